Context: an optimization exercise on an open-source flow, tuned for small area and a short achievable clock period. The choices shown serve that exercise and are no tape-out recipe.
At most, simulation tests tie the RTL to the original design; equivalence was not proved.
The runs stand in the order in which they began. Some may have run side by side, so a run need not build on the results above it, and the first need not be the original design.
Some runs may be left out. An edit can pass the tests and still lose a function that they never use.
No functional check of the RTL was part of runs 4, 5, 7, 9 to 11 and 18.
Power is estimated from default activity; no workload was simulated.

### design/flow/run.sh
#!/bin/bash
# synth_recipe.tcl (not shown) runs the flow's synth.tcl, then flattens the netlist and writes it again
# the make line also repeats each setting of config.mk as NAME=value (left out here)
make -C /OpenROAD-flow-scripts/flow DESIGN_CONFIG=/design/flow/config.mk WORK_HOME=/design/flow/orfs CLKGATE_MAP_FILE= SYNTH_SCRIPT=/design/flow/synth_recipe.tcl finish
### design/flow/config.mk
export PLATFORM = sky130hd
export DESIGN_NAME = usb_device
export DESIGN_NICKNAME = usb_device
export VERILOG_FILES = /design/flow/design.v
export SDC_FILE = /design/flow/constraint.sdc
export NUM_CORES = 4
export LEC_CHECK = 0
export CAP_MARGIN = 20
export CORE_MARGIN = 2
export CORE_UTILIZATION = 40
export SLEW_MARGIN = 20
### design/flow/constraint.sdc
create_clock -name core_clock -period 4.2 [get_ports {clk}]
set_input_delay 0.8400 -clock core_clock [delete_from_list [all_inputs] [get_ports {clk}]]
set_output_delay 0.8400 -clock core_clock [all_outputs]
set_load 0.01 [all_outputs]
### design/flow/design.v
package usb_pkg;
   typedef enum logic [3:0] {
      RESERVED = 4'b0000,
      OUT      = 4'b0001,                  
      IN       = 4'b1001,                  
      SETUP    = 4'b1101,                  
      DATA0    = 4'b0011,                  
      DATA1    = 4'b1011,                  
      ACK      = 4'b0010,                  
      NAK      = 4'b1010,                  
      STALL    = 4'b1110                   
   } pid_t;
   typedef enum logic [1:0] {
      CFG_SET_ADDR  = 2'd0,                
      CFG_SET_STALL = 2'd1,                
      CFG_CLR_STALL = 2'd2                 
   } cfg_op_t;
   typedef struct packed {
      pid_t       pid;
      logic [3:0] pidx;                    
      logic [6:0] addr;
      logic [3:0] endp;
      logic [4:0] crc5;
   } token_t;
   typedef struct packed {
      logic       valid;                   
      logic       active;                  
      logic [7:0] data;
   } utmi_rx_t;
   typedef struct packed {
      logic       valid;                   
      logic [7:0] data;
   } utmi_tx_t;
   localparam logic [4:0]  CRC5_POLY      = 5'b10100;
   localparam logic [4:0]  CRC5_RESIDUAL  = 5'b00110;
   localparam logic [15:0] CRC16_POLY     = 16'hA001;
   localparam logic [15:0] CRC16_RESIDUAL = 16'hB001;
   function automatic logic crc5_ok(input logic [15:0] d);
      logic [4:0] crc;
      crc = 5'h1f;                         
      for (int i = 0; i < 16; i++)
      begin
         crc = (crc >> 1) ^ (CRC5_POLY & {5{crc[0] ^ d[i]}});
      end
      crc5_ok = (crc == CRC5_RESIDUAL);
   endfunction
   function automatic logic [15:0] crc16_step(input logic [15:0] crc, input logic [7:0] d);
      logic [15:0] c;
      c = crc;
      for (int i = 0; i < 8; i++)
      begin
         c = (c >> 1) ^ (CRC16_POLY & {16{c[0] ^ d[i]}});
      end
      crc16_step = c;
   endfunction
endpackage
`timescale 1ns/1ps
module usb_endp_fifo #(
   parameter int DEPTH = 64                
) (
   input  logic       clk,
   input  logic       rst,
   input  logic       clr,                 
   input  logic       wr,
   input  logic       commit,
   input  logic       abort,
   input  logic [7:0] din,
   input  logic       rd,
   output logic [7:0] q,
   output logic       empty,
   output logic       full
);
   localparam int AW = $clog2(DEPTH);
   logic [7:0]  mem [DEPTH];
   logic [AW:0] rd_ptr;                    
   logic [AW:0] wr_ptr;                    
   logic [AW:0] cm_ptr;                    
   logic [AW:0] wr_next;
   logic        do_wr;
   logic        do_rd;
   assign empty   = (rd_ptr == cm_ptr);    
   assign full    = (wr_ptr[AW-1:0] == rd_ptr[AW-1:0]) && (wr_ptr[AW] != rd_ptr[AW]);
   assign do_wr   = wr && !full;
   assign do_rd   = rd && !empty;
   assign wr_next = do_wr ? wr_ptr + 1'b1 : wr_ptr;
   always_ff @(posedge clk)
   begin
      if (rst || clr)
      begin
         rd_ptr <= '0;
         wr_ptr <= '0;
         cm_ptr <= '0;
      end
      else
      begin
         if (abort)
            wr_ptr <= cm_ptr;              
         else
         begin
            wr_ptr <= wr_next;
            if (commit)
               cm_ptr <= wr_next;          
         end
         if (do_rd)
            rd_ptr <= rd_ptr + 1'b1;
      end
   end
   always_ff @(posedge clk)
   begin
      if (do_wr)
         mem[wr_ptr[AW-1:0]] <= din;
      if (do_rd)
         q <= mem[rd_ptr[AW-1:0]];         
   end
endmodule
`timescale 1ns/1ps
module usb_dev_regs (
   input  logic              clk,
   input  logic              rst,
   input  logic              usb_reset,
   input  logic              cfg_req,
   input  usb_pkg::cfg_op_t  cfg_op,
   input  logic              cfg_ep,      
   input  logic [6:0]        cfg_data,    
   output logic              cfg_ack,
   output logic [6:0]        dev_addr,
   output logic [1:0]        stall        
);
   typedef enum logic {
      S_IDLE,                              
      S_ACK                                
   } state_t;
   state_t state;
   logic   apply;
   assign apply   = (state == S_IDLE) && cfg_req;    
   assign cfg_ack = (state == S_ACK);
   always_ff @(posedge clk)
   begin
      if (rst)
         state <= S_IDLE;
      else
      begin
         case (state)
            S_IDLE:
               if (cfg_req)
                  state <= S_ACK;
            S_ACK:
               if (!cfg_req)
                  state <= S_IDLE;         
            default:
               state <= S_IDLE;
         endcase
      end
   end
   always_ff @(posedge clk)
   begin
      if (rst || usb_reset)
      begin
         dev_addr <= 7'd0;                 
         stall    <= 2'b00;
      end
      else if (apply)
      begin
         case (cfg_op)
            usb_pkg::CFG_SET_ADDR:
               dev_addr <= cfg_data;
            usb_pkg::CFG_SET_STALL:
               stall[cfg_ep] <= 1'b1;
            usb_pkg::CFG_CLR_STALL:
               stall[cfg_ep] <= 1'b0;
            default:
               ;                           
         endcase
      end
   end
endmodule
`timescale 1ns/1ps
module usb_sie (
   input  logic              clk,
   input  logic              rst,
   input  logic              usb_reset,
   input  usb_pkg::utmi_rx_t rx,
   output usb_pkg::utmi_tx_t tx,
   input  logic              tx_ready,
   input  logic [6:0]        dev_addr,
   input  logic [1:0]        stall,
   input  logic              ep0o_full,
   output logic              ep0o_wr,
   output logic              ep0o_commit,
   output logic              ep0o_abort,
   output logic [7:0]        ep0o_din,
   input  logic [1:0]        epi_empty,
   input  logic [7:0]        epi_q0,
   input  logic [7:0]        epi_q1,
   output logic [1:0]        epi_rd
);
   typedef enum logic [3:0] {
      S_TOKEN0,                            
      S_TOKEN1,                            
      S_TOKEN2,                            
      S_TOKEN3,                            
      S_SKIP,                              
      S_OUT_PID,
      S_OUT_DATA,
      S_IN_PID,
      S_IN_DATA,
      S_IN_CRC0,
      S_IN_CRC1,
      S_ACK,
      S_STALL
   } state_t;
   state_t            state;
   state_t            state_next;
   usb_pkg::token_t   token;
   usb_pkg::pid_t     rx_pid;
   logic [15:0]       crc;
   logic [7:0]        hold0;               
   logic [7:0]        hold1;               
   logic [1:0]        held;                
   logic              tok_ok;
   logic              tok_pid;
   logic              data_pid_ok;
   logic              stalled;
   logic              ep_sel;
   logic              in_empty;
   logic [7:0]        in_q;
   logic              in_rd;
   logic              rx_end;
   logic              crc_good;
   assign rx_pid   = usb_pkg::pid_t'(rx.data[3:0]);
   assign rx_end   = !rx.valid && !rx.active;
   assign crc_good = (crc == usb_pkg::CRC16_RESIDUAL);
   assign tok_pid  = (rx_pid == usb_pkg::OUT) || (rx_pid == usb_pkg::IN) ||
                     (rx_pid == usb_pkg::SETUP);
   assign ep_sel   = token.endp[0];
   assign in_empty = ep_sel ? epi_empty[1] : epi_empty[0];
   assign in_q     = ep_sel ? epi_q1 : epi_q0;
   assign epi_rd   = {in_rd & ep_sel, in_rd & ~ep_sel};
   assign stalled  = stall[ep_sel] && (token.pid != usb_pkg::SETUP);    
   always_comb
   begin
      tok_ok = (token.pidx == ~token.pid) &&
               usb_pkg::crc5_ok({token.crc5, token.endp, token.addr}) &&
               (token.addr == dev_addr) && (token.endp[3:1] == 3'd0);
      if (token.pid != usb_pkg::IN && token.endp[0])
         tok_ok = 1'b0;                    
   end
   assign data_pid_ok = (rx.data[7:4] == ~rx.data[3:0]) &&
                        ((rx_pid == usb_pkg::DATA0) ||
                         (rx_pid == usb_pkg::DATA1 && token.pid != usb_pkg::SETUP));
   always_ff @(posedge clk)
   begin
      if (rst || usb_reset)
         state <= S_TOKEN0;
      else
         state <= state_next;
   end
   always_comb
   begin
      state_next = state;
      case (state)
         S_TOKEN0:
            if (rx.valid)
               state_next = tok_pid ? S_TOKEN1 : S_SKIP;
         S_TOKEN1:
            if (rx.valid)
               state_next = S_TOKEN2;
            else if (!rx.active)
               state_next = S_TOKEN0;      
         S_TOKEN2:
            if (rx.valid)
               state_next = S_TOKEN3;
            else if (!rx.active)
               state_next = S_TOKEN0;
         S_TOKEN3:
            if (rx.valid)
               state_next = S_SKIP;        
            else if (!rx.active)
            begin
               if (!tok_ok)
                  state_next = S_TOKEN0;
               else if (token.pid == usb_pkg::IN)
                  state_next = stalled ? S_STALL : S_IN_PID;
               else
                  state_next = S_OUT_PID;
            end
         S_SKIP:
            if (!rx.active)
               state_next = S_TOKEN0;
         S_OUT_PID:
            if (rx.valid)
               state_next = data_pid_ok ? S_OUT_DATA : S_SKIP;
         S_OUT_DATA:
            if (ep0o_wr && ep0o_full)
               state_next = S_SKIP;        
            else if (rx_end)
            begin
               if (!crc_good)
                  state_next = S_TOKEN0;
               else
                  state_next = stalled ? S_STALL : S_ACK;
            end
         S_IN_PID:
            if (tx_ready)
               state_next = in_empty ? S_IN_CRC0 : S_IN_DATA;
         S_IN_DATA:
            if (tx_ready && in_empty)
               state_next = S_IN_CRC0;
         S_IN_CRC0:
            if (tx_ready)
               state_next = S_IN_CRC1;
         S_IN_CRC1, S_ACK, S_STALL:
            if (tx_ready)
               state_next = S_TOKEN0;
         default:
            state_next = S_TOKEN0;
      endcase
   end
   always_ff @(posedge clk)
   begin
      case (state)
         S_TOKEN0:
            if (rx.valid)
            begin
               token.pidx <= rx.data[7:4];
               token.pid  <= rx_pid;
            end
         S_TOKEN1:
            if (rx.valid)
            begin
               token.addr    <= rx.data[6:0];
               token.endp[0] <= rx.data[7];
            end
         S_TOKEN2:
            if (rx.valid)
            begin
               token.endp[3:1] <= rx.data[2:0];
               token.crc5      <= rx.data[7:3];
            end
         S_TOKEN3:
            crc <= 16'hffff;               
         S_OUT_PID:
         begin
            crc  <= 16'hffff;              
            held <= 2'd0;
         end
         S_OUT_DATA:
            if (rx.valid)
            begin
               crc   <= usb_pkg::crc16_step(crc, rx.data);
               hold0 <= rx.data;
               hold1 <= hold0;
               if (held != 2'd2)
                  held <= held + 2'd1;
            end
         S_IN_DATA:
            if (tx_ready)
               crc <= usb_pkg::crc16_step(crc, in_q);
         default:
            ;
      endcase
   end
   assign ep0o_wr     = (state == S_OUT_DATA) && rx.valid && (held == 2'd2);
   assign ep0o_din    = hold1;
   assign ep0o_commit = (state == S_OUT_DATA) && rx_end && crc_good && !stalled;
   assign ep0o_abort  = (state == S_OUT_DATA) &&
                        ((ep0o_wr && ep0o_full) || (rx_end && (!crc_good || stalled)));
   always_comb
   begin
      tx.valid = 1'b0;
      tx.data  = 8'h00;
      in_rd    = 1'b0;
      case (state)
         S_IN_PID:
         begin
            tx.valid = 1'b1;
            tx.data  = {~usb_pkg::DATA0, usb_pkg::DATA0};
            in_rd    = tx_ready && !in_empty;    
         end
         S_IN_DATA:
         begin
            tx.valid = 1'b1;
            tx.data  = in_q;               
            in_rd    = tx_ready && !in_empty;
         end
         S_IN_CRC0:
         begin
            tx.valid = 1'b1;
            tx.data  = ~crc[7:0];          
         end
         S_IN_CRC1:
         begin
            tx.valid = 1'b1;
            tx.data  = ~crc[15:8];
         end
         S_ACK:
         begin
            tx.valid = 1'b1;
            tx.data  = {~usb_pkg::ACK, usb_pkg::ACK};
         end
         S_STALL:
         begin
            tx.valid = 1'b1;
            tx.data  = {~usb_pkg::STALL, usb_pkg::STALL};
         end
         default:
            ;
      endcase
   end
endmodule
`timescale 1ns/1ps
module usb_device #(
   parameter int EP_DEPTH = 64             
) (
   input  logic              clk,
   input  logic              rst,
   input  logic              usb_reset,    
   input  logic              rx_valid,     
   input  logic              rx_active,    
   input  logic [7:0]        rx_data,
   output logic              tx_valid,     
   output logic [7:0]        tx_data,
   input  logic              tx_ready,
   input  logic              cfg_req,
   input  logic [1:0]        cfg_op,
   input  logic              cfg_ep,
   input  logic [6:0]        cfg_data,
   output logic              cfg_ack,
   input  logic              ep0_out_rd,
   output logic [7:0]        ep0_out_dout,
   output logic              ep0_out_empty,
   input  logic              ep0_in_wr,
   input  logic [7:0]        ep0_in_din,
   output logic              ep0_in_full,
   input  logic              ep1_in_wr,
   input  logic [7:0]        ep1_in_din,
   output logic              ep1_in_full
);
   logic [6:0] dev_addr;
   logic [1:0] stall;
   logic       ep0o_full;
   logic       ep0o_wr;
   logic       ep0o_commit;
   logic       ep0o_abort;
   logic [7:0] ep0o_din;
   logic [1:0] epi_empty;
   logic [7:0] epi_q0;
   logic [7:0] epi_q1;
   logic [1:0] epi_rd;
   usb_pkg::utmi_rx_t rx;
   usb_pkg::utmi_tx_t tx;
   assign rx       = {rx_valid, rx_active, rx_data};
   assign tx_valid = tx.valid;
   assign tx_data  = tx.data;
   usb_dev_regs usb_dev_regs_i (
      .clk(clk), .rst(rst), .usb_reset(usb_reset),
      .cfg_req(cfg_req), .cfg_op(usb_pkg::cfg_op_t'(cfg_op)), .cfg_ep(cfg_ep), .cfg_data(cfg_data),
      .cfg_ack(cfg_ack), .dev_addr(dev_addr), .stall(stall)
   );
   usb_sie usb_sie_i (
      .clk(clk), .rst(rst), .usb_reset(usb_reset),
      .rx(rx), .tx(tx), .tx_ready(tx_ready),
      .dev_addr(dev_addr), .stall(stall),
      .ep0o_full(ep0o_full), .ep0o_wr(ep0o_wr), .ep0o_commit(ep0o_commit),
      .ep0o_abort(ep0o_abort), .ep0o_din(ep0o_din),
      .epi_empty(epi_empty), .epi_q0(epi_q0), .epi_q1(epi_q1), .epi_rd(epi_rd)
   );
   usb_endp_fifo #(.DEPTH(EP_DEPTH)) ep0_out_fifo_i (
      .clk(clk), .rst(rst), .clr(usb_reset),
      .wr(ep0o_wr), .commit(ep0o_commit), .abort(ep0o_abort), .din(ep0o_din),
      .rd(ep0_out_rd), .q(ep0_out_dout), .empty(ep0_out_empty), .full(ep0o_full)
   );
   usb_endp_fifo #(.DEPTH(EP_DEPTH)) ep0_in_fifo_i (
      .clk(clk), .rst(rst), .clr(usb_reset),
      .wr(ep0_in_wr), .commit(1'b1), .abort(1'b0), .din(ep0_in_din),
      .rd(epi_rd[0]), .q(epi_q0), .empty(epi_empty[0]), .full(ep0_in_full)
   );
   usb_endp_fifo #(.DEPTH(EP_DEPTH)) ep1_in_fifo_i (
      .clk(clk), .rst(rst), .clr(usb_reset),
      .wr(ep1_in_wr), .commit(1'b1), .abort(1'b0), .din(ep1_in_din),
      .rd(epi_rd[1]), .q(epi_q1), .empty(epi_empty[1]), .full(ep1_in_full)
   );
endmodule
==> results of run 1 <==
cell type report:
cell class                 instances  area (um^2)  area share, %
clock inverter                   108         1160           1.51
clock buffer                     212         4490           5.83
antenna                            3         7.51        0.00975
timing repair buffer             325         2660           3.45
sequential                      1681        49900           64.8
inverter                          12         45.0         0.0585
multi-input combinational       1259        16000           20.8
tap                             2189         2740           3.56
worst register-to-register path: stages, from the launching register on:
cell	delay (ps)
edfxtp_1	760
buf_4	310
mux2i_1	470
xnor2_1	250
xor2_1	340
xnor3_1	320
xnor2_1	260
o21ai_1	110
o21ba_1	170
cells in the mapped netlist (4+ instances only):
master and instances:
inv_1 11, buf_4 27, nand4_1 12, nand3b_1 18, nand2b_1 12, buf_2 10
nor3_1 7, nor4_1 6, a211oi_1 6, or3_1 7, o21ai_1 4, ha_1 9
mux2i_1 29, nor2_1 274, or3b_2 6, xnor2_1 58, nand2_1 53, o221a_2 4
xor2_1 65, dfxtp_1 63, clkbuf_1 99, o21ai_0 25, buf_1 37, and3_1 4
nand3_1 26, a21oi_1 22, mux4_2 504, o22ai_1 4, nor4b_1 6, or2_2 13
edfxtp_1 1618, and2_1 5, nor2b_1 11
power by group:
part | switching, mW | internal (mW)
Clock | 6.46 | 8.67
Sequential | 0.0160 | 18.3
Combinational | 0.317 | 0.124
Total | 6.79 | 27.1
layout by cell type (no fill, tap or decap), types with 6 or more instances in the layout:
master	instances
bufinv_16	16
or3_1	7
xor2_1	65
edfxtp_1	1618
clkinv_1	34
xnor2_1	58
nand2b_1	12
clkdlybuf4s50_1	48
inv_1	11
nor4_1	6
dfxtp_2	7
mux4_2	504
or3b_2	6
buf_2	16
clkinvlp_4	11
clkbuf_1	36
nor2_1	274
nand2_1	53
dfxtp_1	50
o21ai_0	24
buf_12	11
buf_4	250
or2_2	13
nand3b_1	18
a211oi_1	6
clkinv_2	24
nor2b_1	11
nand3_1	26
nor3_1	7
clkinv_8	8
nand4_1	12
a21oi_1	22
mux2i_1	29
clkbuf_16	172
dfxtp_4	6
ha_1	9
registers in the layout, summed over array words and instances, names as in the netlist, 4 cells and up, named ones only:
register                 cells
ep0_in_fifo_i.cm_ptr         7
ep0_in_fifo_i.mem          512
ep0_in_fifo_i.q              8
ep0_in_fifo_i.rd_ptr         7
ep0_out_fifo_i.cm_ptr        7
ep0_out_fifo_i.mem         512
ep0_out_fifo_i.q             8
ep0_out_fifo_i.rd_ptr        7
ep0_out_fifo_i.wr_ptr        7
ep1_in_fifo_i.cm_ptr         7
ep1_in_fifo_i.mem          512
ep1_in_fifo_i.q              8
ep1_in_fifo_i.rd_ptr         7
usb_dev_regs_i.dev_addr      7
usb_sie_i.crc               16
usb_sie_i.hold0              8
usb_sie_i.hold1              8
usb_sie_i.state              4
usb_sie_i.token             24
timing repair:
item                       in CTS  in global routing
hold buffers                    0                  0
resized for setup               0                  1
hold endpoints to repair        0                  0
setup endpoints to repair       0                  2
kinds of logic after synthesis:
kind of cell	Yosys count	synth area share, %
flip-flops	1681	74.7
multiplexers	533	17.5
AND/OR/NAND/NOR	481	3.44
buffers and inverters	186	1.23
XOR/XNOR	129	1.80
AO/OA/AOI/OAI	107	1.17
adder cells (fa/ha/maj)	9	0.169
metrics by stage:
step	hold WS [ps]	area [um^2]	power (mW)	util (%)
global placement	407	71400	19.1	43.2
global route	432	77000	34.9	46.6
detailed placement	406	71400	19.1	43.2
finish	417	77000	33.9	46.6
CTS	420	77000	34.2	46.6
floorplan	400	66700	18.8	-
metal layers:
metal	global-route usage, %	wire length [um]	vias to the layer above
li1	-	-	13600
met3	3.16	8750	176
met1	26.9	69100	17000
met5	0	27	-
met4	3.76	2370	4
met2	28.3	73000	958
worst max-delay path by stage:
stage                                           to               start  slack [ps]
final                                   tx_data[2]  usb_sie_i.state[1]         140
after global placement    ep0_in_fifo_i.mem[51][1]           ep0_in_wr         690
after CTS                               tx_data[3]  usb_sie_i.state[0]          80
after floorplan                   usb_sie_i.crc[0]            rx_valid        1380
after global routing                    tx_data[2]  usb_sie_i.state[1]          10
after detailed placement  ep0_in_fifo_i.mem[11][4]           ep0_in_wr         600
==> results by group, run 1 <==
Timing
  • Unrepaired setup endpoints after global routing: no
  • Worst-Margin Slew: approximately 1000 ps
  • Rel. slew slack: approximately 34%
  • Hold Violations, Final: 0
  • Achievable frequency: 246 MHz
  • Setup Viol. Count Final: 0
  • Setup TNS: 0 ps
  • Tmin final: 4060 ps
  • Final worst-path cycle share: about 97%
  • Slew Limit Fails: 0
  • Post-layout worst setup margin: ~140 ps
  • Clock Skew: 35.8 ps

Critical path
  • Startpoint types: flop
  • CP max FO: 14
  • Worst setup EP type: primary output
  • R2R cell count: 8
  • Crit Path Class: flop to primary output
  • Reg-to-reg startpoint: usb_sie_i.token[5]
  • Top cell family by delay on the critical path: simple AND/OR/NAND/NOR gates
  • Worst EP required: 3360 ps
  • CP Cell Sequence: nand2b_1 > o22a_1 > o2bb2ai_1 > and2_1 > clkdlybuf4s50_1
  • Reg-to-reg slack, setup: 960 ps
  • Critical Path Stages: 5
  • Critical path buffer and inverter count: 1
  • Critical path arrival: ~3200 ps
  • RR Endpoint: usb_sie_i.crc[0]
  • Slowest cell on the critical path: dfxtp_1
  • Largest stage delay, worst path: 670 ps

Synthesis
  • Syn avg cell area: ~21 um^2
  • Cells after Synth: 3126
  • Count of cell types in the netlist: a little under 80
  • Synth Register Bits: 1681
  • Post-synth EDFFs: 1618
  • Top_reg_cell synth: edfxtp_1
  • Post-synthesis async set-or-reset flop share: 0%
  • Syn nets: 3179
  • Synth top area cells: edfxtp_1 (73%), mux4_2 (17%), dfxtp_1 (1.9%)
  • Sequential-to-total area share from yosys stat: around 75%
  • Most area-hungry cell type in the Yosys netlist: edfxtp_1
  • Ys Warns: 3
  • Synth top area share: 72.8%
  • Mapped Area: roughly 67000 um^2

Layout
  • Share of cells above drive strength 1: 30.2%
  • Non-filler cells, final: 5789
  • Layout Nets: 3504
  • Area Growth Syn to Fin: 15.5%
  • FILL cells: 13600

Clock tree
  • Total CTS buffers: approximately 170
  • Post-CTS setup buffer count: 0
  • Worst-Skew Late Latency: 780 ps
  • Clk root buf: clkbuf_16
  • Clk pin slew, worst setup/hold paths: 60 ps
  • CTS tree: built
  • Htree depth: 4
  • Clock tree buffer depth: 3
  • Clk sink count: 1681

Floorplan
  • Core Region: 165000 um^2
  • DIE AREA: 170000 um^2
  • IO Count: 65
  • Die width: roughly 400 um
  • Row Count: between 100 and 150
  • Die height: between 400 and 500 um
  • Initial Utilization: 40.3%

Run
  • Max-Cap Viols: 0

Global route
  • GRT overflow: 0
  • Vias in the first global route: 32000
  • First-pass GRT wire length: 225000 um
  • Initial antenna violation count: 8
  • GRT Total Usage: 18.1%
  • Pin count of the biggest net entering global routing: 101

Routing
  • First DRT Iteration DRCs: 3459
  • Drt total wl: about 150000 um
  • 1st-pass router iterations: 5
  • DR vias: 31800
  • Vias per inst: 5.49
  • Wirelength per Cell: 26.5 um
  • Residual DRC: 0
  • Post-route antenna net violation count: 0

Power and ir drop
  • PwrDens: 440 nW/um^2
  • Peak supply drop: a little over 0.0004 V
  • Static Leak: ~24 nW

Hold path
  • Hold Crit Class: flop to flop
  • Worst Hold Path EP: usb_sie_i.hold1[0]
  • Hold_sp: usb_sie_i.hold0[0]
  • Worst hold path depth: 0

Place
  • Dpl ws: about 600 ps
  • Hpwl dp: 97700 um
  • Inst Count DP: 5466
  • PortBufs: 64
  • GPL Wtd Cong: 0.814

Status
  • Status: finished clean
==> run 2, diff against run 1 <==
==> design/flow/design.v (replaced) <==
package usb_pkg;
   typedef enum logic [3:0] {
      RESERVED = 4'b0000,
      OUT      = 4'b0001,                  
      IN       = 4'b1001,                  
      SETUP    = 4'b1101,                  
      DATA0    = 4'b0011,                  
      DATA1    = 4'b1011,                  
      ACK      = 4'b0010,                  
      NAK      = 4'b1010,                  
      STALL    = 4'b1110                   
   } pid_t;
   typedef enum logic [1:0] {
      CFG_SET_ADDR  = 2'd0,                
      CFG_SET_STALL = 2'd1,                
      CFG_CLR_STALL = 2'd2                 
   } cfg_op_t;
   typedef struct packed {
      logic       valid;                   
      logic       active;                  
      logic [7:0] data;
   } utmi_rx_t;
   typedef struct packed {
      logic       valid;                   
      logic [7:0] data;
   } utmi_tx_t;
   localparam logic [4:0]  CRC5_POLY      = 5'b10100;
   localparam logic [15:0] CRC16_POLY     = 16'hA001;
   localparam logic [15:0] CRC16_RESIDUAL = 16'hB001;
   function automatic logic [4:0] crc5_field(input logic [10:0] f);
      logic [4:0] c;
      c = 5'h1f;                           
      for (int i = 0; i < 11; i++)
      begin
         c = (c >> 1) ^ (CRC5_POLY & {5{c[0] ^ f[i]}});
      end
      crc5_field = ~c;
   endfunction
   function automatic logic [15:0] crc16_step(input logic [15:0] crc, input logic [7:0] d);
      logic [15:0] c;
      c = crc;
      for (int i = 0; i < 8; i++)
      begin
         c = (c >> 1) ^ (CRC16_POLY & {16{c[0] ^ d[i]}});
      end
      crc16_step = c;
   endfunction
endpackage
`timescale 1ns/1ps
module usb_out_fifo (
   input  logic       clk,
   input  logic       rst,
   input  logic       clr,                 
   input  logic       wr,
   input  logic       commit,
   input  logic       abort,
   input  logic [7:0] din,
   input  logic       rd,
   output logic [7:0] q,
   output logic       empty,
   output logic       full
);
   logic [511:0] mem;
   logic [5:0]   rd_ptr;
   logic [5:0]   wr_ptr;                   
   logic [5:0]   cm_ptr;                   
   logic [6:0]   tot;                      
   logic [6:0]   avail;                    
   logic         empty_r;
   logic         do_wr;
   logic         do_rd;
   logic         take;                     
   logic [63:0]  wsel;
   logic [63:0]  rsel;
   logic [7:0]   rdata;
   assign empty = empty_r;                 
   assign full  = tot[6];
   assign do_wr = wr && !tot[6];
   assign do_rd = rd && !empty_r;
   assign take  = commit && !abort;
   always_ff @(posedge clk)
   begin
      if (rst || clr)
      begin
         rd_ptr  <= '0;
         wr_ptr  <= '0;
         cm_ptr  <= '0;
         tot     <= '0;
         avail   <= '0;
         empty_r <= 1'b1;
      end
      else
      begin
         if (abort)
            wr_ptr <= cm_ptr;              
         else if (do_wr)
            wr_ptr <= wr_ptr + 1'b1;
         if (take)
            cm_ptr <= do_wr ? wr_ptr + 1'b1 : wr_ptr;
         if (do_rd)
            rd_ptr <= rd_ptr + 1'b1;
         tot   <= (abort ? avail : tot + {6'd0, do_wr}) - {6'd0, do_rd};
         avail <= (take ? tot + {6'd0, do_wr} : avail) - {6'd0, do_rd};
         if (take)
            empty_r <= !do_wr && (do_rd ? (tot == 7'd1) : (tot == 7'd0));
         else
            empty_r <= do_rd ? (avail == 7'd1) : empty_r;
      end
   end
   always_comb
   begin
      for (int i = 0; i < 64; i++)
      begin
         wsel[i] = (wr_ptr == 6'(i));
         rsel[i] = (rd_ptr == 6'(i));
      end
   end
   always_ff @(posedge clk)
   begin
      for (int i = 0; i < 64; i++)
         if (do_wr && wsel[i])
            mem[i*8 +: 8] <= din;
   end
   always_comb
   begin
      rdata = 8'd0;
      for (int i = 0; i < 64; i++)
         rdata = rdata | (mem[i*8 +: 8] & {8{rsel[i]}});
   end
   always_ff @(posedge clk)
   begin
      if (do_rd)
         q <= rdata;                       
   end
endmodule
module usb_in_fifo (
   input  logic       clk,
   input  logic       rst,
   input  logic       clr,                 
   input  logic       wr,
   input  logic [7:0] din,
   input  logic       rd,
   output logic [7:0] rdata,
   output logic       empty,
   output logic       full
);
   logic [511:0] mem;
   logic [5:0]   rd_ptr;
   logic [5:0]   wr_ptr;
   logic [6:0]   count;                    
   logic         empty_r;
   logic         do_wr;
   logic [63:0]  wsel;
   logic [63:0]  rsel;
   assign empty = empty_r;
   assign full  = count[6];
   assign do_wr = wr && !count[6];
   always_ff @(posedge clk)
   begin
      if (rst || clr)
      begin
         rd_ptr  <= '0;
         wr_ptr  <= '0;
         count   <= '0;
         empty_r <= 1'b1;
      end
      else
      begin
         if (do_wr)
            wr_ptr <= wr_ptr + 1'b1;
         if (rd)
            rd_ptr <= rd_ptr + 1'b1;
         if (do_wr && !rd)
            count <= count + 1'b1;
         else if (!do_wr && rd)
            count <= count - 1'b1;
         empty_r <= !do_wr && (rd ? (count == 7'd1) : empty_r);
      end
   end
   always_comb
   begin
      for (int i = 0; i < 64; i++)
      begin
         wsel[i] = (wr_ptr == 6'(i));
         rsel[i] = (rd_ptr == 6'(i));
      end
   end
   always_ff @(posedge clk)
   begin
      for (int i = 0; i < 64; i++)
         if (do_wr && wsel[i])
            mem[i*8 +: 8] <= din;
   end
   always_comb
   begin
      rdata = 8'd0;
      for (int i = 0; i < 64; i++)
         rdata = rdata | (mem[i*8 +: 8] & {8{rsel[i]}});
   end
endmodule
`timescale 1ns/1ps
module usb_dev_regs (
   input  logic              clk,
   input  logic              rst,
   input  logic              usb_reset,
   input  logic              cfg_req,
   input  usb_pkg::cfg_op_t  cfg_op,
   input  logic              cfg_ep,      
   input  logic [6:0]        cfg_data,    
   output logic              cfg_ack,
   output logic [6:0]        dev_addr,
   output logic [1:0]        stall        
);
   typedef enum logic {
      S_IDLE,                              
      S_ACK                                
   } state_t;
   state_t state;
   logic   apply;
   assign apply   = (state == S_IDLE) && cfg_req;    
   assign cfg_ack = (state == S_ACK);
   always_ff @(posedge clk)
   begin
      if (rst)
         state <= S_IDLE;
      else
      begin
         case (state)
            S_IDLE:
               if (cfg_req)
                  state <= S_ACK;
            S_ACK:
               if (!cfg_req)
                  state <= S_IDLE;         
            default:
               state <= S_IDLE;
         endcase
      end
   end
   always_ff @(posedge clk)
   begin
      if (rst || usb_reset)
      begin
         dev_addr <= 7'd0;                 
         stall    <= 2'b00;
      end
      else if (apply)
      begin
         case (cfg_op)
            usb_pkg::CFG_SET_ADDR:
               dev_addr <= cfg_data;
            usb_pkg::CFG_SET_STALL:
               stall[cfg_ep] <= 1'b1;
            usb_pkg::CFG_CLR_STALL:
               stall[cfg_ep] <= 1'b0;
            default:
               ;                           
         endcase
      end
   end
endmodule
`timescale 1ns/1ps
module usb_sie (
   input  logic              clk,
   input  logic              rst,
   input  logic              usb_reset,
   input  usb_pkg::utmi_rx_t rx,
   output usb_pkg::utmi_tx_t tx,
   input  logic              tx_ready,
   input  logic [6:0]        dev_addr,
   input  logic [1:0]        stall,
   input  logic              ep0o_full,
   output logic              ep0o_wr,
   output logic              ep0o_commit,
   output logic              ep0o_abort,
   output logic [7:0]        ep0o_din,
   input  logic [1:0]        epi_empty,
   input  logic [7:0]        epi_q0,     
   input  logic [7:0]        epi_q1,
   output logic [1:0]        epi_rd
);
   localparam int T0 = 0;                  
   localparam int T1 = 1;                  
   localparam int T2 = 2;                  
   localparam int T3 = 3;                  
   localparam int SK = 4;                  
   localparam int OP = 5;                  
   localparam int OD = 6;                  
   localparam int IP = 7;                  
   localparam int ID = 8;                  
   localparam int C0 = 9;                  
   localparam int C1 = 10;                 
   localparam int AK = 11;
   localparam int SL = 12;
   logic [12:0]       st;
   logic [12:0]       nx;
   usb_pkg::pid_t     tok_pid_r;           
   logic [6:0]        tok_addr;
   logic              tok_endp0;
   logic              tok_pid_ok;          
   logic              tok_crc_ok;          
   usb_pkg::pid_t     rx_pid;
   logic [15:0]       crc;
   logic [15:0]       crc_next;
   logic [7:0]        crc_din;
   logic [7:0]        hold0;               
   logic [7:0]        hold1;               
   logic              held1;               
   logic              held2;               
   logic              tok_ok;
   logic              tok_pid;
   logic              data_pid_ok;
   logic              stalled;
   logic              is_in;
   logic              ep_sel;
   logic              in_empty;
   logic [7:0]        in_q;
   logic              in_rd;
   logic              v;
   logic              a;
   logic              rx_end;
   logic              r;
   logic              crc_good;
   logic              ovf;
   logic              tx_valid_r;
   logic [7:0]        tx_data_r;
   logic [7:0]        tx_load;
   assign v        = rx.valid;
   assign a        = rx.active;
   assign r        = tx_ready;
   assign rx_pid   = usb_pkg::pid_t'(rx.data[3:0]);
   assign rx_end   = !v && !a;
   assign crc_good = (crc == usb_pkg::CRC16_RESIDUAL);
   assign tok_pid  = (rx_pid == usb_pkg::OUT) || (rx_pid == usb_pkg::IN) ||
                     (rx_pid == usb_pkg::SETUP);
   assign is_in    = (tok_pid_r == usb_pkg::IN);
   assign ep_sel   = tok_endp0;
   assign in_empty = ep_sel ? epi_empty[1] : epi_empty[0];
   assign in_q     = ep_sel ? epi_q1 : epi_q0;
   assign epi_rd   = {in_rd & ep_sel, in_rd & ~ep_sel};
   assign stalled  = stall[ep_sel] && (tok_pid_r != usb_pkg::SETUP);    
   assign tok_ok = tok_pid_ok && tok_crc_ok && (tok_addr == dev_addr) &&
                   !(!is_in && tok_endp0);
   assign data_pid_ok = (rx.data[7:4] == ~rx.data[3:0]) &&
                        ((rx_pid == usb_pkg::DATA0) ||
                         (rx_pid == usb_pkg::DATA1 && tok_pid_r != usb_pkg::SETUP));
   assign ovf = st[OD] && v && held2 && ep0o_full;    
   always_comb
   begin
      nx = '0;
      nx[T0] = (st[T0] && !v) || ((st[T1] || st[T2]) && rx_end) ||
               (st[T3] && rx_end && !tok_ok) || (st[SK] && !a) ||
               (st[OD] && rx_end && !crc_good) ||
               ((st[C1] || st[AK] || st[SL]) && r);
      nx[T1] = (st[T0] && v && tok_pid) || (st[T1] && !v && a);
      nx[T2] = (st[T1] && v) || (st[T2] && !v && a);
      nx[T3] = (st[T2] && v) || (st[T3] && !v && a);
      nx[SK] = (st[T0] && v && !tok_pid) || (st[T3] && v) || (st[SK] && a) ||
               (st[OP] && v && !data_pid_ok) || ovf;
      nx[OP] = (st[T3] && rx_end && tok_ok && !is_in) || (st[OP] && !v);
      nx[OD] = (st[OP] && v && data_pid_ok) || (st[OD] && !ovf && !rx_end);
      nx[IP] = (st[T3] && rx_end && tok_ok && is_in && !stalled) || (st[IP] && !r);
      nx[ID] = (st[IP] && r && !in_empty) || (st[ID] && !(r && in_empty));
      nx[C0] = ((st[IP] || st[ID]) && r && in_empty) || (st[C0] && !r);
      nx[C1] = (st[C0] && r) || (st[C1] && !r);
      nx[AK] = (st[OD] && rx_end && crc_good && !stalled) || (st[AK] && !r);
      nx[SL] = (st[T3] && rx_end && tok_ok && is_in && stalled) ||
               (st[OD] && rx_end && crc_good && stalled) || (st[SL] && !r);
   end
   always_ff @(posedge clk)
   begin
      if (rst || usb_reset)
      begin
         st         <= 13'd1 << T0;
         tx_valid_r <= 1'b0;
      end
      else
      begin
         st         <= nx;
         tx_valid_r <= nx[IP] || nx[ID] || nx[C0] || nx[C1] || nx[AK] || nx[SL];
      end
   end
   assign crc_din  = st[OD] ? rx.data : tx_data_r;
   assign crc_next = usb_pkg::crc16_step(crc, crc_din);
   always_ff @(posedge clk)
   begin
      if (st[T0] && v)
      begin
         tok_pid_r  <= rx_pid;
         tok_pid_ok <= (rx.data[7:4] == ~rx.data[3:0]);
      end
      if (st[T1] && v)
      begin
         tok_addr  <= rx.data[6:0];
         tok_endp0 <= rx.data[7];
      end
      if (st[T2] && v)
         tok_crc_ok <= (rx.data[7:3] == usb_pkg::crc5_field({3'd0, tok_endp0, tok_addr})) &&
                       (rx.data[2:0] == 3'd0);
      if (st[T3] || st[OP])
         crc <= 16'hffff;                  
      else if ((st[OD] && v) || (st[ID] && r))
         crc <= crc_next;
      if (st[OP])
      begin
         held1 <= 1'b0;
         held2 <= 1'b0;
      end
      else if (st[OD] && v)
      begin
         held1 <= 1'b1;
         held2 <= held1;
      end
      if (st[OD] && v)
      begin
         hold0 <= rx.data;
         hold1 <= hold0;
      end
   end
   assign ep0o_wr     = st[OD] && v && held2;
   assign ep0o_din    = hold1;
   assign ep0o_commit = st[OD] && rx_end && crc_good && !stalled;
   assign ep0o_abort  = ovf || (st[OD] && rx_end && (!crc_good || stalled));
   assign in_rd = (st[IP] || st[ID]) && r && !in_empty;    
   always_comb
   begin
      if (st[T3])
         tx_load = stalled ? {~usb_pkg::STALL, usb_pkg::STALL} : {~usb_pkg::DATA0, usb_pkg::DATA0};
      else if (st[OD])
         tx_load = stalled ? {~usb_pkg::STALL, usb_pkg::STALL} : {~usb_pkg::ACK, usb_pkg::ACK};
      else if (st[C0])
         tx_load = ~crc[15:8];
      else if (!in_empty)
         tx_load = in_q;
      else if (st[ID])
         tx_load = ~crc_next[7:0];         
      else
         tx_load = 8'h00;                  
   end
   always_ff @(posedge clk)
   begin
      if (!((st[IP] || st[ID] || st[C0]) && !r) && !st[C1] && !st[AK] && !st[SL])
         tx_data_r <= tx_load;
   end
   assign tx.valid = tx_valid_r;
   assign tx.data  = tx_data_r;
endmodule
`timescale 1ns/1ps
module usb_device #(
   parameter int EP_DEPTH = 64             
) (
   input  logic              clk,
   input  logic              rst,
   input  logic              usb_reset,    
   input  logic              rx_valid,     
   input  logic              rx_active,    
   input  logic [7:0]        rx_data,
   output logic              tx_valid,     
   output logic [7:0]        tx_data,
   input  logic              tx_ready,
   input  logic              cfg_req,
   input  logic [1:0]        cfg_op,
   input  logic              cfg_ep,
   input  logic [6:0]        cfg_data,
   output logic              cfg_ack,
   input  logic              ep0_out_rd,
   output logic [7:0]        ep0_out_dout,
   output logic              ep0_out_empty,
   input  logic              ep0_in_wr,
   input  logic [7:0]        ep0_in_din,
   output logic              ep0_in_full,
   input  logic              ep1_in_wr,
   input  logic [7:0]        ep1_in_din,
   output logic              ep1_in_full
);
   logic [6:0] dev_addr;
   logic [1:0] stall;
   logic       ep0o_full;
   logic       ep0o_wr;
   logic       ep0o_commit;
   logic       ep0o_abort;
   logic [7:0] ep0o_din;
   logic [1:0] epi_empty;
   logic [7:0] epi_q0;
   logic [7:0] epi_q1;
   logic [1:0] epi_rd;
   usb_pkg::utmi_rx_t rx;
   usb_pkg::utmi_tx_t tx;
   assign rx       = {rx_valid, rx_active, rx_data};
   assign tx_valid = tx.valid;
   assign tx_data  = tx.data;
   usb_dev_regs usb_dev_regs_i (
      .clk(clk), .rst(rst), .usb_reset(usb_reset),
      .cfg_req(cfg_req), .cfg_op(usb_pkg::cfg_op_t'(cfg_op)), .cfg_ep(cfg_ep), .cfg_data(cfg_data),
      .cfg_ack(cfg_ack), .dev_addr(dev_addr), .stall(stall)
   );
   usb_sie usb_sie_i (
      .clk(clk), .rst(rst), .usb_reset(usb_reset),
      .rx(rx), .tx(tx), .tx_ready(tx_ready),
      .dev_addr(dev_addr), .stall(stall),
      .ep0o_full(ep0o_full), .ep0o_wr(ep0o_wr), .ep0o_commit(ep0o_commit),
      .ep0o_abort(ep0o_abort), .ep0o_din(ep0o_din),
      .epi_empty(epi_empty), .epi_q0(epi_q0), .epi_q1(epi_q1), .epi_rd(epi_rd)
   );
   usb_out_fifo ep0_out_fifo_i (
      .clk(clk), .rst(rst), .clr(usb_reset),
      .wr(ep0o_wr), .commit(ep0o_commit), .abort(ep0o_abort), .din(ep0o_din),
      .rd(ep0_out_rd), .q(ep0_out_dout), .empty(ep0_out_empty), .full(ep0o_full)
   );
   usb_in_fifo ep0_in_fifo_i (
      .clk(clk), .rst(rst), .clr(usb_reset),
      .wr(ep0_in_wr), .din(ep0_in_din),
      .rd(epi_rd[0]), .rdata(epi_q0), .empty(epi_empty[0]), .full(ep0_in_full)
   );
   usb_in_fifo ep1_in_fifo_i (
      .clk(clk), .rst(rst), .clr(usb_reset),
      .wr(ep1_in_wr), .din(ep1_in_din),
      .rd(epi_rd[1]), .rdata(epi_q1), .empty(epi_empty[1]), .full(ep1_in_full)
   );
endmodule
==> run 2 against run 1 <==
Power up 1.9%; register-to-register slack worse by 730 ps; hold slack better by 3.4 ps; critical path type is now flop to flop; synthesized area down 3.1%; flip-flop and latch count up 16; largest power group unchanged; global-route usage up 11 points; cell count up 19%; clock skew up 22 ps; non-clock buffer count up 138; routed wire length up 58%.
==> results by group, run 2 <==
Status
  • Status: finished clean

Routing
  • Residual DRC: 0
  • Wirelength per Cell: 35.0 um
  • DR vias: 43600
  • First DRT Iteration DRCs: 7847
  • Post-route antenna net violation count: 0
  • Drt total wl: approximately 240000 um
  • 1st-pass router iterations: 6
  • Vias per inst: 6.31

Power and ir drop
  • Static Leak: around 25 nW
  • PwrDens: between 400 and 500 nW/um^2
  • Peak supply drop: between 0.0004 and 0.0005 V

Global route
  • GRT overflow: 0
  • Met1 usage: 40.5%
  • Vias in the first global route: between 40000 and 50000
  • GRT Total Usage: between 20% and 30%
  • Initial antenna violation count: 9
  • Grt met2 use: 41.6%
  • First-pass GRT wire length: 329000 um
  • Gr busiest metal: met2
  • Met3 Use GR: 7.86%
  • Pin count of the biggest net entering global routing: between 60 and 70

Critical path
  • Reg-to-reg startpoint: ep0_in_fifo_i.rd_ptr[0]
  • R2R cell count: 10
  • Worst setup EP type: flop
  • Critical path arrival: ~4500 ps
  • Startpoint types: flop
  • RR Endpoint: usb_sie_i.tx_data_r[7]
  • Reg-to-reg slack, setup: ~230 ps
  • Crit Path Class: flop to flop
  • CP max FO: 10
  • Worst EP required: 4750 ps

Timing
  • Unrepaired setup endpoints after global routing: no
  • Rel. slew slack: about an eighth
  • WHS: 421 ps
  • Tmin final: 3970 ps
  • Slew Limit Fails: 0
  • Clock Skew: approximately 58 ps
  • Final worst-path cycle share: 94.5%
  • Setup TNS: 0 ps
  • Hold Violations, Final: 0
  • Achievable frequency: approximately 250 MHz
  • Worst-Margin Slew: 1310 ps
  • Setup Viol. Count Final: 0

Synthesis
  • Synth top cells by count: edfxtp_1 (1582), nor2_1 (536), a22oi_1 (356), nand2_1 (215), a22o_1 (185)
  • Mapped Area: around 65000 um^2
  • Post-synth EDFFs: 1582
  • Most common cell in the netlist: edfxtp_1
  • Sequential-to-total area share from yosys stat: between 70 and 80%
  • Cells after Synth: 4074
  • Top_reg_cell synth: edfxtp_1
  • Syn avg cell area: 15.9 um^2
  • Most area-hungry cell type in the Yosys netlist: edfxtp_1
  • Ys Warns: 4
  • Synth Register Bits: 1697
  • Post-synthesis async set-or-reset flop share: 0%
  • Synth top area cells: edfxtp_1 (74%), a22oi_1 (4.1%), dfxtp_1 (3.6%)
  • Synth top area share: 73.5%
  • Count of cell types in the netlist: 81
  • Syn nets: around 4200

Layout
  • Layout Nets: 4683
  • FILL cells: 13700
  • Most common cell after layout, fill and taps aside: edfxtp_1
  • Non-filler cells, final: ~6900
  • Commonest non-fill, non-tap cells in the layout: edfxtp_1 (1582), nor2_1 (528), buf_4 (397)
  • Share of cells above drive strength 1: ~15%
  • Multi-input logic area: 14200 um^2
  • Area Growth Syn to Fin: 17.8%
  • Post-route cell area: about 76000 um^2
  • Register cell area after layout: 49800 um^2

Clock tree
  • Clk sink count: 1697
  • Clock tree buffer depth: 3
  • Post-CTS Resized: 0
  • Clk root buf: clkbuf_16
  • Post-CTS setup buffer count: 0
  • Clk pin slew, worst setup/hold paths: 60 ps
  • CTS tree: built
  • Worst-Skew Late Latency: 830 ps
  • Total CTS buffers: 174
  • Cts hold-fix bufs: 0
  • Htree depth: 4

Floorplan
  • Initial Utilization: about 40%
  • DIE AREA: 165000 um^2
  • Core Region: ~160000 um^2
  • IO Count: between 60 and 70
  • Die width: 406 um
  • Die height: 406 um
  • Row Count: between 100 and 150

Place
  • GPL Wtd Cong: 1.04
  • Placed cell area: 70400 um^2
  • PortBufs: 64
  • Inst Count DP: 6583
  • Hpwl dp: about 170000 um

Hold path
  • Hold Crit Class: flop to flop
  • Worst hold path depth: 0
  • Worst Hold Path EP: usb_sie_i.hold1[7]
  • Hold_sp: usb_sie_i.hold0[7]

Run
  • Max-Cap Viols: 0
[run 2: changes by cell type after synthesis, sizes merged, moves of 34 or more]
cell    before   now
nand2       53   215
dfxtp       63   115
nand3       26    79
a221oi       4   178
buf         75    41
a22o         0   185
edfxtp    1618  1582
mux4       504     1
nor3         8    44
a22oi        2   358
nor2       275   539
nand4       12   124
[run 2: cell families (layout without fill, tap and decap cells)]
family	count (synthesis)	after routing	share of synthesized area, %
buffers and inverters	144	816	0.989
AO/OA/AOI/OAI	880	880	10.7
XOR/XNOR	109	109	1.49
flip-flops	1697	1697	77.1
adder cells (fa/ha/maj)	40	40	0.775
other	0	2	0
AND/OR/NAND/NOR	1168	1168	8.40
multiplexers	36	36	0.589
[run 2: worst max path at each step]
stage,start,endpoint
after detailed placement,rx_valid,ep0_out_fifo_i.mem[91]
final,ep0_in_fifo_i.rd_ptr[0],usb_sie_i.tx_data_r[7]
after global routing,ep0_in_fifo_i.rd_ptr[0],usb_sie_i.tx_data_r[7]
after CTS,ep0_in_fifo_i.rd_ptr[0],usb_sie_i.tx_data_r[7]
after floorplan,rx_valid,ep0_out_fifo_i.tot[4]
after global placement,rx_valid,ep0_out_fifo_i.mem[91]
[run 2: routing by layer]
metal | vias to the layer above | wire length, um
met5 | - | 56
met4 | 10 | 14500
met1 | 21900 | 92900
li1 | 17500 | -
met3 | 702 | 32400
met2 | 3506 | 102000
[run 2: per-stage QoR]
| stage | power (mW) | util, % | worst slack, ps |
|---|---|---|---|
| 2_1_floorplan | 18.9 | - | 419 |
| 3_3_place_gp | 19.3 | 43.8 | 315 |
| 3_5_place_dp | 19.3 | 43.9 | 258 |
| 4_1_cts | 34.6 | 47.4 | 324 |
| 5_1_grt | 35.3 | 47.4 | 234 |
| 6_report | 34.5 | 47.4 | 229 |
[run 2: final cells by class]
type,count,area share (%)
clock inverters,110,1.44
inverters,30,0.148
repair buffers,463,4.71
multi-input cells,2233,18.7
clock buffers,213,6.06
well taps,2160,3.55
flip-flops and latches,1697,65.4
diodes,2,0.00657
[run 2: worst max-delay path, stage by stage, from the launching register on]
cell and delay (ps):
dfxtp_1 410, inv_1 110, ha_1 430, or3b_2 360, nor2_1 190, a22oi_1 320, nand2_1 90, nor4_1 690
nand4_1 300, o311ai_0 650, a31oi_1 160
[run 2: where the power goes]
group          switching [mW]  total (mW)  internal [mW]
sequential             0.0256        18.4           18.4
combinational           0.395       0.534          0.139
clock                    6.77        15.6           8.79
total                    7.19        34.5           27.3
==> run 3, diff against run 2 <==
--- a/design/flow/config.mk
+++ b/design/flow/config.mk
@@ -8,4 +8,5 @@
 export CAP_MARGIN = 20
 export CORE_MARGIN = 2
 export CORE_UTILIZATION = 40
+export SETUP_SLACK_MARGIN = 2.0
 export SLEW_MARGIN = 20
==> run 3 against run 2 <==
Sequential power is essentially flat; cell count grew 3.3%; clock power is essentially flat; flip-flop and latch count is the same; combinational power grew 15%; still clean; core utilization grew 5.4 points.
==> results by group, run 3 <==
Synthesis
  • Most common cell in the netlist: edfxtp_1
  • Sequential-to-total area share from yosys stat: 77.1%
  • Count of cell types in the netlist: 81
  • Top_reg_cell synth: edfxtp_1
  • Cells after Synth: approximately 4100
  • Mapped Area: between 60000 and 70000 um^2
  • Synth top cells by count: edfxtp_1 (1582), nor2_1 (536), a22oi_1 (356), nand2_1 (215), a22o_1 (185)
  • Post-synthesis async set-or-reset flop share: 0%
  • Synth top area share: 73.5%
  • Synth top area cells: edfxtp_1 (74%), a22oi_1 (4.1%), dfxtp_1 (3.6%)
  • Ys Warns: 4
  • Synth Register Bits: 1697
  • Syn nets: ~4200
  • Syn avg cell area: between 15 and 20 um^2
  • Most area-hungry cell type in the Yosys netlist: edfxtp_1
  • Post-synth EDFFs: between 1500 and 2000

Power and ir drop
  • Static Leak: around 27 nW
  • Peak supply drop: 0.000410 V
  • PwrDens: 411 nW/um^2

Layout
  • Commonest non-fill, non-tap cells in the layout: edfxtp_1 (1582), buf_4 (437), a22oi_1 (295)
  • Post-layout util: 52.8%
  • Share of cells above drive strength 1: 34.1%
  • Layout Nets: 4914
  • Area Growth Syn to Fin: 31.1%
  • Most common cell after layout, fill and taps aside: edfxtp_1

Clock tree
  • Worst-Skew Late Latency: between 800 and 900 ps
  • CTS tree: built
  • Clk root buf: clkbuf_16
  • Total CTS buffers: around 180
  • Clk pin slew, worst setup/hold paths: 60 ps
  • Htree depth: 4
  • Clock tree buffer depth: 3
  • Clk sink count: 1697

Routing
  • Residual DRC: 0
  • First DRT Iteration DRCs: about 7600
  • Post-route antenna net violation count: 0
  • DR vias: 45700
  • Vias per inst: between 6 and 7
  • Wirelength per Cell: approximately 36 um
  • Drt total wl: 254000 um
  • 1st-pass router iterations: 6

Floorplan
  • DIE AREA: roughly 160000 um^2
  • Die width: 406 um
  • Die height: between 400 and 500 um
  • Core Region: between 150000 and 200000 um^2
  • Row Count: 147
  • IO Count: 65
  • Initial Utilization: 40.2%

Timing
  • Setup TNS: 0 ps
  • Worst-Margin Slew: 1110 ps
  • Clock Skew: 66.7 ps
  • Final worst-path cycle share: 72.5%
  • Achievable frequency: 328 MHz
  • Hold Violations, Final: 0
  • WHS: 417 ps
  • Rel. slew slack: 26.3%
  • Slew Limit Fails: 0
  • Setup Viol. Count Final: 0
  • Unrepaired setup endpoints after global routing: yes
  • Tmin final: 3040 ps

Critical path
  • CP max FO: 10
  • Reg-to-reg slack, setup: 1160 ps
  • Startpoint types: flop
  • Worst EP required: 4760 ps
  • Critical path arrival: 3610 ps
  • R2R cell count: 10
  • Crit Path Class: flop to flop
  • RR Endpoint: usb_sie_i.tx_data_r[0]
  • Reg-to-reg startpoint: ep0_in_fifo_i.rd_ptr[3]
  • Worst setup EP type: flop

Place
  • Hpwl dp: about 170000 um
  • PortBufs: 64
  • GPL Wtd Cong: 1.04

Global route
  • Initial antenna violation count: 10
  • Vias in the first global route: 42700
  • First-pass GRT wire length: 345000 um
  • GRT overflow: 0
  • Pin count of the biggest net entering global routing: 65
  • GRT Total Usage: 30.3%

Hold path
  • Hold_sp: usb_sie_i.hold0[5]
  • Worst Hold Path EP: usb_sie_i.hold1[5]
  • Hold Crit Class: flop to flop
  • Worst hold path depth: 0

Run
  • Max-Cap Viols: 0

Status
  • Status: finished clean
-- run 3: per-layer routing --
layer / wire (um) / part of all wire, % / vias to the layer above / GRT usage [%]
met2: 106000 / 42 / 3941 / 43.0
li1: - / - / 18000 / -
met5: 64 / 0.025 / - / 0
met1: 93300 / 37 / 22900 / 41.3
met3: 36600 / 14 / 828 / 9.51
met4: 17400 / 6.9 / 10 / 16.8
-- run 3: area by class of cell --
class | instances | area, um^2
Fill cell | 12700 | 75800
Clock inverter | 96 | 1090
Inverter | 30 | 138
Clock buffer | 225 | 4720
Sequential cell | 1697 | 49900
Timing Repair Buffer | 690 | 6840
Multi-Input combinational cell | 2235 | 19400
Antenna cell | 5 | 12.5
Tap cell | 2160 | 2700
-- run 3: per-stage QoR --
step	setup WS (ps)	std cells	total power, mW	cell area, um^2
5_1_grt	1190	7134	35.5	84700
2_1_floorplan	1460	4074	19.0	66300
3_5_place_dp	422	6463	19.3	70900
3_3_place_gp	443	6462	19.3	70900
4_1_cts	1230	7043	34.8	82800
6_report	1160	7138	34.8	84700
-- run 3: timing repair --
action	4_1_cts	5_1_grt
pin swaps	224	143
gates cloned	5	1
setup buffers	254	89
endpoints found under the setup margin	1163	727
gates resized for setup	797	182
hold buffers	0	0
-- run 3: worst max-delay path by stage --
| stage | cells past startpoint | to | startpoint | slack, ps |
|---|---|---|---|---|
| after floorplan | 12 | ep0_out_fifo_i.tot[4] | rx_valid | 1460 |
| after global placement | 9 | usb_sie_i.tx_data_r[0] | rx_data[4] | 440 |
| after detailed placement | 9 | usb_sie_i.tx_data_r[0] | rx_data[4] | 420 |
| after CTS | 11 | usb_sie_i.tx_data_r[7] | ep0_in_fifo_i.rd_ptr[1] | 1230 |
| after global routing | 12 | usb_sie_i.tx_data_r[4] | ep1_in_fifo_i.rd_ptr[1] | 1190 |
| final | 10 | usb_sie_i.tx_data_r[0] | ep0_in_fifo_i.rd_ptr[3] | 1160 |
-- run 3: where the power goes --
| group | total [mW] | switching, mW | leakage, nW | internal (mW) |
|---|---|---|---|---|
| Sequential | 18.4 | 0.0290 | 15.2 | 18.4 |
| Clock | 15.8 | 6.83 | 2.82 | 8.94 |
| Combinational | 0.614 | 0.437 | 9.43 | 0.177 |
| Total | 34.8 | 7.29 | 27.5 | 27.5 |
-- run 3: kinds of logic (layout without fill, tap and decap cells) --
family	count (synthesis)	after routing	synth area share [%]
xor gates and xnor gates	109	109	1.49
buffers and inverters	144	1041	0.989
muxes	36	36	0.589
other	0	5	0
DFF	1697	1697	77.1
AOI/OAI and AO/OA	880	880	10.7
adders and majority gates	40	40	0.775
and+or+nand+nor	1168	1170	8.40
-- run 3: critical path, stage by stage, from the launching register on --
cell       delay, ps
dfxtp_2          370
buf_4            220
nand2b_4         160
buf_4            140
nor2_4            50
a22oi_2          390
nand4_1          150
or4_4            600
or4_4            480
o2111ai_2        100
o211ai_2         120
==> run 4, diff against run 3 <==
--- a/design/flow/design.v
+++ b/design/flow/design.v
@@ -47,6 +47,26 @@
    endfunction
 endpackage
 `timescale 1ns/1ps
+module usb_fifo_rdmux (
+   input  logic [511:0] mem,
+   input  logic [7:0]   lo,
+   input  logic [7:0]   hi,
+   output logic [7:0]   rdata
+);
+   logic [7:0] grp [8];
+   always_comb
+   begin
+      for (int j = 0; j < 8; j++)
+      begin
+         grp[j] = 8'd0;
+         for (int k = 0; k < 8; k++)
+            grp[j] = grp[j] | (mem[(8*j+k)*8 +: 8] & {8{lo[k]}});
+      end
+      rdata = 8'd0;
+      for (int j = 0; j < 8; j++)
+         rdata = rdata | (grp[j] & {8{hi[j]}});
+   end
+endmodule
 module usb_out_fifo (
    input  logic       clk,
    input  logic       rst,
@@ -61,28 +81,47 @@
    output logic       full
 );
    logic [511:0] mem;
-   logic [5:0]   rd_ptr;
+   logic [7:0]   rd_lo;                    
+   logic [7:0]   rd_hi;                    
    logic [5:0]   wr_ptr;                   
    logic [5:0]   cm_ptr;                   
    logic [6:0]   tot;                      
    logic [6:0]   avail;                    
+   logic [6:0]   tot_wr;                   
+   logic [6:0]   tot_next;
+   logic [6:0]   avail_next;
    logic         empty_r;
    logic         do_wr;
    logic         do_rd;
    logic         take;                     
-   logic [63:0]  wsel;
-   logic [63:0]  rsel;
    logic [7:0]   rdata;
    assign empty = empty_r;                 
    assign full  = tot[6];
    assign do_wr = wr && !tot[6];
    assign do_rd = rd && !empty_r;
    assign take  = commit && !abort;
+   always_comb
+   begin
+      case ({do_wr, do_rd})
+         2'b10:   tot_wr = tot + 7'd1;
+         2'b01:   tot_wr = tot - 7'd1;
+         default: tot_wr = tot;
+      endcase
+      if (abort)
+         tot_next = do_rd ? avail - 7'd1 : avail;
+      else
+         tot_next = tot_wr;
+      if (take)
+         avail_next = tot_wr;
+      else
+         avail_next = do_rd ? avail - 7'd1 : avail;
+   end
    always_ff @(posedge clk)
    begin
       if (rst || clr)
       begin
-         rd_ptr  <= '0;
+         rd_lo   <= 8'd1;
+         rd_hi   <= 8'd1;
          wr_ptr  <= '0;
          cm_ptr  <= '0;
          tot     <= '0;
@@ -98,35 +137,26 @@
          if (take)
             cm_ptr <= do_wr ? wr_ptr + 1'b1 : wr_ptr;
          if (do_rd)
-            rd_ptr <= rd_ptr + 1'b1;
-         tot   <= (abort ? avail : tot + {6'd0, do_wr}) - {6'd0, do_rd};
-         avail <= (take ? tot + {6'd0, do_wr} : avail) - {6'd0, do_rd};
+         begin
+            rd_lo <= {rd_lo[6:0], rd_lo[7]};
+            if (rd_lo[7])
+               rd_hi <= {rd_hi[6:0], rd_hi[7]};
+         end
+         tot   <= tot_next;
+         avail <= avail_next;
          if (take)
             empty_r <= !do_wr && (do_rd ? (tot == 7'd1) : (tot == 7'd0));
          else
             empty_r <= do_rd ? (avail == 7'd1) : empty_r;
       end
    end
-   always_comb
-   begin
-      for (int i = 0; i < 64; i++)
-      begin
-         wsel[i] = (wr_ptr == 6'(i));
-         rsel[i] = (rd_ptr == 6'(i));
-      end
-   end
    always_ff @(posedge clk)
    begin
       for (int i = 0; i < 64; i++)
-         if (do_wr && wsel[i])
+         if (do_wr && wr_ptr == 6'(i))
             mem[i*8 +: 8] <= din;
    end
-   always_comb
-   begin
-      rdata = 8'd0;
-      for (int i = 0; i < 64; i++)
-         rdata = rdata | (mem[i*8 +: 8] & {8{rsel[i]}});
-   end
+   usb_fifo_rdmux rdmux_i (.mem(mem), .lo(rd_lo), .hi(rd_hi), .rdata(rdata));
    always_ff @(posedge clk)
    begin
       if (do_rd)
@@ -145,13 +175,12 @@
    output logic       full
 );
    logic [511:0] mem;
-   logic [5:0]   rd_ptr;
+   logic [7:0]   rd_lo;                    
+   logic [7:0]   rd_hi;                    
    logic [5:0]   wr_ptr;
    logic [6:0]   count;                    
    logic         empty_r;
    logic         do_wr;
-   logic [63:0]  wsel;
-   logic [63:0]  rsel;
    assign empty = empty_r;
    assign full  = count[6];
    assign do_wr = wr && !count[6];
@@ -159,7 +188,8 @@
    begin
       if (rst || clr)
       begin
-         rd_ptr  <= '0;
+         rd_lo   <= 8'd1;
+         rd_hi   <= 8'd1;
          wr_ptr  <= '0;
          count   <= '0;
          empty_r <= 1'b1;
@@ -169,7 +199,11 @@
          if (do_wr)
             wr_ptr <= wr_ptr + 1'b1;
          if (rd)
-            rd_ptr <= rd_ptr + 1'b1;
+         begin
+            rd_lo <= {rd_lo[6:0], rd_lo[7]};
+            if (rd_lo[7])
+               rd_hi <= {rd_hi[6:0], rd_hi[7]};
+         end
          if (do_wr && !rd)
             count <= count + 1'b1;
          else if (!do_wr && rd)
@@ -177,26 +211,13 @@
          empty_r <= !do_wr && (rd ? (count == 7'd1) : empty_r);
       end
    end
-   always_comb
-   begin
-      for (int i = 0; i < 64; i++)
-      begin
-         wsel[i] = (wr_ptr == 6'(i));
-         rsel[i] = (rd_ptr == 6'(i));
-      end
-   end
    always_ff @(posedge clk)
    begin
       for (int i = 0; i < 64; i++)
-         if (do_wr && wsel[i])
+         if (do_wr && wr_ptr == 6'(i))
             mem[i*8 +: 8] <= din;
    end
-   always_comb
-   begin
-      rdata = 8'd0;
-      for (int i = 0; i < 64; i++)
-         rdata = rdata | (mem[i*8 +: 8] & {8{rsel[i]}});
-   end
+   usb_fifo_rdmux rdmux_i (.mem(mem), .lo(rd_lo), .hi(rd_hi), .rdata(rdata));
 endmodule
 `timescale 1ns/1ps
 module usb_dev_regs (
@@ -324,6 +345,8 @@
    logic              ovf;
    logic              tx_valid_r;
    logic [7:0]        tx_data_r;
+   logic [7:0]        pay_r;               
+   logic [15:0]       crc_in;              
    logic [7:0]        tx_load;
    assign v        = rx.valid;
    assign a        = rx.active;
@@ -380,8 +403,9 @@
          tx_valid_r <= nx[IP] || nx[ID] || nx[C0] || nx[C1] || nx[AK] || nx[SL];
       end
    end
-   assign crc_din  = st[OD] ? rx.data : tx_data_r;
+   assign crc_din  = st[OD] ? rx.data : pay_r;
    assign crc_next = usb_pkg::crc16_step(crc, crc_din);
+   assign crc_in   = usb_pkg::crc16_step(crc, pay_r);
    always_ff @(posedge clk)
    begin
       if (st[T0] && v)
@@ -433,12 +457,17 @@
       else if (!in_empty)
          tx_load = in_q;
       else if (st[ID])
-         tx_load = ~crc_next[7:0];         
+         tx_load = ~crc_in[7:0];           
       else
          tx_load = 8'h00;                  
    end
    always_ff @(posedge clk)
    begin
+      if (in_rd)
+         pay_r <= in_q;
+   end
+   always_ff @(posedge clk)
+   begin
       if (!((st[IP] || st[ID] || st[C0]) && !r) && !st[C1] && !st[AK] && !st[SL])
          tx_data_r <= tx_load;
    end
==> run 4 against run 3 <==
Combinational power is 15% lower; cell count decreased by 5.9%; routed wire length down 26%; clock-buffer cell count up 8; global-route usage fell by 8.2 points; hold slack worse by 13 ps; via count is 13% lower; synthesized area rose by 0.71%; clock power fell by 5%; non-clock buffer count shrank 285; power down 1.3%; sequential share of layout area rose by 5.2 points.
==> results by group, run 4 <==
Status
  • Status: finished clean

Layout
  • FILL cells: 13500
  • Commonest non-fill, non-tap cells in the layout: edfxtp_1 (1590), a22oi_1 (716), buf_4 (232)
  • Area Growth Syn to Fin: 21.7%
  • Layout Nets: 4467
  • Most common cell after layout, fill and taps aside: edfxtp_1
  • Share of cells above drive strength 1: between 20% and 30%
  • Non-filler cells, final: 6716

Timing
  • Achievable frequency: 394 MHz
  • Rel. slew slack: 26.0%
  • Slew Limit Fails: 0
  • Setup Viol. Count Final: 0
  • Hold Violations, Final: 0
  • Tmin final: about 2500 ps
  • Setup TNS: 0 ps
  • Final worst-path cycle share: 60.4%
  • Clock Skew: 58.6 ps
  • Unrepaired setup endpoints after global routing: yes
  • Post-layout worst setup margin: 1660 ps
  • Worst-Margin Slew: 1110 ps

Floorplan
  • Die height: 407 um
  • IO Count: 65
  • Core Region: ~160000 um^2
  • Die width: 407 um
  • Initial Utilization: 40.1%
  • DIE AREA: 166000 um^2
  • Row Count: 148

Critical path
  • Reg-to-reg startpoint: ep0_in_fifo_i.rd_lo[7]
  • Startpoint types: flop
  • CP max FO: 8
  • Worst setup EP type: flop
  • Worst EP required: 4770 ps
  • Crit Path Class: flop to flop
  • Critical path arrival: a little over 3000 ps
  • Setup crit start: ep0_in_fifo_i.rd_lo[7]

Power and ir drop
  • Peak supply drop: 0.000343 V
  • Sw frac: 20.9%
  • Clk network pwr share: 43.8%
  • Static Leak: ~24 nW
  • Net Sw Power: 7.17 mW
  • Comb pwr share: ~1.5%
  • PwrDens: 434 nW/um^2
  • Reg power frac: 54.7%
  • Internal Power: 27.2 mW

Synthesis
  • Syn nets: 4146
  • Most common cell in the netlist: edfxtp_1
  • Synth top cells by count: edfxtp_1 (1590), a22oi_1 (819), nor2_1 (296), clkbuf_1 (210), nand2_1 (193)
  • Most area-hungry cell type in the Yosys netlist: edfxtp_1
  • Post-synth EDFFs: 1590
  • Syn avg cell area: 16.0 um^2
  • Post-synthesis async set-or-reset flop share: 0%
  • Synth top area share: 73.4%
  • Synth Register Bits: 1735
  • Top_reg_cell synth: edfxtp_1
  • Synth top area cells: edfxtp_1 (73%), a22oi_1 (9.4%), dfxtp_1 (4.5%)
  • Count of cell types in the netlist: 68
  • Ys Warns: 6
  • Mapped Area: around 65000 um^2
  • Sequential-to-total area share from yosys stat: between 70 and 80%
  • Cells after Synth: 4072

Routing
  • Residual DRC: 0
  • Vias per inst: 5.93
  • DR vias: 39800
  • Drt total wl: approximately 190000 um
  • Post-route antenna net violation count: 0
  • Wirelength per Cell: 28.1 um
  • 1st-pass router iterations: 6
  • First DRT Iteration DRCs: 4788

Global route
  • GRT overflow: 0
  • Pin count of the biggest net entering global routing: 67
  • GRT Total Usage: 22.1%
  • Initial antenna violation count: 8
  • Vias in the first global route: 38500
  • First-pass GRT wire length: 271000 um

Hold path
  • Hold Crit Class: flop to flop
  • Hold_sp: usb_sie_i.hold0[0]

Place
  • GPL Wtd Cong: 0.859
  • Inst Count DP: 6208
  • Dpl ws: 913 ps
  • PortBufs: 64
  • Hpwl dp: ~110000 um

Run
  • Max-Cap Viols: 0

Clock tree
  • Clk pin slew, worst setup/hold paths: about 60 ps
  • CTS tree: built
  • Clk sink count: 1735
  • Worst-Skew Late Latency: 830 ps
  • Clk root buf: clkbuf_16
  • Clock tree buffer depth: 3
  • Htree depth: 4
  • Total CTS buffers: 176
[run 4: metal layers]
layer | GRT usage (%) | wire length [um]
met1 | 31.9 | 79400
met3 | 4.14 | 17100
met5 | 0 | 48
met2 | 33.9 | 87100
met4 | 6.58 | 5140
[run 4: critical path, cell delays in order (launching register included)]
cell and delay [ps]:
dfxtp_4 440, buf_12 180, a22oi_2 140, nand4_1 220
a222oi_1 640, and3_4 340, o31ai_1 90, a21bo_2 210
[run 4: cell families (layout without fill, tap and decap cells)]
family,after synthesis,in the layout,share of synthesized area [%]
compound gates,1064,1064,11.9
xor+xnor,92,92,1.45
fa+ha+maj,30,30,0.577
buf+inv,298,763,1.74
flops,1735,1735,77.8
mux,22,22,0.348
other cells,0,4,0
simple gates,831,831,6.13
[run 4: layout make-up]
type,count,area [um^2],area share (%)
sequential,1735,50800,64.1
clock inverter,89,885,1.12
tap,2175,2720,3.44
antenna,4,10.0,0.0126
timing repair buffer,405,4410,5.57
multi-input combinational,2039,15600,19.7
inverter,36,168,0.212
clock buffer,233,4660,5.88
[run 4: path summary, 6_finish.rpt]
path	endpoint	slack, ps	depth (start not counted)
max reg2reg	usb_sie_i.tx_data_r[7]	1660	7
min reg2reg	usb_sie_i.hold1[0]	400	0
min	usb_sie_i.hold1[0]	400	0
max	usb_sie_i.tx_data_r[7]	1660	7
[run 4: per-stage QoR]
stage / hold WS, ps / util, % / power [mW] / instance area, um^2
6_report: 405 / 48.8 / 34.4 / 79200
3_3_place_gp: 403 / 43.2 / 19.7 / 70100
4_1_cts: 408 / 48.2 / 34.5 / 78200
5_1_grt: 425 / 48.8 / 35.3 / 79200
3_5_place_dp: 406 / 43.2 / 19.7 / 70100
2_1_floorplan: 400 / - / 19.3 / 66600
[run 4: what timing repair did]
item,4_1_cts,5_1_grt
pin swaps,82,90
resized for setup,307,106
hold endpoints to repair,0,0
setup buffers,121,39
gates cloned,14,8
hold buffers,0,0
setup endpoints to repair,900,478
[run 4: power by group through the flow]
stage	sequential [mW]	combinational [mW]	clock [mW]
2_1_floorplan	19.2	0.177	0
3_5_place_dp	19.2	0.497	0
3_3_place_gp	19.2	0.489	0
5_1_grt	18.8	0.556	15.9
6_report	18.8	0.522	15.0
4_1_cts	18.8	0.509	15.2
==> run 5, diff against run 4 <==
--- a/design/flow/config.mk
+++ b/design/flow/config.mk
@@ -7,6 +7,7 @@
 export LEC_CHECK = 0
 export CAP_MARGIN = 20
 export CORE_MARGIN = 2
-export CORE_UTILIZATION = 40
+export CORE_UTILIZATION = 65
+export PLACE_DENSITY = 0.75
 export SETUP_SLACK_MARGIN = 2.0
 export SLEW_MARGIN = 20
==> run 5 against run 4 <==
Clock-buffer cell count shrank 2; combinational power shrank 0.8%; routed wire length shrank 1.3%; still clean; register-to-register slack lost 170 ps; global-route usage grew 14 points; largest power group unchanged; flip-flop and latch count is the same; synthesized cell count is the same; sequential power is essentially flat; setup slack lost 170 ps; final area shrank 2.2%.
==> results by group, run 5 <==
Hold path
  • Hold Crit Class: flop to flop

Synthesis
  • Synth Register Bits: between 1500 and 2000
  • Compound-Gate Fraction of Synth Area: 11.9%
  • Synth top cells by count: edfxtp_1 (1590), a22oi_1 (819), nor2_1 (296), clkbuf_1 (210), nand2_1 (193)
  • Post-synthesis async set-or-reset flop share: 0%
  • Most common cell in the netlist: edfxtp_1
  • Largest family of logic cells by synthesized area: compound AO/OA/AOI/OAI gates
  • Mapped Area: approximately 65000 um^2
  • Post-synth EDFFs: 1590
  • Simple-gate share of the synthesized area: 6.13%
  • Syn avg cell area: approximately 16 um^2
  • Most area-hungry cell type in the Yosys netlist: edfxtp_1
  • Cells after Synth: 4072
  • Post-synthesis mux area share: 0.348%
  • Count of cell types in the netlist: about 70
  • Ys Warns: 6
  • Xor/xnor cell area share of the yosys netlist: 1.45%
  • Syn nets: ~4100
  • Sequential-to-total area share from yosys stat: 77.8%
  • Synth top area share: roughly 73%
  • Synth top area cells: edfxtp_1 (73%), a22oi_1 (9.4%), dfxtp_1 (4.5%)
  • Adder-cell area share of the yosys netlist: 0.577%
  • Top_reg_cell synth: edfxtp_1

Clock tree
  • Htree depth: 4
  • Worst-Skew Late Latency: 780 ps
  • Clock tree buffer depth: 3
  • Clk pin slew, worst setup/hold paths: 60 ps
  • Cts hold-fix bufs: 0
  • Clk sink count: 1735
  • Total CTS buffers: 167
  • CTS tree: built
  • Clk root buf: clkbuf_16

Routing
  • First DRT Iteration DRCs: 6866
  • Wirelength per Cell: 32.0 um
  • Post-route antenna net violation count: 0
  • DR vias: roughly 42000
  • 1st-pass router iterations: 8
  • Drt total wl: between 150000 and 200000 um
  • Residual DRC: 0
  • Vias per inst: 7.14

Global route
  • Initial antenna violation count: 6
  • Vias in the first global route: 39800
  • First-pass GRT wire length: ~270000 um
  • Pin count of the biggest net entering global routing: 66
  • GRT overflow: 0
  • GRT Total Usage: 35.9%

Critical path
  • Crit Path Class: flop to flop
  • Worst setup EP type: flop
  • CP max FO: 25
  • Worst EP required: 4690 ps
  • Critical path arrival: between 3000 and 4000 ps
  • Startpoint types: flop

Power and ir drop
  • PwrDens: 437 nW/um^2
  • Comb pwr share: approximately 1.5%
  • Total power draw: 33.8 mW
  • Net Sw Power: 6.69 mW
  • Peak supply drop: 0.000416 V
  • Internal Power: 27.2 mW
  • Clk network pwr share: 42.9%
  • Sw frac: around 20%
  • Static Leak: 24.2 nW
  • Reg power frac: 55.5%

Timing
  • Setup TNS: 0 ps
  • Hold Violations, Final: 0
  • Slew Limit Fails: 0
  • Worst-Margin Slew: 1090 ps
  • Unrepaired setup endpoints after global routing: yes
  • Post-layout worst setup margin: about 1500 ps
  • Setup Viol. Count Final: 0
  • Final worst-path cycle share: 64.6%
  • WHS: 418 ps
  • Rel. slew slack: 27.3%
  • Tmin final: 2710 ps
  • Clock Skew: 26.9 ps
  • Achievable frequency: 369 MHz

Floorplan
  • DIE AREA: 103000 um^2
  • Row Count: 116
  • Die width: 320 um
  • Initial Utilization: around two thirds
  • Core Region: around 100000 um^2
  • Die height: 320 um
  • IO Count: 65

Layout
  • Area Growth Syn to Fin: 19.1%
  • Layout Nets: roughly 4500
  • Most common cell after layout, fill and taps aside: edfxtp_1
  • Commonest non-fill, non-tap cells in the layout: edfxtp_1 (1590), a22oi_1 (752), buf_4 (241)
  • Share of cells above drive strength 1: 21.6%
  • FILL cells: approximately 5200

Place
  • GPL Wtd Cong: 0.914
  • Hpwl dp: 106000 um
  • Dpl ws: 698 ps
  • PortBufs: 64

Run
  • Max-Cap Viols: 0

Status
  • Status: finished clean
## run 5: power by group through the flow
stage,Clock [mW],Sequential (mW),Combinational [mW]
floorplan,0,19.2,0.177
global placement,0,19.2,0.456
detailed placement,0,19.2,0.469
CTS,14.5,18.8,0.483
global route,15.2,18.8,0.549
finish,14.5,18.8,0.518
## run 5: worst paths after layout
| kind | startpoint | endpoint | slack (ps) | cells past startpoint |
|---|---|---|---|---|
| worst min register to register | usb_sie_i.hold0[0] | usb_sie_i.hold1[0] | 420 | 0 |
| worst min-delay path | usb_sie_i.hold0[0] | usb_sie_i.hold1[0] | 420 | 0 |
| worst max-delay path | ep1_in_fifo_i.rd_lo[1] | usb_sie_i.tx_data_r[0] | 1490 | 7 |
| worst max register to register | ep1_in_fifo_i.rd_lo[1] | usb_sie_i.tx_data_r[0] | 1490 | 7 |
## run 5: metal layers
metal | part of all wire (%) | up-vias | GRT usage, %
met5 | 0.029 | - | 0
met4 | 4.4 | 8 | 14.9
met3 | 14 | 585 | 9.89
met2 | 46 | 3397 | 53.7
met1 | 36 | 20500 | 50.5
li1 | - | 17100 | -
## run 5: critical path, stage by stage, from the launching register on
cell	delay (ps)
dfxtp_4	390
buf_12	180
a22oi_2	250
nand4_1	180
a222oi_1	820
and4_2	400
o31a_1	130
o41ai_1	70
## run 5: logic make-up after synthesis
group	count (synthesis)
flip-flops	1735
AO/OA/AOI/OAI	1064
AND/OR/NAND/NOR	831
multiplexers	22
XOR/XNOR	92
buffers and inverters	298
adder cells (fa/ha/maj)	30
## run 5: layout make-up
class                           instances  area (um^2)  area share, %
Sequential cell                      1735        50800           65.5
Multi-Input combinational cell       2040        15500           20.0
Clock buffer                          231         4620           5.97
Timing Repair Buffer                  397         4150           5.35
Tap cell                             1298         1620           2.10
Clock inverter                         76          641          0.827
Inverter                               36          181          0.234
Antenna cell                            1         2.50        0.00323
## run 5: timing repair
item / 4_1_cts / 5_1_grt
gates cloned: 15 / 4
endpoints found under the setup margin: 1029 / 414
setup buffers: 108 / 47
hold endpoints to repair: 0 / 0
gates resized for setup: 290 / 127
pin swaps: 55 / 74
## run 5: stage by stage
step                instance area, um^2  instances  utilization [%]
finish                            77500       5814             77.7
global route                      77500       5813             77.7
CTS                               76400       5762             76.6
detailed placement                69000       5332             69.2
global placement                  69000       5331             69.2
floorplan                         66600       4072                -
==> run 6, diff against run 5 <==
--- a/design/flow/design.v
+++ b/design/flow/design.v
@@ -81,8 +81,10 @@
    output logic       full
 );
    logic [511:0] mem;
-   logic [7:0]   rd_lo;                    
-   logic [7:0]   rd_hi;                    
+   logic [7:0]   nx_lo;                    
+   logic [7:0]   nx_hi;                    
+   logic [7:0]   head;                     
+   logic [7:0]   q_hold;                   
    logic [5:0]   wr_ptr;                   
    logic [5:0]   cm_ptr;                   
    logic [6:0]   tot;                      
@@ -120,8 +122,8 @@
    begin
       if (rst || clr)
       begin
-         rd_lo   <= 8'd1;
-         rd_hi   <= 8'd1;
+         nx_lo   <= 8'd2;
+         nx_hi   <= 8'd1;
          wr_ptr  <= '0;
          cm_ptr  <= '0;
          tot     <= '0;
@@ -138,9 +140,9 @@
             cm_ptr <= do_wr ? wr_ptr + 1'b1 : wr_ptr;
          if (do_rd)
          begin
-            rd_lo <= {rd_lo[6:0], rd_lo[7]};
-            if (rd_lo[7])
-               rd_hi <= {rd_hi[6:0], rd_hi[7]};
+            nx_lo <= {nx_lo[6:0], nx_lo[7]};
+            if (nx_lo[7])
+               nx_hi <= {nx_hi[6:0], nx_hi[7]};
          end
          tot   <= tot_next;
          avail <= avail_next;
@@ -156,11 +158,19 @@
          if (do_wr && wr_ptr == 6'(i))
             mem[i*8 +: 8] <= din;
    end
-   usb_fifo_rdmux rdmux_i (.mem(mem), .lo(rd_lo), .hi(rd_hi), .rdata(rdata));
+   usb_fifo_rdmux rdmux_i (.mem(mem), .lo(nx_lo), .hi(nx_hi), .rdata(rdata));
    always_ff @(posedge clk)
    begin
       if (do_rd)
-         q <= rdata;                       
+         head <= (tot == 7'd1) ? din : rdata;
+      else if (tot == 7'd0)
+         head <= din;
+   end
+   always_ff @(posedge clk)
+   begin
+      if (do_rd)
+         q_hold <= head;
+      q <= do_rd ? head : q_hold;          
    end
 endmodule
 module usb_in_fifo (
@@ -175,8 +185,10 @@
    output logic       full
 );
    logic [511:0] mem;
-   logic [7:0]   rd_lo;                    
-   logic [7:0]   rd_hi;                    
+   logic [7:0]   nx_lo;                    
+   logic [7:0]   nx_hi;                    
+   logic [7:0]   head;                     
+   logic [7:0]   rd_next;                  
    logic [5:0]   wr_ptr;
    logic [6:0]   count;                    
    logic         empty_r;
@@ -188,8 +200,8 @@
    begin
       if (rst || clr)
       begin
-         rd_lo   <= 8'd1;
-         rd_hi   <= 8'd1;
+         nx_lo   <= 8'd2;
+         nx_hi   <= 8'd1;
          wr_ptr  <= '0;
          count   <= '0;
          empty_r <= 1'b1;
@@ -200,9 +212,9 @@
             wr_ptr <= wr_ptr + 1'b1;
          if (rd)
          begin
-            rd_lo <= {rd_lo[6:0], rd_lo[7]};
-            if (rd_lo[7])
-               rd_hi <= {rd_hi[6:0], rd_hi[7]};
+            nx_lo <= {nx_lo[6:0], nx_lo[7]};
+            if (nx_lo[7])
+               nx_hi <= {nx_hi[6:0], nx_hi[7]};
          end
          if (do_wr && !rd)
             count <= count + 1'b1;
@@ -217,7 +229,15 @@
          if (do_wr && wr_ptr == 6'(i))
             mem[i*8 +: 8] <= din;
    end
-   usb_fifo_rdmux rdmux_i (.mem(mem), .lo(rd_lo), .hi(rd_hi), .rdata(rdata));
+   usb_fifo_rdmux rdmux_i (.mem(mem), .lo(nx_lo), .hi(nx_hi), .rdata(rd_next));
+   always_ff @(posedge clk)
+   begin
+      if (rd)
+         head <= (count == 7'd1) ? din : rd_next;
+      else if (empty_r)
+         head <= din;
+   end
+   assign rdata = head;
 endmodule
 `timescale 1ns/1ps
 module usb_dev_regs (
@@ -348,6 +368,7 @@
    logic [7:0]        pay_r;               
    logic [15:0]       crc_in;              
    logic [7:0]        tx_load;
+   logic [7:0]        tx_cur;
    assign v        = rx.valid;
    assign a        = rx.active;
    assign r        = tx_ready;
@@ -466,9 +487,27 @@
       if (in_rd)
          pay_r <= in_q;
    end
+   always_comb
+   begin
+      tx_cur = 8'h00;
+      if (st[IP])
+         tx_cur = {~usb_pkg::DATA0, usb_pkg::DATA0};
+      if (st[ID])
+         tx_cur = tx_cur | pay_r;
+      if (st[C0])
+         tx_cur = tx_cur | ~crc[7:0];
+      if (st[C1])
+         tx_cur = tx_cur | ~crc[15:8];
+      if (st[AK])
+         tx_cur = tx_cur | {~usb_pkg::ACK, usb_pkg::ACK};
+      if (st[SL])
+         tx_cur = tx_cur | {~usb_pkg::STALL, usb_pkg::STALL};
+   end
    always_ff @(posedge clk)
    begin
-      if (!((st[IP] || st[ID] || st[C0]) && !r) && !st[C1] && !st[AK] && !st[SL])
+      if (((st[IP] || st[ID] || st[C0]) && !r) || st[C1] || st[AK] || st[SL])
+         tx_data_r <= tx_cur;              
+      else
          tx_data_r <= tx_load;
    end
    assign tx.valid = tx_valid_r;
--- a/design/flow/config.mk
+++ b/design/flow/config.mk
@@ -7,7 +7,6 @@
 export LEC_CHECK = 0
 export CAP_MARGIN = 20
 export CORE_MARGIN = 2
-export CORE_UTILIZATION = 65
-export PLACE_DENSITY = 0.75
+export CORE_UTILIZATION = 40
 export SETUP_SLACK_MARGIN = 2.0
 export SLEW_MARGIN = 20
==> run 6 against run 5 <==
Still clean on timing, DRC and antenna; core utilization fell by 30 points; maximum frequency rose by 22%; register-to-register slack improved by 490 ps; power rose by 5.4%; critical endpoint is now ep0_out_fifo_i.head[7]; largest power group unchanged.
==> results by group, run 6 <==
Status
  • Status: finished clean

Timing
  • Setup Viol. Count Final: 0
  • Achievable frequency: around 450 MHz
  • Worst-Margin Slew: roughly 1000 ps
  • Final worst-path cycle share: a little over half
  • Hold Violations, Final: 0
  • Tmin final: 2220 ps
  • WHS: between 300 and 400 ps
  • Rel. slew slack: 30.4%
  • Clock Skew: 66.2 ps
  • Setup TNS: 0 ps
  • Unrepaired setup endpoints after global routing: yes
  • Slew Limit Fails: 0

Global route
  • Pin count of the biggest net entering global routing: between 60 and 70
  • First-pass GRT wire length: 269000 um
  • GRT Total Usage: 21.5%
  • Initial antenna violation count: 7
  • Vias in the first global route: roughly 39000
  • GRT overflow: 0

Place
  • GPL Wtd Cong: 0.854
  • PortBufs: 64
  • Hpwl dp: 111000 um

Synthesis
  • Sequential-to-total area share from yosys stat: between 70% and 80%
  • Xor/xnor cell area share of the yosys netlist: 1.27%
  • Synth top cells by count: edfxtp_1 (1606), a22oi_1 (834), nor2_1 (311), clkbuf_1 (218), nand4_1 (209)
  • Post-synthesis async set-or-reset flop share: 0%
  • Cells after Synth: 4200
  • Ys Warns: 6
  • Post-synthesis mux area share: less than 1%
  • Top_reg_cell synth: edfxtp_1
  • Adder-cell area share of the yosys netlist: 0.567%
  • Synth Register Bits: 1759
  • Largest family of logic cells by synthesized area: compound AO/OA/AOI/OAI gates
  • Compound-Gate Fraction of Synth Area: 12.0%
  • Synth top area cells: edfxtp_1 (73%), a22oi_1 (9.5%), dfxtp_1 (4.6%)
  • Most common cell in the netlist: edfxtp_1
  • Post-synth EDFFs: approximately 1600
  • Syn nets: 4274
  • Simple-gate share of the synthesized area: 6.46%
  • Synth top area share: 72.9%
  • Most area-hungry cell type in the Yosys netlist: edfxtp_1
  • Syn avg cell area: 15.8 um^2
  • Count of cell types in the netlist: 65
  • Mapped Area: 66200 um^2

Clock tree
  • Htree depth: 4
  • CTS tree: built
  • Clock tree buffer depth: 3
  • Clk pin slew, worst setup/hold paths: 60 ps
  • Total CTS buffers: 177
  • Clk sink count: ~1800
  • Clk root buf: clkbuf_16
  • Worst-Skew Late Latency: ~820 ps
  • Cts hold-fix bufs: 0

Layout
  • Share of cells above drive strength 1: 19.4%
  • Area Growth Syn to Fin: 19.4%
  • Layout Nets: 4513
  • Commonest non-fill, non-tap cells in the layout: edfxtp_1 (1606), a22oi_1 (787), nand4_1 (209)
  • Most common cell after layout, fill and taps aside: edfxtp_1
  • FILL cells: ~14000

Hold path
  • Worst hold path depth: 2
  • Hold Crit Class: input port to flop

Floorplan
  • Core Region: 165000 um^2
  • DIE AREA: ~170000 um^2
  • IO Count: 65
  • Row Count: 149
  • Die height: 411 um
  • Initial Utilization: 40.2%
  • Die width: ~400 um

Power and ir drop
  • Total power draw: 35.7 mW
  • Static Leak: 24.4 nW
  • Peak supply drop: 0.000410 V
  • PwrDens: 452 nW/um^2

Critical path
  • CP max FO: 16
  • Critical path arrival: between 2000 and 3000 ps
  • Worst EP required: about 4700 ps
  • Startpoint types: flop
  • Crit Path Class: flop to flop
  • R2R cell count: 6
  • Worst setup EP type: flop

Routing
  • First DRT Iteration DRCs: 4785
  • Residual DRC: 0
  • Post-route antenna net violation count: 0
  • 1st-pass router iterations: 6
  • Drt total wl: 186000 um
  • DR vias: 40000
  • Wirelength per Cell: between 20 and 30 um
  • Vias per inst: approximately 6

Run
  • Max-Cap Viols: 0
## run 6: cell types whose count changed after synthesis, sizes merged, moves of 9 or more
| cell | change |
|---|---|
| a41oi | -25 |
| a221oi | +19 |
| nand4 | +18 |
| edfxtp | +16 |
| a222oi | -15 |
| a22o | +15 |
| a22oi | +15 |
| nand2 | +15 |
| nor2 | +15 |
| a21oi | +12 |
| o21ai | +11 |
| mux2 | +9 |
## run 6: cell type report
cell class / instances / area (um^2) / area share (%)
sequential: 1759 / 51400 / 65.1
clock buffer: 231 / 4790 / 6.06
timing repair buffer: 332 / 3100 / 3.93
clock inverter: 100 / 1210 / 1.53
tap: 2189 / 2740 / 3.47
multi-input combinational: 2133 / 15500 / 19.7
antenna: 2 / 5.00 / 0.00634
inverter: 35 / 174 / 0.220
timing repair inverter: 1 / 8.76 / 0.0111
## run 6: kinds of logic (layout without fill, tap and decap cells)
family / Yosys count / after routing
and+or+nand+nor: 886 / 886
xor gates and xnor gates: 93 / 93
muxes: 24 / 24
DFF: 1759 / 1759
AOI/OAI and AO/OA: 1100 / 1100
adders and majority gates: 30 / 30
buffers and inverters: 308 / 699
other: 0 / 2
## run 6: worst paths after layout
kind / from / end / slack, ps
worst max-delay path: ep0_out_fifo_i.nx_lo[2] / ep0_out_fifo_i.head[7] / 1980
worst max register to register: ep0_out_fifo_i.nx_lo[2] / ep0_out_fifo_i.head[7] / 1980
worst min-delay path: rx_data[3] / usb_sie_i.tok_addr[3] / 380
worst min register to register: ep0_out_fifo_i.head[7] / ep0_out_fifo_i.q[7] / 420
## run 6: repair_timing
action / 4_1_cts / 5_1_grt
resized for setup: 218 / 66
gates cloned: 1 / 0
setup buffers: 43 / 56
hold endpoints to repair: 0 / 0
pin swaps: 29 / 44
endpoints found under the setup margin: 902 / 253
## run 6: through the flow
stage	cell area, um^2	worst slack [ps]	std cells	util [%]
final	79000	1980	6782	48.0
after global placement	71100	726	6349	43.2
after detailed placement	71100	713	6349	43.2
after floorplan	67500	1510	4200	-
after CTS	78000	1840	6724	47.4
after global routing	79000	1910	6780	48.0
## run 6: metal layers
| layer | track usage [%] | vias to the layer above | share of wire, % |
|---|---|---|---|
| met5 | 0 | - | 0.023 |
| met4 | 6.56 | 6 | 2.6 |
| met3 | 4.40 | 281 | 8.2 |
| met2 | 33.9 | 1813 | 48 |
| met1 | 29.9 | 20500 | 42 |
| li1 | - | 17400 | - |
## run 6: worst max-delay path: stages, from the launching register on
cell and delay [ps]:
dfxtp_4 420, buf_4 240, a22oi_2 240, nand4_1 160, a22o_1 360, a221oi_2 320, a31oi_2 180
## run 6: power breakdown
part           switching [mW]  leakage [nW]  total, mW  internal (mW)
sequential             0.0319          15.7       19.1           19.0
combinational           0.373          5.72      0.513          0.140
clock                    6.80          2.92       16.1           9.30
total                    7.21          24.4       35.7           28.5
==> run 7, diff against run 6 <==
--- a/design/flow/design.v
+++ b/design/flow/design.v
@@ -250,7 +250,9 @@
    input  logic [6:0]        cfg_data,    
    output logic              cfg_ack,
    output logic [6:0]        dev_addr,
-   output logic [1:0]        stall        
+   output logic [1:0]        stall,       
+   output logic [6:0]        dev_addr_next,
+   output logic [1:0]        stall_next
 );
    typedef enum logic {
       S_IDLE,                              
@@ -278,27 +280,34 @@
          endcase
       end
    end
-   always_ff @(posedge clk)
+   always_comb
    begin
+      dev_addr_next = dev_addr;
+      stall_next    = stall;
       if (rst || usb_reset)
       begin
-         dev_addr <= 7'd0;                 
-         stall    <= 2'b00;
+         dev_addr_next = 7'd0;             
+         stall_next    = 2'b00;
       end
       else if (apply)
       begin
          case (cfg_op)
             usb_pkg::CFG_SET_ADDR:
-               dev_addr <= cfg_data;
+               dev_addr_next = cfg_data;
             usb_pkg::CFG_SET_STALL:
-               stall[cfg_ep] <= 1'b1;
+               stall_next[cfg_ep] = 1'b1;
             usb_pkg::CFG_CLR_STALL:
-               stall[cfg_ep] <= 1'b0;
+               stall_next[cfg_ep] = 1'b0;
             default:
                ;                           
          endcase
       end
    end
+   always_ff @(posedge clk)
+   begin
+      dev_addr <= dev_addr_next;
+      stall    <= stall_next;
+   end
 endmodule
 `timescale 1ns/1ps
 module usb_sie (
@@ -308,8 +317,8 @@
    input  usb_pkg::utmi_rx_t rx,
    output usb_pkg::utmi_tx_t tx,
    input  logic              tx_ready,
-   input  logic [6:0]        dev_addr,
-   input  logic [1:0]        stall,
+   input  logic [6:0]        dev_addr_next,    
+   input  logic [1:0]        stall_next,
    input  logic              ep0o_full,
    output logic              ep0o_wr,
    output logic              ep0o_commit,
@@ -343,6 +352,8 @@
    usb_pkg::pid_t     rx_pid;
    logic [15:0]       crc;
    logic [15:0]       crc_next;
+   logic [15:0]       crc_d;               
+   logic              addr_match;          
    logic [7:0]        crc_din;
    logic [7:0]        hold0;               
    logic [7:0]        hold1;               
@@ -361,7 +372,7 @@
    logic              a;
    logic              rx_end;
    logic              r;
-   logic              crc_good;
+   logic              crc_good;            
    logic              ovf;
    logic              tx_valid_r;
    logic [7:0]        tx_data_r;
@@ -374,7 +385,6 @@
    assign r        = tx_ready;
    assign rx_pid   = usb_pkg::pid_t'(rx.data[3:0]);
    assign rx_end   = !v && !a;
-   assign crc_good = (crc == usb_pkg::CRC16_RESIDUAL);
    assign tok_pid  = (rx_pid == usb_pkg::OUT) || (rx_pid == usb_pkg::IN) ||
                      (rx_pid == usb_pkg::SETUP);
    assign is_in    = (tok_pid_r == usb_pkg::IN);
@@ -382,8 +392,7 @@
    assign in_empty = ep_sel ? epi_empty[1] : epi_empty[0];
    assign in_q     = ep_sel ? epi_q1 : epi_q0;
    assign epi_rd   = {in_rd & ep_sel, in_rd & ~ep_sel};
-   assign stalled  = stall[ep_sel] && (tok_pid_r != usb_pkg::SETUP);    
-   assign tok_ok = tok_pid_ok && tok_crc_ok && (tok_addr == dev_addr) &&
+   assign tok_ok = tok_pid_ok && tok_crc_ok && addr_match &&
                    !(!is_in && tok_endp0);
    assign data_pid_ok = (rx.data[7:4] == ~rx.data[3:0]) &&
                         ((rx_pid == usb_pkg::DATA0) ||
@@ -427,6 +436,15 @@
    assign crc_din  = st[OD] ? rx.data : pay_r;
    assign crc_next = usb_pkg::crc16_step(crc, crc_din);
    assign crc_in   = usb_pkg::crc16_step(crc, pay_r);
+   always_comb
+   begin
+      if (st[T3] || st[OP])
+         crc_d = 16'hffff;                 
+      else if ((st[OD] && v) || (st[ID] && r))
+         crc_d = crc_next;
+      else
+         crc_d = crc;
+   end
    always_ff @(posedge clk)
    begin
       if (st[T0] && v)
@@ -442,10 +460,10 @@
       if (st[T2] && v)
          tok_crc_ok <= (rx.data[7:3] == usb_pkg::crc5_field({3'd0, tok_endp0, tok_addr})) &&
                        (rx.data[2:0] == 3'd0);
-      if (st[T3] || st[OP])
-         crc <= 16'hffff;                  
-      else if ((st[OD] && v) || (st[ID] && r))
-         crc <= crc_next;
+      crc      <= crc_d;
+      crc_good <= (crc_d == usb_pkg::CRC16_RESIDUAL);
+      addr_match <= (tok_addr == dev_addr_next);
+      stalled    <= stall_next[ep_sel] && (tok_pid_r != usb_pkg::SETUP);    
       if (st[OP])
       begin
          held1 <= 1'b0;
@@ -543,6 +561,8 @@
 );
    logic [6:0] dev_addr;
    logic [1:0] stall;
+   logic [6:0] dev_addr_next;
+   logic [1:0] stall_next;
    logic       ep0o_full;
    logic       ep0o_wr;
    logic       ep0o_commit;
@@ -560,12 +580,13 @@
    usb_dev_regs usb_dev_regs_i (
       .clk(clk), .rst(rst), .usb_reset(usb_reset),
       .cfg_req(cfg_req), .cfg_op(usb_pkg::cfg_op_t'(cfg_op)), .cfg_ep(cfg_ep), .cfg_data(cfg_data),
-      .cfg_ack(cfg_ack), .dev_addr(dev_addr), .stall(stall)
+      .cfg_ack(cfg_ack), .dev_addr(dev_addr), .stall(stall),
+      .dev_addr_next(dev_addr_next), .stall_next(stall_next)
    );
    usb_sie usb_sie_i (
       .clk(clk), .rst(rst), .usb_reset(usb_reset),
       .rx(rx), .tx(tx), .tx_ready(tx_ready),
-      .dev_addr(dev_addr), .stall(stall),
+      .dev_addr_next(dev_addr_next), .stall_next(stall_next),
       .ep0o_full(ep0o_full), .ep0o_wr(ep0o_wr), .ep0o_commit(ep0o_commit),
       .ep0o_abort(ep0o_abort), .ep0o_din(ep0o_din),
       .epi_empty(epi_empty), .epi_q0(epi_q0), .epi_q1(epi_q1), .epi_rd(epi_rd)
==> run 7 against run 6 <==
Setup slack worse by 65 ps; maximum frequency shrank 2.8%; global-route usage increased by 0.53 points; still clean on timing, DRC and antenna; combinational power shrank 4.5%; synthesized area about the same; final area hardly changed; clock power about the same; cell count decreased by 0.31%; critical endpoint is now usb_sie_i.crc_good; via count about the same.
==> results by group, run 7 <==
Hold path
  • Hold Crit Class: flop to flop

Layout
  • Register cell area after layout: between 50000 and 60000 um^2
  • Commonest non-fill, non-tap cells in the layout: edfxtp_1 (1606), a22oi_1 (775), nand4_1 (206)
  • Post-layout util: 48.0%
  • Layout Nets: approximately 4500
  • Multi-input logic area: 15800 um^2
  • FILL cells: 13700
  • Most common cell after layout, fill and taps aside: edfxtp_1
  • Area Growth Syn to Fin: 19.4%
  • Share of cells above drive strength 1: 19.5%

Place
  • GPL Wtd Cong: 0.903
  • PortBufs: 64
  • Hpwl dp: 115000 um
  • Dpl ws: roughly 730 ps

Power and ir drop
  • Reg power frac: a little over half
  • Total power draw: around 35 mW
  • Static Leak: 24.2 nW
  • Internal Power: 28.2 mW
  • Comb pwr share: 1.4%
  • PwrDens: around 450 nW/um^2
  • Peak supply drop: 0.000479 V
  • Sw frac: 20.4%
  • Clk network pwr share: 44.8%
  • Net Sw Power: 7.21 mW

Floorplan
  • DIE AREA: 169000 um^2
  • Die height: between 400 and 500 um
  • Die width: 411 um
  • Row Count: 149
  • IO Count: 65
  • Core Region: 165000 um^2
  • Initial Utilization: 40.2%

Timing
  • Clock Skew: 59.6 ps
  • Rel. slew slack: 25.3%
  • Achievable frequency: 438 MHz
  • Post-layout worst setup margin: 1920 ps
  • Final worst-path cycle share: 54.3%
  • Hold Violations, Final: 0
  • Unrepaired setup endpoints after global routing: yes
  • Slew Limit Fails: 0
  • Tmin final: 2280 ps
  • Setup TNS: 0 ps
  • Setup Viol. Count Final: 0
  • Worst-Margin Slew: 1120 ps

Critical path
  • Slowest cell on the critical path: dfxtp_4
  • Crit Path Class: flop to flop
  • Startpoint types: flop
  • Worst setup EP type: flop
  • Largest stage delay, worst path: 360 ps
  • Worst EP required: just under 5000 ps
  • Critical path arrival: 3010 ps
  • CP Cell Sequence: buf_8 > buf_4 > mux2i_2 > xnor2_1 > xnor2_2 > xnor3_2 > xnor2_2 > o211ai_1 > and4bb_1
  • CP most frequent cell: xnor2_2
  • CP max FO: 5

Routing
  • Vias per inst: 5.92
  • 1st-pass router iterations: 7
  • First DRT Iteration DRCs: 4985
  • Wirelength per Cell: 28.1 um
  • Residual DRC: 0
  • Post-route antenna net violation count: 0
  • DR vias: 40000
  • Drt total wl: around 190000 um

Synthesis
  • Most area-hungry cell type in the Yosys netlist: edfxtp_1
  • Sequential-to-total area share from yosys stat: 77.6%
  • Count of cell types in the netlist: 63
  • Synth Register Bits: 1762
  • Post-synthesis async set-or-reset flop share: 0%
  • Top_reg_cell synth: edfxtp_1
  • Most common cell in the netlist: edfxtp_1
  • Syn nets: 4278
  • Ys Warns: 6
  • Cells after Synth: about 4200
  • Mapped Area: roughly 66000 um^2
  • Synth top cells by count: edfxtp_1 (1606), a22oi_1 (804), nor2_1 (318), clkbuf_1 (214), nand4_1 (206)
  • Synth top area cells: edfxtp_1 (73%), a22oi_1 (9.1%), dfxtp_1 (4.7%)
  • Post-synth EDFFs: ~1600
  • Synth top area share: between 70% and 80%
  • Syn avg cell area: 15.7 um^2

Clock tree
  • Clk sink count: 1762
  • Clk pin slew, worst setup/hold paths: 60 ps
  • Clock tree buffer depth: 3
  • CTS tree: built
  • Cts hold-fix bufs: 0
  • Total CTS buffers: 181
  • Worst-Skew Late Latency: 830 ps
  • Clk root buf: clkbuf_16
  • Htree depth: 4

Global route
  • GRT Total Usage: 22.0%
  • Pin count of the biggest net entering global routing: 74
  • First-pass GRT wire length: between 200000 and 300000 um
  • Vias in the first global route: 39300
  • GRT overflow: 0
  • Initial antenna violation count: 4

Status
  • Status: finished clean

Run
  • Max-Cap Viols: 0
==> run 7: cell count changes after synthesis, moves of 9 or more <==
cell      previous run  this run
nand2_1            208       199
a22oi_1            834       804
nand3_1             40        53
a221oi_1            20        34
a22o_1              16        32
==> run 7: layout make-up <==
class / count / area share (%)
Clock inverter: 95 / 1.16
Timing Repair Buffer: 308 / 3.79
Antenna cell: 3 / 0.00950
Tap cell: 2189 / 3.47
Inverter: 31 / 0.173
Sequential cell: 1762 / 65.1
Multi-Input combinational cell: 2134 / 20.0
Clock buffer: 239 / 6.32
==> run 7: power by group through the flow <==
| stage | Clock [mW] | Combinational [mW] | Sequential [mW] |
|---|---|---|---|
| after global routing | 16.7 | 0.530 | 19.1 |
| final | 15.9 | 0.490 | 19.1 |
| after floorplan | 0 | 0.175 | 19.5 |
| after CTS | 16.1 | 0.480 | 19.1 |
| after detailed placement | 0 | 0.475 | 19.5 |
| after global placement | 0 | 0.467 | 19.5 |
==> run 7: worst max-delay path: cells and delay by family (launching register included) <==
kind	cells	cell delay (ps)
xor+xnor	4	990
compound gates	1	210
flops	1	360
simple gates	1	200
mux	1	140
buf+inv	2	290
==> run 7: cell families after synthesis <==
family	after synthesis	synth area share, %
and+or+nand+nor	885	6.38
buffers and inverters	309	1.77
adders and majority gates	30	0.567
muxes	23	0.363
DFF	1762	77.6
AOI/OAI and AO/OA	1101	12.0
xor gates and xnor gates	94	1.32
==> run 7: timing repair <==
| item | 4_1_cts | 5_1_grt |
|---|---|---|
| gates cloned | 0 | 1 |
| pin swaps | 37 | 34 |
| resized for setup | 259 | 76 |
| setup buffers | 68 | 18 |
| setup endpoints to repair | 880 | 404 |
==> run 7: through the flow <==
| step | std cells | cell area, um^2 | hold WS [ps] |
|---|---|---|---|
| after floorplan | 4204 | 67800 | 400 |
| after global placement | 6336 | 71100 | 401 |
| after detailed placement | 6336 | 71100 | 406 |
| after CTS | 6738 | 78500 | 421 |
| after global routing | 6759 | 79000 | 427 |
| final | 6761 | 79000 | 419 |
==> run 7: worst paths after layout <==
kind	cells past startpoint	end	slack (ps)	startpoint
min	0	ep0_out_fifo_i.q[3]	420	ep0_out_fifo_i.head[3]
max	9	usb_sie_i.crc_good	1920	usb_sie_i.st[6]
min reg2reg	0	ep0_out_fifo_i.q[3]	420	ep0_out_fifo_i.head[3]
max reg2reg	9	usb_sie_i.crc_good	1920	usb_sie_i.st[6]
==> run 7: per-layer routing <==
| metal | vias up | track usage, % | part of all wire [%] |
|---|---|---|---|
| li1 | 17400 | - | - |
| met1 | 20400 | 30.3 | 41 |
| met2 | 1908 | 35.2 | 48 |
| met3 | 333 | 4.07 | 8.2 |
| met4 | 2 | 7.42 | 3.2 |
| met5 | - | 0 | 0.0068 |
==> run 8, diff against run 7 <==
==> design/flow/design.v: back to that of run 6 <==
--- a/design/flow/config.mk
+++ b/design/flow/config.mk
@@ -8,5 +8,7 @@
 export CAP_MARGIN = 20
 export CORE_MARGIN = 2
 export CORE_UTILIZATION = 40
+export CTS_CLUSTER_DIAMETER = 120
+export CTS_CLUSTER_SIZE = 30
 export SETUP_SLACK_MARGIN = 2.0
 export SLEW_MARGIN = 20
==> run 8 against run 7 <==
Non-clock buffer count rose by 36; critical path depth shrank 1; hold slack gained 10 ps; final area fell by 4.9%; core utilization decreased by 2.4 points; clock power shrank 45%.
==> results by group, run 8 <==
Timing
  • Achievable frequency: ~450 MHz
  • Hold Violations, Final: 0
  • Final worst-path cycle share: 53.0%
  • Unrepaired setup endpoints after global routing: yes
  • Rel. slew slack: around 29%
  • Setup Viol. Count Final: 0
  • Slew Limit Fails: 0
  • Worst-Margin Slew: 1070 ps
  • WHS: 429 ps
  • Tmin final: 2220 ps
  • Setup TNS: 0 ps
  • Clock Skew: 68.0 ps

Global route
  • Vias in the first global route: around 37000
  • GRT Total Usage: 21.1%
  • First-pass GRT wire length: 265000 um
  • GRT overflow: 0
  • Pin count of the biggest net entering global routing: between 60 and 70
  • Initial antenna violation count: 5

Hold path
  • Hold Crit Class: flop to flop

Clock tree
  • CTS tree: built
  • Htree depth: 3
  • Clk sink count: 1759
  • Total CTS buffers: 70
  • Clk pin slew, worst setup/hold paths: 110 ps
  • Clk root buf: clkbuf_16
  • Clock tree buffer depth: 3
  • Worst-Skew Late Latency: 730 ps

Place
  • GPL Wtd Cong: approximately 0.85
  • Hpwl dp: 111000 um
  • PortBufs: 64

Synthesis
  • Mapped Area: ~66000 um^2
  • Largest family of logic cells by synthesized area: compound AO/OA/AOI/OAI gates
  • Compound-Gate Fraction of Synth Area: around 12%
  • Simple-gate share of the synthesized area: between 6 and 7%
  • Top_reg_cell synth: edfxtp_1
  • Most area-hungry cell type in the Yosys netlist: edfxtp_1
  • Synth top area share: 72.9%
  • Synth top area cells: edfxtp_1 (73%), a22oi_1 (9.5%), dfxtp_1 (4.6%)
  • Syn avg cell area: 15.8 um^2
  • Syn nets: 4274
  • Sequential-to-total area share from yosys stat: 77.5%
  • Ys Warns: 6
  • Post-synthesis mux area share: 0.384%
  • Synth top cells by count: edfxtp_1 (1606), a22oi_1 (834), nor2_1 (311), clkbuf_1 (218), nand4_1 (209)
  • Post-synthesis async set-or-reset flop share: 0%
  • Post-synth EDFFs: 1606
  • Count of cell types in the netlist: 65
  • Adder-cell area share of the yosys netlist: 0.567%
  • Cells after Synth: 4200
  • Most common cell in the netlist: edfxtp_1
  • Xor/xnor cell area share of the yosys netlist: 1.27%
  • Synth Register Bits: 1759

Floorplan
  • Die width: 411 um
  • Die height: 411 um
  • DIE AREA: ~170000 um^2
  • Initial Utilization: 40.2%
  • Core Region: between 150000 and 200000 um^2
  • Row Count: 149
  • IO Count: 65

Routing
  • Post-route antenna net violation count: 0
  • Drt total wl: about 180000 um
  • Residual DRC: 0
  • Wirelength per Cell: approximately 28 um
  • 1st-pass router iterations: 6
  • DR vias: a little under 40000
  • Vias per inst: 5.96
  • First DRT Iteration DRCs: just over 5000

Critical path
  • CP Cell Sequence: buf_2 > buf_4 > mux2i_1 > xnor2_1 > xor2_1 > xnor3_2 > nor3_1 > a311oi_2
  • Top cell family by delay on the critical path: XOR/XNOR gates
  • Startpoint types: flop
  • Critical path buffer and inverter count: 2
  • Worst EP required: between 4000 and 5000 ps
  • CP max FO: 5
  • Critical path arrival: approximately 2800 ps
  • Largest stage delay, worst path: 390 ps
  • Crit Path Class: flop to flop
  • Worst setup EP type: flop
  • Slowest cell on the critical path: dfxtp_4

Layout
  • FILL cells: between 10000 and 15000
  • Area Growth Syn to Fin: 13.6%
  • Layout Nets: 4418
  • Multi-input logic area: between 15000 and 20000 um^2
  • Share of cells above drive strength 1: approximately 16%
  • N_diodes: 0
  • Most common cell after layout, fill and taps aside: edfxtp_1
  • Register cell area after layout: 51400 um^2
  • Commonest non-fill, non-tap cells in the layout: edfxtp_1 (1606), a22oi_1 (795), buf_4 (215)

Power and ir drop
  • Peak supply drop: 0.000372 V
  • PwrDens: 376 nW/um^2
  • Static Leak: 22.5 nW
  • Total power draw: 28.3 mW

Run
  • Max-Cap Viols: 0

Status
  • Status: finished clean
run 8: cells by family (layout without fill, tap and decap cells):
| logic type | after synthesis | count (layout) |
|---|---|---|
| muxes | 24 | 24 |
| xor gates and xnor gates | 93 | 93 |
| AOI/OAI and AO/OA | 1100 | 1100 |
| DFF | 1759 | 1759 |
| buffers and inverters | 308 | 501 |
| and+or+nand+nor | 886 | 886 |
| adders and majority gates | 30 | 30 |
run 8: stage by stage:
stage | std cells | instance area, um^2 | utilization, % | setup WS [ps]
6_report | 6582 | 75100 | 45.7 | 1980
5_1_grt | 6582 | 75100 | 45.7 | 1910
4_1_cts | 6520 | 74300 | 45.1 | 1850
3_5_place_dp | 6349 | 71100 | 43.2 | 713
3_3_place_gp | 6349 | 71100 | 43.2 | 726
2_1_floorplan | 4200 | 67500 | - | 1510
run 8: layout make-up:
class / instances / area share [%]
clock buffers: 112 / 2.63
inverters: 35 / 0.231
repair buffers: 344 / 4.31
repair inverters: 1 / 0.0117
clock inverters: 9 / 0.271
well taps: 2189 / 3.64
flip-flops and latches: 1759 / 68.4
multi-input cells: 2133 / 20.5
run 8: repair_timing:
item,in CTS,in global routing
hold buffers,0,0
setup buffers,49,62
gates cloned,1,0
gates resized for setup,188,70
pin swaps,24,33
setup endpoints to repair,978,391
run 8: worst paths after layout:
check                          from                   to  slack (ps)  cells after the start
max                 usb_sie_i.st[6]    usb_sie_i.crc[15]        1980                      8
min          ep0_out_fifo_i.head[7]  ep0_out_fifo_i.q[7]         430                      0
max reg2reg         usb_sie_i.st[6]    usb_sie_i.crc[15]        1980                      8
min reg2reg  ep0_out_fifo_i.head[7]  ep0_out_fifo_i.q[7]         430                      0
run 8: layer usage:
layer	track usage, %	wire length [um]	share of wire [%]	vias up
met2	33.8	87600	48	1655
met5	0	32	0.017	-
met1	30.4	78100	43	20300
met3	3.16	13300	7.3	206
met4	4.93	4070	2.2	6
li1	-	-	-	17100
run 8: worst reg2reg max path, cell delays in order (launching register included):
cell and delay [ps]:
dfxtp_4 390, buf_2 200, buf_4 140, mux2i_1 260
xnor2_1 200, xor2_1 250, xnor3_2 350, nor3_1 250
a311oi_2 70
run 8: power breakdown:
part           internal [mW]  switching, mW  total [mW]
registers               19.0         0.0317        19.0
logic                  0.141          0.374       0.515
clock network           3.44           5.31        8.74
total                   22.6           5.71        28.3
==> run 9, diff against run 8 <==
--- a/design/flow/design.v
+++ b/design/flow/design.v
@@ -250,7 +250,9 @@
    input  logic [6:0]        cfg_data,    
    output logic              cfg_ack,
    output logic [6:0]        dev_addr,
-   output logic [1:0]        stall        
+   output logic [1:0]        stall,       
+   output logic [6:0]        dev_addr_next,
+   output logic [1:0]        stall_next
 );
    typedef enum logic {
       S_IDLE,                              
@@ -278,27 +280,34 @@
          endcase
       end
    end
-   always_ff @(posedge clk)
+   always_comb
    begin
+      dev_addr_next = dev_addr;
+      stall_next    = stall;
       if (rst || usb_reset)
       begin
-         dev_addr <= 7'd0;                 
-         stall    <= 2'b00;
+         dev_addr_next = 7'd0;             
+         stall_next    = 2'b00;
       end
       else if (apply)
       begin
          case (cfg_op)
             usb_pkg::CFG_SET_ADDR:
-               dev_addr <= cfg_data;
+               dev_addr_next = cfg_data;
             usb_pkg::CFG_SET_STALL:
-               stall[cfg_ep] <= 1'b1;
+               stall_next[cfg_ep] = 1'b1;
             usb_pkg::CFG_CLR_STALL:
-               stall[cfg_ep] <= 1'b0;
+               stall_next[cfg_ep] = 1'b0;
             default:
                ;                           
          endcase
       end
    end
+   always_ff @(posedge clk)
+   begin
+      dev_addr <= dev_addr_next;
+      stall    <= stall_next;
+   end
 endmodule
 `timescale 1ns/1ps
 module usb_sie (
@@ -308,8 +317,8 @@
    input  usb_pkg::utmi_rx_t rx,
    output usb_pkg::utmi_tx_t tx,
    input  logic              tx_ready,
-   input  logic [6:0]        dev_addr,
-   input  logic [1:0]        stall,
+   input  logic [6:0]        dev_addr_next,    
+   input  logic [1:0]        stall_next,
    input  logic              ep0o_full,
    output logic              ep0o_wr,
    output logic              ep0o_commit,
@@ -343,7 +352,8 @@
    usb_pkg::pid_t     rx_pid;
    logic [15:0]       crc;
    logic [15:0]       crc_next;
-   logic [7:0]        crc_din;
+   logic [15:0]       crc_d;               
+   logic              addr_match;          
    logic [7:0]        hold0;               
    logic [7:0]        hold1;               
    logic              held1;               
@@ -361,7 +371,7 @@
    logic              a;
    logic              rx_end;
    logic              r;
-   logic              crc_good;
+   logic              crc_good;            
    logic              ovf;
    logic              tx_valid_r;
    logic [7:0]        tx_data_r;
@@ -374,7 +384,6 @@
    assign r        = tx_ready;
    assign rx_pid   = usb_pkg::pid_t'(rx.data[3:0]);
    assign rx_end   = !v && !a;
-   assign crc_good = (crc == usb_pkg::CRC16_RESIDUAL);
    assign tok_pid  = (rx_pid == usb_pkg::OUT) || (rx_pid == usb_pkg::IN) ||
                      (rx_pid == usb_pkg::SETUP);
    assign is_in    = (tok_pid_r == usb_pkg::IN);
@@ -382,8 +391,7 @@
    assign in_empty = ep_sel ? epi_empty[1] : epi_empty[0];
    assign in_q     = ep_sel ? epi_q1 : epi_q0;
    assign epi_rd   = {in_rd & ep_sel, in_rd & ~ep_sel};
-   assign stalled  = stall[ep_sel] && (tok_pid_r != usb_pkg::SETUP);    
-   assign tok_ok = tok_pid_ok && tok_crc_ok && (tok_addr == dev_addr) &&
+   assign tok_ok = tok_pid_ok && tok_crc_ok && addr_match &&
                    !(!is_in && tok_endp0);
    assign data_pid_ok = (rx.data[7:4] == ~rx.data[3:0]) &&
                         ((rx_pid == usb_pkg::DATA0) ||
@@ -424,9 +432,19 @@
          tx_valid_r <= nx[IP] || nx[ID] || nx[C0] || nx[C1] || nx[AK] || nx[SL];
       end
    end
-   assign crc_din  = st[OD] ? rx.data : pay_r;
-   assign crc_next = usb_pkg::crc16_step(crc, crc_din);
+   assign crc_next = usb_pkg::crc16_step(crc, rx.data);
    assign crc_in   = usb_pkg::crc16_step(crc, pay_r);
+   always_comb
+   begin
+      if (st[T3] || st[OP])
+         crc_d = 16'hffff;                 
+      else if (st[OD] && v)
+         crc_d = crc_next;
+      else if (st[ID] && r)
+         crc_d = crc_in;
+      else
+         crc_d = crc;
+   end
    always_ff @(posedge clk)
    begin
       if (st[T0] && v)
@@ -442,10 +460,10 @@
       if (st[T2] && v)
          tok_crc_ok <= (rx.data[7:3] == usb_pkg::crc5_field({3'd0, tok_endp0, tok_addr})) &&
                        (rx.data[2:0] == 3'd0);
-      if (st[T3] || st[OP])
-         crc <= 16'hffff;                  
-      else if ((st[OD] && v) || (st[ID] && r))
-         crc <= crc_next;
+      crc      <= crc_d;
+      crc_good <= (crc_d == usb_pkg::CRC16_RESIDUAL);
+      addr_match <= (tok_addr == dev_addr_next);
+      stalled    <= stall_next[ep_sel] && (tok_pid_r != usb_pkg::SETUP);    
       if (st[OP])
       begin
          held1 <= 1'b0;
@@ -543,6 +561,8 @@
 );
    logic [6:0] dev_addr;
    logic [1:0] stall;
+   logic [6:0] dev_addr_next;
+   logic [1:0] stall_next;
    logic       ep0o_full;
    logic       ep0o_wr;
    logic       ep0o_commit;
@@ -560,12 +580,13 @@
    usb_dev_regs usb_dev_regs_i (
       .clk(clk), .rst(rst), .usb_reset(usb_reset),
       .cfg_req(cfg_req), .cfg_op(usb_pkg::cfg_op_t'(cfg_op)), .cfg_ep(cfg_ep), .cfg_data(cfg_data),
-      .cfg_ack(cfg_ack), .dev_addr(dev_addr), .stall(stall)
+      .cfg_ack(cfg_ack), .dev_addr(dev_addr), .stall(stall),
+      .dev_addr_next(dev_addr_next), .stall_next(stall_next)
    );
    usb_sie usb_sie_i (
       .clk(clk), .rst(rst), .usb_reset(usb_reset),
       .rx(rx), .tx(tx), .tx_ready(tx_ready),
-      .dev_addr(dev_addr), .stall(stall),
+      .dev_addr_next(dev_addr_next), .stall_next(stall_next),
       .ep0o_full(ep0o_full), .ep0o_wr(ep0o_wr), .ep0o_commit(ep0o_commit),
       .ep0o_abort(ep0o_abort), .ep0o_din(ep0o_din),
       .epi_empty(epi_empty), .epi_q0(epi_q0), .epi_q1(epi_q1), .epi_rd(epi_rd)
==> run 9 against run 8 <==
Still clean; power fell by 0.43%; maximum frequency fell by 12%; routed wire length rose by 0.89%; die area rose by 0.43%; critical path type is now input port to flop; largest cell class unchanged.
==> results by group, run 9 <==
Status
  • Status: finished clean

Power and ir drop
  • Clk network pwr share: 30.1%
  • Peak supply drop: 0.000269 V
  • PwrDens: 373 nW/um^2
  • Internal Power: 22.4 mW
  • Sw frac: 20.3%
  • Reg power frac: approximately 68%
  • Comb pwr share: 2.2%
  • Static Leak: 22.5 nW
  • Net Sw Power: 5.73 mW

Timing
  • Slew Limit Fails: 0
  • Setup Viol. Count Final: 0
  • Unrepaired setup endpoints after global routing: yes
  • Worst-Margin Slew: 1060 ps
  • Rel. slew slack: between 20 and 30%
  • Clock Skew: 45.4 ps
  • Final worst-path cycle share: 59.9%
  • Setup TNS: 0 ps
  • Tmin final: 2510 ps
  • Achievable frequency: 398 MHz
  • Post-layout worst setup margin: 1690 ps
  • Hold Violations, Final: 0

Synthesis
  • Syn nets: about 4300
  • Synth top area share: 72.6%
  • Cells after Synth: 4229
  • Sequential-to-total area share from yosys stat: 77.3%
  • Most common cell in the netlist: edfxtp_1
  • Synth top cells by count: edfxtp_1 (1606), a22oi_1 (804), nor2_1 (310), nand4_1 (208), nand2_1 (202)
  • Ys Warns: 6
  • Top_reg_cell synth: edfxtp_1
  • Synth Register Bits: 1762
  • Post-synthesis async set-or-reset flop share: 0%
  • Mapped Area: 66400 um^2
  • Post-synth EDFFs: 1606
  • Synth top area cells: edfxtp_1 (73%), a22oi_1 (9.1%), dfxtp_1 (4.7%)
  • Syn avg cell area: between 15 and 20 um^2
  • Most area-hungry cell type in the Yosys netlist: edfxtp_1
  • Count of cell types in the netlist: between 60 and 70

Floorplan
  • Core Region: 165000 um^2
  • Die width: 412 um
  • Initial Utilization: 40.3%
  • Row Count: 149
  • DIE AREA: 169000 um^2
  • Die height: approximately 410 um
  • IO Count: 65

Global route
  • Pin count of the biggest net entering global routing: 67
  • Initial antenna violation count: 9
  • Vias in the first global route: 38000
  • First-pass GRT wire length: 267000 um
  • GRT Total Usage: between 20% and 30%
  • GRT overflow: 0

Routing
  • DR vias: 39400
  • Vias per inst: 5.98
  • Drt total wl: 185000 um
  • Post-route antenna net violation count: 0
  • Residual DRC: 0
  • 1st-pass router iterations: 20
  • Wirelength per Cell: 28.0 um
  • First DRT Iteration DRCs: approximately 5000

Place
  • PortBufs: 64
  • Placed cell area: 71100 um^2
  • Dpl ws: 589 ps
  • GPL Wtd Cong: ~0.86
  • Hpwl dp: 110000 um
  • Inst Count DP: between 6000 and 7000

Layout
  • Share of cells above drive strength 1: 16.4%
  • Commonest non-fill, non-tap cells in the layout: edfxtp_1 (1606), a22oi_1 (785), nand4_1 (208)
  • Area Growth Syn to Fin: 13.6%
  • Layout Nets: between 4000 and 5000
  • Post-route cell area: 75500 um^2
  • Most common cell after layout, fill and taps aside: edfxtp_1
  • Non-filler cells, final: 6589

Critical path
  • Crit Path Class: input port to flop
  • Critical path arrival: ~3100 ps
  • Worst EP required: 4830 ps
  • Worst setup EP type: flop
  • Startpoint types: input port
  • CP max FO: 6

Clock tree
  • Total CTS buffers: 69
  • Clk pin slew, worst setup/hold paths: 120 ps
  • Clock tree buffer depth: 3
  • Clk root buf: clkbuf_16
  • Clk sink count: around 1800
  • Htree depth: 3
  • Worst-Skew Late Latency: 720 ps
  • CTS tree: built

Hold path
  • Hold Crit Class: flop to flop

Run
  • Max-Cap Viols: 0
## run 9: changes by cell type in the layout (fill, tap and decap cells not counted), sizes merged, moves of 9 or more
cell / change
a22o: +16
buf: -13
a22oi: -30
and4: -9
xnor2: +14
a221oi: +15
nand3: +18
## run 9: power groups by stage
stage | Clock (mW) | Combinational, mW | Sequential [mW]
after floorplan | 0 | 0.277 | 19.5
after global placement | 0 | 0.571 | 19.5
after detailed placement | 0 | 0.580 | 19.5
after CTS | 8.61 | 0.597 | 19.1
after global routing | 9.14 | 0.672 | 19.1
final | 8.47 | 0.622 | 19.1
## run 9: worst paths after layout
path | slack (ps) | from | cells past startpoint | end
min reg2reg | 430 | ep0_out_fifo_i.head[7] | 0 | ep0_out_fifo_i.q[7]
max reg2reg | 1710 | usb_sie_i.pay_r[3] | 8 | usb_sie_i.crc_good
min | 430 | ep0_out_fifo_i.head[7] | 0 | ep0_out_fifo_i.q[7]
max | 1690 | rx_data[7] | 7 | usb_sie_i.crc_good
## run 9: timing repair
action	CTS	global route
setup buffers	82	42
endpoints found under the setup margin	1350	510
hold buffers	0	0
pin swaps	54	44
endpoints found under the hold margin	0	0
gates resized for setup	253	69
## run 9: through the flow
| step | total power [mW] | hold WS (ps) | utilization [%] |
|---|---|---|---|
| finish | 28.2 | 427 | 45.7 |
| global route | 28.9 | 439 | 45.7 |
| CTS | 28.3 | 428 | 45.3 |
| detailed placement | 20.1 | 405 | 43.1 |
| global placement | 20.1 | 401 | 43.1 |
| floorplan | 19.8 | 400 | - |
## run 9: cell type report
type                            count  area [um^2]
Fill cell                       14200        89500
Timing Repair Buffer              328         3250
Tap cell                         2189         2740
Multi-Input combinational cell   2151        15800
Inverter                           35          144
Antenna cell                        2         5.00
Clock buffer                      114         1900
Clock inverter                      8          104
Sequential cell                  1762        51500
## run 9: worst max-delay path, cell delays in order
cell and delay (ps):
clkdlybuf4s50_1 730, xor2_1 260, xnor2_2 170, a211o_2 170
nand4_1 100, or4_4 520, a2111oi_4 340
## run 9: cell families after synthesis
| group | Yosys count | synth area share (%) |
|---|---|---|
| buffers and inverters | 316 | 1.87 |
| AND/OR/NAND/NOR | 882 | 6.31 |
| flip-flops | 1762 | 77.3 |
| adder cells (fa/ha/maj) | 30 | 0.565 |
| XOR/XNOR | 106 | 1.47 |
| multiplexers | 18 | 0.290 |
| AO/OA/AOI/OAI | 1115 | 12.2 |
## run 9: layer usage
metal  vias up  global-route usage, %  share of wire, %
li1      17100                      -                 -
met1     20300                   30.3                42
met2      1689                   33.9                47
met3       263                   3.54               8.0
met4         8                   5.72               2.9
met5         -                      0             0.034
==> run 10, diff against run 9 <==
--- a/design/flow/design.v
+++ b/design/flow/design.v
@@ -384,6 +384,7 @@
    assign r        = tx_ready;
    assign rx_pid   = usb_pkg::pid_t'(rx.data[3:0]);
    assign rx_end   = !v && !a;
+   assign crc_good = (crc == usb_pkg::CRC16_RESIDUAL);
    assign tok_pid  = (rx_pid == usb_pkg::OUT) || (rx_pid == usb_pkg::IN) ||
                      (rx_pid == usb_pkg::SETUP);
    assign is_in    = (tok_pid_r == usb_pkg::IN);
@@ -461,7 +462,6 @@
          tok_crc_ok <= (rx.data[7:3] == usb_pkg::crc5_field({3'd0, tok_endp0, tok_addr})) &&
                        (rx.data[2:0] == 3'd0);
       crc      <= crc_d;
-      crc_good <= (crc_d == usb_pkg::CRC16_RESIDUAL);
       addr_match <= (tok_addr == dev_addr_next);
       stalled    <= stall_next[ep_sel] && (tok_pid_r != usb_pkg::SETUP);    
       if (st[OP])
==> run 10 against run 9 <==
Still clean; critical endpoint is now ep0_in_fifo_i.head[3]; largest power group unchanged; core utilization increased by 0.23 points; power decreased by 0.14%; clock skew increased by 2.1 ps; synthesized area about the same.
==> results by group, run 10 <==
Clock tree
  • Worst-Skew Late Latency: roughly 740 ps
  • Clock tree buffer depth: 3
  • Clk sink count: between 1500 and 2000
  • Clk pin slew, worst setup/hold paths: 120 ps
  • Total CTS buffers: 69
  • Cts hold-fix bufs: 0
  • Clk root buf: clkbuf_16
  • Htree depth: 3
  • CTS tree: built

Layout
  • FILL cells: 14100
  • Register cell area after layout: 51500 um^2
  • Non-filler cells, final: 6602
  • Share of cells above drive strength 1: 17.4%
  • Area Growth Syn to Fin: 14.2%
  • Most common cell after layout, fill and taps aside: edfxtp_1
  • Layout Nets: 4441
  • Commonest non-fill, non-tap cells in the layout: edfxtp_1 (1606), a22oi_1 (778), buf_4 (213)
  • Multi-input logic area: 15900 um^2

Routing
  • 1st-pass router iterations: 21
  • DR vias: 39600
  • Vias per inst: between 6 and 7
  • Drt total wl: 186000 um
  • Residual DRC: 0
  • First DRT Iteration DRCs: 5204
  • Post-route antenna net violation count: 0
  • Wirelength per Cell: 28.2 um

Timing
  • Worst-Margin Slew: 1070 ps
  • Achievable frequency: 453 MHz
  • Setup Viol. Count Final: 0
  • Hold Violations, Final: 0
  • Clock Skew: 47.6 ps
  • Setup TNS: 0 ps
  • Unrepaired setup endpoints after global routing: yes
  • WHS: 428 ps
  • Slew Limit Fails: 0
  • Rel. slew slack: 29.0%
  • Final worst-path cycle share: 52.6%
  • Tmin final: 2210 ps

Synthesis
  • Synth top cells by count: edfxtp_1 (1606), a22oi_1 (802), nor2_1 (316), nand4_1 (209), clkbuf_1 (202)
  • Synth Register Bits: 1761
  • Post-synthesis async set-or-reset flop share: 0%
  • Most area-hungry cell type in the Yosys netlist: edfxtp_1
  • Post-synth EDFFs: 1606
  • Synth top area share: 72.6%
  • Ys Warns: 6
  • Cells after Synth: 4218
  • Top_reg_cell synth: edfxtp_1
  • Mapped Area: 66400 um^2
  • Synth top area cells: edfxtp_1 (73%), a22oi_1 (9.1%), dfxtp_1 (4.7%)
  • Count of cell types in the netlist: 73
  • Sequential-to-total area share from yosys stat: slightly below 80%
  • Most common cell in the netlist: edfxtp_1
  • Syn avg cell area: 15.7 um^2
  • Syn nets: approximately 4300

Critical path
  • Startpoint types: flop
  • CP Cell Sequence: buf_12 > a22oi_1 > nand4_1 > a22oi_2 > and4_1 > o21ai_0
  • Top cell family by delay on the critical path: compound AO/OA/AOI/OAI gates
  • CP max FO: 40
  • Largest stage delay, worst path: 470 ps
  • Worst setup EP type: flop
  • Crit Path Class: flop to flop
  • Critical path buffer and inverter count: 1
  • Critical path arrival: 2670 ps
  • Worst EP required: 4660 ps
  • Slowest cell on the critical path: dfxtp_4

Run
  • Max-Cap Viols: 0

Power and ir drop
  • PwrDens: 371 nW/um^2
  • Sw frac: 20.2%
  • Clk network pwr share: 30.4%
  • Reg power frac: 67.7%
  • Comb pwr share: 1.9%
  • Net Sw Power: 5.68 mW
  • Peak supply drop: ~0.00036 V
  • Static Leak: 22.7 nW
  • Internal Power: 22.4 mW

Hold path
  • Hold Crit Class: flop to flop

Place
  • Hpwl dp: roughly 110000 um
  • PortBufs: 64
  • GPL Wtd Cong: 0.889
  • Inst Count DP: 6358

Floorplan
  • DIE AREA: 169000 um^2
  • Die height: 411 um
  • IO Count: 65
  • Core Region: 165000 um^2
  • Row Count: 149
  • Initial Utilization: around two fifths
  • Die width: 411 um

Status
  • Status: finished clean

Global route
  • GRT overflow: 0
  • Pin count of the biggest net entering global routing: 66
  • Vias in the first global route: 37900
  • Initial antenna violation count: 8
  • First-pass GRT wire length: 268000 um
  • GRT Total Usage: 21.4%
-- run 10: cell count changes after synthesis, moves of 5 or more --
cell      before  now
buf_1         73   66
clkbuf_1     197  202
nand3_1       58   46
o21ai_0       41   35
nor2_1       310  316
o22ai_1       15   10
nor3_1        17   11
-- run 10: layout make-up --
| cell class | count | share of cell area [%] |
|---|---|---|
| Sequential cell | 1761 | 67.9 |
| Multi-Input combinational cell | 2140 | 21.0 |
| Timing Repair Buffer | 358 | 4.59 |
| Tap cell | 2189 | 3.61 |
| Clock buffer | 107 | 2.52 |
| Inverter | 36 | 0.218 |
| Clock inverter | 8 | 0.196 |
| Timing Repair inverter | 1 | 0.0115 |
| Antenna cell | 2 | 0.00660 |
-- run 10: worst paths after layout --
kind,endpoint,cells after the start,from,slack [ps]
worst max-delay path,ep0_in_fifo_i.head[3],6,ep0_in_fifo_i.nx_lo[5],1990
worst min-delay path,usb_sie_i.hold1[4],0,usb_sie_i.hold0[4],430
worst max register to register,ep0_in_fifo_i.head[3],6,ep0_in_fifo_i.nx_lo[5],1990
worst min register to register,usb_sie_i.hold1[4],0,usb_sie_i.hold0[4],430
-- run 10: kinds of logic (layout without fill, tap and decap cells) --
family	Yosys count	in the layout	synth area share (%)
buf+inv	317	510	1.86
flops	1761	1761	77.3
mux	23	23	0.369
xor+xnor	103	103	1.48
other cells	0	2	0
fa+ha+maj	30	30	0.565
simple gates	874	874	6.29
compound gates	1110	1110	12.1
-- run 10: power by group through the flow --
stage / logic, mW / clock network, mW / registers, mW
finish: 0.530 / 8.55 / 19.0
detailed placement: 0.507 / 0 / 19.5
global placement: 0.500 / 0 / 19.5
global route: 0.576 / 9.21 / 19.1
floorplan: 0.208 / 0 / 19.5
CTS: 0.517 / 8.68 / 19.0
-- run 10: metrics by stage --
stage,utilization [%],setup WS [ps],power (mW),cell area (um^2)
floorplan,-,1510,19.7,67900
global placement,43.3,643,20.0,71400
detailed placement,43.3,537,20.0,71400
CTS,45.5,1900,28.2,75000
global route,46.0,1870,28.8,75800
finish,46.0,1990,28.1,75800
-- run 10: timing repair --
item,4_1_cts,5_1_grt
setup buffers,80,45
setup endpoints to repair,1113,303
resized for setup,237,82
cloned,1,0
pin swaps,33,33
-- run 10: worst register-to-register path: stages, from the launching register on --
cell	delay (ps)
dfxtp_4	470
buf_12	250
a22oi_1	230
nand4_1	200
a22oi_2	350
and4_1	320
o21ai_0	130
-- run 10: metal layers --
layer	global-route usage [%]	up-vias	share of wire, %
li1	-	17200	-
met1	31.1	20300	42
met2	34.0	1916	47
met3	2.94	254	8.4
met4	5.63	8	2.9
met5	0	-	0.024
==> run 11, diff against run 10 <==
--- a/design/flow/config.mk
+++ b/design/flow/config.mk
@@ -10,5 +10,5 @@
 export CORE_UTILIZATION = 40
 export CTS_CLUSTER_DIAMETER = 120
 export CTS_CLUSTER_SIZE = 30
-export SETUP_SLACK_MARGIN = 2.0
+export SETUP_SLACK_MARGIN = 2.07
 export SLEW_MARGIN = 20
==> run 11 against run 10 <==
Still clean; register-to-register slack barely moved; setup slack got worse by 14 ps; die area did not move; non-clock buffer count fell by 7; via count rose by 0.22%; clock power rose by 2%; hold slack improved by 2.7 ps; clock skew rose by 15 ps; sequential power barely moved; first-iteration DRC count fell by 8.6%.
==> results by group, run 11 <==
Floorplan
  • DIE AREA: 169000 um^2
  • Die height: 411 um
  • Initial Utilization: 40.3%
  • Die width: slightly above 400 um
  • Core Region: 165000 um^2
  • Row Count: ~150
  • IO Count: 65

Timing
  • Slew Limit Fails: 0
  • Setup Viol. Count Final: 0
  • Hold Violations, Final: 0
  • Setup TNS: 0 ps
  • Clock Skew: about 62 ps
  • Worst-Margin Slew: 1120 ps
  • Final worst-path cycle share: 52.9%
  • Rel. slew slack: about a quarter
  • Achievable frequency: between 400 and 500 MHz
  • Unrepaired setup endpoints after global routing: yes
  • Tmin final: 2220 ps

Global route
  • Vias in the first global route: around 38000
  • GRT Total Usage: 21.8%
  • First-pass GRT wire length: 273000 um
  • Initial antenna violation count: 4
  • GRT overflow: 0
  • Pin count of the biggest net entering global routing: 84

Layout
  • Commonest non-fill, non-tap cells in the layout: edfxtp_1 (1606), a22oi_1 (755), nand4_1 (209)
  • Non-filler cells, final: between 6000 and 7000
  • FILL cells: 13900
  • Most common cell after layout, fill and taps aside: edfxtp_1
  • Share of cells above drive strength 1: 19.1%
  • Area Growth Syn to Fin: 15.5%
  • Layout Nets: 4435

Synthesis
  • Syn avg cell area: 15.7 um^2
  • Synth top area share: 72.6%
  • Ys Warns: 6
  • Post-synthesis async set-or-reset flop share: 0%
  • Most area-hungry cell type in the Yosys netlist: edfxtp_1
  • Synth top cells by count: edfxtp_1 (1606), a22oi_1 (802), nor2_1 (316), nand4_1 (209), clkbuf_1 (202)
  • Top_reg_cell synth: edfxtp_1
  • Most common cell in the netlist: edfxtp_1
  • Count of cell types in the netlist: 73
  • Syn nets: approximately 4300
  • Synth top area cells: edfxtp_1 (73%), a22oi_1 (9.1%), dfxtp_1 (4.7%)
  • Mapped Area: 66400 um^2
  • Cells after Synth: 4218
  • Sequential-to-total area share from yosys stat: 77.3%
  • Synth Register Bits: ~1800
  • Post-synth EDFFs: 1606

Routing
  • Vias per inst: about 6.0
  • Wirelength per Cell: 28.7 um
  • Post-route antenna net violation count: 0
  • First DRT Iteration DRCs: between 4000 and 5000
  • Residual DRC: 0
  • DR vias: a little under 40000
  • Drt total wl: 190000 um
  • 1st-pass router iterations: 20

Place
  • PortBufs: 64
  • Hpwl dp: 112000 um
  • Inst Count DP: 6323
  • GPL Wtd Cong: around 0.92

Clock tree
  • Total CTS buffers: 69
  • Clk sink count: 1761
  • Worst-Skew Late Latency: 740 ps
  • Clk root buf: clkbuf_16
  • Clk pin slew, worst setup/hold paths: 110 ps
  • CTS tree: built
  • Htree depth: 3
  • Clock tree buffer depth: 3

Run
  • Max-Cap Viols: 0

Critical path
  • Worst EP required: 4810 ps
  • CP max FO: 6
  • Startpoint types: input port
  • Reg-to-reg slack, setup: between 1500 and 2000 ps
  • Crit Path Class: input port to flop
  • Critical path arrival: 2830 ps
  • Worst setup EP type: flop

Power and ir drop
  • Peak supply drop: 0.000272 V
  • Static Leak: 22.9 nW
  • PwrDens: ~370 nW/um^2

Status
  • Status: finished clean

Hold path
  • Hold Crit Class: flop to flop
==> run 11: changes by cell type in the layout (fill, tap and decap cells not counted), moves of 13 or more <==
cell | before | now
a22oi_1 | 778 | 755
a22oi_2 | 24 | 47
buf_4 | 213 | 183
buf_6 | 23 | 45
nor2_1 | 170 | 147
nor2_4 | 137 | 150
==> run 11: metrics by stage <==
| step | util (%) | instance area (um^2) | total power, mW | setup slack [ps] | hold WS [ps] |
|---|---|---|---|---|---|
| after floorplan | - | 68100 | 19.7 | 1510 | 400 |
| after CTS | 45.7 | 75500 | 28.5 | 1980 | 434 |
| after global routing | 46.5 | 76700 | 29.0 | 1880 | 435 |
| after global placement | 43.3 | 71400 | 20.0 | 441 | 402 |
| final | 46.5 | 76700 | 28.3 | 1980 | 430 |
| after detailed placement | 43.3 | 71400 | 20.0 | 423 | 406 |
==> run 11: worst paths after layout <==
kind	end	cells past startpoint	startpoint
hold / removal	usb_sie_i.hold1[0]	0	usb_sie_i.hold0[0]
setup reg to reg	ep0_in_fifo_i.count[5]	10	usb_sie_i.tok_endp0
setup / recovery	ep0_in_fifo_i.count[5]	11	ep0_in_wr
hold reg to reg	usb_sie_i.hold1[0]	0	usb_sie_i.hold0[0]
==> run 11: layout make-up <==
type | count | area, um^2 | share of cell area (%)
antenna | 2 | 5.00 | 0.00653
clock buffer | 120 | 2000 | 2.61
clock inverter | 8 | 135 | 0.176
inverter | 36 | 179 | 0.233
multi-input combinational | 2140 | 16400 | 21.4
sequential | 1761 | 51500 | 67.1
tap | 2189 | 2740 | 3.57
timing repair buffer | 351 | 3730 | 4.86
timing repair inverter | 2 | 17.5 | 0.0228
==> run 11: layer usage <==
layer  part of all wire, %  track usage (%)  vias up  routed length [um]
met2                    48             34.8     1772               90200
met5                 0.020                0        -                  37
met4                   2.8             6.05        6                5320
met3                   7.5             2.93      241               14200
li1                      -                -    17200                   -
met1                    42             31.5    20600               79700
==> run 11: critical path, stage by stage <==
cell and delay (ps):
clkdlybuf4s50_1 520, nor2b_4 250, buf_6 160, ha_4 150
buf_4 110, buf_4 110, nand4_1 150, a21oi_4 230
o21ai_2 80, xor2_1 150, nor2_1 60
==> run 11: repair_timing <==
item	4_1_cts	5_1_grt
resized for setup	306	128
pin swaps	57	80
hold buffers	0	0
gates cloned	2	2
setup endpoints to repair	1441	643
setup buffers	110	40
==> run 11: report_power, final <==
group | internal, mW | switching [mW]
clock network | 3.39 | 5.35
logic | 0.176 | 0.377
registers | 19.0 | 0.0367
==> run 11: logic make-up (layout without fill, tap and decap cells) <==
family	after synthesis	in the layout	synth area share, %
AND/OR/NAND/NOR	874	874	6.29
adder cells (fa/ha/maj)	30	30	0.565
other	0	2	0
flip-flops	1761	1761	77.3
XOR/XNOR	103	103	1.48
AO/OA/AOI/OAI	1110	1110	12.1
buffers and inverters	317	517	1.86
multiplexers	23	23	0.369
==> run 12, diff against run 11 <==
==> design/flow/design.v: back to that of run 6 <==
--- a/design/flow/config.mk
+++ b/design/flow/config.mk
@@ -10,5 +10,6 @@
 export CORE_UTILIZATION = 40
 export CTS_CLUSTER_DIAMETER = 120
 export CTS_CLUSTER_SIZE = 30
-export SETUP_SLACK_MARGIN = 2.07
+export SETUP_SLACK_MARGIN = 2.0
 export SLEW_MARGIN = 20
+export TNS_END_PERCENT = 20
==> run 12 against run 11 <==
Still clean; hold slack hardly changed; non-clock buffer count is 12 higher; routed wire length is 2.9% lower; first-iteration DRC count is 0.38% higher; core utilization is 1.2 points lower; clock skew hardly changed; sequential power hardly changed; power is 1.2% lower; final area is 2.8% lower; critical endpoint is now ep0_in_fifo_i.mem[318]; largest cell class unchanged; highest routed layer unchanged.
==> results by group, run 12 <==
Power and ir drop
  • Reg power frac: 67.9%
  • Net Sw Power: roughly 5.6 mW
  • Static Leak: 22.5 nW
  • Sw frac: 19.9%
  • Peak supply drop: just under 0.0003 V
  • Internal Power: 22.4 mW
  • Total power draw: 28.0 mW
  • Comb pwr share: ~1.7%
  • PwrDens: between 300 and 400 nW/um^2
  • Clk network pwr share: 30.4%

Layout
  • Share of cells above drive strength 1: 14.4%
  • Most common cell after layout, fill and taps aside: edfxtp_1
  • Area Growth Syn to Fin: 12.7%
  • Non-filler cells, final: ~6600
  • Layout Nets: ~4400
  • Post-layout util: 45.3%
  • FILL cells: 14200
  • Commonest non-fill, non-tap cells in the layout: edfxtp_1 (1606), a22oi_1 (801), nor2_1 (249)

Timing
  • Tmin final: between 2000 and 2500 ps
  • Rel. slew slack: 22.8%
  • Final worst-path cycle share: a little under three fifths
  • Achievable frequency: 430 MHz
  • WHS: 431 ps
  • Setup TNS: 0 ps
  • Slew Limit Fails: 0
  • Clock Skew: roughly 62 ps
  • Hold Violations, Final: 0
  • Worst-Margin Slew: approximately 1200 ps
  • Unrepaired setup endpoints after global routing: yes
  • Setup Viol. Count Final: 0

Clock tree
  • Clk sink count: 1759
  • CTS tree: built
  • Worst-Skew Late Latency: 720 ps
  • Htree depth: 3
  • Cts hold-fix bufs: 0
  • Clk root buf: clkbuf_16
  • Clock tree buffer depth: 3
  • Total CTS buffers: 69
  • Clk pin slew, worst setup/hold paths: 110 ps

Routing
  • 1st-pass router iterations: 8
  • DR vias: between 30000 and 40000
  • Residual DRC: 0
  • Post-route antenna net violation count: 0
  • Drt total wl: 184000 um
  • Wirelength per Cell: 27.9 um
  • Vias per inst: 5.97
  • First DRT Iteration DRCs: 4776

Synthesis
  • Post-synth EDFFs: 1606
  • Most common cell in the netlist: edfxtp_1
  • Synth Register Bits: roughly 1800
  • Synth top area share: 72.9%
  • Synth top area cells: edfxtp_1 (73%), a22oi_1 (9.5%), dfxtp_1 (4.6%)
  • Ys Warns: 6
  • Sequential-to-total area share from yosys stat: 77.5%
  • Syn avg cell area: 15.8 um^2
  • Most area-hungry cell type in the Yosys netlist: edfxtp_1
  • Synth top cells by count: edfxtp_1 (1606), a22oi_1 (834), nor2_1 (311), clkbuf_1 (218), nand4_1 (209)
  • Mapped Area: 66200 um^2
  • Post-synthesis async set-or-reset flop share: 0%
  • Syn nets: between 4000 and 5000
  • Count of cell types in the netlist: 65
  • Cells after Synth: 4200
  • Top_reg_cell synth: edfxtp_1

Critical path
  • Worst setup EP type: flop
  • Critical path arrival: 2740 ps
  • CP max FO: 12
  • Crit Path Class: input port to flop
  • Worst EP required: roughly 4600 ps
  • R2R cell count: 6
  • Reg-to-reg slack, setup: 1880 ps
  • Startpoint types: input port
  • RR Endpoint: ep0_in_fifo_i.head[0]
  • Reg-to-reg startpoint: ep0_in_fifo_i.nx_lo[4]

Floorplan
  • IO Count: 65
  • Die height: 411 um
  • Core Region: 165000 um^2
  • Initial Utilization: 40.2%
  • DIE AREA: between 150000 and 200000 um^2
  • Row Count: 149
  • Die width: 411 um

Status
  • Status: finished clean

Global route
  • Vias in the first global route: 37100
  • Initial antenna violation count: 7
  • GRT Total Usage: a little over a fifth
  • GRT overflow: 0
  • Pin count of the biggest net entering global routing: 72
  • First-pass GRT wire length: 262000 um

Run
  • Max-Cap Viols: 0

Hold path
  • Hold Crit Class: flop to flop
  • Worst hold path depth: 0
  • Hold_sp: usb_sie_i.hold0[6]
  • Worst Hold Path EP: usb_sie_i.hold1[6]

Place
  • GPL Wtd Cong: 0.867
  • Inst Count DP: roughly 6400
  • Hpwl dp: ~110000 um
  • PortBufs: between 60 and 70
## run 12: cell types whose count changed after synthesis, moves of 6 or more
cell      previous run  this run
a221oi_1            38        20
a22o_1              32        16
a22oi_1            802       834
a31oi_1             21        14
and4_1               8        16
buf_1               66        52
clkbuf_1           202       218
nand2_1            200       208
nand3_1             46        40
o21ai_0             35        42
xnor2_1             61        51
## run 12: area by class of cell
cell class,instances,area [um^2],share of cell area (%)
antenna,1,2.50,0.00336
clock buffer,120,1960,2.63
clock inverter,5,103,0.138
inverter,35,171,0.230
multi-input combinational,2133,14800,19.9
sequential,1759,51400,69.0
tap,2189,2740,3.67
timing repair buffer,363,3330,4.46
timing repair inverter,1,8.76,0.0117
## run 12: how the worst max path moves through the flow
stage                                start                       to  slack [ps]
finish                           ep0_in_wr   ep0_in_fifo_i.mem[318]        1870
global route            usb_sie_i.pay_r[0]   usb_sie_i.tx_data_r[0]        1760
CTS                 usb_sie_i.tx_data_r[7]               tx_data[7]        1730
detailed placement                rx_valid  ep0_out_fifo_i.mem[441]         590
global placement                  rx_valid  ep0_out_fifo_i.mem[441]         690
floorplan                         tx_ready   ep0_in_fifo_i.count[5]        1510
## run 12: logic make-up (layout without fill, tap and decap cells)
group	Yosys count	in the layout	synth area share, %
buf+inv	308	524	1.76
other cells	0	1	0
flops	1759	1759	77.5
mux	24	24	0.384
fa+ha+maj	30	30	0.567
xor+xnor	93	93	1.27
simple gates	886	886	6.46
compound gates	1100	1100	12.0
## run 12: worst max-delay path, cell delays in order
cell and delay, ps:
clkdlybuf4s50_1 450, nor2b_1 130, buf_4 240, nand3b_1 380, buf_4 320, nor2_1 110
buf_4 230
## run 12: what timing repair did
| item | CTS | global route |
|---|---|---|
| setup endpoints to repair | 1130 | 1015 |
| gates cloned | 1 | 0 |
| setup buffers | 38 | 34 |
| pin swaps | 10 | 26 |
| gates resized for setup | 145 | 98 |
## run 12: per-layer routing
metal	vias to the layer above	GRT usage [%]	share of wire, %
met1	20200	29.8	42
met2	1828	33.5	47
li1	17100	-	-
met4	8	5.71	2.9
met5	-	0	0.024
met3	237	3.05	8.0
## run 12: per-stage QoR
| stage | setup WS, ps | cell area [um^2] |
|---|---|---|
| after global routing | 1760 | 74500 |
| final | 1870 | 74500 |
| after detailed placement | 595 | 70800 |
| after global placement | 691 | 70800 |
| after floorplan | 1510 | 66700 |
| after CTS | 1730 | 73700 |
## run 12: power groups by stage
stage          registers, mW  clock network, mW  logic, mW
2_1_floorplan           19.4                  0      0.154
3_3_place_gp            19.4                  0      0.459
3_5_place_dp            19.4                  0      0.468
4_1_cts                 19.0               8.67      0.471
5_1_grt                 19.0               9.19      0.514
6_report                19.0               8.51      0.474
==> run 13, diff against run 12 <==
--- a/design/flow/config.mk
+++ b/design/flow/config.mk
@@ -7,9 +7,9 @@
 export LEC_CHECK = 0
 export CAP_MARGIN = 20
 export CORE_MARGIN = 2
-export CORE_UTILIZATION = 40
+export CORE_UTILIZATION = 55
 export CTS_CLUSTER_DIAMETER = 120
 export CTS_CLUSTER_SIZE = 30
+export PLACE_DENSITY = 0.68
 export SETUP_SLACK_MARGIN = 2.0
 export SLEW_MARGIN = 20
-export TNS_END_PERCENT = 20
==> run 13 against run 12 <==
Non-clock buffer count fell by 9; first-iteration DRC count is 23% higher; largest cell class unchanged; critical path depth decreased by 1.
==> results by group, run 13 <==
Clock tree
  • Htree depth: 3
  • Clk sink count: 1759
  • Clk pin slew, worst setup/hold paths: 110 ps
  • CTS tree: built
  • Worst-Skew Late Latency: 700 ps
  • Total CTS buffers: 68
  • Clock tree buffer depth: 3
  • Clk root buf: clkbuf_16

Synthesis
  • Top_reg_cell synth: edfxtp_1
  • Count of cell types in the netlist: 65
  • Post-synth EDFFs: 1606
  • Mapped Area: ~66000 um^2
  • Synth top area cells: edfxtp_1 (73%), a22oi_1 (9.5%), dfxtp_1 (4.6%)
  • Post-synthesis async set-or-reset flop share: 0%
  • Syn avg cell area: 15.8 um^2
  • Most area-hungry cell type in the Yosys netlist: edfxtp_1
  • Cells after Synth: 4200
  • Most common cell in the netlist: edfxtp_1
  • Ys Warns: 6
  • Syn nets: around 4300
  • Synth top cells by count: edfxtp_1 (1606), a22oi_1 (834), nor2_1 (311), clkbuf_1 (218), nand4_1 (209)
  • Synth Register Bits: 1759
  • Synth top area share: around 73%
  • Sequential-to-total area share from yosys stat: 77.5%

Global route
  • GRT Total Usage: 29.0%
  • Initial antenna violation count: 10
  • Pin count of the biggest net entering global routing: 67
  • First-pass GRT wire length: 260000 um
  • Vias in the first global route: 37800
  • GRT overflow: 0

Layout
  • Most common cell after layout, fill and taps aside: edfxtp_1
  • Share of cells above drive strength 1: 16.8%
  • Area Growth Syn to Fin: 13.0%
  • Post-layout util: 62.5%
  • FILL cells: 8504
  • Multi-input logic area: 15600 um^2
  • Register cell area after layout: 51400 um^2
  • Commonest non-fill, non-tap cells in the layout: edfxtp_1 (1606), a22oi_1 (781), buf_4 (215)
  • Layout Nets: 4426

Timing
  • WHS: approximately 430 ps
  • Rel. slew slack: 27.2%
  • Achievable frequency: 437 MHz
  • Tmin final: 2290 ps
  • Slew Limit Fails: 0
  • Hold Violations, Final: 0
  • Final worst-path cycle share: a little over half
  • Setup Viol. Count Final: 0
  • Unrepaired setup endpoints after global routing: yes
  • Clock Skew: between 30 and 40 ps
  • Worst-Margin Slew: 1090 ps
  • Setup TNS: 0 ps

Routing
  • First DRT Iteration DRCs: 5851
  • DR vias: 40200
  • Wirelength per Cell: approximately 30 um
  • Drt total wl: 181000 um
  • Vias per inst: 6.67
  • Residual DRC: 0
  • Post-route antenna net violation count: 0
  • 1st-pass router iterations: 7

Critical path
  • Startpoint types: input port
  • RR Endpoint: usb_sie_i.tx_data_r[7]
  • Critical Path Stages: 6
  • R2R cell count: 8
  • Largest stage delay, worst path: 500 ps
  • Critical path arrival: approximately 2700 ps
  • CP Cell Sequence: clkdlybuf4s50_1 > nor2b_2 > buf_4 > nand2_1 > or2_4 > nor2_2
  • Top cell family by delay on the critical path: simple AND/OR/NAND/NOR gates
  • CP max FO: 15
  • Reg-to-reg startpoint: usb_sie_i.tok_endp0
  • Crit path to: ep0_in_fifo_i.mem[213]
  • Worst setup EP type: flop
  • Crit Path Class: input port to flop
  • Reg-to-reg slack, setup: 1970 ps
  • Critical path buffer and inverter count: 2
  • Setup crit start: ep0_in_wr
  • Worst EP required: 4560 ps
  • Slowest cell on the critical path: clkdlybuf4s50_1

Power and ir drop
  • Peak supply drop: 0.000315 V
  • Static Leak: 22.6 nW
  • PwrDens: 374 nW/um^2

Floorplan
  • IO Count: 65
  • DIE AREA: 123000 um^2
  • Die height: 351 um
  • Die width: 351 um
  • Core Region: 120000 um^2
  • Initial Utilization: between 50% and 60%
  • Row Count: 127

Place
  • PortBufs: 64
  • Hpwl dp: 109000 um
  • GPL Wtd Cong: 0.902

Run
  • Max-Cap Viols: 0

Hold path
  • Hold Crit Class: flop to flop

Status
  • Status: finished clean
## run 13: cell counts after synthesis
Identical to the previous run, type by type.
## run 13: final cells by class
type | count | area share, %
clock inverter | 5 | 0.0820
timing repair inverter | 1 | 0.0117
antenna | 4 | 0.0134
tap | 1612 | 2.70
clock buffer | 121 | 2.64
sequential | 1759 | 68.8
multi-input combinational | 2133 | 20.9
inverter | 35 | 0.233
timing repair buffer | 354 | 4.66
## run 13: worst min path at each step
stage	slack (ps)	to	startpoint	depth (start not counted)
after CTS	410	ep1_in_fifo_i.mem[239]	ep1_in_din[7]	1
final	430	ep0_out_fifo_i.q[0]	ep0_out_fifo_i.head[0]	0
after detailed placement	400	ep0_out_fifo_i.q[0]	ep0_out_fifo_i.head[0]	0
after global routing	430	ep1_in_fifo_i.mem[207]	ep1_in_din[7]	1
after global placement	400	usb_sie_i.hold1[7]	usb_sie_i.hold0[7]	0
after floorplan	400	ep0_out_fifo_i.q[0]	ep0_out_fifo_i.head[0]	0
## run 13: power by group
group	switching (mW)	internal (mW)	total (mW)
clock	5.12	3.29	8.41
sequential	0.0293	19.0	19.0
combinational	0.358	0.139	0.497
## run 13: worst reg2reg max path: cells and delay by family, from the launching register on
kind,cells,cell delay (ps)
AOI/OAI and AO/OA,4,930
buffers and inverters,2,320
DFF,1,460
muxes,1,270
and+or+nand+nor,1,100
## run 13: cells by family after synthesis
logic type | share of synthesized area (%)
flip-flops | 77.5
AO/OA/AOI/OAI | 12.0
AND/OR/NAND/NOR | 6.46
buffers and inverters | 1.76
XOR/XNOR | 1.27
adder cells (fa/ha/maj) | 0.567
multiplexers | 0.384
## run 13: repair_timing
item                       in CTS  in global routing
hold buffers                    0                  0
resized for setup             191                106
setup buffers                  70                 51
cloned                          2                  0
pin swaps                      35                 75
setup endpoints to repair    1392                366
## run 13: per-stage QoR
step / cell area [um^2] / setup WS, ps / total power, mW / instances
floorplan: 67500 / 1510 / 19.6 / 4200
global placement: 70400 / 738 / 19.9 / 5771
detailed placement: 70400 / 729 / 19.9 / 5771
CTS: 73700 / 1820 / 28.0 / 5969
global route: 74800 / 1860 / 28.6 / 6021
finish: 74800 / 1910 / 27.9 / 6024
## run 13: per-layer routing
metal	vias to the layer above	global-route usage [%]	wire length, um
met2	2426	44.5	84200
met5	-	0	27
met1	20300	42.6	72100
met4	4	9.39	5750
li1	17100	-	-
met3	286	4.86	19100
==> run 14, diff against run 13 <==
--- a/design/flow/config.mk
+++ b/design/flow/config.mk
@@ -7,9 +7,9 @@
 export LEC_CHECK = 0
 export CAP_MARGIN = 20
 export CORE_MARGIN = 2
-export CORE_UTILIZATION = 55
+export CORE_UTILIZATION = 50
 export CTS_CLUSTER_DIAMETER = 120
 export CTS_CLUSTER_SIZE = 30
-export PLACE_DENSITY = 0.68
-export SETUP_SLACK_MARGIN = 2.0
+export PLACE_DENSITY = 0.65
+export SETUP_SLACK_MARGIN = 2.05
 export SLEW_MARGIN = 20
==> run 14 against run 13 <==
Hold slack better by 1.0 ps; core utilization fell by 5.7 points; maximum frequency up 3.4%; routed wire length shrank 0.43%; first-iteration DRC count is 5.7% higher; setup slack improved by 76 ps; critical endpoint is now ep0_out_fifo_i.avail[5].
==> results by group, run 14 <==
Global route
  • Initial antenna violation count: 5
  • Vias in the first global route: 37400
  • Pin count of the biggest net entering global routing: 76
  • GRT Total Usage: 26.0%
  • GRT overflow: 0
  • First-pass GRT wire length: 260000 um

Layout
  • Commonest non-fill, non-tap cells in the layout: edfxtp_1 (1606), a22oi_1 (772), nand4_1 (209)
  • Layout Nets: around 4400
  • Share of cells above drive strength 1: approximately 18%
  • Post-layout util: 56.8%
  • Area Growth Syn to Fin: 12.9%
  • FILL cells: 9982
  • Most common cell after layout, fill and taps aside: edfxtp_1

Place
  • Dpl ws: 680 ps
  • GPL Wtd Cong: 0.917
  • PortBufs: 64
  • Hpwl dp: 109000 um

Floorplan
  • Core Region: 131000 um^2
  • Die width: 368 um
  • Die height: 368 um
  • Row Count: about 130
  • DIE AREA: around 140000 um^2
  • Initial Utilization: 50.3%
  • IO Count: 65

Critical path
  • Worst EP required: 4830 ps
  • Worst setup EP type: flop
  • R2R cell count: 10
  • RR Endpoint: ep0_out_fifo_i.avail[5]
  • Reg-to-reg startpoint: ep0_out_fifo_i.empty_r
  • Crit path to: ep0_out_fifo_i.avail[5]
  • Setup crit start: ep0_out_fifo_i.empty_r
  • Startpoint types: flop
  • CP max FO: 3
  • Reg-to-reg slack, setup: ~2000 ps
  • Critical path arrival: 2850 ps
  • Crit Path Class: flop to flop

Clock tree
  • Worst-Skew Late Latency: approximately 740 ps
  • Total CTS buffers: 68
  • Clk root buf: clkbuf_16
  • Clk pin slew, worst setup/hold paths: around 110 ps
  • Clock tree buffer depth: 3
  • Clk sink count: 1759
  • Htree depth: 3
  • CTS tree: built

Power and ir drop
  • Reg power frac: 68.3%
  • Sw frac: 19.8%
  • Peak supply drop: 0.000336 V
  • PwrDens: 373 nW/um^2
  • Static Leak: 22.4 nW
  • Internal Power: 22.3 mW
  • Total power draw: 27.9 mW
  • Comb pwr share: 1.8%
  • Clk network pwr share: ~30%
  • Net Sw Power: 5.50 mW

Synthesis
  • Most common cell in the netlist: edfxtp_1
  • Synth top cells by count: edfxtp_1 (1606), a22oi_1 (834), nor2_1 (311), clkbuf_1 (218), nand4_1 (209)
  • Post-synth EDFFs: around 1600
  • Cells after Synth: 4200
  • Mapped Area: 66200 um^2
  • Synth Register Bits: 1759
  • Most area-hungry cell type in the Yosys netlist: edfxtp_1
  • Post-synthesis async set-or-reset flop share: 0%
  • Count of cell types in the netlist: 65
  • Syn avg cell area: 15.8 um^2
  • Top_reg_cell synth: edfxtp_1
  • Synth top area share: 72.9%
  • Synth top area cells: edfxtp_1 (73%), a22oi_1 (9.5%), dfxtp_1 (4.6%)
  • Ys Warns: 6
  • Syn nets: ~4300
  • Sequential-to-total area share from yosys stat: approximately 78%

Timing
  • Clock Skew: 48.2 ps
  • Tmin final: 2210 ps
  • Achievable frequency: between 400 and 500 MHz
  • Slew Limit Fails: 0
  • Hold Violations, Final: 0
  • Rel. slew slack: between 20% and 30%
  • Setup TNS: 0 ps
  • Worst-Margin Slew: 1180 ps
  • Post-layout worst setup margin: 1990 ps
  • Unrepaired setup endpoints after global routing: yes
  • Final worst-path cycle share: 52.7%
  • Setup Viol. Count Final: 0

Routing
  • Vias per inst: 6.50
  • 1st-pass router iterations: 6
  • Wirelength per Cell: 29.5 um
  • First DRT Iteration DRCs: 6185
  • DR vias: 39800
  • Drt total wl: 180000 um
  • Residual DRC: 0
  • Post-route antenna net violation count: 0

Run
  • Max-Cap Viols: 0

Status
  • Status: finished clean

Hold path
  • Hold Crit Class: flop to flop
## run 14: what timing repair did
action,4_1_cts,5_1_grt
hold buffers,0,0
gates resized for setup,242,114
endpoints found under the setup margin,1563,493
pin swaps,39,76
gates cloned,1,1
setup buffers,73,60
## run 14: layout make-up
cell class	count	area [um^2]	area share, %
inverters	35	174	0.233
clock buffers	106	1910	2.55
multi-input cells	2134	15800	21.1
flip-flops and latches	1759	51400	68.8
clock inverters	5	66.3	0.0888
well taps	1755	2200	2.94
diodes	3	7.51	0.0100
repair inverters	1	8.76	0.0117
repair buffers	322	3140	4.21
## run 14: per-layer routing
metal	vias to the layer above	global-route usage [%]	routed length (um)	share of wire (%)
met4	4	7.53	5370	3.0
met5	-	0	17	0.0094
met2	2197	39.7	82800	46
met3	300	4.40	17700	9.8
li1	17000	-	-	-
met1	20300	38.8	74600	41
## run 14: cell families (layout without fill, tap and decap cells)
kind of cell | after synthesis | in the layout | synth area share [%]
flops | 1759 | 1759 | 77.5
fa+ha+maj | 30 | 30 | 0.567
simple gates | 886 | 887 | 6.46
buf+inv | 308 | 469 | 1.76
other cells | 0 | 3 | 0
xor+xnor | 93 | 93 | 1.27
mux | 24 | 24 | 0.384
compound gates | 1100 | 1100 | 12.0
## run 14: power groups by stage
stage          logic [mW]  clock network [mW]  registers [mW]
2_1_floorplan       0.169                   0            19.4
5_1_grt             0.539                8.97            19.0
4_1_cts             0.480                8.43            19.0
6_report            0.501                8.33            19.0
3_5_place_dp        0.472                   0            19.4
3_3_place_gp        0.466                   0            19.4
## run 14: worst min-delay path by stage
| stage | start | to | slack, ps | depth (start not counted) |
|---|---|---|---|---|
| after detailed placement | ep0_out_fifo_i.head[0] | ep0_out_fifo_i.q[0] | 400 | 0 |
| after global routing | ep0_out_fifo_i.head[4] | ep0_out_fifo_i.q[4] | 440 | 0 |
| after floorplan | ep0_out_fifo_i.head[0] | ep0_out_fifo_i.q[0] | 400 | 0 |
| final | ep0_out_fifo_i.head[7] | ep0_out_fifo_i.q[7] | 430 | 0 |
| after global placement | usb_sie_i.hold0[5] | usb_sie_i.hold1[5] | 400 | 0 |
| after CTS | ep0_out_fifo_i.head[7] | ep0_out_fifo_i.q[7] | 430 | 0 |
## run 14: through the flow
stage,area (um^2),cells,hold slack (ps)
CTS,73500,6056,430
floorplan,67600,4200,400
global placement,70200,5869,403
detailed placement,70200,5871,405
finish,74700,6120,429
global route,74700,6119,437
## run 14: critical path, cell delays in order (launching register included)
cell and delay [ps]:
dfxtp_4 360, buf_4 130, nand2b_4 180, inv_12 70, ha_4 120, or4b_4 490
o22ai_4 180, a21oi_2 80, a41oi_2 180, nor2_1 70, a211oi_1 230
==> run 15, diff against run 14 <==
--- a/design/flow/config.mk
+++ b/design/flow/config.mk
@@ -6,10 +6,11 @@
 export NUM_CORES = 4
 export LEC_CHECK = 0
 export CAP_MARGIN = 20
+export CELL_PAD_IN_SITES_GLOBAL_PLACEMENT = 0
 export CORE_MARGIN = 2
 export CORE_UTILIZATION = 50
 export CTS_CLUSTER_DIAMETER = 120
 export CTS_CLUSTER_SIZE = 30
 export PLACE_DENSITY = 0.65
-export SETUP_SLACK_MARGIN = 2.05
+export SETUP_SLACK_MARGIN = 2.0
 export SLEW_MARGIN = 20
==> run 15 against run 14 <==
Final area down 0.28%; flip-flop and latch count unchanged; synthesized cell count unchanged; sequential share of layout area up 0.17 points; via count down 0.52%; routed wire length down 0.97%; clock skew up 7.7 ps.
==> results by group, run 15 <==
Layout
  • FILL cells: 10000
  • Multi-input logic area: ~15000 um^2
  • Most common cell after layout, fill and taps aside: edfxtp_1
  • Post-layout util: 56.7%
  • Layout Nets: 4398
  • Share of cells above drive strength 1: 15.9%
  • Area Growth Syn to Fin: 12.6%
  • Commonest non-fill, non-tap cells in the layout: edfxtp_1 (1606), a22oi_1 (785), nand4_1 (209)
  • Register cell area after layout: 51400 um^2
  • Non-filler cells, final: 6137

Synthesis
  • Ys Warns: 6
  • Count of cell types in the netlist: 65
  • Xor/xnor cell area share of the yosys netlist: 1.27%
  • Post-synthesis mux area share: 0.384%
  • Simple-gate share of the synthesized area: under 10%
  • Post-synthesis async set-or-reset flop share: 0%
  • Compound-Gate Fraction of Synth Area: between 10 and 15%
  • Synth top cells by count: edfxtp_1 (1606), a22oi_1 (834), nor2_1 (311), clkbuf_1 (218), nand4_1 (209)
  • Largest family of logic cells by synthesized area: compound AO/OA/AOI/OAI gates
  • Syn avg cell area: 15.8 um^2
  • Synth top area share: between 70% and 80%
  • Synth top area cells: edfxtp_1 (73%), a22oi_1 (9.5%), dfxtp_1 (4.6%)
  • Mapped Area: 66200 um^2
  • Syn nets: around 4300
  • Sequential-to-total area share from yosys stat: 77.5%
  • Adder-cell area share of the yosys netlist: 0.567%
  • Synth Register Bits: about 1800
  • Top_reg_cell synth: edfxtp_1
  • Most common cell in the netlist: edfxtp_1
  • Cells after Synth: 4200
  • Post-synth EDFFs: 1606
  • Most area-hungry cell type in the Yosys netlist: edfxtp_1

Place
  • GPL Wtd Cong: 0.864
  • Inst Count DP: 5915
  • Hpwl dp: 108000 um
  • PortBufs: 64

Power and ir drop
  • Static Leak: 22.4 nW
  • Peak supply drop: 0.000352 V
  • PwrDens: 377 nW/um^2

Timing
  • Achievable frequency: 454 MHz
  • Unrepaired setup endpoints after global routing: yes
  • Hold Violations, Final: 0
  • Rel. slew slack: between 20% and 30%
  • Slew Limit Fails: 0
  • Final worst-path cycle share: a little over half
  • WHS: between 400 and 500 ps
  • Setup Viol. Count Final: 0
  • Clock Skew: 55.8 ps
  • Setup TNS: 0 ps
  • Worst-Margin Slew: 1110 ps
  • Tmin final: 2200 ps

Routing
  • Drt total wl: 179000 um
  • Routed met2 length: 83800 um
  • Post-route antenna net violation count: 0
  • Met1 Wirelength: between 70000 and 80000 um
  • Wirelength per Cell: 29.1 um
  • Residual DRC: 0
  • Uppermost layer routed: met5
  • Vias per inst: 6.45
  • 1st-pass router iterations: 6
  • DR vias: 39600
  • First DRT Iteration DRCs: around 5700
  • Met3 wire len: roughly 16000 um

Clock tree
  • Worst-Skew Late Latency: 730 ps
  • Clk pin slew, worst setup/hold paths: 110 ps
  • Clock tree buffer depth: 3
  • Clk sink count: about 1800
  • CTS tree: built
  • Htree depth: 3
  • Cts hold-fix bufs: 0
  • Clk root buf: clkbuf_16
  • Total CTS buffers: 69

Floorplan
  • Row Count: about 130
  • Die width: approximately 370 um
  • DIE AREA: 135000 um^2
  • IO Count: 65
  • Initial Utilization: between 50 and 60%
  • Core Region: 131000 um^2
  • Die height: about 370 um

Global route
  • GRT overflow: 0
  • GRT Total Usage: approximately 26%
  • First-pass GRT wire length: 259000 um
  • Pin count of the biggest net entering global routing: 67
  • Initial antenna violation count: 5
  • Vias in the first global route: 37100

Run
  • Max-Cap Viols: 0

Critical path
  • Critical path arrival: 2800 ps
  • Top cell family by delay on the critical path: simple AND/OR/NAND/NOR gates
  • Slowest cell on the critical path: or4_4
  • CP Cell Sequence: clkdlybuf4s15_2 > o21ai_4 > nor3_4 > clkinv_2 > buf_8 > ha_4 > or4_4 > a21oi_2 > buf_4 > xnor2_2 > nor2_1
  • Largest stage delay, worst path: 410 ps
  • Startpoint types: input port
  • Worst setup EP type: flop
  • Crit Path Class: input port to flop
  • Worst EP required: 4790 ps
  • CP max FO: 8
  • Critical path buffer and inverter count: 4

Hold path
  • Hold Crit Class: flop to flop

Status
  • Status: finished clean
## run 15: what timing repair did
item                                    in CTS  in global routing
resized for setup                          178                 95
gates cloned                                 0                  1
pin swaps                                   31                 57
endpoints found under the setup margin    1064                717
setup buffers                               50                 42
## run 15: cell type report
class | count | share of cell area [%]
antenna | 1 | 0.00336
clock buffer | 121 | 2.69
clock inverter | 7 | 0.121
inverter | 35 | 0.233
multi-input combinational | 2133 | 20.8
sequential | 1759 | 69.0
tap | 1755 | 2.95
timing repair buffer | 326 | 4.19
## run 15: per-layer routing
metal,track usage [%],vias up
li1,-,17000
met1,39.0,20300
met2,40.4,2061
met3,3.62,232
met4,5.17,4
met5,0,-
## run 15: cell families (layout without fill, tap and decap cells)
kind of cell	count (synthesis)	count (layout)
other cells	0	1
mux	24	24
simple gates	886	886
xor+xnor	93	93
compound gates	1100	1100
buf+inv	308	489
fa+ha+maj	30	30
flops	1759	1759
## run 15: worst paths after layout
| kind | slack [ps] | start | depth (start not counted) | to |
|---|---|---|---|---|
| max | 2000 | tx_ready | 11 | ep0_in_fifo_i.count[3] |
| min | 410 | usb_sie_i.hold0[5] | 0 | usb_sie_i.hold1[5] |
| max reg2reg | 2000 | ep1_in_fifo_i.nx_lo[1] | 6 | ep1_in_fifo_i.head[4] |
| min reg2reg | 410 | usb_sie_i.hold0[5] | 0 | usb_sie_i.hold1[5] |
## run 15: report_power, final
group	switching [mW]	leakage, nW	internal (mW)
clock	5.20	0.998	3.37
combinational	0.364	5.65	0.135
sequential	0.0321	15.7	19.0
## run 15: stage by stage
step / setup slack (ps) / power [mW] / cell area (um^2)
6_report: 2000 / 28.1 / 74500
5_1_grt: 1890 / 28.8 / 74500
4_1_cts: 1880 / 28.2 / 73600
3_5_place_dp: 715 / 19.9 / 70600
3_3_place_gp: 715 / 19.9 / 70600
2_1_floorplan: 1510 / 19.6 / 67500
## run 15: worst reg2reg max path: stages, from the launching register on
cell     delay (ps)
dfxtp_4         450
buf_6           240
a22oi_1         240
nand4_1         310
a22oi_2         370
and4_1          280
o21ai_0          80
==> run 16, diff against run 15 <==
==> design/flow/config.mk (replaced) <==
export PLATFORM = sky130hd
export DESIGN_NAME = usb_device
export DESIGN_NICKNAME = usb_device
export VERILOG_FILES = /design/flow/design.v
export SDC_FILE = /design/flow/constraint.sdc
export NUM_CORES = 4
export LEC_CHECK = 0
export CAP_MARGIN = 20
export CORE_MARGIN = 2
export CORE_UTILIZATION = 50
export CTS_CLUSTER_DIAMETER = 100
export CTS_CLUSTER_SIZE = 24
export PLACE_DENSITY = 0.65
export SETUP_SLACK_MARGIN = 2.0
export SLEW_MARGIN = 20
==> run 16 against run 15 <==
Synthesized area is the same; clock skew shrank 6.7 ps; register-to-register slack lost 20 ps; synthesized cell count is the same; hold slack improved by 12 ps; largest cell class unchanged; final area is 0.14% higher; die area stayed put; combinational power is essentially flat; sequential share of layout area decreased by 0.097 points.
==> results by group, run 16 <==
Critical path
  • Worst EP required: 4670 ps
  • Critical path arrival: 2700 ps
  • Worst setup EP type: flop
  • Largest stage delay, worst path: 460 ps
  • CP max FO: 18
  • Crit Path Class: flop to flop
  • Slowest cell on the critical path: dfxtp_4
  • Startpoint types: flop
  • Reg-to-reg slack, setup: 1970 ps
  • CP Cell Sequence: buf_4 > a22oi_1 > nand4_1 > a22oi_2 > and4_1 > o21ai_0

Hold path
  • Hold Crit Class: flop to flop

Clock tree
  • Clk sink count: between 1500 and 2000
  • CTS tree: built
  • Clock tree buffer depth: 3
  • Htree depth: 3
  • Total CTS buffers: 84
  • Cts hold-fix bufs: 0
  • Worst-Skew Late Latency: 740 ps
  • Clk root buf: clkbuf_16
  • Clk pin slew, worst setup/hold paths: 100 ps

Routing
  • Post-route antenna net violation count: 0
  • Residual DRC: 0
  • Vias per inst: 6.44
  • First DRT Iteration DRCs: 5368
  • 1st-pass router iterations: 6
  • DR vias: 39500
  • Wirelength per Cell: 29.1 um
  • Drt total wl: approximately 180000 um

Synthesis
  • Synth top area cells: edfxtp_1 (73%), a22oi_1 (9.5%), dfxtp_1 (4.6%)
  • Top_reg_cell synth: edfxtp_1
  • Most area-hungry cell type in the Yosys netlist: edfxtp_1
  • Mapped Area: 66200 um^2
  • Synth Register Bits: 1759
  • Syn avg cell area: 15.8 um^2
  • Synth top cells by count: edfxtp_1 (1606), a22oi_1 (834), nor2_1 (311), clkbuf_1 (218), nand4_1 (209)
  • Sequential-to-total area share from yosys stat: 77.5%
  • Ys Warns: 6
  • Syn nets: 4274
  • Cells after Synth: 4200
  • Count of cell types in the netlist: 65
  • Most common cell in the netlist: edfxtp_1
  • Post-synthesis async set-or-reset flop share: 0%
  • Synth top area share: 72.9%
  • Post-synth EDFFs: 1606

Global route
  • GRT Total Usage: 25.7%
  • GRT overflow: 0
  • Vias in the first global route: 37100
  • Pin count of the biggest net entering global routing: 67
  • First-pass GRT wire length: about 260000 um
  • Initial antenna violation count: 5

Layout
  • Share of cells above drive strength 1: 16.0%
  • N_diodes: 0
  • Commonest non-fill, non-tap cells in the layout: edfxtp_1 (1606), a22oi_1 (778), nand4_1 (209)
  • Area Growth Syn to Fin: 12.8%
  • Layout Nets: 4396
  • Most common cell after layout, fill and taps aside: edfxtp_1

Place
  • GPL Wtd Cong: 0.864
  • Hpwl dp: 108000 um
  • Dpl ws: 715 ps
  • PortBufs: 64

Floorplan
  • IO Count: 65
  • Core Region: roughly 130000 um^2
  • Die width: 368 um
  • DIE AREA: about 140000 um^2
  • Initial Utilization: 50.3%
  • Row Count: around 130
  • Die height: 368 um

Status
  • Status: finished clean

Timing
  • Tmin final: 2230 ps
  • Unrepaired setup endpoints after global routing: yes
  • Achievable frequency: 449 MHz
  • Setup Viol. Count Final: 0
  • Final worst-path cycle share: between 50% and 60%
  • Setup TNS: 0 ps
  • Clock Skew: 49.2 ps
  • Worst-Margin Slew: 1110 ps
  • Post-layout worst setup margin: about 2000 ps
  • Slew Limit Fails: 0
  • Rel. slew slack: 25.7%
  • Hold Violations, Final: 0

Power and ir drop
  • PwrDens: 386 nW/um^2
  • Peak supply drop: 0.000414 V
  • Total power draw: between 20 and 30 mW
  • Static Leak: about 22 nW

Run
  • Max-Cap Viols: 0
run 16: cell counts after synthesis:
Identical to the previous run, type by type.
run 16: per-layer routing:
layer  routed length, um  track usage [%]
met4                3690             5.99
met1               75100             38.6
met2               83600             40.0
met5                  37                0
met3               16000             3.79
run 16: cells by family after synthesis:
group                    share of synthesized area, %
flip-flops                                       77.5
AO/OA/AOI/OAI                                    12.0
AND/OR/NAND/NOR                                  6.46
buffers and inverters                            1.76
XOR/XNOR                                         1.27
adder cells (fa/ha/maj)                         0.567
multiplexers                                    0.384
run 16: worst paths after layout:
| path | cells after the start | from | end |
|---|---|---|---|
| setup / recovery | 6 | ep0_in_fifo_i.nx_lo[2] | ep0_in_fifo_i.head[4] |
| hold / removal | 0 | ep0_out_fifo_i.head[1] | ep0_out_fifo_i.q[1] |
| setup reg to reg | 6 | ep0_in_fifo_i.nx_lo[2] | ep0_in_fifo_i.head[4] |
| hold reg to reg | 0 | ep0_out_fifo_i.head[1] | ep0_out_fifo_i.q[1] |
run 16: critical path: cells and delay by family (launching register included):
kind                   cells  cell delay [ps]
AO/OA/AOI/OAI              3              630
AND/OR/NAND/NOR            2              600
flip-flops                 1              460
buffers and inverters      1              270
run 16: final cells by class:
cell class                      instances  area [um^2]
Clock buffer                          139         2350
Clock inverter                          8          104
Fill cell                           10000        56900
Inverter                               35          160
Multi-Input combinational cell       2133        15500
Sequential cell                      1759        51400
Tap cell                             1755         2200
Timing Repair Buffer                  309         2900
run 16: stage by stage:
stage	instance area [um^2]	cells	utilization, %	hold WS [ps]
after CTS	73800	6101	56.2	428
after global routing	74600	6138	56.7	438
after floorplan	67500	4200	-	400
final	74600	6138	56.7	426
after detailed placement	70600	5915	53.7	406
after global placement	70600	5915	53.7	403
run 16: power breakdown:
group / leakage, nW / switching, mW / internal, mW
logic: 5.56 / 0.366 / 0.136
registers: 15.7 / 0.0331 / 19.0
clock network: 1.17 / 5.35 / 3.91
run 16: what timing repair did:
item / CTS / global route
gates resized for setup: 177 / 95
pin swaps: 28 / 45
gates cloned: 0 / 0
setup buffers: 39 / 37
endpoints found under the setup margin: 1051 / 480
==> run 17, diff against run 16 <==
--- a/design/flow/config.mk
+++ b/design/flow/config.mk
@@ -8,8 +8,8 @@
 export CAP_MARGIN = 20
 export CORE_MARGIN = 2
 export CORE_UTILIZATION = 50
-export CTS_CLUSTER_DIAMETER = 100
-export CTS_CLUSTER_SIZE = 24
+export CTS_CLUSTER_DIAMETER = 120
+export CTS_CLUSTER_SIZE = 30
 export PLACE_DENSITY = 0.65
 export SETUP_SLACK_MARGIN = 2.0
 export SLEW_MARGIN = 20
==> run 17 against run 16 <==
Setup slack improved by 21 ps; final area down 0.14%; power fell by 2.4%; global-route usage up 0.098 points; sequential power hardly changed; clock skew up 6.7 ps; maximum frequency increased by 0.94%.
==> results by group, run 17 <==
Timing
  • Unrepaired setup endpoints after global routing: yes
  • WHS: between 400 and 500 ps
  • Rel. slew slack: about a quarter
  • Setup TNS: 0 ps
  • Clock Skew: 55.8 ps
  • Setup Viol. Count Final: 0
  • Tmin final: 2200 ps
  • Slew Limit Fails: 0
  • Achievable frequency: 454 MHz
  • Hold Violations, Final: 0
  • Final worst-path cycle share: 52.5%
  • Worst-Margin Slew: around 1100 ps

Critical path
  • Setup crit start: tx_ready
  • Critical path buffer and inverter count: 4
  • Crit Path Class: input port to flop
  • Startpoint types: input port
  • Worst setup EP type: flop
  • Reg-to-reg startpoint: ep1_in_fifo_i.nx_lo[1]
  • CP max FO: 8
  • CP Cell Sequence: clkdlybuf4s15_2 > o21ai_4 > nor3_4 > clkinv_2 > buf_8 > ha_4 > or4_4 > a21oi_2 > buf_4 > xnor2_2 > nor2_1
  • Largest stage delay, worst path: between 400 and 500 ps
  • Slowest cell on the critical path: or4_4
  • Critical path arrival: 2800 ps
  • Top cell family by delay on the critical path: simple AND/OR/NAND/NOR gates
  • Worst EP required: approximately 4800 ps

Synthesis
  • Syn nets: 4274
  • Syn avg cell area: roughly 16 um^2
  • Sequential-to-total area share from yosys stat: 77.5%
  • Synth top area cells: edfxtp_1 (73%), a22oi_1 (9.5%), dfxtp_1 (4.6%)
  • Most common cell in the netlist: edfxtp_1
  • Synth top area share: 72.9%
  • Top_reg_cell synth: edfxtp_1
  • Synth Register Bits: about 1800
  • Mapped Area: 66200 um^2
  • Synth top cells by count: edfxtp_1 (1606), a22oi_1 (834), nor2_1 (311), clkbuf_1 (218), nand4_1 (209)
  • Most area-hungry cell type in the Yosys netlist: edfxtp_1
  • Cells after Synth: 4200
  • Post-synthesis async set-or-reset flop share: 0%
  • Post-synth EDFFs: 1606
  • Count of cell types in the netlist: 65
  • Ys Warns: 6

Global route
  • First-pass GRT wire length: 259000 um
  • Initial antenna violation count: 5
  • GRT Total Usage: 25.8%
  • Vias in the first global route: 37100
  • Pin count of the biggest net entering global routing: 67
  • GRT overflow: 0

Run
  • Max-Cap Viols: 0

Layout
  • Commonest non-fill, non-tap cells in the layout: edfxtp_1 (1606), a22oi_1 (785), nand4_1 (209)
  • Most common cell after layout, fill and taps aside: edfxtp_1
  • Layout Nets: 4398
  • Post-layout util: approximately 57%
  • Area Growth Syn to Fin: 12.6%
  • Share of cells above drive strength 1: 15.9%
  • Post-route cell area: between 70000 and 80000 um^2

Power and ir drop
  • PwrDens: 377 nW/um^2
  • Peak supply drop: 0.000352 V
  • Static Leak: 22.4 nW

Clock tree
  • Total CTS buffers: 69
  • Clk pin slew, worst setup/hold paths: 110 ps
  • Worst-Skew Late Latency: 730 ps
  • Clk sink count: around 1800
  • Cts hold-fix bufs: 0
  • Clk root buf: clkbuf_16
  • Htree depth: 3
  • Clock tree buffer depth: 3
  • CTS tree: built

Floorplan
  • Die width: 368 um
  • Die height: 368 um
  • Initial Utilization: 50.3%
  • IO Count: 65
  • Row Count: 133
  • Core Region: 131000 um^2
  • DIE AREA: 135000 um^2

Place
  • Hpwl dp: 108000 um
  • Placed cell area: 70600 um^2
  • PortBufs: 64
  • GPL Wtd Cong: a little under 0.9

Routing
  • Drt total wl: 179000 um
  • Vias per inst: 6.45
  • DR vias: 39600
  • First DRT Iteration DRCs: ~5700
  • Residual DRC: 0
  • 1st-pass router iterations: 6
  • Wirelength per Cell: ~29 um
  • Post-route antenna net violation count: 0

Status
  • Status: finished clean

Hold path
  • Hold Crit Class: flop to flop
  • Hold_sp: usb_sie_i.hold0[5]
[run 17: cell count changes in the layout (fill, tap and decap cells not counted), sizes merged]
cell | previous run | this run
buf | 274 | 289
bufinv | 0 | 1
clkbuf | 143 | 124
clkdlybuf4s15 | 4 | 6
clkinv | 7 | 5
diode | 0 | 1
dlygate4sd2 | 9 | 10
[run 17: final timing paths]
check | cells after the start | slack (ps) | end
min reg2reg | 0 | 410 | usb_sie_i.hold1[5]
min | 0 | 410 | usb_sie_i.hold1[5]
max | 11 | 2000 | ep0_in_fifo_i.count[3]
max reg2reg | 6 | 2000 | ep1_in_fifo_i.head[4]
[run 17: area by class of cell]
cell class	count	area, um^2
diodes	1	2.50
clock buffers	121	2010
clock inverters	7	90.1
fillers	10000	57000
inverters	35	174
multi-input cells	2133	15500
flip-flops and latches	1759	51400
well taps	1755	2200
repair buffers	326	3120
[run 17: logic make-up after synthesis]
| logic type | synth area share (%) |
|---|---|
| xor+xnor | 1.27 |
| fa+ha+maj | 0.567 |
| flops | 77.5 |
| simple gates | 6.46 |
| buf+inv | 1.76 |
| mux | 0.384 |
| compound gates | 12.0 |
[run 17: power by group]
part,switching [mW],total [mW],leakage (nW),internal (mW)
Sequential,0.0321,19.0,15.7,19.0
Combinational,0.364,0.500,5.65,0.135
Clock,5.20,8.57,0.998,3.37
[run 17: timing repair]
action | in CTS | in global routing
endpoints found under the hold margin | 0 | 0
setup buffers | 50 | 42
cloned | 0 | 1
pin swaps | 31 | 57
resized for setup | 178 | 95
endpoints found under the setup margin | 1064 | 717
[run 17: worst reg2reg max path: stages (launching register included)]
cell and delay (ps):
dfxtp_4 450, buf_6 240, a22oi_1 240, nand4_1 310, a22oi_2 370, and4_1 280
o21ai_0 80
[run 17: routing by layer]
metal	GRT usage [%]	vias up	share of wire, %
li1	-	17000	-
met1	39.0	20300	42
met2	40.4	2061	47
met3	3.62	232	9.0
met4	5.17	4	2.3
met5	0	-	0.013
[run 17: per-stage QoR]
| step | setup slack, ps | power [mW] | instances |
|---|---|---|---|
| floorplan | 1510 | 19.6 | 4200 |
| global placement | 715 | 19.9 | 5915 |
| detailed placement | 715 | 19.9 | 5915 |
| CTS | 1880 | 28.2 | 6093 |
| global route | 1890 | 28.8 | 6136 |
| finish | 2000 | 28.1 | 6137 |
==> run 18, diff against run 17 <==
==> design/flow/design.v: back to that of run 10 <==
==> run 18 against run 17 <==
Still clean on timing, DRC and antenna; setup slack worse by 90 ps; via count increased by 1.1%; synthesized area up 0.40%; critical endpoint is now ep1_in_fifo_i.count[3]; largest power group unchanged; highest routed layer is now met4.
==> results by group, run 18 <==
Status
  • Status: finished clean

Synthesis
  • Synth top cells by count: edfxtp_1 (1606), a22oi_1 (802), nor2_1 (316), nand4_1 (209), clkbuf_1 (202)
  • Synth top area share: 72.6%
  • Adder-cell area share of the yosys netlist: 0.565%
  • Cells after Synth: about 4200
  • Synth top area cells: edfxtp_1 (73%), a22oi_1 (9.1%), dfxtp_1 (4.7%)
  • Synth Register Bits: between 1500 and 2000
  • Largest family of logic cells by synthesized area: compound AO/OA/AOI/OAI gates
  • Syn avg cell area: 15.7 um^2
  • Sequential-to-total area share from yosys stat: between 70 and 80%
  • Xor/xnor cell area share of the yosys netlist: 1.48%
  • Post-synthesis mux area share: 0.369%
  • Post-synth EDFFs: roughly 1600
  • Most area-hungry cell type in the Yosys netlist: edfxtp_1
  • Mapped Area: about 66000 um^2
  • Most common cell in the netlist: edfxtp_1
  • Count of cell types in the netlist: 73
  • Compound-Gate Fraction of Synth Area: 12.1%
  • Simple-gate share of the synthesized area: 6.29%
  • Post-synthesis async set-or-reset flop share: 0%
  • Syn nets: 4292
  • Top_reg_cell synth: edfxtp_1
  • Ys Warns: 6

Global route
  • GRT Total Usage: 26.1%
  • First-pass GRT wire length: 263000 um
  • Initial antenna violation count: 2
  • GRT overflow: 0
  • Pin count of the biggest net entering global routing: 67
  • Vias in the first global route: 37700

Floorplan
  • DIE AREA: 136000 um^2
  • Core Region: 132000 um^2
  • Initial Utilization: about half
  • Die width: 368 um
  • Row Count: between 100 and 150
  • Die height: 368 um
  • IO Count: 65

Critical path
  • Worst setup EP type: flop
  • CP max FO: 8
  • Worst EP required: 4790 ps
  • Crit Path Class: flop to flop
  • Largest stage delay, worst path: roughly 440 ps
  • Slowest cell on the critical path: or4_4
  • Startpoint types: flop
  • Critical path arrival: 2890 ps
  • CP Cell Sequence: buf_4 > nor2b_4 > nor2b_4 > clkinv_4 > ha_4 > or4_4 > a21oi_4 > buf_4 > xnor2_1 > nor2_1

Timing
  • Slew Limit Fails: 0
  • Hold Violations, Final: 0
  • Rel. slew slack: 22.4%
  • Setup TNS: 0 ps
  • Tmin final: about 2300 ps
  • WHS: 427 ps
  • Achievable frequency: around 440 MHz
  • Final worst-path cycle share: 54.6%
  • Unrepaired setup endpoints after global routing: yes
  • Setup Viol. Count Final: 0
  • Clock Skew: a little over 30 ps
  • Worst-Margin Slew: between 1000 and 1500 ps

Run
  • Max-Cap Viols: 0

Layout
  • Area Growth Syn to Fin: 12.5%
  • Commonest non-fill, non-tap cells in the layout: edfxtp_1 (1606), a22oi_1 (772), nand4_1 (209)
  • Register cell area after layout: 51400 um^2
  • Most common cell after layout, fill and taps aside: edfxtp_1
  • FILL cells: 10100
  • Layout Nets: 4396
  • Share of cells above drive strength 1: 16.4%
  • Post-route cell area: 74700 um^2
  • Multi-input logic area: approximately 16000 um^2
  • Post-layout util: 56.8%

Clock tree
  • Total CTS buffers: between 60 and 70
  • Clock tree buffer depth: 3
  • Worst-Skew Late Latency: 720 ps
  • Clk root buf: clkbuf_16
  • Clk pin slew, worst setup/hold paths: 120 ps
  • CTS tree: built
  • Htree depth: 3
  • Clk sink count: 1761
  • Cts hold-fix bufs: 0

Routing
  • Residual DRC: 0
  • DR vias: 40000
  • Drt total wl: 181000 um
  • First DRT Iteration DRCs: 5598
  • Wirelength per Cell: just under 30 um
  • 1st-pass router iterations: 5
  • Vias per inst: ~6.5
  • Post-route antenna net violation count: 0

Power and ir drop
  • PwrDens: 374 nW/um^2
  • Net Sw Power: ~5.6 mW
  • Internal Power: 22.4 mW
  • Sw frac: 19.9%
  • Static Leak: between 20 and 25 nW
  • Reg power frac: 68.1%
  • Clk network pwr share: 30.0%
  • Peak supply drop: roughly 0.00035 V
  • Comb pwr share: about 1.9%

Hold path
  • Hold Crit Class: flop to flop

Place
  • GPL Wtd Cong: 0.867
  • Hpwl dp: 109000 um
  • Placed cell area: 70600 um^2
  • PortBufs: 64
==> run 18: layout make-up <==
class,count,share of cell area (%)
flip-flops and latches,1761,68.8
multi-input cells,2140,21.3
repair buffers,315,4.03
well taps,1755,2.94
clock buffers,118,2.58
inverters,36,0.211
clock inverters,7,0.0871
diodes,1,0.00335
==> run 18: through the flow <==
stage | setup slack (ps) | instances | power, mW
6_report | 1910 | 6133 | 28.0
5_1_grt | 1820 | 6132 | 28.7
4_1_cts | 1540 | 6084 | 28.0
3_5_place_dp | 681 | 5899 | 20.0
3_3_place_gp | 710 | 5899 | 20.0
2_1_floorplan | 1510 | 4218 | 19.7
==> run 18: what timing repair did <==
| action | 4_1_cts | 5_1_grt |
|---|---|---|
| endpoints found under the setup margin | 1435 | 732 |
| gates cloned | 0 | 1 |
| pin swaps | 29 | 39 |
| resized for setup | 189 | 91 |
| setup buffers | 60 | 47 |
| endpoints found under the hold margin | 0 | 0 |
==> run 18: routing by layer <==
| layer | GRT usage [%] | wire [um] |
|---|---|---|
| met4 | 7.50 | 5220 |
| met5 | 0 | 0 |
| met3 | 3.64 | 15600 |
| met2 | 41.5 | 86300 |
| met1 | 37.9 | 73900 |
==> run 18: final timing paths <==
check	start	endpoint	slack, ps	depth (start not counted)
setup / recovery	usb_sie_i.tok_endp0	ep1_in_fifo_i.count[3]	1910	10
setup reg to reg	usb_sie_i.tok_endp0	ep1_in_fifo_i.count[3]	1910	10
hold / removal	ep0_out_fifo_i.head[2]	ep0_out_fifo_i.q[2]	430	0
hold reg to reg	ep0_out_fifo_i.head[2]	ep0_out_fifo_i.q[2]	430	0
==> run 18: power groups by stage <==
stage	Clock (mW)	Combinational (mW)	Sequential (mW)
3_3_place_gp	0	0.498	19.5
6_report	8.40	0.537	19.1
4_1_cts	8.47	0.516	19.1
3_5_place_dp	0	0.507	19.5
5_1_grt	9.02	0.576	19.1
2_1_floorplan	0	0.208	19.5
==> run 18: worst max-delay path, delay by kind of cell (launching register included) <==
kind                       cells  cell delay (ps)
buffers and inverters          3              380
xor gates and xnor gates       1              110
adders and majority gates      1              190
DFF                            1              410
and+or+nand+nor                4              920
AOI/OAI and AO/OA              1              160
==> run 18: kinds of logic after synthesis <==
family / after synthesis
XOR/XNOR: 103
adder cells (fa/ha/maj): 30
AND/OR/NAND/NOR: 874
multiplexers: 23
buffers and inverters: 317
flip-flops: 1761
AO/OA/AOI/OAI: 1110

==> static timing again, ports no longer ideal <==
The results above use ideal ports. As a check the final layouts listed here were re-extracted and re-timed, cells and wires unchanged.
Step 1, drivers: a clkbuf_16 drives clk and a buf_2 each remaining input, both assumed.
Step 2 times the ports against the registers' clock, not the clock port: input delays grow and output delays shrink by t, the midpoint of the rising clock arrivals with the driver on.
Slacks: ideal ports / drivers / drivers and shift; pairs: ideal ports / drivers.
run	t (ns)	setup slack, ns	hold WS [ns]	cell pins on the clock port's net
run 1	0.853	0.138 / 0.060 / 0.553	0.417 / 0.417 / 0.417	1
run 2	0.883	0.229 / 0.229 / 0.219	0.421 / 0.421 / 0.421	1
run 3	0.883	1.156 / 1.156 / 0.862	0.417 / 0.417 / 0.417	1
run 4	0.893	1.661 / 1.661 / 1.089	0.405 / 0.405 / 0.405	1
run 5	0.843	1.488 / 1.488 / 1.163	0.418 / 0.418 / 0.418	1
run 6	0.865	1.983 / 1.891 / 1.025	0.375 / 0.417 / 0.417	1
run 7	0.883	1.918 / 1.856 / 0.973	0.419 / 0.419 / 0.419	1
run 8	0.784	1.976 / 1.942 / 1.157	0.429 / 0.429 / 0.429	1
run 9	0.786	1.686 / 1.651 / 0.865	0.427 / 0.427 / 0.427	1
run 10	0.792	1.992 / 1.971 / 1.179	0.428 / 0.428 / 0.428	1
run 11	0.806	1.979 / 1.978 / 1.241	0.430 / 0.415 / 0.430	1
run 12	0.774	1.873 / 1.877 / 1.136	0.431 / 0.431 / 0.431	1
run 13	0.772	1.909 / 1.968 / 1.196	0.428 / 0.370 / 0.428	1
run 14	0.798	1.986 / 1.916 / 1.222	0.429 / 0.429 / 0.429	1
run 15	0.778	1.995 / 1.964 / 1.254	0.413 / 0.413 / 0.413	1
run 16	0.794	1.974 / 1.958 / 1.230	0.426 / 0.416 / 0.426	1
run 17	0.778	1.995 / 1.964 / 1.254	0.413 / 0.413 / 0.413	1
run 18	0.770	1.905 / 1.905 / 1.232	0.427 / 0.427 / 0.427	1
After both steps every run listed still meets setup and hold. The setup slack of run 6, which loses most, moves by -0.092 ns with the drivers and by -0.958 ns with both steps.
